Background: an optimization exercise with open tools, aiming at small area and a short achievable clock period. Do not read the settings as production practice. At most, simulation tests tie the RTL to the original design; equivalence was not proved. Runs are listed by start time; runs that overlapped did not see each other's results, and the first one shown may already differ from the original design. Some runs may be left out. An edit can pass the tests and still lose a function that they never use. No functional check of the RTL was part of run 14. No activity file was given, so power comes from the tool's default toggle rates.

**design.v**
```verilog
package booth_mul_pkg;
  typedef enum logic [2:0]
  {
    DIGIT_ZERO = 3'b000,  
    DIGIT_POS1 = 3'b001,  
    DIGIT_POS2 = 3'b010,  
    DIGIT_NEG1 = 3'b101,  
    DIGIT_NEG2 = 3'b110   
  } booth_digit_e;
  typedef logic signed [32-1:0] operand_t;
  typedef logic signed [32:0] pp_t;
  typedef logic signed [64-1:0] product_t;
endpackage
`timescale 1ns/1ps
module booth_decode
(
  input  booth_mul_pkg::operand_t                        i_multa,  
  input  booth_mul_pkg::operand_t                        i_multb,  
  output logic [16*(32+1)-1:0] o_pp,     
  output logic [16*3-1:0]                   o_digit   
);
  localparam int PP_W = 32 + 1;
  booth_mul_pkg::pp_t x;          
  booth_mul_pkg::pp_t x_neg;      
  booth_mul_pkg::pp_t x_dbl;      
  booth_mul_pkg::pp_t x_neg_dbl;  
  logic [32:0] y_ext;  
  assign x         = {i_multa[32-1], i_multa};  
  assign x_neg     = -x;
  assign x_dbl     = x << 1;
  assign x_neg_dbl = x_neg << 1;
  assign y_ext     = {i_multb, 1'b0};
  for (genvar k = 0; k < 16; k++)
  begin : g_digit
    logic [2:0]         digit;
    booth_mul_pkg::pp_t pp;
    always_comb
    begin
      case (y_ext[2*k+2 -: 3])
        3'b001, 3'b010: digit = booth_mul_pkg::DIGIT_POS1;
        3'b011:         digit = booth_mul_pkg::DIGIT_POS2;
        3'b100:         digit = booth_mul_pkg::DIGIT_NEG2;
        3'b101, 3'b110: digit = booth_mul_pkg::DIGIT_NEG1;
        default:        digit = booth_mul_pkg::DIGIT_ZERO;  
      endcase
    end
    always_comb
    begin
      case (digit)
        booth_mul_pkg::DIGIT_POS1: pp = x;
        booth_mul_pkg::DIGIT_POS2: pp = x_dbl;
        booth_mul_pkg::DIGIT_NEG1: pp = x_neg;
        booth_mul_pkg::DIGIT_NEG2: pp = x_neg_dbl;
        default:                   pp = '0;
      endcase
    end
    assign o_digit[3*k +: 3]     = digit;
    assign o_pp[PP_W*k +: PP_W]  = pp;
  end
endmodule
`timescale 1ns/1ps
module compressor_4to2
#(
  parameter int WIDTH = 40
)
(
  input  logic [WIDTH-1:0] i_y,
  input  logic [WIDTH-1:0] i_z,
  input  logic [WIDTH-1:0] i_a,
  input  logic [WIDTH-1:0] i_b,
  output logic [WIDTH-1:0] o_d,  
  output logic [WIDTH-1:0] o_c   
);
  logic [WIDTH-1:0] s1;     
  logic [WIDTH-1:0] chain;  
  logic [WIDTH-1:0] cin;    
  assign cin = {chain[WIDTH-2:0], 1'b0};
  for (genvar i = 0; i < WIDTH; i++)
  begin : g_bit
    assign s1[i]    = i_y[i] ^ i_z[i] ^ i_a[i];
    assign chain[i] = (i_y[i] & i_z[i]) | (i_y[i] & i_a[i]) | (i_z[i] & i_a[i]);
    assign o_d[i] = s1[i] ^ i_b[i] ^ cin[i];
    assign o_c[i] = (s1[i] & i_b[i]) | (s1[i] & cin[i]) | (i_b[i] & cin[i]);
  end
endmodule
`timescale 1ns/1ps
module csa_tree
(
  input  logic                     i_clkp,
  input  logic                     i_reset,
  input  logic [16*(32+1)-1:0] i_pp,     
  input  logic [16*3-1:0]                   i_digit,  
  output booth_mul_pkg::product_t  o_sum,    
  output booth_mul_pkg::product_t  o_carry   
);
  localparam int PP_W   = 32 + 1;   
  localparam int EXT_W  = PP_W + 1;              
  localparam int L1_W   = EXT_W + 6;             
  localparam int L2_W   = L1_W + 9;              
  localparam int L3_W   = 64;
  localparam int L1_CNT = 16 / 4;
  localparam int L2_CNT = L1_CNT / 2;
  logic [EXT_W-1:0] pp_ext [16];  
  for (genvar k = 0; k < 16; k++)
  begin : g_ext
    logic wrap;
    logic [PP_W-1:0] pp;
    assign pp   = i_pp[PP_W*k +: PP_W];
    assign wrap = (i_digit[3*k +: 3] == booth_mul_pkg::DIGIT_NEG2) &&
                  (pp[PP_W-2:0] == '0);
    assign pp_ext[k] = {pp[PP_W-1] & ~wrap, pp};
  end
  logic [L1_W-1:0] l1_in  [L1_CNT][4];
  logic [L1_W-1:0] l1_d   [L1_CNT];
  logic [L1_W-1:0] l1_c   [L1_CNT];
  logic [L1_W-1:0] l1_d_q [L1_CNT];
  logic [L1_W-1:0] l1_c_q [L1_CNT];
  for (genvar g = 0; g < L1_CNT; g++)
  begin : g_l1
    for (genvar j = 0; j < 4; j++)
    begin : g_in
      assign l1_in[g][j] = {{(L1_W-EXT_W){pp_ext[4*g+j][EXT_W-1]}}, pp_ext[4*g+j]} << (2*j);
    end
    compressor_4to2 #(.WIDTH(L1_W)) u_cmp
    (
      .i_y (l1_in[g][0]),
      .i_z (l1_in[g][1]),
      .i_a (l1_in[g][2]),
      .i_b (l1_in[g][3]),  
      .o_d (l1_d[g]),
      .o_c (l1_c[g])
    );
  end
  always_ff @(posedge i_clkp)
  begin
    for (int g = 0; g < L1_CNT; g++)
    begin
      if (i_reset)
      begin
        l1_d_q[g] <= '0;
        l1_c_q[g] <= '0;
      end
      else
      begin
        l1_d_q[g] <= l1_d[g];
        l1_c_q[g] <= l1_c[g];
      end
    end
  end
  logic [L2_W-1:0] l2_d   [L2_CNT];
  logic [L2_W-1:0] l2_c   [L2_CNT];
  logic [L2_W-1:0] l2_d_q [L2_CNT];
  logic [L2_W-1:0] l2_c_q [L2_CNT];
  for (genvar h = 0; h < L2_CNT; h++)
  begin : g_l2
    logic [L2_W-1:0] y, z, a, b;
    assign y = {{(L2_W-L1_W){l1_d_q[2*h][L1_W-1]}}, l1_d_q[2*h]};
    assign z = {{(L2_W-L1_W){l1_c_q[2*h][L1_W-1]}}, l1_c_q[2*h]} << 1;    
    assign a = {{(L2_W-L1_W){l1_d_q[2*h+1][L1_W-1]}}, l1_d_q[2*h+1]} << 8;  
    assign b = {{(L2_W-L1_W){l1_c_q[2*h+1][L1_W-1]}}, l1_c_q[2*h+1]} << 9;
    compressor_4to2 #(.WIDTH(L2_W)) u_cmp
    (
      .i_y (y),
      .i_z (z),
      .i_a (a),
      .i_b (b),
      .o_d (l2_d[h]),
      .o_c (l2_c[h])
    );
  end
  always_ff @(posedge i_clkp)
  begin
    for (int h = 0; h < L2_CNT; h++)
    begin
      if (i_reset)
      begin
        l2_d_q[h] <= '0;
        l2_c_q[h] <= '0;
      end
      else
      begin
        l2_d_q[h] <= l2_d[h];
        l2_c_q[h] <= l2_c[h];
      end
    end
  end
  logic [L3_W-1:0] l3_y, l3_z, l3_a, l3_b;
  logic [L3_W-1:0] l3_d, l3_c;
  logic [L3_W-1:0] l3_d_q, l3_c_q;
  assign l3_y = {{(L3_W-L2_W){l2_d_q[0][L2_W-1]}}, l2_d_q[0]};
  assign l3_z = {{(L3_W-L2_W){l2_c_q[0][L2_W-1]}}, l2_c_q[0]} << 1;
  assign l3_a = {{(L3_W-L2_W){l2_d_q[1][L2_W-1]}}, l2_d_q[1]} << 16;  
  assign l3_b = {{(L3_W-L2_W){l2_c_q[1][L2_W-1]}}, l2_c_q[1]} << 17;
  compressor_4to2 #(.WIDTH(L3_W)) u_cmp_l3
  (
    .i_y (l3_y),
    .i_z (l3_z),
    .i_a (l3_a),
    .i_b (l3_b),
    .o_d (l3_d),
    .o_c (l3_c)
  );
  always_ff @(posedge i_clkp)
  begin
    if (i_reset)
    begin
      l3_d_q <= '0;
      l3_c_q <= '0;
    end
    else
    begin
      l3_d_q <= l3_d;
      l3_c_q <= l3_c;
    end
  end
  assign o_sum   = l3_d_q;
  assign o_carry = {l3_c_q[L3_W-2:0], 1'b0};  
endmodule
`timescale 1ns/1ps
module final_adder
(
  input  booth_mul_pkg::product_t i_sum,
  input  booth_mul_pkg::product_t i_carry,
  output booth_mul_pkg::product_t o_product
);
  localparam int GRP_CNT = 64 / 4;  
  logic [64-1:0] g;   
  logic [64-1:0] p;   
  logic [64-1:0] c;   
  logic [GRP_CNT-1:0]           gg;  
  logic [GRP_CNT-1:0]           gp;  
  logic [GRP_CNT-1:0]           gc;  
  assign g = i_sum & i_carry;
  assign p = i_sum ^ i_carry;
  always_comb
  begin
    for (int j = 0; j < GRP_CNT; j++)
    begin
      gg[j] = g[4*j+3] | (p[4*j+3] & g[4*j+2]) |
              (p[4*j+3] & p[4*j+2] & g[4*j+1]) |
              (p[4*j+3] & p[4*j+2] & p[4*j+1] & g[4*j]);
      gp[j] = &p[4*j +: 4];
    end
    gc[0] = 1'b0;
    for (int j = 1; j < GRP_CNT; j++)
      gc[j] = gg[j-1] | (gp[j-1] & gc[j-1]);
    for (int j = 0; j < GRP_CNT; j++)
    begin
      c[4*j] = gc[j];
      for (int k = 1; k < 4; k++)
        c[4*j+k] = g[4*j+k-1] | (p[4*j+k-1] & c[4*j+k-1]);
    end
  end
  assign o_product = p ^ c;
endmodule
`timescale 1ns/1ps
module booth_mul32
(
  input  logic                          i_clkp,
  input  logic                          i_reset,
  input  logic [32-1:0]    i_multa,    
  input  logic [32-1:0]    i_multb,    
  output logic [64-1:0]  o_product   
);
  booth_mul_pkg::product_t sum_word;
  booth_mul_pkg::product_t carry_word;
  logic [16*(32+1)-1:0] pp;
  logic [16*3-1:0]                   digit;
  booth_decode u_decode
  (
    .i_multa (i_multa),
    .i_multb (i_multb),
    .o_pp    (pp),
    .o_digit (digit)
  );
  csa_tree u_tree
  (
    .i_clkp  (i_clkp),
    .i_reset (i_reset),
    .i_pp    (pp),
    .i_digit (digit),
    .o_sum   (sum_word),
    .o_carry (carry_word)
  );
  final_adder u_adder
  (
    .i_sum     (sum_word),
    .i_carry   (carry_word),
    .o_product (o_product)
  );
endmodule
```
**config.mk**
```make
export PLATFORM = sky130hd
export DESIGN_NAME = booth_mul32
export DESIGN_NICKNAME = booth_mul32
export VERILOG_FILES = /design/flow/design.v
export SDC_FILE = /design/flow/constraint.sdc
export NUM_CORES = 4
export LEC_CHECK = 0
export CAP_MARGIN = 20
export CORE_MARGIN = 2
export CORE_UTILIZATION = 40
export SLEW_MARGIN = 20
```
**constraint.sdc**
```tcl
create_clock -name core_clock -period 6.5 [get_ports {i_clkp}]
set_input_delay 1.3000 -clock core_clock [delete_from_list [all_inputs] [get_ports {i_clkp}]]
set_output_delay 1.3000 -clock core_clock [all_outputs]
set_load 0.01 [all_outputs]
```
**run.sh**
```bash
#!/bin/bash
# synth_recipe.tcl (not shown) runs the flow's synth.tcl, then flattens the netlist and writes it again
# the make line also repeats each setting of config.mk as NAME=value (left out here)
make -C /OpenROAD-flow-scripts/flow DESIGN_CONFIG=/design/flow/config.mk WORK_HOME=/design/flow/orfs CLKGATE_MAP_FILE= SYNTH_SCRIPT=/design/flow/synth_recipe.tcl finish
```
==> results of run 1 <==
Yosys cell counts (142+ instances only):
library cell | instances | area (um^2)
inv_1 | 142 | 533
o21ai_0 | 263 | 1320
nor2b_1 | 360 | 2250
clkbuf_1 | 386 | 1450
ha_1 | 146 | 1830
nor2_1 | 616 | 2310
xnor2_1 | 358 | 3140
fa_1 | 551 | 11000
a21oi_1 | 199 | 996
dfxtp_1 | 610 | 12200
nand2_1 | 365 | 1370
a22oi_1 | 148 | 1110
power groups by stage:
stage                     logic [mW]  clock network (mW)  registers (mW)
final                           7.90                3.93            5.06
after global routing            8.50                4.14            5.14
after CTS                       7.72                4.01            5.07
after detailed placement        7.65                   0            5.14
after global placement          7.58                   0            5.11
after floorplan                 4.23                   0            4.96
critical path, cell delays in order (launching register included):
cell      delay (ps)
dfxtp_1          300
ha_1             330
a21oi_2          170
o21ai_2          100
a221oi_2         270
buf_4            180
a211oi_1          80
buf_4            180
o211ai_1         180
buf_4            210
and4_4           280
o31ai_1           90
buf_4            160
a21oi_4          150
o21ai_2           80
fa_2             340
fa_2             340
fa_2             360
xnor2_2          150
xnor2_1          190
buf_2            170
stage by stage:
stage               setup TNS [ps]  setup slack (ps)  std cells
floorplan                        0              98.5       5586
finish                           0               196       8158
CTS                           -462              -155       8146
global route                 -10.4             -10.4       8147
global placement             -7020              -479       8028
detailed placement           -7300              -495       8028
kinds of logic (layout without fill, tap and decap cells):
family	Yosys count	in the layout
mux	22	22
simple gates	1877	1877
flops	610	610
xor+xnor	463	463
other cells	0	12
buf+inv	639	1549
fa+ha+maj	697	697
compound gates	1278	1278
sequential cells by signal (all words and copies together) (netlist names):
register / cells
u_tree.l2_d_q: 97
u_tree.l1_c_q: 147
u_tree.l1_d_q: 160
u_tree.l2_c_q: 86
u_tree.l3_d_q: 64
u_tree.l3_c_q: 56
area by class of cell:
type                            count  area, um^2
Antenna cell                       12        30.0
Clock buffer                       93        1900
Clock inverter                     24         388
Fill cell                       11900       61700
Inverter                          156         586
Multi-Input combinational cell   4337       35700
Sequential cell                   610       12200
Tap cell                         1650        2060
Timing Repair Buffer             1276       10400
layer usage:
| metal | vias up | part of all wire [%] |
|---|---|---|
| li1 | 20900 | - |
| met2 | 3658 | 39 |
| met4 | 16 | 6.5 |
| met1 | 25000 | 41 |
| met3 | 783 | 13 |
| met5 | - | 0.033 |
final timing paths:
check	cells past startpoint	end	from
max	20	o_product[63]	u_tree.l3_d_q[15]
min	1	u_tree.l3_d_q[0]	u_tree.l2_d_q[0][0]
max reg2reg	3	u_tree.l2_d_q[0][47]	u_tree.l1_d_q[0][39]
min reg2reg	1	u_tree.l3_d_q[0]	u_tree.l2_d_q[0][0]
timing repair:
item	in CTS	in global routing
pin swaps	5	14
setup buffers	1	1
resized for setup	31	21
setup endpoints to repair	16	11
hold endpoints to repair	0	0
==> flow_metrics.env, run 1 <==
export IMPL_hold_ws_ps=427
export IMPL_ios=130
export IMPL_cellLeakagePower_nw=26.2
export IMPL_synth_edff_count=0
export IMPL_num_vias=50300
export IMPL_netlist_area_um2=50200
export IMPL_slew_violations=0
export IMPL_synth_seq_cells=610
export IMPL_yosys_area_share_simple_pct=18.8
export IMPL_place_area_um2=60900
export IMPL_worst_path_max_fanout=3
export IMPL_synth_cell_type_count=97
export IMPL_clk_path_buf_depth=3
export IMPL_die_w_um=358
export IMPL_rrSetupSlack_ps=4150
export IMPL_final_cell_mix="buf_4 (1104), nor2_1 (615), dfxtp_1 (608)"
export IMPL_cts_tree="built"
export IMPL_setup_viol=0
export IMPL_synth_compound_area_share_pct=17.9
export IMPL_h_tree_depth=3
export IMPL_relSlewSlack_pct=31.5
export IMPL_drive_above_1_share_pct=22.6
export IMPL_avgSynthCellArea_um2=8.99
export IMPL_critPathKind="flip-flop to primary output"
export IMPL_dieArea_um2=128000
export IMPL_antenna_found_initial=19
export IMPL_fin_nets=7210
export IMPL_switching_share_pct=39.7
export IMPL_syn_num_nets=6349
export IMPL_grt_busiest_layer="met1"
export IMPL_grt_pass1_wl_um=394000
export IMPL_worstSkewPairLatency_ps=700
export IMPL_port_buffers=129
export IMPL_p_switching_mw=6.72
export IMPL_grt_max_degree=191
export IMPL_synthMuxAreaShare_pct=0.461
export IMPL_cts_sinks=610
export IMPL_powerDensity_nw_per_um2=267
export IMPL_final_cell_area_um2=63300
export IMPL_worst_slew_pin_slew_ps=1020
export IMPL_clkTransAtPathRegs_ps=60
export IMPL_drc=0
export IMPL_synth_comb_area_leader="adder cells"
export IMPL_first_iter_violations=7856
export IMPL_gp_congestion=1.08
export IMPL_start_kind="flip-flop"
export IMPL_wire_per_inst_um=35.7
export IMPL_irDropWorstVdd_uv=268
export IMPL_coreArea_um2=125000
export IMPL_grt_pass1_vias=48700
export IMPL_post_route_period_util_pct=97.0
export IMPL_synth_xor_area_share_pct=8.07
export IMPL_gr_usage_all_layers_pct=44.6
export IMPL_yosysSeqAreaShare_pct=24.3
export IMPL_met2_usage_pct=60.6
export IMPL_cp_data_required_time_ps=5200
export IMPL_power_share_sequential_pct=30.0
export IMPL_worstPathArrival_ps=5000
export IMPL_dp_hpwl_um=233000
export IMPL_cts_hold_buf=0
export IMPL_p_int_mw=10.2
export IMPL_drt_wl_total_um=291000
export IMPL_fmaxAchievable_mhz=159
export IMPL_synthAdderAreaFrac_pct=25.6
export IMPL_area_delta_synth_final_pct=26.1
export IMPL_pwr_share_comb_pct=46.8
export IMPL_use_met3_pct=16.6
export IMPL_fin_util_pct=50.6
export IMPL_power_mw=16.9
export IMPL_final_common_cell="buf_4"
export IMPL_std_cell_rows=130
export IMPL_layout_min_cycle_time_ps=6300
export IMPL_ant_nets=0
export IMPL_dr_pass1_iters=6
export IMPL_root_buffer="clkbuf_16"
export IMPL_finalClockSkew_ps=43.5
export IMPL_hold_class="flip-flop to flip-flop"
export IMPL_viasPerCell=6.17
export IMPL_synth_ff_type="dfxtp_1"
export IMPL_yosys_warnings=19
export IMPL_hold_viol_final=0
export IMPL_grt_remaining_overflow=0
export IMPL_syn_instance_count=5586
export IMPL_synthArstFlopShare_pct=0
export IMPL_start_util_pct=40.2
export IMPL_gr_usage_met1_pct=60.9
export IMPL_clock_power_share_pct=23.3
export IMPL_outcome="no timing/DRC/antenna violations"
export IMPL_die_height_um=358
export IMPL_setup_worst_path_end_class="primary output"
export IMPL_max_cap_violations=0
export IMPL_cts_buffers=66
--- run 2: outline of the changes from run 1 ---
design.v: 291 -> 4798 lines; modules unchanged: 0
  booth_mul32: edited, 35 -> 4797 lines, shown in part
  removed: booth_decode, compressor_4to2, csa_tree, final_adder
  code outside the modules changed too, not shown
==> module booth_mul32, changes in run 2, first 83 of 4829 lines <==
@@ -1,35 +1,4797 @@
 module booth_mul32
 (
-  input  logic                          i_clkp,
-  input  logic                          i_reset,
-  input  logic [32-1:0]    i_multa,    
-  input  logic [32-1:0]    i_multb,    
-  output logic [64-1:0]  o_product   
+  input  logic        i_clkp,
+  input  logic        i_reset,
+  input  logic [31:0] i_multa,
+  input  logic [31:0] i_multb,
+  output logic [63:0] o_product
 );
-  booth_mul_pkg::product_t sum_word;
-  booth_mul_pkg::product_t carry_word;
-  logic [16*(32+1)-1:0] pp;
-  logic [16*3-1:0]                   digit;
-  booth_decode u_decode
-  (
-    .i_multa (i_multa),
-    .i_multb (i_multb),
-    .o_pp    (pp),
-    .o_digit (digit)
-  );
-  csa_tree u_tree
-  (
-    .i_clkp  (i_clkp),
-    .i_reset (i_reset),
-    .i_pp    (pp),
-    .i_digit (digit),
-    .o_sum   (sum_word),
-    .o_carry (carry_word)
-  );
-  final_adder u_adder
-  (
-    .i_sum     (sum_word),
-    .i_carry   (carry_word),
-    .o_product (o_product)
-  );
+  logic r1_one0;
+  logic r1_two0;
+  logic r1_neg0;
+  logic r1_one1;
+  logic r1_two1;
+  logic r1_neg1;
+  logic r1_one2;
+  logic r1_two2;
+  logic r1_neg2;
+  logic r1_one3;
+  logic r1_two3;
+  logic r1_neg3;
+  logic r1_one4;
+  logic r1_two4;
+  logic r1_neg4;
+  logic r1_one5;
+  logic r1_two5;
+  logic r1_neg5;
+  logic r1_one6;
+  logic r1_two6;
+  logic r1_neg6;
+  logic r1_one7;
+  logic r1_two7;
+  logic r1_neg7;
+  logic r1_one8;
+  logic r1_two8;
+  logic r1_neg8;
+  logic r1_one9;
+  logic r1_two9;
+  logic r1_neg9;
+  logic r1_one10;
+  logic r1_two10;
+  logic r1_neg10;
+  logic r1_one11;
+  logic r1_two11;
+  logic r1_neg11;
+  logic r1_one12;
+  logic r1_two12;
+  logic r1_neg12;
+  logic r1_one13;
+  logic r1_two13;
+  logic r1_neg13;
+  logic r1_one14;
==> flow_metrics.env, run 2 <==
export IMPL_outcome="no timing/DRC/antenna violations"
export IMPL_fin_nets=3610
export IMPL_dieArea_um2=78600
export IMPL_die_w_um=280
export IMPL_cellLeakagePower_nw=14.0
export IMPL_drt_wl_total_um=97900
export IMPL_coreArea_um2=75800
export IMPL_root_buffer="clkbuf_16"
export IMPL_first_iter_violations=2392
export IMPL_synthMuxAreaShare_pct=0.0696
export IMPL_finalClockSkew_ps=32.8
export IMPL_fillCellCount=7226
export IMPL_path_buf_inv=2
export IMPL_cts_sinks=311
export IMPL_netlist_area_um2=30600
export IMPL_synth_seq_cells=311
export IMPL_synth_comb_area_leader="adder cells"
export IMPL_path_cells="ha_1 > inv_1 > fa_1 > fa_1 > inv_1 > ha_1 > a21oi_2 > o211ai_1 > and3_1 > o41ai_4 > a21oi_2 > o211a_1 > or4_1 > nand3_1"
export IMPL_syn_num_nets=3747
export IMPL_dr_pass1_iters=6
export IMPL_grt_busiest_layer="met2"
export IMPL_clk_path_buf_depth=3
export IMPL_synth_area_leaders="fa_1 (28%), dfxtp_1 (20%), a22oi_1 (12%), xor2_1 (9.5%), xnor2_1 (6.4%)"
export IMPL_avgSynthCellArea_um2=9.73
export IMPL_multi_input_area_um2=21000
export IMPL_grt_pass1_wl_um=150000
export IMPL_max_cap_violations=0
export IMPL_stdcell_count=4007
export IMPL_std_cell_rows=101
export IMPL_yosys_area_top_type="fa_1"
export IMPL_fmaxAchievable_mhz=234
export IMPL_drive_above_1_share_pct=6.04
export IMPL_setup_worst_path_end_class="flip-flop"
export IMPL_critPathTopFamily="compound AO/OA/AOI/OAI gates"
export IMPL_worst_path_max_fanout=7
export IMPL_synthAdderAreaFrac_pct=32.7
export IMPL_port_buffers=129
export IMPL_wire_per_inst_um=24.4
export IMPL_antenna_found_initial=0
export IMPL_start_kind="flip-flop"
export IMPL_gr_usage_met1_pct=35.0
export IMPL_worst_slew_pin_slew_ps=1130
export IMPL_synth_ff_type="dfxtp_1"
export IMPL_powerDensity_nw_per_um2=565
export IMPL_dp_cells=3940
export IMPL_area_delta_synth_final_pct=8.60
export IMPL_clkTransAtPathRegs_ps=70
export IMPL_start_util_pct=40.3
export IMPL_gr_usage_all_layers_pct=25.1
export IMPL_setup_viol=0
export IMPL_cts_post_setup_buffers_inserted=0
export IMPL_critPathSlowestCell="o41ai_4"
export IMPL_synth_edff_count=0
export IMPL_synth_compound_area_share_pct=16.0
export IMPL_synth_top_area_share_pct=28.1
export IMPL_dp_hpwl_um=62800
export IMPL_max_stage_delay_ps=630
export IMPL_yosys_warnings=1
export IMPL_power_mw=18.8
export IMPL_num_antenna_cells=0
export IMPL_hold_class="flip-flop to flip-flop"
export IMPL_cts_tree="built"
export IMPL_post_route_period_util_pct=65.9
export IMPL_worstPathArrival_ps=4800
export IMPL_rsz0062_at_grt="no"
export IMPL_cts_resized_gates=0
export IMPL_hold_viol_final=0
export IMPL_cts_hold_buf=0
export IMPL_relSlewSlack_pct=24.7
export IMPL_worstSkewPairLatency_ps=580
export IMPL_ios=130
export IMPL_grt_max_degree=40
export IMPL_drc=0
export IMPL_grt_pass1_vias=23900
export IMPL_regArea_um2=6310
export IMPL_num_vias=22700
export IMPL_cts_buffers=38
export IMPL_irDropWorstVdd_uv=390
export IMPL_layout_min_cycle_time_ps=4280
export IMPL_yosysSeqAreaShare_pct=20.4
export IMPL_met2_usage_pct=36.0
export IMPL_setup_tns_ps=0
export IMPL_gp_congestion=0.865
export IMPL_h_tree_depth=2
export IMPL_slew_violations=0
export IMPL_yosysMostFrequentCell="a22oi_1"
export IMPL_syn_instance_count=3139
export IMPL_final_common_cell="a22oi_1"
export IMPL_synth_xor_area_share_pct=16.0
export IMPL_synthTopCellsByCount="a22oi_1 (497), inv_1 (476), fa_1 (429)"
export IMPL_viasPerCell=5.67
export IMPL_synth_cell_type_count=58
export IMPL_critPathKind="flip-flop to flip-flop"
export IMPL_yosys_area_share_simple_pct=3.96
export IMPL_ant_nets=0
export IMPL_die_height_um=280
export IMPL_grt_remaining_overflow=0
export IMPL_synthArstFlopShare_pct=0
export IMPL_final_cell_mix="a22oi_1 (497), inv_1 (476), fa_1 (429)"
export IMPL_use_met3_pct=9.10
export IMPL_cp_data_required_time_ps=7020
## run 2: worst reg2reg max path, stage by stage (launching register included)
cell,delay [ps]
dfxtp_1,310
ha_1,170
inv_1,60
fa_1,430
fa_1,540
inv_1,40
ha_1,340
a21oi_2,240
o211ai_1,110
and3_1,230
o41ai_4,630
a21oi_2,210
o211a_1,310
or4_1,510
nand3_1,90
## run 2: report_power, final
group / switching (mW) / leakage [nW] / total [mW] / internal [mW]
Combinational: 7.69 / 10.8 / 13.2 / 5.51
Sequential: 0.632 / 2.61 / 3.36 / 2.73
Clock: 0.919 / 0.611 / 2.20 / 1.28
Total: 9.24 / 14.0 / 18.8 / 9.52
## run 2: cells by family (layout without fill, tap and decap cells)
family | Yosys count | after routing
AOI/OAI and AO/OA | 679 | 679
xor gates and xnor gates | 557 | 557
adders and majority gates | 542 | 542
buffers and inverters | 820 | 710
DFF | 311 | 311
muxes | 2 | 2
and+or+nand+nor | 228 | 228
## run 2: stage by stage
stage	hold WS (ps)	worst slack, ps	area [um^2]	util, %
floorplan	329	2700	30600	-
global placement	414	2250	31900	42.1
detailed placement	440	2170	31900	42.1
CTS	442	2190	33200	43.8
global route	476	1930	33200	43.8
finish	436	2220	33200	43.8
## run 2: cell type report
type / instances / share of cell area [%]
sequential: 311 / 19.0
multi-input combinational: 2008 / 63.3
clock buffer: 49 / 3.18
inverter: 478 / 5.41
tap: 978 / 3.69
clock inverter: 18 / 0.664
timing repair buffer: 165 / 4.71
## run 2: per-layer routing
metal	part of all wire [%]	routed length (um)	vias up
met5	0	0	-
met4	2.7	2680	0
met3	13	13100	216
met2	42	40700	1497
met1	42	41500	11100
li1	-	-	9876
## run 2: worst paths after layout
path / start / endpoint / slack, ps / cells after the start
worst min register to register: r1_v / r2_v / 440 / 1
worst max register to register: r2_c28_1 / r3_p42 / 2220 / 14
worst max-delay path: r2_c28_1 / r3_p42 / 2220 / 14
worst min-delay path: r1_v / r2_v / 440 / 1
==> run 3: changes to the inputs <==
--- a/config.mk
+++ b/config.mk
@@ -5,7 +5,9 @@
 export SDC_FILE = /design/flow/constraint.sdc
 export NUM_CORES = 4
 export LEC_CHECK = 0
+export ABC_AREA = 1
 export CAP_MARGIN = 20
 export CORE_MARGIN = 2
 export CORE_UTILIZATION = 40
+export SETUP_SLACK_MARGIN = 3.5
 export SLEW_MARGIN = 20
==> flow_metrics.env, run 3 <==
export IMPL_gp_congestion=0.908
export IMPL_relSlewSlack_pct=45.7
export IMPL_drt_wl_total_um=115000
export IMPL_num_antenna_cells=0
export IMPL_ios=130
export IMPL_synth_top_area_share_pct=27.7
export IMPL_wl_met1_um=41200
export IMPL_std_cell_rows=102
export IMPL_hold_ws_ps=407
export IMPL_rsz0062_at_grt="yes"
export IMPL_post_route_period_util_pct=52.6
export IMPL_max_stage_delay_ps=540
export IMPL_antenna_found_initial=0
export IMPL_final_cell_mix="inv_1 (507), xor2_1 (469), o22ai_1 (348)"
export IMPL_path_buf_inv=7
export IMPL_wire_per_inst_um=24.5
export IMPL_netlist_area_um2=31000
export IMPL_synth_seq_cells=311
export IMPL_grt_pass1_wl_um=162000
export IMPL_setup_ws_ps=3080
export IMPL_avgSynthCellArea_um2=8.91
export IMPL_layout_min_cycle_time_ps=3420
export IMPL_worst_path_max_fanout=4
export IMPL_die_height_um=282
export IMPL_grt_remaining_overflow=0
export IMPL_setup_worst_path_end_class="flip-flop"
export IMPL_critPathKind="flip-flop to flip-flop"
export IMPL_cellLeakagePower_nw=18.0
export IMPL_hold_class="flip-flop to flip-flop"
export IMPL_coreArea_um2=77100
export IMPL_setup_tns_ps=0
export IMPL_worstSkewPairLatency_ps=580
export IMPL_synthTopCellsByCount="inv_1 (649), xor2_1 (528), o22ai_1 (496)"
export IMPL_viasPerCell=5.75
export IMPL_multi_input_area_um2=23800
export IMPL_syn_instance_count=3478
export IMPL_outcome="no timing/DRC/antenna violations"
export IMPL_gr_usage_all_layers_pct=26.9
export IMPL_synth_area_leaders="fa_1 (28%), dfxtp_1 (20%), xor2_1 (15%), o22ai_1 (10%), inv_1 (7.9%)"
export IMPL_cts_hold_buf=0
export IMPL_yosys_area_top_type="fa_1"
export IMPL_fmaxAchievable_mhz=292
export IMPL_start_kind="flip-flop"
export IMPL_critPathSlowestCell="fa_1"
export IMPL_cpMostUsedCell="buf_12"
export IMPL_critPathTopFamily="adder cells"
export IMPL_dp_cells=4403
export IMPL_fin_util_pct=52.9
export IMPL_cts_sinks=311
export IMPL_clk_path_buf_depth=3
export IMPL_final_cell_area_um2=40800
export IMPL_dieArea_um2=79700
export IMPL_path_cells="inv_6 > buf_12 > buf_12 > buf_12 > o22ai_1 > xor2_1 > fa_2 > inv_1 > fa_1 > inv_2 > fa_1 > inv_2 > fa_2"
export IMPL_setup_viol=0
export IMPL_final_common_cell="inv_1"
export IMPL_fin_nets=4234
export IMPL_regArea_um2=6360
export IMPL_place_area_um2=32700
export IMPL_yosys_warnings=1
export IMPL_slew_violations=0
export IMPL_synthArstFlopShare_pct=0
export IMPL_first_iter_violations=3480
export IMPL_yosysSeqAreaShare_pct=20.1
export IMPL_port_buffers=129
export IMPL_max_cap_violations=0
export IMPL_wl_met2_um=48500
export IMPL_powerDensity_nw_per_um2=617
export IMPL_h_tree_depth=2
export IMPL_area_delta_synth_final_pct=31.6
export IMPL_dp_hpwl_um=67500
export IMPL_grt_pass1_vias=26400
export IMPL_stdcell_count=4695
export IMPL_synth_edff_count=0
export IMPL_wl_met3_um=15500
export IMPL_num_vias=27000
export IMPL_place_ws_ps=2260
export IMPL_worstPathArrival_ps=3930
export IMPL_top_layer="met4"
export IMPL_die_w_um=282
export IMPL_cts_buffers=39
export IMPL_cts_tree="built"
export IMPL_clkTransAtPathRegs_ps=60
export IMPL_irDropWorstVdd_uv=1170
export IMPL_dr_pass1_iters=8
export IMPL_yosysMostFrequentCell="inv_1"
export IMPL_cp_data_required_time_ps=7020
export IMPL_ant_nets=0
export IMPL_start_util_pct=40.2
export IMPL_worst_slew_pin_slew_ps=812
export IMPL_synth_ff_type="dfxtp_1"
export IMPL_drive_above_1_share_pct=30.8
export IMPL_synth_cell_type_count=40
export IMPL_syn_num_nets=4086
export IMPL_finalClockSkew_ps=20.6
export IMPL_hold_viol_final=0
export IMPL_drc=0
export IMPL_power_mw=25.2
export IMPL_grt_max_degree=38
export IMPL_root_buffer="clkbuf_16"
export IMPL_fillCellCount=6642
[run 3: cell count changes after synthesis, sizes merged, moves of 189 or more]
cell	before	now
a22oi	497	0
xnor2	225	0
nand2	51	242
o22ai	1	496
xor2	332	528
inv	478	667
[run 3: tightest hold or removal path: stages (launching register included)]
cell     delay, ps
dfxtp_1        290
inv_1           40
nor2_1          30
[run 3: logic make-up (layout without fill, tap and decap cells)]
group / after synthesis / count (layout) / synth area share [%]
compound gates: 646 / 646 / 12.6
xor+xnor: 528 / 528 / 14.9
fa+ha+maj: 542 / 542 / 32.3
buf+inv: 986 / 1162 / 13.0
flops: 311 / 311 / 20.1
mux: 16 / 16 / 0.581
simple gates: 449 / 450 / 6.52
[run 3: final timing paths]
kind         slack (ps)   start       end  depth (start not counted)
max reg2reg        3080  r1_a15  r2_c18_1                         13
min reg2reg         410    r1_v      r2_v                          2
min                 410    r1_v      r2_v                          2
max                3080  r1_a15  r2_c18_1                         13
[run 3: layout make-up]
cell class / count / area share, %
clock buffers: 54 / 2.85
clock inverters: 16 / 0.304
repair buffers: 414 / 12.8
repair inverters: 9 / 0.166
inverters: 669 / 6.71
well taps: 1040 / 3.19
multi-input cells: 2182 / 58.4
flip-flops and latches: 311 / 15.6
[run 3: what timing repair did]
| action | CTS | global route |
|---|---|---|
| pin swaps | 106 | 199 |
| setup endpoints to repair | 176 | 129 |
| resized for setup | 557 | 531 |
| setup buffers | 128 | 57 |
| cloned | 23 | 14 |
[run 3: power breakdown]
part | switching, mW | internal (mW) | total [mW]
registers | 0.306 | 2.70 | 3.01
clock network | 0.893 | 1.26 | 2.15
logic | 11.7 | 8.34 | 20.0
total | 12.9 | 12.3 | 25.2
[run 3: routing by layer]
| layer | GRT usage (%) | vias to the layer above |
|---|---|---|
| li1 | - | 11200 |
| met1 | 33.9 | 13000 |
| met2 | 40.5 | 2109 |
| met3 | 7.94 | 733 |
| met4 | 16.9 | 0 |
| met5 | 0 | - |
==> run 4: changes to the inputs <==
--- a/config.mk
+++ b/config.mk
@@ -9,5 +9,4 @@
 export CAP_MARGIN = 20
 export CORE_MARGIN = 2
 export CORE_UTILIZATION = 40
-export SETUP_SLACK_MARGIN = 3.5
 export SLEW_MARGIN = 20
==> flow_metrics.env, run 4 <==
export IMPL_r2r_cells=10
export IMPL_fmaxAchievable_mhz=240
export IMPL_cts_tree="built"
export IMPL_clk_path_buf_depth=3
export IMPL_cts_hold_buf=0
export IMPL_hold_class="flip-flop to flip-flop"
export IMPL_max_cap_violations=0
export IMPL_grt_pass1_wl_um=151000
export IMPL_die_w_um=282
export IMPL_dp_hpwl_um=69300
export IMPL_setup_worst_path_end_class="flip-flop"
export IMPL_grt_pass1_vias=25300
export IMPL_drc=0
export IMPL_min_delay_start="r1_v"
export IMPL_critPathKind="flip-flop to flip-flop"
export IMPL_critPathSlowestCell="dfxtp_1"
export IMPL_irDropWorstVdd_uv=456
export IMPL_ios=130
export IMPL_num_vias=24400
export IMPL_drive_above_1_share_pct=6.55
export IMPL_max_stage_delay_ps=820
export IMPL_worstPathArrival_ps=4600
export IMPL_synth_seq_cells=311
export IMPL_ant_nets=0
export IMPL_cts_post_setup_buffers_inserted=0
export IMPL_drt_wl_total_um=97600
export IMPL_grt_remaining_overflow=0
export IMPL_std_cell_rows=102
export IMPL_outcome="no timing/DRC/antenna violations"
export IMPL_start_util_pct=40.2
export IMPL_synth_ff_type="dfxtp_1"
export IMPL_cts_buffers=39
export IMPL_powerDensity_nw_per_um2=566
export IMPL_synthArstFlopShare_pct=0
export IMPL_start_kind="flip-flop"
export IMPL_synth_area_leaders="fa_1 (28%), dfxtp_1 (20%), xor2_1 (15%), o22ai_1 (10%), inv_1 (7.9%)"
export IMPL_grt_max_degree=44
export IMPL_path_cells="clkinv_1 > buf_4 > xor2_1 > fa_1 > inv_1 > fa_1 > inv_1 > fa_1 > inv_1 > fa_1"
export IMPL_cpMostUsedCell="fa_1"
export IMPL_gr_usage_all_layers_pct=24.9
export IMPL_setup_tns_ps=0
export IMPL_worst_path_max_fanout=15
export IMPL_port_buffers=129
export IMPL_layout_min_cycle_time_ps=4160
export IMPL_gp_congestion=0.933
export IMPL_relSlewSlack_pct=17.3
export IMPL_worst_slew_pin_slew_ps=1240
export IMPL_yosys_area_top_type="fa_1"
export IMPL_yosys_area_share_simple_pct=6.52
export IMPL_worstSkewPairLatency_ps=570
export IMPL_syn_instance_count=3478
export IMPL_synth_comb_area_leader="adder cells"
export IMPL_dieArea_um2=79700
export IMPL_first_iter_violations=2625
export IMPL_slew_violations=0
export IMPL_viasPerCell=5.45
export IMPL_yosysMostFrequentCell="inv_1"
export IMPL_cts_resized_gates=0
export IMPL_fillCellCount=7562
export IMPL_hold_viol_final=0
export IMPL_netlist_area_um2=31000
export IMPL_coreArea_um2=77100
export IMPL_cellLeakagePower_nw=16.1
export IMPL_final_cell_mix="inv_1 (646), xor2_1 (528), o22ai_1 (496)"
export IMPL_crit_path_start="r1_neg5"
export IMPL_synthAdderAreaFrac_pct=32.3
export IMPL_synth_compound_area_share_pct=12.6
export IMPL_synth_cell_type_count=40
export IMPL_rsz0062_at_grt="no"
export IMPL_hold_ws_ps=406
export IMPL_h_tree_depth=2
export IMPL_die_height_um=282
export IMPL_r2r_start="r1_neg5"
export IMPL_final_common_cell="inv_1"
export IMPL_root_buffer="clkbuf_16"
export IMPL_post_route_period_util_pct=64.0
export IMPL_clkTransAtPathRegs_ps=60
export IMPL_setup_viol=0
export IMPL_synth_top_area_share_pct=27.7
export IMPL_antenna_found_initial=1
export IMPL_yosys_warnings=1
export IMPL_cts_sinks=311
export IMPL_area_delta_synth_final_pct=9.78
export IMPL_yosysSeqAreaShare_pct=20.1
export IMPL_power_mw=19.3
export IMPL_fin_nets=4015
export IMPL_wire_per_inst_um=21.8
export IMPL_synthMuxAreaShare_pct=0.581
export IMPL_hold_depth=2
export IMPL_synth_edff_count=0
export IMPL_syn_num_nets=4086
export IMPL_dr_pass1_iters=6
export IMPL_synth_xor_area_share_pct=14.9
export IMPL_avgSynthCellArea_um2=8.91
export IMPL_synthTopCellsByCount="inv_1 (649), xor2_1 (528), o22ai_1 (496)"
export IMPL_finalClockSkew_ps=26.1
export IMPL_cp_data_required_time_ps=6940
[run 4: cell counts after synthesis]
Identical to the previous run, type by type.
[run 4: kinds of logic (layout without fill, tap and decap cells)]
| group | count (synthesis) | in the layout |
|---|---|---|
| AOI/OAI and AO/OA | 646 | 646 |
| muxes | 16 | 16 |
| adders and majority gates | 542 | 542 |
| buffers and inverters | 986 | 944 |
| DFF | 311 | 311 |
| other | 0 | 1 |
| and+or+nand+nor | 449 | 449 |
| xor gates and xnor gates | 528 | 528 |
[run 4: stage by stage]
step | setup slack, ps | instances | cell area (um^2) | util [%]
2_1_floorplan | 3160 | 3478 | 31000 | -
3_3_place_gp | 2470 | 4405 | 32600 | 42.3
3_5_place_dp | 2400 | 4406 | 32700 | 42.4
4_1_cts | 2400 | 4476 | 34000 | 44.1
5_1_grt | 2190 | 4477 | 34000 | 44.1
6_report | 2340 | 4477 | 34000 | 44.1
[run 4: worst paths after layout]
path | endpoint | slack (ps)
setup / recovery | r2_c26_1 | 2340
hold / removal | r2_v | 410
setup reg to reg | r2_c26_1 | 2340
hold reg to reg | r2_v | 410
[run 4: layout make-up]
cell class / instances / area [um^2] / area share [%]
flip-flops and latches: 311 / 6230 / 18.3
clock inverters: 23 / 294 / 0.864
multi-input cells: 2181 / 20700 / 61.0
clock buffers: 47 / 1080 / 3.17
well taps: 1040 / 1300 / 3.82
diodes: 1 / 2.50 / 0.00735
repair buffers: 205 / 1870 / 5.49
inverters: 669 / 2510 / 7.38
[run 4: power breakdown]
group	internal (mW)	switching [mW]
combinational	5.15	8.85
clock	1.40	0.904
sequential	2.70	0.276
total	9.24	10.0
[run 4: per-layer routing]
layer  track usage, %  part of all wire [%]  up-vias
met1             32.2                    39    11800
met2             38.9                    45     1442
met5                0                     0        -
met4             12.6                   5.5        0
met3             6.02                    11      369
li1                 -                     -    10800
[run 4: worst max-delay path: cells and delay by family, from the launching register on]
family	cells	cell delay [ps]
adder cells (fa/ha/maj)	4	1780
buffers and inverters	5	1200
flip-flops	1	820
XOR/XNOR	1	210
## Run 5: large edit since run 4, in outline
design.v: 4798 -> 3718 lines; modules unchanged: 0
  booth_mul32: edited, 4797 -> 3709 lines, shown in part
  bm_fa: new, 4 lines
  bm_ha: new, 4 lines
==> module booth_mul32, changes in run 5, first 98 of 6361 lines <==
@@ -6,54 +6,61 @@
   input  logic [31:0] i_multb,
   output logic [63:0] o_product
 );
-  logic r1_one0;
-  logic r1_two0;
+  logic r1_s1_0;
+  logic r1_s2_0;
+  logic r1_s3_0;
+  logic r1_s4_0;
   logic r1_neg0;
-  logic r1_one1;
-  logic r1_two1;
+  logic r1_s1_1;
+  logic r1_s2_1;
+  logic r1_s3_1;
+  logic r1_s4_1;
   logic r1_neg1;
-  logic r1_one2;
-  logic r1_two2;
+  logic r1_s1_2;
+  logic r1_s2_2;
+  logic r1_s3_2;
+  logic r1_s4_2;
   logic r1_neg2;
-  logic r1_one3;
-  logic r1_two3;
+  logic r1_s1_3;
+  logic r1_s2_3;
+  logic r1_s3_3;
+  logic r1_s4_3;
   logic r1_neg3;
-  logic r1_one4;
-  logic r1_two4;
+  logic r1_s1_4;
+  logic r1_s2_4;
+  logic r1_s3_4;
+  logic r1_s4_4;
   logic r1_neg4;
-  logic r1_one5;
-  logic r1_two5;
+  logic r1_s1_5;
+  logic r1_s2_5;
+  logic r1_s3_5;
+  logic r1_s4_5;
   logic r1_neg5;
-  logic r1_one6;
-  logic r1_two6;
+  logic r1_s1_6;
+  logic r1_s2_6;
+  logic r1_s3_6;
+  logic r1_s4_6;
   logic r1_neg6;
-  logic r1_one7;
-  logic r1_two7;
+  logic r1_s1_7;
+  logic r1_s2_7;
+  logic r1_s3_7;
+  logic r1_s4_7;
   logic r1_neg7;
-  logic r1_one8;
-  logic r1_two8;
+  logic r1_s1_8;
+  logic r1_s2_8;
+  logic r1_s3_8;
+  logic r1_s4_8;
   logic r1_neg8;
-  logic r1_one9;
-  logic r1_two9;
+  logic r1_s1_9;
+  logic r1_s2_9;
+  logic r1_s3_9;
+  logic r1_s4_9;
   logic r1_neg9;
-  logic r1_one10;
-  logic r1_two10;
+  logic r1_s1_10;
+  logic r1_s2_10;
+  logic r1_s3_10;
+  logic r1_s4_10;
   logic r1_neg10;
-  logic r1_one11;
-  logic r1_two11;
-  logic r1_neg11;
-  logic r1_one12;
-  logic r1_two12;
-  logic r1_neg12;
-  logic r1_one13;
-  logic r1_two13;
-  logic r1_neg13;
-  logic r1_one14;
-  logic r1_two14;
-  logic r1_neg14;
-  logic r1_one15;
-  logic r1_two15;
-  logic r1_neg15;
   logic r1_a0;
   logic r1_a1;
==> module bm_fa as of run 5 <==
module bm_fa (input logic a, input logic b, input logic c, output logic s, output logic co);
  assign s  = a ^ b ^ c;
  assign co = (a & b) | (a & c) | (b & c);
endmodule
==> module bm_ha as of run 5 <==
module bm_ha (input logic a, input logic b, output logic s, output logic co);
  assign s  = a ^ b;
  assign co = a & b;
endmodule
--- a/config.mk
+++ b/config.mk
@@ -8,5 +8,7 @@
 export ABC_AREA = 1
 export CAP_MARGIN = 20
 export CORE_MARGIN = 2
-export CORE_UTILIZATION = 40
+export CORE_UTILIZATION = 50
+export SETUP_SLACK_MARGIN = 3.0
 export SLEW_MARGIN = 20
+export SYNTH_HIERARCHICAL = 1
==> flow_metrics.env, run 5 <==
export IMPL_outcome="no timing/DRC/antenna violations"
export IMPL_netlist_area_um2=30000
export IMPL_critPathTopFamily="adder cells"
export IMPL_fmaxAchievable_mhz=278
export IMPL_dp_cells=3971
export IMPL_synth_xor_area_share_pct=12.4
export IMPL_first_iter_violations=4975
export IMPL_critPathKind="flip-flop to flip-flop"
export IMPL_synthMuxAreaShare_pct=0.0375
export IMPL_path_buf_inv=2
export IMPL_cellLeakagePower_nw=13.3
export IMPL_hold_class="flip-flop to flip-flop"
export IMPL_relSlewSlack_pct=18.6
export IMPL_dp_hpwl_um=82400
export IMPL_cts_buffers=39
export IMPL_gr_usage_all_layers_pct=38.6
export IMPL_antenna_found_initial=3
export IMPL_worstSkewPairLatency_ps=600
export IMPL_power_share_sequential_pct=17.6
export IMPL_synthAdderAreaFrac_pct=25.3
export IMPL_pwr_share_comb_pct=71.5
export IMPL_crit_path_start="r1_s2_3"
export IMPL_slew_violations=0
export IMPL_path_cells="clkinvlp_4 > buf_4 > o22ai_1 > a221oi_1 > xor2_1 > fa_1 > fa_1 > fa_1"
export IMPL_max_stage_delay_ps=730
export IMPL_ant_nets=0
export IMPL_cp_data_required_time_ps=6950
export IMPL_start_util_pct=50.7
export IMPL_cpMostUsedCell="fa_1"
export IMPL_dieArea_um2=62100
export IMPL_port_buffers=129
export IMPL_drive_above_1_share_pct=9.57
export IMPL_fin_util_pct=55.8
export IMPL_drc=0
export IMPL_hold_depth=2
export IMPL_synth_area_leaders="dfxtp_1 (23%), fa_1 (19%), xor2_1 (11%), a221oi_1 (8.8%), o22ai_1 (6.9%)"
export IMPL_std_cell_rows=89
export IMPL_synth_seq_cells=352
export IMPL_die_height_um=249
export IMPL_worst_path_max_fanout=19
export IMPL_num_vias=28500
export IMPL_clock_power_share_pct=10.9
export IMPL_area_delta_synth_final_pct=9.96
export IMPL_yosysSeqAreaShare_pct=23.5
export IMPL_h_tree_depth=2
export IMPL_grt_busiest_layer="met2"
export IMPL_worstPathArrival_ps=4040
export IMPL_final_cell_area_um2=33000
export IMPL_start_kind="flip-flop"
export IMPL_viasPerCell=6.94
export IMPL_met2_usage_pct=53.1
export IMPL_place_ws_ps=2610
export IMPL_irDropWorstVdd_uv=813
export IMPL_setup_ws_ps=2910
export IMPL_setup_worst_path_end_class="flip-flop"
export IMPL_switching_share_pct=52.6
export IMPL_clk_path_buf_depth=3
export IMPL_synth_comb_area_leader="adder cells"
export IMPL_regArea_um2=7090
export IMPL_grt_remaining_overflow=0
export IMPL_min_delay_start="r1_v"
export IMPL_yosys_area_share_simple_pct=9.22
export IMPL_multi_input_area_um2=20400
export IMPL_hold_viol_final=0
export IMPL_synth_edff_count=0
export IMPL_cts_tree="built"
export IMPL_die_w_um=249
export IMPL_finalClockSkew_ps=33.3
export IMPL_dr_pass1_iters=15
export IMPL_final_cell_mix="xor2_1 (387), nand2_1 (334), o22ai_1 (331)"
export IMPL_ios=130
export IMPL_rsz0062_at_grt="yes"
export IMPL_yosys_warnings=7
export IMPL_fillCellCount=5384
export IMPL_avgSynthCellArea_um2=8.83
export IMPL_syn_instance_count=3402
export IMPL_fin_nets=3806
export IMPL_grt_max_degree=48
export IMPL_post_route_period_util_pct=55.3
export IMPL_cts_sinks=352
export IMPL_wire_per_inst_um=30.1
export IMPL_cts_hold_buf=0
export IMPL_worst_slew_pin_slew_ps=1220
export IMPL_yosysMostFrequentCell="xor2_1"
export IMPL_use_met3_pct=18.8
export IMPL_r2r_start="r1_s2_3"
export IMPL_r2r_end="r2_c35_3"
export IMPL_synth_cell_type_count=50
export IMPL_gp_congestion=1.02
export IMPL_synth_ff_type="dfxtp_1"
export IMPL_syn_num_nets=3904
export IMPL_synth_compound_area_share_pct=20.6
export IMPL_yosys_area_top_type="dfxtp_1"
export IMPL_setup_viol=0
export IMPL_synth_top_area_share_pct=23.5
export IMPL_synthTopCellsByCount="xor2_1 (389), dfxtp_1 (352), nand2_1 (334)"
export IMPL_synthArstFlopShare_pct=0
export IMPL_holdPathEnd="r2_v"
export IMPL_max_cap_violations=0
export IMPL_place_area_um2=31000
export IMPL_critPathSlowestCell="dfxtp_1"
export IMPL_drt_wl_total_um=123000
export IMPL_powerDensity_nw_per_um2=639
export IMPL_root_buffer="clkbuf_16"
export IMPL_layout_min_cycle_time_ps=3590
export IMPL_gr_usage_met1_pct=49.0
export IMPL_p_int_mw=10.0
export IMPL_clkTransAtPathRegs_ps=60
export IMPL_r2r_cells=8
export IMPL_stdcell_count=4108
export IMPL_coreArea_um2=59200
export IMPL_grt_pass1_vias=27900
export IMPL_grt_pass1_wl_um=179000
export IMPL_rrSetupSlack_ps=2910
export IMPL_p_switching_mw=11.1
export IMPL_setup_tns_ps=0
export IMPL_final_common_cell="xor2_1"
-- run 5: per-layer routing --
layer	part of all wire (%)	routed length (um)
met1	38	47200
met2	38	47000
met3	15	19000
met4	8.2	10200
met5	0.16	200
-- run 5: per-module statistics from Yosys, one instance, submodules excluded --
module | cells inside | area, um^2
bm_fa | 1 | 20.0
bm_ha | 1 | 12.5
booth_mul32 | 3062 | 23700
-- run 5: logic make-up after synthesis --
logic type               count (synthesis)
flip-flops                             352
AO/OA/AOI/OAI                          896
multiplexers                             1
adder cells (fa/ha/maj)                436
AND/OR/NAND/NOR                        657
XOR/XNOR                               426
buffers and inverters                  634
-- run 5: area by class of cell --
cell class                 instances  area share, %
inverter                         249           3.27
timing repair inverter            28          0.598
clock inverter                    17          0.583
multi-input combinational       2417           61.7
timing repair buffer             217           6.01
antenna                            2         0.0152
sequential                       352           21.5
clock buffer                      53           3.45
tap                              773           2.93
-- run 5: timing repair --
item	CTS	global route
setup buffers	9	27
setup endpoints to repair	77	79
gates cloned	27	2
gates resized for setup	74	33
pin swaps	2	0
-- run 5: how the worst max path moves through the flow --
stage	cells past startpoint	end	slack (ps)
global route	8	r2_c42_1	2940
global placement	9	r2_c34_3	2600
finish	8	r2_c35_3	2910
CTS	7	r2_c26_1	2970
detailed placement	9	r2_c34_3	2610
floorplan	14	r3_p33	3420
-- run 5: power by group through the flow --
stage               clock network, mW  logic [mW]  registers, mW
global route                     2.44        16.8           3.73
CTS                              2.34        14.9           3.64
finish                           2.30        15.1           3.72
detailed placement                  0        14.1           3.67
global placement                    0        13.7           3.65
floorplan                           0        10.7           3.25
-- run 5: through the flow --
| stage | hold WS [ps] | power, mW |
|---|---|---|
| final | 403 | 21.1 |
| after floorplan | 388 | 13.9 |
| after detailed placement | 395 | 17.8 |
| after global routing | 425 | 23.0 |
| after global placement | 395 | 17.4 |
| after CTS | 404 | 20.9 |
-- run 5: worst register-to-register path: cells and delay by family (launching register included) --
kind | cells | cell delay [ps]
flops | 1 | 730
buf+inv | 2 | 650
fa+ha+maj | 3 | 1410
compound gates | 2 | 270
xor+xnor | 1 | 380
==> run 6: changes to the inputs <==
--- a/config.mk
+++ b/config.mk
@@ -6,9 +6,9 @@
 export NUM_CORES = 4
 export LEC_CHECK = 0
 export ABC_AREA = 1
-export CAP_MARGIN = 20
+export CAP_MARGIN = 60
 export CORE_MARGIN = 2
 export CORE_UTILIZATION = 50
 export SETUP_SLACK_MARGIN = 3.0
-export SLEW_MARGIN = 20
+export SLEW_MARGIN = 60
 export SYNTH_HIERARCHICAL = 1
==> flow_metrics.env, run 6 <==
export IMPL_outcome="no timing/DRC/antenna violations"
export IMPL_ios=130
export IMPL_power_mw=21.2
export IMPL_holdPathEnd="r2_v"
export IMPL_dp_cells=3971
export IMPL_die_w_um=249
export IMPL_drc=0
export IMPL_stdcell_count=4060
export IMPL_grt_pass1_wl_um=172000
export IMPL_die_height_um=249
export IMPL_pwr_share_comb_pct=70.9
export IMPL_p_int_mw=10.1
export IMPL_worstSkewPairLatency_ps=580
export IMPL_r2r_cells=7
export IMPL_grt_remaining_overflow=0
export IMPL_relSlewSlack_pct=55.0
export IMPL_cts_buffers=41
export IMPL_r2r_end="r2_c18_1"
export IMPL_start_util_pct=50.7
export IMPL_grt_pass1_vias=27100
export IMPL_h_tree_depth=2
export IMPL_post_route_period_util_pct=54.0
export IMPL_max_cap_violations=0
export IMPL_rrSetupSlack_ps=2990
export IMPL_rsz0062_at_grt="yes"
export IMPL_ant_nets=0
export IMPL_synthTopCellsByCount="xor2_1 (389), dfxtp_1 (352), nand2_1 (334)"
export IMPL_worst_path_max_fanout=22
export IMPL_yosysSeqAreaShare_pct=23.5
export IMPL_finalClockSkew_ps=23.0
export IMPL_num_vias=27500
export IMPL_clkTransAtPathRegs_ps=60
export IMPL_hold_class="flip-flop to flip-flop"
export IMPL_layout_min_cycle_time_ps=3510
export IMPL_synthArstFlopShare_pct=0
export IMPL_avgSynthCellArea_um2=8.83
export IMPL_cts_tree="built"
export IMPL_synth_top_area_share_pct=23.5
export IMPL_r2r_start="r1_a9"
export IMPL_netlist_area_um2=30000
export IMPL_slew_violations=0
export IMPL_critPathKind="flip-flop to flip-flop"
export IMPL_setup_tns_ps=0
export IMPL_hold_depth=2
export IMPL_area_delta_synth_final_pct=8.94
export IMPL_setup_viol=0
export IMPL_cp_data_required_time_ps=6950
export IMPL_yosys_warnings=7
export IMPL_synth_ff_type="dfxtp_1"
export IMPL_gr_usage_all_layers_pct=36.5
export IMPL_start_kind="flip-flop"
export IMPL_root_buffer="clkbuf_16"
export IMPL_powerDensity_nw_per_um2=647
export IMPL_worstPathArrival_ps=3960
export IMPL_syn_instance_count=3402
export IMPL_synth_cell_type_count=50
export IMPL_port_buffers=129
export IMPL_synth_edff_count=0
export IMPL_dp_hpwl_um=82500
export IMPL_worst_slew_pin_slew_ps=673
export IMPL_drt_wl_total_um=117000
export IMPL_min_delay_start="r1_v"
export IMPL_clk_path_buf_depth=3
export IMPL_dr_pass1_iters=12
export IMPL_gp_congestion=1.02
export IMPL_yosysMostFrequentCell="xor2_1"
export IMPL_cts_sinks=352
export IMPL_switching_share_pct=52.2
export IMPL_std_cell_rows=89
export IMPL_setup_worst_path_end_class="flip-flop"
export IMPL_drive_above_1_share_pct=9.07
export IMPL_synth_seq_cells=352
export IMPL_p_switching_mw=11.1
export IMPL_power_share_sequential_pct=17.5
export IMPL_hold_viol_final=0
export IMPL_yosys_area_top_type="dfxtp_1"
export IMPL_dieArea_um2=62100
export IMPL_grt_max_degree=48
export IMPL_coreArea_um2=59200
export IMPL_viasPerCell=6.77
export IMPL_fin_util_pct=55.2
export IMPL_final_common_cell="xor2_1"
export IMPL_synth_area_leaders="dfxtp_1 (23%), fa_1 (19%), xor2_1 (11%), a221oi_1 (8.8%), o22ai_1 (6.9%)"
export IMPL_irDropWorstVdd_uv=638
export IMPL_wire_per_inst_um=28.8
export IMPL_clock_power_share_pct=11.6
export IMPL_final_cell_mix="xor2_1 (386), nand2_1 (334), o22ai_1 (331)"
export IMPL_fillCellCount=5364
export IMPL_fmaxAchievable_mhz=285
export IMPL_first_iter_violations=4225
export IMPL_cts_hold_buf=0
export IMPL_fin_nets=3757
export IMPL_cellLeakagePower_nw=13.3
export IMPL_syn_num_nets=3904
export IMPL_antenna_found_initial=0
[run 6: worst max-delay path by stage]
stage	from	slack, ps	end
floorplan	r2_c28_0	3420	r3_p33
global placement	r1_s2_1	2600	r2_c34_3
detailed placement	i_multa[1]	2780	r1_t31
CTS	r2_c28_0	2940	r3_p32
global route	r2_c28_0	2970	r3_p32
finish	r1_a9	2990	r2_c18_1
[run 6: kinds of logic after synthesis]
family	after synthesis	share of synthesized area (%)
flip-flops	352	23.5
multiplexers	1	0.0375
AO/OA/AOI/OAI	896	20.6
AND/OR/NAND/NOR	657	9.22
buffers and inverters	634	8.91
adder cells (fa/ha/maj)	436	25.3
XOR/XNOR	426	12.4
[run 6: timing repair]
item                                    in CTS  in global routing
resized for setup                            7                 15
gates cloned                                 0                  1
setup buffers                                0                 12
pin swaps                                    0                  2
endpoints found under the setup margin       7                 35
[run 6: per-module statistics from Yosys (local to each module, per instance)]
module       cell area [um^2]  times used
booth_mul32             23700           1
bm_fa                    20.0         282
bm_ha                    12.5          58
[run 6: power by group through the flow]
stage	Clock, mW	Combinational [mW]	Sequential (mW)
6_report	2.47	15.0	3.70
5_1_grt	2.60	16.7	3.73
4_1_cts	2.50	14.3	3.64
3_5_place_dp	0	14.1	3.68
3_3_place_gp	0	13.7	3.65
2_1_floorplan	0	10.7	3.25
[run 6: per-stage QoR]
stage / setup slack, ps / hold slack, ps / area (um^2)
after floorplan: 3420 / 388 / 30000
after global placement: 2600 / 395 / 31000
after detailed placement: 2780 / 396 / 31100
after CTS: 2940 / 404 / 32500
after global routing: 2970 / 425 / 32700
final: 2990 / 402 / 32700
[run 6: final cells by class]
type / instances / area, um^2 / share of cell area [%]
multi-input combinational: 2417 / 20400 / 62.3
sequential: 352 / 7130 / 21.8
timing repair buffer: 194 / 1820 / 5.55
clock buffer: 60 / 1220 / 3.73
inverter: 249 / 996 / 3.04
tap: 773 / 967 / 2.96
clock inverter: 14 / 211 / 0.646
antenna: 1 / 2.50 / 0.00765
[run 6: routing by layer]
layer  vias up  GRT usage, %  part of all wire [%]
met5         -             0                     0
met4         0          18.5                   6.7
met3       646          14.5                    14
met2      2224          51.7                    40
met1     13100          48.2                    39
li1      11500             -                     -
[run 6: critical path, cell delays in order, from the launching register on]
cell      delay [ps]
dfxtp_2          680
clkinv_2         580
o22ai_1          330
a221oi_1          90
xor2_1           190
fa_1             590
fa_1             450
fa_1             440
==> run 7: changes to the inputs <==
--- a/design.v
+++ b/design.v
@@ -1787,180 +1787,104 @@
   logic G1485;
   logic P1486;
   logic G1487;
-  logic P1488;
+  logic G1488;
   logic G1489;
-  logic P1490;
+  logic G1490;
   logic G1491;
-  logic P1492;
+  logic G1492;
   logic G1493;
-  logic P1494;
+  logic G1494;
   logic G1495;
-  logic P1496;
+  logic G1496;
   logic G1497;
-  logic P1498;
+  logic G1498;
   logic G1499;
-  logic P1500;
+  logic G1500;
   logic G1501;
-  logic P1502;
+  logic G1502;
   logic G1503;
-  logic P1504;
+  logic G1504;
   logic G1505;
-  logic P1506;
+  logic G1506;
   logic G1507;
-  logic P1508;
+  logic G1508;
   logic G1509;
-  logic P1510;
+  logic G1510;
   logic G1511;
-  logic P1512;
+  logic G1512;
   logic G1513;
-  logic P1514;
+  logic G1514;
   logic G1515;
-  logic P1516;
+  logic G1516;
   logic G1517;
-  logic P1518;
+  logic G1518;
   logic G1519;
-  logic P1520;
+  logic G1520;
   logic G1521;
-  logic P1522;
-  logic G1523;
-  logic P1524;
-  logic G1525;
-  logic P1526;
-  logic G1527;
-  logic P1528;
-  logic G1529;
-  logic P1530;
-  logic G1531;
-  logic P1532;
-  logic G1533;
-  logic P1534;
-  logic G1535;
-  logic P1536;
-  logic G1537;
-  logic P1538;
-  logic G1539;
-  logic P1540;
-  logic G1541;
-  logic P1542;
-  logic G1543;
-  logic P1544;
-  logic G1545;
-  logic P1546;
-  logic G1547;
-  logic P1548;
-  logic G1549;
-  logic P1550;
-  logic G1551;
-  logic P1552;
-  logic G1553;
-  logic P1554;
-  logic G1555;
-  logic P1556;
-  logic G1557;
-  logic P1558;
-  logic G1559;
-  logic P1560;
-  logic G1561;
-  logic P1562;
-  logic G1563;
-  logic P1564;
-  logic G1565;
-  logic P1566;
-  logic G1567;
-  logic P1568;
-  logic G1569;
-  logic P1570;
-  logic G1571;
-  logic P1572;
-  logic G1573;
-  logic P1574;
-  logic G1575;
-  logic P1576;
-  logic G1577;
-  logic P1578;
-  logic G1579;
-  logic P1580;
-  logic G1581;
-  logic P1582;
-  logic G1583;
-  logic P1584;
-  logic G1585;
-  logic P1586;
-  logic G1587;
-  logic P1588;
-  logic G1589;
-  logic P1590;
-  logic G1591;
-  logic P1592;
-  logic G1593;
-  logic P1594;
-  logic G1595;
-  logic P1596;
-  logic G1597;
-  logic P1598;
-  logic sum1599;
-  logic sum1600;
-  logic sum1601;
-  logic sum1602;
-  logic sum1603;
-  logic sum1604;
-  logic sum1605;
-  logic sum1606;
-  logic sum1607;
-  logic sum1608;
-  logic sum1609;
-  logic sum1610;
-  logic sum1611;
-  logic sum1612;
-  logic sum1613;
-  logic sum1614;
-  logic sum1615;
-  logic sum1616;
-  logic sum1617;
-  logic sum1618;
-  logic sum1619;
-  logic sum1620;
-  logic sum1621;
-  logic sum1622;
-  logic sum1623;
-  logic sum1624;
-  logic sum1625;
-  logic sum1626;
-  logic sum1627;
-  logic sum1628;
-  logic sum1629;
-  logic sum1630;
-  logic sum1631;
-  logic sum1632;
-  logic sum1633;
-  logic sum1634;
-  logic sum1635;
-  logic sum1636;
-  logic sum1637;
-  logic sum1638;
-  logic sum1639;
-  logic sum1640;
-  logic sum1641;
-  logic sum1642;
-  logic sum1643;
-  logic sum1644;
-  logic sum1645;
-  logic sum1646;
-  logic sum1647;
-  logic sum1648;
-  logic sum1649;
-  logic sum1650;
-  logic sum1651;
-  logic sum1652;
-  logic sum1653;
-  logic sum1654;
-  logic sum1655;
-  logic sum1656;
-  logic sum1657;
-  logic sum1658;
-  logic sum1659;
-  logic sum1660;
-  logic sum1661;
+  logic G1522;
+  logic sum1523;
+  logic sum1524;
+  logic sum1525;
+  logic sum1526;
+  logic sum1527;
+  logic sum1528;
+  logic sum1529;
+  logic sum1530;
+  logic sum1531;
+  logic sum1532;
+  logic sum1533;
+  logic sum1534;
+  logic sum1535;
+  logic sum1536;
+  logic sum1537;
+  logic sum1538;
+  logic sum1539;
+  logic sum1540;
+  logic sum1541;
+  logic sum1542;
+  logic sum1543;
+  logic sum1544;
+  logic sum1545;
+  logic sum1546;
+  logic sum1547;
+  logic sum1548;
+  logic sum1549;
+  logic sum1550;
+  logic sum1551;
+  logic sum1552;
+  logic sum1553;
+  logic sum1554;
+  logic sum1555;
+  logic sum1556;
+  logic sum1557;
+  logic sum1558;
+  logic sum1559;
+  logic sum1560;
+  logic sum1561;
+  logic sum1562;
+  logic sum1563;
+  logic sum1564;
+  logic sum1565;
+  logic sum1566;
+  logic sum1567;
+  logic sum1568;
+  logic sum1569;
+  logic sum1570;
+  logic sum1571;
+  logic sum1572;
+  logic sum1573;
+  logic sum1574;
+  logic sum1575;
+  logic sum1576;
+  logic sum1577;
+  logic sum1578;
+  logic sum1579;
+  logic sum1580;
+  logic sum1581;
+  logic sum1582;
+  logic sum1583;
+  logic sum1584;
+  logic sum1585;
   logic r3_p0;
   logic r3_p1;
   logic r3_p2;
@@ -2928,425 +2852,349 @@
   assign P1240 = p1176 & p1175;
   assign G1241 = g1114 | (p1178 & g1113);
   assign P1242 = p1178 & p1177;
-  assign G1243 = g1116 | (p1180 & g1115);
-  assign P1244 = p1180 & p1179;
-  assign G1245 = g1118 | (p1182 & g1117);
-  assign P1246 = p1182 & p1181;
-  assign G1247 = g1120 | (p1184 & g1119);
-  assign P1248 = p1184 & p1183;
-  assign G1249 = g1122 | (p1186 & g1121);
-  assign P1250 = p1186 & p1185;
-  assign G1251 = g1124 | (p1188 & g1123);
-  assign P1252 = p1188 & p1187;
-  assign G1253 = g1126 | (p1190 & g1125);
-  assign P1254 = p1190 & p1189;
-  assign G1255 = g1128 | (p1192 & g1127);
-  assign P1256 = p1192 & p1191;
-  assign G1257 = g1130 | (p1194 & g1129);
-  assign P1258 = p1194 & p1193;
-  assign G1259 = g1132 | (p1196 & g1131);
-  assign P1260 = p1196 & p1195;
-  assign G1261 = g1134 | (p1198 & g1133);
-  assign P1262 = p1198 & p1197;
-  assign G1263 = g1136 | (p1200 & g1135);
-  assign P1264 = p1200 & p1199;
-  assign G1265 = g1138 | (p1202 & g1137);
-  assign P1266 = p1202 & p1201;
-  assign G1267 = g1140 | (p1204 & g1139);
-  assign P1268 = p1204 & p1203;
-  assign G1269 = g1142 | (p1206 & g1141);
-  assign P1270 = p1206 & p1205;
-  assign G1271 = g1144 | (p1208 & g1143);
-  assign P1272 = p1208 & p1207;
-  assign G1273 = g1146 | (p1210 & g1145);
-  assign P1274 = p1210 & p1209;
-  assign G1275 = g1148 | (p1212 & g1147);
-  assign P1276 = p1212 & p1211;
-  assign G1277 = g1150 | (p1214 & g1149);
-  assign P1278 = p1214 & p1213;
-  assign G1279 = g1089 | (p1153 & G1215);
-  assign P1280 = p1153 & P1216;
-  assign G1281 = G1217 | (P1218 & G1215);
-  assign P1282 = P1218 & P1216;
-  assign G1283 = g1093 | (p1157 & G1219);
-  assign P1284 = p1157 & P1220;
-  assign G1285 = G1221 | (P1222 & G1219);
-  assign P1286 = P1222 & P1220;
-  assign G1287 = g1097 | (p1161 & G1223);
-  assign P1288 = p1161 & P1224;
-  assign G1289 = G1225 | (P1226 & G1223);
-  assign P1290 = P1226 & P1224;
-  assign G1291 = g1101 | (p1165 & G1227);
-  assign P1292 = p1165 & P1228;
-  assign G1293 = G1229 | (P1230 & G1227);
-  assign P1294 = P1230 & P1228;
-  assign G1295 = g1105 | (p1169 & G1231);
-  assign P1296 = p1169 & P1232;
-  assign G1297 = G1233 | (P1234 & G1231);
-  assign P1298 = P1234 & P1232;
-  assign G1299 = g1109 | (p1173 & G1235);
-  assign P1300 = p1173 & P1236;
-  assign G1301 = G1237 | (P1238 & G1235);
-  assign P1302 = P1238 & P1236;
-  assign G1303 = g1113 | (p1177 & G1239);
-  assign P1304 = p1177 & P1240;
-  assign G1305 = G1241 | (P1242 & G1239);
-  assign P1306 = P1242 & P1240;
-  assign G1307 = g1117 | (p1181 & G1243);
-  assign P1308 = p1181 & P1244;
-  assign G1309 = G1245 | (P1246 & G1243);
-  assign P1310 = P1246 & P1244;
-  assign G1311 = g1121 | (p1185 & G1247);
-  assign P1312 = p1185 & P1248;
-  assign G1313 = G1249 | (P1250 & G1247);
-  assign P1314 = P1250 & P1248;
-  assign G1315 = g1125 | (p1189 & G1251);
-  assign P1316 = p1189 & P1252;
-  assign G1317 = G1253 | (P1254 & G1251);
-  assign P1318 = P1254 & P1252;
-  assign G1319 = g1129 | (p1193 & G1255);
-  assign P1320 = p1193 & P1256;
-  assign G1321 = G1257 | (P1258 & G1255);
-  assign P1322 = P1258 & P1256;
-  assign G1323 = g1133 | (p1197 & G1259);
-  assign P1324 = p1197 & P1260;
-  assign G1325 = G1261 | (P1262 & G1259);
-  assign P1326 = P1262 & P1260;
-  assign G1327 = g1137 | (p1201 & G1263);
-  assign P1328 = p1201 & P1264;
-  assign G1329 = G1265 | (P1266 & G1263);
-  assign P1330 = P1266 & P1264;
-  assign G1331 = g1141 | (p1205 & G1267);
-  assign P1332 = p1205 & P1268;
-  assign G1333 = G1269 | (P1270 & G1267);
-  assign P1334 = P1270 & P1268;
-  assign G1335 = g1145 | (p1209 & G1271);
-  assign P1336 = p1209 & P1272;
-  assign G1337 = G1273 | (P1274 & G1271);
-  assign P1338 = P1274 & P1272;
-  assign G1339 = g1149 | (p1213 & G1275);
-  assign P1340 = p1213 & P1276;
-  assign G1341 = G1277 | (P1278 & G1275);
-  assign P1342 = P1278 & P1276;
-  assign G1343 = g1091 | (p1155 & G1281);
-  assign P1344 = p1155 & P1282;
-  assign G1345 = G1219 | (P1220 & G1281);
-  assign P1346 = P1220 & P1282;
-  assign G1347 = G1283 | (P1284 & G1281);
-  assign P1348 = P1284 & P1282;
-  assign G1349 = G1285 | (P1286 & G1281);
-  assign P1350 = P1286 & P1282;
-  assign G1351 = g1099 | (p1163 & G1289);
-  assign P1352 = p1163 & P1290;
-  assign G1353 = G1227 | (P1228 & G1289);
-  assign P1354 = P1228 & P1290;
-  assign G1355 = G1291 | (P1292 & G1289);
-  assign P1356 = P1292 & P1290;
-  assign G1357 = G1293 | (P1294 & G1289);
-  assign P1358 = P1294 & P1290;
-  assign G1359 = g1107 | (p1171 & G1297);
-  assign P1360 = p1171 & P1298;
-  assign G1361 = G1235 | (P1236 & G1297);
-  assign P1362 = P1236 & P1298;
-  assign G1363 = G1299 | (P1300 & G1297);
-  assign P1364 = P1300 & P1298;
-  assign G1365 = G1301 | (P1302 & G1297);
-  assign P1366 = P1302 & P1298;
-  assign G1367 = g1115 | (p1179 & G1305);
-  assign P1368 = p1179 & P1306;
-  assign G1369 = G1243 | (P1244 & G1305);
-  assign P1370 = P1244 & P1306;
-  assign G1371 = G1307 | (P1308 & G1305);
-  assign P1372 = P1308 & P1306;
-  assign G1373 = G1309 | (P1310 & G1305);
-  assign P1374 = P1310 & P1306;
-  assign G1375 = g1123 | (p1187 & G1313);
-  assign P1376 = p1187 & P1314;
-  assign G1377 = G1251 | (P1252 & G1313);
-  assign P1378 = P1252 & P1314;
-  assign G1379 = G1315 | (P1316 & G1313);
-  assign P1380 = P1316 & P1314;
-  assign G1381 = G1317 | (P1318 & G1313);
-  assign P1382 = P1318 & P1314;
-  assign G1383 = g1131 | (p1195 & G1321);
-  assign P1384 = p1195 & P1322;
-  assign G1385 = G1259 | (P1260 & G1321);
-  assign P1386 = P1260 & P1322;
-  assign G1387 = G1323 | (P1324 & G1321);
-  assign P1388 = P1324 & P1322;
-  assign G1389 = G1325 | (P1326 & G1321);
-  assign P1390 = P1326 & P1322;
-  assign G1391 = g1139 | (p1203 & G1329);
-  assign P1392 = p1203 & P1330;
-  assign G1393 = G1267 | (P1268 & G1329);
-  assign P1394 = P1268 & P1330;
-  assign G1395 = G1331 | (P1332 & G1329);
-  assign P1396 = P1332 & P1330;
-  assign G1397 = G1333 | (P1334 & G1329);
-  assign P1398 = P1334 & P1330;
-  assign G1399 = g1147 | (p1211 & G1337);
-  assign P1400 = p1211 & P1338;
-  assign G1401 = G1275 | (P1276 & G1337);
-  assign P1402 = P1276 & P1338;
-  assign G1403 = G1339 | (P1340 & G1337);
-  assign P1404 = P1340 & P1338;
-  assign G1405 = G1341 | (P1342 & G1337);
-  assign P1406 = P1342 & P1338;
-  assign G1407 = g1095 | (p1159 & G1349);
-  assign P1408 = p1159 & P1350;
-  assign G1409 = G1223 | (P1224 & G1349);
-  assign P1410 = P1224 & P1350;
-  assign G1411 = G1287 | (P1288 & G1349);
-  assign P1412 = P1288 & P1350;
-  assign G1413 = G1289 | (P1290 & G1349);
-  assign P1414 = P1290 & P1350;
-  assign G1415 = G1351 | (P1352 & G1349);
-  assign P1416 = P1352 & P1350;
-  assign G1417 = G1353 | (P1354 & G1349);
-  assign P1418 = P1354 & P1350;
-  assign G1419 = G1355 | (P1356 & G1349);
-  assign P1420 = P1356 & P1350;
-  assign G1421 = G1357 | (P1358 & G1349);
-  assign P1422 = P1358 & P1350;
-  assign G1423 = g1111 | (p1175 & G1365);
-  assign P1424 = p1175 & P1366;
-  assign G1425 = G1239 | (P1240 & G1365);
-  assign P1426 = P1240 & P1366;
-  assign G1427 = G1303 | (P1304 & G1365);
-  assign P1428 = P1304 & P1366;
-  assign G1429 = G1305 | (P1306 & G1365);
-  assign P1430 = P1306 & P1366;
-  assign G1431 = G1367 | (P1368 & G1365);
-  assign P1432 = P1368 & P1366;
-  assign G1433 = G1369 | (P1370 & G1365);
-  assign P1434 = P1370 & P1366;
-  assign G1435 = G1371 | (P1372 & G1365);
-  assign P1436 = P1372 & P1366;
-  assign G1437 = G1373 | (P1374 & G1365);
-  assign P1438 = P1374 & P1366;
-  assign G1439 = g1127 | (p1191 & G1381);
-  assign P1440 = p1191 & P1382;
-  assign G1441 = G1255 | (P1256 & G1381);
-  assign P1442 = P1256 & P1382;
-  assign G1443 = G1319 | (P1320 & G1381);
-  assign P1444 = P1320 & P1382;
-  assign G1445 = G1321 | (P1322 & G1381);
-  assign P1446 = P1322 & P1382;
-  assign G1447 = G1383 | (P1384 & G1381);
-  assign P1448 = P1384 & P1382;
-  assign G1449 = G1385 | (P1386 & G1381);
-  assign P1450 = P1386 & P1382;
-  assign G1451 = G1387 | (P1388 & G1381);
-  assign P1452 = P1388 & P1382;
-  assign G1453 = G1389 | (P1390 & G1381);
-  assign P1454 = P1390 & P1382;
-  assign G1455 = g1143 | (p1207 & G1397);
-  assign P1456 = p1207 & P1398;
-  assign G1457 = G1271 | (P1272 & G1397);
-  assign P1458 = P1272 & P1398;
-  assign G1459 = G1335 | (P1336 & G1397);
-  assign P1460 = P1336 & P1398;
-  assign G1461 = G1337 | (P1338 & G1397);
-  assign P1462 = P1338 & P1398;
-  assign G1463 = G1399 | (P1400 & G1397);
-  assign P1464 = P1400 & P1398;
-  assign G1465 = G1401 | (P1402 & G1397);
-  assign P1466 = P1402 & P1398;
-  assign G1467 = G1403 | (P1404 & G1397);
-  assign P1468 = P1404 & P1398;
-  assign G1469 = G1405 | (P1406 & G1397);
-  assign P1470 = P1406 & P1398;
-  assign G1471 = g1103 | (p1167 & G1421);
-  assign P1472 = p1167 & P1422;
-  assign G1473 = G1231 | (P1232 & G1421);
-  assign P1474 = P1232 & P1422;
-  assign G1475 = G1295 | (P1296 & G1421);
-  assign P1476 = P1296 & P1422;
-  assign G1477 = G1297 | (P1298 & G1421);
-  assign P1478 = P1298 & P1422;
-  assign G1479 = G1359 | (P1360 & G1421);
-  assign P1480 = P1360 & P1422;
-  assign G1481 = G1361 | (P1362 & G1421);
-  assign P1482 = P1362 & P1422;
-  assign G1483 = G1363 | (P1364 & G1421);
-  assign P1484 = P1364 & P1422;
-  assign G1485 = G1365 | (P1366 & G1421);
-  assign P1486 = P1366 & P1422;
-  assign G1487 = G1423 | (P1424 & G1421);
-  assign P1488 = P1424 & P1422;
-  assign G1489 = G1425 | (P1426 & G1421);
-  assign P1490 = P1426 & P1422;
-  assign G1491 = G1427 | (P1428 & G1421);
-  assign P1492 = P1428 & P1422;
-  assign G1493 = G1429 | (P1430 & G1421);
-  assign P1494 = P1430 & P1422;
-  assign G1495 = G1431 | (P1432 & G1421);
-  assign P1496 = P1432 & P1422;
-  assign G1497 = G1433 | (P1434 & G1421);
-  assign P1498 = P1434 & P1422;
-  assign G1499 = G1435 | (P1436 & G1421);
-  assign P1500 = P1436 & P1422;
-  assign G1501 = G1437 | (P1438 & G1421);
-  assign P1502 = P1438 & P1422;
-  assign G1503 = g1135 | (p1199 & G1453);
-  assign P1504 = p1199 & P1454;
-  assign G1505 = G1263 | (P1264 & G1453);
-  assign P1506 = P1264 & P1454;
-  assign G1507 = G1327 | (P1328 & G1453);
-  assign P1508 = P1328 & P1454;
-  assign G1509 = G1329 | (P1330 & G1453);
-  assign P1510 = P1330 & P1454;
-  assign G1511 = G1391 | (P1392 & G1453);
-  assign P1512 = P1392 & P1454;
-  assign G1513 = G1393 | (P1394 & G1453);
-  assign P1514 = P1394 & P1454;
-  assign G1515 = G1395 | (P1396 & G1453);
-  assign P1516 = P1396 & P1454;
-  assign G1517 = G1397 | (P1398 & G1453);
-  assign P1518 = P1398 & P1454;
-  assign G1519 = G1455 | (P1456 & G1453);
-  assign P1520 = P1456 & P1454;
-  assign G1521 = G1457 | (P1458 & G1453);
-  assign P1522 = P1458 & P1454;
-  assign G1523 = G1459 | (P1460 & G1453);
-  assign P1524 = P1460 & P1454;
-  assign G1525 = G1461 | (P1462 & G1453);
-  assign P1526 = P1462 & P1454;
-  assign G1527 = G1463 | (P1464 & G1453);
-  assign P1528 = P1464 & P1454;
-  assign G1529 = G1465 | (P1466 & G1453);
-  assign P1530 = P1466 & P1454;
-  assign G1531 = G1467 | (P1468 & G1453);
-  assign P1532 = P1468 & P1454;
-  assign G1533 = G1469 | (P1470 & G1453);
-  assign P1534 = P1470 & P1454;
-  assign G1535 = g1119 | (p1183 & G1501);
-  assign P1536 = p1183 & P1502;
-  assign G1537 = G1247 | (P1248 & G1501);
-  assign P1538 = P1248 & P1502;
-  assign G1539 = G1311 | (P1312 & G1501);
-  assign P1540 = P1312 & P1502;
-  assign G1541 = G1313 | (P1314 & G1501);
-  assign P1542 = P1314 & P1502;
-  assign G1543 = G1375 | (P1376 & G1501);
-  assign P1544 = P1376 & P1502;
-  assign G1545 = G1377 | (P1378 & G1501);
-  assign P1546 = P1378 & P1502;
-  assign G1547 = G1379 | (P1380 & G1501);
-  assign P1548 = P1380 & P1502;
-  assign G1549 = G1381 | (P1382 & G1501);
-  assign P1550 = P1382 & P1502;
-  assign G1551 = G1439 | (P1440 & G1501);
-  assign P1552 = P1440 & P1502;
-  assign G1553 = G1441 | (P1442 & G1501);
-  assign P1554 = P1442 & P1502;
-  assign G1555 = G1443 | (P1444 & G1501);
-  assign P1556 = P1444 & P1502;
-  assign G1557 = G1445 | (P1446 & G1501);
-  assign P1558 = P1446 & P1502;
-  assign G1559 = G1447 | (P1448 & G1501);
-  assign P1560 = P1448 & P1502;
-  assign G1561 = G1449 | (P1450 & G1501);
-  assign P1562 = P1450 & P1502;
-  assign G1563 = G1451 | (P1452 & G1501);
-  assign P1564 = P1452 & P1502;
-  assign G1565 = G1453 | (P1454 & G1501);
-  assign P1566 = P1454 & P1502;
-  assign G1567 = G1503 | (P1504 & G1501);
-  assign P1568 = P1504 & P1502;
-  assign G1569 = G1505 | (P1506 & G1501);
-  assign P1570 = P1506 & P1502;
-  assign G1571 = G1507 | (P1508 & G1501);
-  assign P1572 = P1508 & P1502;
-  assign G1573 = G1509 | (P1510 & G1501);
-  assign P1574 = P1510 & P1502;
-  assign G1575 = G1511 | (P1512 & G1501);
-  assign P1576 = P1512 & P1502;
-  assign G1577 = G1513 | (P1514 & G1501);
-  assign P1578 = P1514 & P1502;
-  assign G1579 = G1515 | (P1516 & G1501);
-  assign P1580 = P1516 & P1502;
-  assign G1581 = G1517 | (P1518 & G1501);
-  assign P1582 = P1518 & P1502;
-  assign G1583 = G1519 | (P1520 & G1501);
-  assign P1584 = P1520 & P1502;
-  assign G1585 = G1521 | (P1522 & G1501);
-  assign P1586 = P1522 & P1502;
-  assign G1587 = G1523 | (P1524 & G1501);
-  assign P1588 = P1524 & P1502;
-  assign G1589 = G1525 | (P1526 & G1501);
-  assign P1590 = P1526 & P1502;
-  assign G1591 = G1527 | (P1528 & G1501);
-  assign P1592 = P1528 & P1502;
-  assign G1593 = G1529 | (P1530 & G1501);
-  assign P1594 = P1530 & P1502;
-  assign G1595 = G1531 | (P1532 & G1501);
-  assign P1596 = P1532 & P1502;
-  assign G1597 = G1533 | (P1534 & G1501);
-  assign P1598 = P1534 & P1502;
-  assign sum1599 = p1152 ^ g1087;
-  assign sum1600 = p1153 ^ G1215;
-  assign sum1601 = p1154 ^ G1279;
-  assign sum1602 = p1155 ^ G1281;
-  assign sum1603 = p1156 ^ G1343;
-  assign sum1604 = p1157 ^ G1345;
-  assign sum1605 = p1158 ^ G1347;
-  assign sum1606 = p1159 ^ G1349;
-  assign sum1607 = p1160 ^ G1407;
-  assign sum1608 = p1161 ^ G1409;
-  assign sum1609 = p1162 ^ G1411;
-  assign sum1610 = p1163 ^ G1413;
-  assign sum1611 = p1164 ^ G1415;
-  assign sum1612 = p1165 ^ G1417;
-  assign sum1613 = p1166 ^ G1419;
-  assign sum1614 = p1167 ^ G1421;
-  assign sum1615 = p1168 ^ G1471;
-  assign sum1616 = p1169 ^ G1473;
-  assign sum1617 = p1170 ^ G1475;
-  assign sum1618 = p1171 ^ G1477;
-  assign sum1619 = p1172 ^ G1479;
-  assign sum1620 = p1173 ^ G1481;
-  assign sum1621 = p1174 ^ G1483;
-  assign sum1622 = p1175 ^ G1485;
-  assign sum1623 = p1176 ^ G1487;
-  assign sum1624 = p1177 ^ G1489;
-  assign sum1625 = p1178 ^ G1491;
-  assign sum1626 = p1179 ^ G1493;
-  assign sum1627 = p1180 ^ G1495;
-  assign sum1628 = p1181 ^ G1497;
-  assign sum1629 = p1182 ^ G1499;
-  assign sum1630 = p1183 ^ G1501;
-  assign sum1631 = p1184 ^ G1535;
-  assign sum1632 = p1185 ^ G1537;
-  assign sum1633 = p1186 ^ G1539;
-  assign sum1634 = p1187 ^ G1541;
-  assign sum1635 = p1188 ^ G1543;
-  assign sum1636 = p1189 ^ G1545;
-  assign sum1637 = p1190 ^ G1547;
-  assign sum1638 = p1191 ^ G1549;
-  assign sum1639 = p1192 ^ G1551;
-  assign sum1640 = p1193 ^ G1553;
-  assign sum1641 = p1194 ^ G1555;
-  assign sum1642 = p1195 ^ G1557;
-  assign sum1643 = p1196 ^ G1559;
-  assign sum1644 = p1197 ^ G1561;
-  assign sum1645 = p1198 ^ G1563;
-  assign sum1646 = p1199 ^ G1565;
-  assign sum1647 = p1200 ^ G1567;
-  assign sum1648 = p1201 ^ G1569;
-  assign sum1649 = p1202 ^ G1571;
-  assign sum1650 = p1203 ^ G1573;
-  assign sum1651 = p1204 ^ G1575;
-  assign sum1652 = p1205 ^ G1577;
-  assign sum1653 = p1206 ^ G1579;
-  assign sum1654 = p1207 ^ G1581;
-  assign sum1655 = p1208 ^ G1583;
-  assign sum1656 = p1209 ^ G1585;
-  assign sum1657 = p1210 ^ G1587;
-  assign sum1658 = p1211 ^ G1589;
-  assign sum1659 = p1212 ^ G1591;
-  assign sum1660 = p1213 ^ G1593;
-  assign sum1661 = p1214 ^ G1595;
+  assign G1243 = G1217 | (P1218 & G1215);
+  assign P1244 = P1218 & P1216;
+  assign G1245 = G1221 | (P1222 & G1219);
+  assign P1246 = P1222 & P1220;
+  assign G1247 = G1225 | (P1226 & G1223);
+  assign P1248 = P1226 & P1224;
+  assign G1249 = G1229 | (P1230 & G1227);
+  assign P1250 = P1230 & P1228;
+  assign G1251 = G1233 | (P1234 & G1231);
+  assign P1252 = P1234 & P1232;
+  assign G1253 = G1237 | (P1238 & G1235);
+  assign P1254 = P1238 & P1236;
+  assign G1255 = G1241 | (P1242 & G1239);
+  assign P1256 = P1242 & P1240;
+  assign G1257 = G1245 | (P1246 & G1243);
+  assign P1258 = P1246 & P1244;
+  assign G1259 = G1249 | (P1250 & G1247);
+  assign P1260 = P1250 & P1248;
+  assign G1261 = G1253 | (P1254 & G1251);
+  assign P1262 = P1254 & P1252;
+  assign G1263 = G1259 | (P1260 & G1257);
+  assign P1264 = P1260 & P1258;
+  assign G1265 = G1261 | (P1262 & G1263);
+  assign P1266 = P1262 & P1264;
+  assign G1267 = G1247 | (P1248 & G1257);
+  assign P1268 = P1248 & P1258;
+  assign G1269 = G1251 | (P1252 & G1263);
+  assign P1270 = P1252 & P1264;
+  assign G1271 = G1255 | (P1256 & G1265);
+  assign P1272 = P1256 & P1266;
+  assign G1273 = G1219 | (P1220 & G1243);
+  assign P1274 = P1220 & P1244;
+  assign G1275 = G1223 | (P1224 & G1257);
+  assign P1276 = P1224 & P1258;
+  assign G1277 = G1227 | (P1228 & G1267);
+  assign P1278 = P1228 & P1268;
+  assign G1279 = G1231 | (P1232 & G1263);
+  assign P1280 = P1232 & P1264;
+  assign G1281 = G1235 | (P1236 & G1269);
+  assign P1282 = P1236 & P1270;
+  assign G1283 = G1239 | (P1240 & G1265);
+  assign P1284 = P1240 & P1266;
+  assign G1285 = g1089 | (p1153 & G1215);
+  assign P1286 = p1153 & P1216;
+  assign G1287 = g1091 | (p1155 & G1243);
+  assign P1288 = p1155 & P1244;
+  assign G1289 = g1093 | (p1157 & G1273);
+  assign P1290 = p1157 & P1274;
+  assign G1291 = g1095 | (p1159 & G1257);
+  assign P1292 = p1159 & P1258;
+  assign G1293 = g1097 | (p1161 & G1275);
+  assign P1294 = p1161 & P1276;
+  assign G1295 = g1099 | (p1163 & G1267);
+  assign P1296 = p1163 & P1268;
+  assign G1297 = g1101 | (p1165 & G1277);
+  assign P1298 = p1165 & P1278;
+  assign G1299 = g1103 | (p1167 & G1263);
+  assign P1300 = p1167 & P1264;
+  assign G1301 = g1105 | (p1169 & G1279);
+  assign P1302 = p1169 & P1280;
+  assign G1303 = g1107 | (p1171 & G1269);
+  assign P1304 = p1171 & P1270;
+  assign G1305 = g1109 | (p1173 & G1281);
+  assign P1306 = p1173 & P1282;
+  assign G1307 = g1111 | (p1175 & G1265);
+  assign P1308 = p1175 & P1266;
+  assign G1309 = g1113 | (p1177 & G1283);
+  assign P1310 = p1177 & P1284;
+  assign G1311 = g1116 | (p1180 & g1115);
+  assign P1312 = p1180 & p1179;
+  assign G1313 = g1118 | (p1182 & g1117);
+  assign P1314 = p1182 & p1181;
+  assign G1315 = g1120 | (p1184 & g1119);
+  assign P1316 = p1184 & p1183;
+  assign G1317 = g1122 | (p1186 & g1121);
+  assign P1318 = p1186 & p1185;
+  assign G1319 = g1124 | (p1188 & g1123);
+  assign P1320 = p1188 & p1187;
+  assign G1321 = g1126 | (p1190 & g1125);
+  assign P1322 = p1190 & p1189;
+  assign G1323 = g1128 | (p1192 & g1127);
+  assign P1324 = p1192 & p1191;
+  assign G1325 = g1130 | (p1194 & g1129);
+  assign P1326 = p1194 & p1193;
+  assign G1327 = g1132 | (p1196 & g1131);
+  assign P1328 = p1196 & p1195;
+  assign G1329 = g1134 | (p1198 & g1133);
+  assign P1330 = p1198 & p1197;
+  assign G1331 = g1136 | (p1200 & g1135);
+  assign P1332 = p1200 & p1199;
+  assign G1333 = g1138 | (p1202 & g1137);
+  assign P1334 = p1202 & p1201;
+  assign G1335 = g1140 | (p1204 & g1139);
+  assign P1336 = p1204 & p1203;
+  assign G1337 = g1142 | (p1206 & g1141);
+  assign P1338 = p1206 & p1205;
+  assign G1339 = g1144 | (p1208 & g1143);
+  assign P1340 = p1208 & p1207;
+  assign G1341 = g1146 | (p1210 & g1145);
+  assign P1342 = p1210 & p1209;
+  assign G1343 = g1148 | (p1212 & g1147);
+  assign P1344 = p1212 & p1211;
+  assign G1345 = g1150 | (p1214 & g1149);
+  assign P1346 = p1214 & p1213;
+  assign G1347 = g1117 | (p1181 & G1311);
+  assign P1348 = p1181 & P1312;
+  assign G1349 = G1313 | (P1314 & G1311);
+  assign P1350 = P1314 & P1312;
+  assign G1351 = g1121 | (p1185 & G1315);
+  assign P1352 = p1185 & P1316;
+  assign G1353 = G1317 | (P1318 & G1315);
+  assign P1354 = P1318 & P1316;
+  assign G1355 = g1125 | (p1189 & G1319);
+  assign P1356 = p1189 & P1320;
+  assign G1357 = G1321 | (P1322 & G1319);
+  assign P1358 = P1322 & P1320;
+  assign G1359 = g1129 | (p1193 & G1323);
+  assign P1360 = p1193 & P1324;
+  assign G1361 = G1325 | (P1326 & G1323);
+  assign P1362 = P1326 & P1324;
+  assign G1363 = g1133 | (p1197 & G1327);
+  assign P1364 = p1197 & P1328;
+  assign G1365 = G1329 | (P1330 & G1327);
+  assign P1366 = P1330 & P1328;
+  assign G1367 = g1137 | (p1201 & G1331);
+  assign P1368 = p1201 & P1332;
+  assign G1369 = G1333 | (P1334 & G1331);
+  assign P1370 = P1334 & P1332;
+  assign G1371 = g1141 | (p1205 & G1335);
+  assign P1372 = p1205 & P1336;
+  assign G1373 = G1337 | (P1338 & G1335);
+  assign P1374 = P1338 & P1336;
+  assign G1375 = g1145 | (p1209 & G1339);
+  assign P1376 = p1209 & P1340;
+  assign G1377 = G1341 | (P1342 & G1339);
+  assign P1378 = P1342 & P1340;
+  assign G1379 = g1149 | (p1213 & G1343);
+  assign P1380 = p1213 & P1344;
+  assign G1381 = G1345 | (P1346 & G1343);
+  assign P1382 = P1346 & P1344;
+  assign G1383 = g1119 | (p1183 & G1349);
+  assign P1384 = p1183 & P1350;
+  assign G1385 = G1315 | (P1316 & G1349);
+  assign P1386 = P1316 & P1350;
+  assign G1387 = G1351 | (P1352 & G1349);
+  assign P1388 = P1352 & P1350;
+  assign G1389 = G1353 | (P1354 & G1349);
+  assign P1390 = P1354 & P1350;
+  assign G1391 = g1127 | (p1191 & G1357);
+  assign P1392 = p1191 & P1358;
+  assign G1393 = G1323 | (P1324 & G1357);
+  assign P1394 = P1324 & P1358;
+  assign G1395 = G1359 | (P1360 & G1357);
+  assign P1396 = P1360 & P1358;
+  assign G1397 = G1361 | (P1362 & G1357);
+  assign P1398 = P1362 & P1358;
+  assign G1399 = g1135 | (p1199 & G1365);
+  assign P1400 = p1199 & P1366;
+  assign G1401 = G1331 | (P1332 & G1365);
+  assign P1402 = P1332 & P1366;
+  assign G1403 = G1367 | (P1368 & G1365);
+  assign P1404 = P1368 & P1366;
+  assign G1405 = G1369 | (P1370 & G1365);
+  assign P1406 = P1370 & P1366;
+  assign G1407 = g1143 | (p1207 & G1373);
+  assign P1408 = p1207 & P1374;
+  assign G1409 = G1339 | (P1340 & G1373);
+  assign P1410 = P1340 & P1374;
+  assign G1411 = G1375 | (P1376 & G1373);
+  assign P1412 = P1376 & P1374;
+  assign G1413 = G1377 | (P1378 & G1373);
+  assign P1414 = P1378 & P1374;
+  assign G1415 = g1123 | (p1187 & G1389);
+  assign P1416 = p1187 & P1390;
+  assign G1417 = G1319 | (P1320 & G1389);
+  assign P1418 = P1320 & P1390;
+  assign G1419 = G1355 | (P1356 & G1389);
+  assign P1420 = P1356 & P1390;
+  assign G1421 = G1357 | (P1358 & G1389);
+  assign P1422 = P1358 & P1390;
+  assign G1423 = G1391 | (P1392 & G1389);
+  assign P1424 = P1392 & P1390;
+  assign G1425 = G1393 | (P1394 & G1389);
+  assign P1426 = P1394 & P1390;
+  assign G1427 = G1395 | (P1396 & G1389);
+  assign P1428 = P1396 & P1390;
+  assign G1429 = G1397 | (P1398 & G1389);
+  assign P1430 = P1398 & P1390;
+  assign G1431 = g1139 | (p1203 & G1405);
+  assign P1432 = p1203 & P1406;
+  assign G1433 = G1335 | (P1336 & G1405);
+  assign P1434 = P1336 & P1406;
+  assign G1435 = G1371 | (P1372 & G1405);
+  assign P1436 = P1372 & P1406;
+  assign G1437 = G1373 | (P1374 & G1405);
+  assign P1438 = P1374 & P1406;
+  assign G1439 = G1407 | (P1408 & G1405);
+  assign P1440 = P1408 & P1406;
+  assign G1441 = G1409 | (P1410 & G1405);
+  assign P1442 = P1410 & P1406;
+  assign G1443 = G1411 | (P1412 & G1405);
+  assign P1444 = P1412 & P1406;
+  assign G1445 = G1413 | (P1414 & G1405);
+  assign P1446 = P1414 & P1406;
+  assign G1447 = g1131 | (p1195 & G1429);
+  assign P1448 = p1195 & P1430;
+  assign G1449 = G1327 | (P1328 & G1429);
+  assign P1450 = P1328 & P1430;
+  assign G1451 = G1363 | (P1364 & G1429);
+  assign P1452 = P1364 & P1430;
+  assign G1453 = G1365 | (P1366 & G1429);
+  assign P1454 = P1366 & P1430;
+  assign G1455 = G1399 | (P1400 & G1429);
+  assign P1456 = P1400 & P1430;
+  assign G1457 = G1401 | (P1402 & G1429);
+  assign P1458 = P1402 & P1430;
+  assign G1459 = G1403 | (P1404 & G1429);
+  assign P1460 = P1404 & P1430;
+  assign G1461 = G1405 | (P1406 & G1429);
+  assign P1462 = P1406 & P1430;
+  assign G1463 = G1431 | (P1432 & G1429);
+  assign P1464 = P1432 & P1430;
+  assign G1465 = G1433 | (P1434 & G1429);
+  assign P1466 = P1434 & P1430;
+  assign G1467 = G1435 | (P1436 & G1429);
+  assign P1468 = P1436 & P1430;
+  assign G1469 = G1437 | (P1438 & G1429);
+  assign P1470 = P1438 & P1430;
+  assign G1471 = G1439 | (P1440 & G1429);
+  assign P1472 = P1440 & P1430;
+  assign G1473 = G1441 | (P1442 & G1429);
+  assign P1474 = P1442 & P1430;
+  assign G1475 = G1443 | (P1444 & G1429);
+  assign P1476 = P1444 & P1430;
+  assign G1477 = G1445 | (P1446 & G1429);
+  assign P1478 = P1446 & P1430;
+  assign G1479 = g1147 | (p1211 & G1477);
+  assign P1480 = p1211 & P1478;
+  assign G1481 = G1343 | (P1344 & G1477);
+  assign P1482 = P1344 & P1478;
+  assign G1483 = G1379 | (P1380 & G1477);
+  assign P1484 = P1380 & P1478;
+  assign G1485 = G1381 | (P1382 & G1477);
+  assign P1486 = P1382 & P1478;
+  assign G1487 = g1115 | (p1179 & G1271);
+  assign G1488 = G1311 | (P1312 & G1271);
+  assign G1489 = G1347 | (P1348 & G1271);
+  assign G1490 = G1349 | (P1350 & G1271);
+  assign G1491 = G1383 | (P1384 & G1271);
+  assign G1492 = G1385 | (P1386 & G1271);
+  assign G1493 = G1387 | (P1388 & G1271);
+  assign G1494 = G1389 | (P1390 & G1271);
+  assign G1495 = G1415 | (P1416 & G1271);
+  assign G1496 = G1417 | (P1418 & G1271);
+  assign G1497 = G1419 | (P1420 & G1271);
+  assign G1498 = G1421 | (P1422 & G1271);
+  assign G1499 = G1423 | (P1424 & G1271);
+  assign G1500 = G1425 | (P1426 & G1271);
+  assign G1501 = G1427 | (P1428 & G1271);
+  assign G1502 = G1429 | (P1430 & G1271);
+  assign G1503 = G1447 | (P1448 & G1271);
+  assign G1504 = G1449 | (P1450 & G1271);
+  assign G1505 = G1451 | (P1452 & G1271);
+  assign G1506 = G1453 | (P1454 & G1271);
+  assign G1507 = G1455 | (P1456 & G1271);
+  assign G1508 = G1457 | (P1458 & G1271);
+  assign G1509 = G1459 | (P1460 & G1271);
+  assign G1510 = G1461 | (P1462 & G1271);
+  assign G1511 = G1463 | (P1464 & G1271);
+  assign G1512 = G1465 | (P1466 & G1271);
+  assign G1513 = G1467 | (P1468 & G1271);
+  assign G1514 = G1469 | (P1470 & G1271);
+  assign G1515 = G1471 | (P1472 & G1271);
+  assign G1516 = G1473 | (P1474 & G1271);
+  assign G1517 = G1475 | (P1476 & G1271);
+  assign G1518 = G1477 | (P1478 & G1271);
+  assign G1519 = G1479 | (P1480 & G1271);
+  assign G1520 = G1481 | (P1482 & G1271);
+  assign G1521 = G1483 | (P1484 & G1271);
+  assign G1522 = G1485 | (P1486 & G1271);
+  assign sum1523 = p1152 ^ g1087;
+  assign sum1524 = p1153 ^ G1215;
+  assign sum1525 = p1154 ^ G1285;
+  assign sum1526 = p1155 ^ G1243;
+  assign sum1527 = p1156 ^ G1287;
+  assign sum1528 = p1157 ^ G1273;
+  assign sum1529 = p1158 ^ G1289;
+  assign sum1530 = p1159 ^ G1257;
+  assign sum1531 = p1160 ^ G1291;
+  assign sum1532 = p1161 ^ G1275;
+  assign sum1533 = p1162 ^ G1293;
+  assign sum1534 = p1163 ^ G1267;
+  assign sum1535 = p1164 ^ G1295;
+  assign sum1536 = p1165 ^ G1277;
+  assign sum1537 = p1166 ^ G1297;
+  assign sum1538 = p1167 ^ G1263;
+  assign sum1539 = p1168 ^ G1299;
+  assign sum1540 = p1169 ^ G1279;
+  assign sum1541 = p1170 ^ G1301;
+  assign sum1542 = p1171 ^ G1269;
+  assign sum1543 = p1172 ^ G1303;
+  assign sum1544 = p1173 ^ G1281;
+  assign sum1545 = p1174 ^ G1305;
+  assign sum1546 = p1175 ^ G1265;
+  assign sum1547 = p1176 ^ G1307;
+  assign sum1548 = p1177 ^ G1283;
+  assign sum1549 = p1178 ^ G1309;
+  assign sum1550 = p1179 ^ G1271;
+  assign sum1551 = p1180 ^ G1487;
+  assign sum1552 = p1181 ^ G1488;
+  assign sum1553 = p1182 ^ G1489;
+  assign sum1554 = p1183 ^ G1490;
+  assign sum1555 = p1184 ^ G1491;
+  assign sum1556 = p1185 ^ G1492;
+  assign sum1557 = p1186 ^ G1493;
+  assign sum1558 = p1187 ^ G1494;
+  assign sum1559 = p1188 ^ G1495;
+  assign sum1560 = p1189 ^ G1496;
+  assign sum1561 = p1190 ^ G1497;
+  assign sum1562 = p1191 ^ G1498;
+  assign sum1563 = p1192 ^ G1499;
+  assign sum1564 = p1193 ^ G1500;
+  assign sum1565 = p1194 ^ G1501;
+  assign sum1566 = p1195 ^ G1502;
+  assign sum1567 = p1196 ^ G1503;
+  assign sum1568 = p1197 ^ G1504;
+  assign sum1569 = p1198 ^ G1505;
+  assign sum1570 = p1199 ^ G1506;
+  assign sum1571 = p1200 ^ G1507;
+  assign sum1572 = p1201 ^ G1508;
+  assign sum1573 = p1202 ^ G1509;
+  assign sum1574 = p1203 ^ G1510;
+  assign sum1575 = p1204 ^ G1511;
+  assign sum1576 = p1205 ^ G1512;
+  assign sum1577 = p1206 ^ G1513;
+  assign sum1578 = p1207 ^ G1514;
+  assign sum1579 = p1208 ^ G1515;
+  assign sum1580 = p1209 ^ G1516;
+  assign sum1581 = p1210 ^ G1517;
+  assign sum1582 = p1211 ^ G1518;
+  assign sum1583 = p1212 ^ G1519;
+  assign sum1584 = p1213 ^ G1520;
+  assign sum1585 = p1214 ^ G1521;
   always_ff @(posedge i_clkp)
   begin
     r1_s1_0 <= ~(i_multb[1] ^ i_multb[2]) & ((i_multb[0] ^ i_multb[2]) ^ (1'b0 ^ i_multb[2]));
@@ -3642,69 +3490,69 @@
     r2_c63_1 <= pp383;
     r2_v <= r1_v & ~i_reset;
     r3_p0 <= p1151 & r2_v & ~i_reset;
-    r3_p1 <= sum1599 & r2_v & ~i_reset;
-    r3_p2 <= sum1600 & r2_v & ~i_reset;
-    r3_p3 <= sum1601 & r2_v & ~i_reset;
-    r3_p4 <= sum1602 & r2_v & ~i_reset;
-    r3_p5 <= sum1603 & r2_v & ~i_reset;
-    r3_p6 <= sum1604 & r2_v & ~i_reset;
-    r3_p7 <= sum1605 & r2_v & ~i_reset;
-    r3_p8 <= sum1606 & r2_v & ~i_reset;
-    r3_p9 <= sum1607 & r2_v & ~i_reset;
-    r3_p10 <= sum1608 & r2_v & ~i_reset;
-    r3_p11 <= sum1609 & r2_v & ~i_reset;
-    r3_p12 <= sum1610 & r2_v & ~i_reset;
-    r3_p13 <= sum1611 & r2_v & ~i_reset;
-    r3_p14 <= sum1612 & r2_v & ~i_reset;
-    r3_p15 <= sum1613 & r2_v & ~i_reset;
-    r3_p16 <= sum1614 & r2_v & ~i_reset;
-    r3_p17 <= sum1615 & r2_v & ~i_reset;
-    r3_p18 <= sum1616 & r2_v & ~i_reset;
-    r3_p19 <= sum1617 & r2_v & ~i_reset;
-    r3_p20 <= sum1618 & r2_v & ~i_reset;
-    r3_p21 <= sum1619 & r2_v & ~i_reset;
-    r3_p22 <= sum1620 & r2_v & ~i_reset;
-    r3_p23 <= sum1621 & r2_v & ~i_reset;
-    r3_p24 <= sum1622 & r2_v & ~i_reset;
-    r3_p25 <= sum1623 & r2_v & ~i_reset;
-    r3_p26 <= sum1624 & r2_v & ~i_reset;
-    r3_p27 <= sum1625 & r2_v & ~i_reset;
-    r3_p28 <= sum1626 & r2_v & ~i_reset;
-    r3_p29 <= sum1627 & r2_v & ~i_reset;
-    r3_p30 <= sum1628 & r2_v & ~i_reset;
-    r3_p31 <= sum1629 & r2_v & ~i_reset;
-    r3_p32 <= sum1630 & r2_v & ~i_reset;
-    r3_p33 <= sum1631 & r2_v & ~i_reset;
-    r3_p34 <= sum1632 & r2_v & ~i_reset;
-    r3_p35 <= sum1633 & r2_v & ~i_reset;
-    r3_p36 <= sum1634 & r2_v & ~i_reset;
-    r3_p37 <= sum1635 & r2_v & ~i_reset;
-    r3_p38 <= sum1636 & r2_v & ~i_reset;
-    r3_p39 <= sum1637 & r2_v & ~i_reset;
-    r3_p40 <= sum1638 & r2_v & ~i_reset;
-    r3_p41 <= sum1639 & r2_v & ~i_reset;
-    r3_p42 <= sum1640 & r2_v & ~i_reset;
-    r3_p43 <= sum1641 & r2_v & ~i_reset;
-    r3_p44 <= sum1642 & r2_v & ~i_reset;
-    r3_p45 <= sum1643 & r2_v & ~i_reset;
-    r3_p46 <= sum1644 & r2_v & ~i_reset;
-    r3_p47 <= sum1645 & r2_v & ~i_reset;
-    r3_p48 <= sum1646 & r2_v & ~i_reset;
-    r3_p49 <= sum1647 & r2_v & ~i_reset;
-    r3_p50 <= sum1648 & r2_v & ~i_reset;
-    r3_p51 <= sum1649 & r2_v & ~i_reset;
-    r3_p52 <= sum1650 & r2_v & ~i_reset;
-    r3_p53 <= sum1651 & r2_v & ~i_reset;
-    r3_p54 <= sum1652 & r2_v & ~i_reset;
-    r3_p55 <= sum1653 & r2_v & ~i_reset;
-    r3_p56 <= sum1654 & r2_v & ~i_reset;
-    r3_p57 <= sum1655 & r2_v & ~i_reset;
-    r3_p58 <= sum1656 & r2_v & ~i_reset;
-    r3_p59 <= sum1657 & r2_v & ~i_reset;
-    r3_p60 <= sum1658 & r2_v & ~i_reset;
-    r3_p61 <= sum1659 & r2_v & ~i_reset;
-    r3_p62 <= sum1660 & r2_v & ~i_reset;
-    r3_p63 <= sum1661 & r2_v & ~i_reset;
+    r3_p1 <= sum1523 & r2_v & ~i_reset;
+    r3_p2 <= sum1524 & r2_v & ~i_reset;
+    r3_p3 <= sum1525 & r2_v & ~i_reset;
+    r3_p4 <= sum1526 & r2_v & ~i_reset;
+    r3_p5 <= sum1527 & r2_v & ~i_reset;
+    r3_p6 <= sum1528 & r2_v & ~i_reset;
+    r3_p7 <= sum1529 & r2_v & ~i_reset;
+    r3_p8 <= sum1530 & r2_v & ~i_reset;
+    r3_p9 <= sum1531 & r2_v & ~i_reset;
+    r3_p10 <= sum1532 & r2_v & ~i_reset;
+    r3_p11 <= sum1533 & r2_v & ~i_reset;
+    r3_p12 <= sum1534 & r2_v & ~i_reset;
+    r3_p13 <= sum1535 & r2_v & ~i_reset;
+    r3_p14 <= sum1536 & r2_v & ~i_reset;
+    r3_p15 <= sum1537 & r2_v & ~i_reset;
+    r3_p16 <= sum1538 & r2_v & ~i_reset;
+    r3_p17 <= sum1539 & r2_v & ~i_reset;
+    r3_p18 <= sum1540 & r2_v & ~i_reset;
+    r3_p19 <= sum1541 & r2_v & ~i_reset;
+    r3_p20 <= sum1542 & r2_v & ~i_reset;
+    r3_p21 <= sum1543 & r2_v & ~i_reset;
+    r3_p22 <= sum1544 & r2_v & ~i_reset;
+    r3_p23 <= sum1545 & r2_v & ~i_reset;
+    r3_p24 <= sum1546 & r2_v & ~i_reset;
+    r3_p25 <= sum1547 & r2_v & ~i_reset;
+    r3_p26 <= sum1548 & r2_v & ~i_reset;
+    r3_p27 <= sum1549 & r2_v & ~i_reset;
+    r3_p28 <= sum1550 & r2_v & ~i_reset;
+    r3_p29 <= sum1551 & r2_v & ~i_reset;
+    r3_p30 <= sum1552 & r2_v & ~i_reset;
+    r3_p31 <= sum1553 & r2_v & ~i_reset;
+    r3_p32 <= sum1554 & r2_v & ~i_reset;
+    r3_p33 <= sum1555 & r2_v & ~i_reset;
+    r3_p34 <= sum1556 & r2_v & ~i_reset;
+    r3_p35 <= sum1557 & r2_v & ~i_reset;
+    r3_p36 <= sum1558 & r2_v & ~i_reset;
+    r3_p37 <= sum1559 & r2_v & ~i_reset;
+    r3_p38 <= sum1560 & r2_v & ~i_reset;
+    r3_p39 <= sum1561 & r2_v & ~i_reset;
+    r3_p40 <= sum1562 & r2_v & ~i_reset;
+    r3_p41 <= sum1563 & r2_v & ~i_reset;
+    r3_p42 <= sum1564 & r2_v & ~i_reset;
+    r3_p43 <= sum1565 & r2_v & ~i_reset;
+    r3_p44 <= sum1566 & r2_v & ~i_reset;
+    r3_p45 <= sum1567 & r2_v & ~i_reset;
+    r3_p46 <= sum1568 & r2_v & ~i_reset;
+    r3_p47 <= sum1569 & r2_v & ~i_reset;
+    r3_p48 <= sum1570 & r2_v & ~i_reset;
+    r3_p49 <= sum1571 & r2_v & ~i_reset;
+    r3_p50 <= sum1572 & r2_v & ~i_reset;
+    r3_p51 <= sum1573 & r2_v & ~i_reset;
+    r3_p52 <= sum1574 & r2_v & ~i_reset;
+    r3_p53 <= sum1575 & r2_v & ~i_reset;
+    r3_p54 <= sum1576 & r2_v & ~i_reset;
+    r3_p55 <= sum1577 & r2_v & ~i_reset;
+    r3_p56 <= sum1578 & r2_v & ~i_reset;
+    r3_p57 <= sum1579 & r2_v & ~i_reset;
+    r3_p58 <= sum1580 & r2_v & ~i_reset;
+    r3_p59 <= sum1581 & r2_v & ~i_reset;
+    r3_p60 <= sum1582 & r2_v & ~i_reset;
+    r3_p61 <= sum1583 & r2_v & ~i_reset;
+    r3_p62 <= sum1584 & r2_v & ~i_reset;
+    r3_p63 <= sum1585 & r2_v & ~i_reset;
   end
   assign o_product = {r3_p63, r3_p62, r3_p61, r3_p60, r3_p59, r3_p58, r3_p57, r3_p56, r3_p55, r3_p54, r3_p53, r3_p52, r3_p51, r3_p50, r3_p49, r3_p48, r3_p47, r3_p46, r3_p45, r3_p44, r3_p43, r3_p42, r3_p41, r3_p40, r3_p39, r3_p38, r3_p37, r3_p36, r3_p35, r3_p34, r3_p33, r3_p32, r3_p31, r3_p30, r3_p29, r3_p28, r3_p27, r3_p26, r3_p25, r3_p24, r3_p23, r3_p22, r3_p21, r3_p20, r3_p19, r3_p18, r3_p17, r3_p16, r3_p15, r3_p14, r3_p13, r3_p12, r3_p11, r3_p10, r3_p9, r3_p8, r3_p7, r3_p6, r3_p5, r3_p4, r3_p3, r3_p2, r3_p1, r3_p0};
 endmodule
--- a/config.mk
+++ b/config.mk
@@ -8,7 +8,7 @@
 export ABC_AREA = 1
 export CAP_MARGIN = 60
 export CORE_MARGIN = 2
-export CORE_UTILIZATION = 50
+export CORE_UTILIZATION = 40
 export SETUP_SLACK_MARGIN = 3.0
 export SLEW_MARGIN = 60
 export SYNTH_HIERARCHICAL = 1
==> flow_metrics.env, run 7 <==
export IMPL_dieArea_um2=76700
export IMPL_syn_num_nets=3841
export IMPL_irDropWorstVdd_uv=564
export IMPL_grt_remaining_overflow=0
export IMPL_worstSkewPairLatency_ps=580
export IMPL_hold_ws_ps=405
export IMPL_post_route_period_util_pct=53.5
export IMPL_fin_util_pct=44.2
export IMPL_cts_hold_buf=0
export IMPL_root_buffer="clkbuf_16"
export IMPL_num_vias=26700
export IMPL_relSlewSlack_pct=56.9
export IMPL_start_util_pct=40.2
export IMPL_wire_per_inst_um=26.7
export IMPL_finalClockSkew_ps=37.2
export IMPL_synth_seq_cells=352
export IMPL_worst_slew_pin_slew_ps=646
export IMPL_viasPerCell=6.42
export IMPL_powerDensity_nw_per_um2=600
export IMPL_avgSynthCellArea_um2=8.95
export IMPL_yosys_area_share_simple_pct=7.93
export IMPL_final_cell_mix="xor2_1 (379), o22ai_1 (331), a221oi_1 (298)"
export IMPL_synthArstFlopShare_pct=0
export IMPL_grt_pass1_vias=27100
export IMPL_die_w_um=277
export IMPL_yosysSeqAreaShare_pct=23.6
export IMPL_antenna_found_initial=1
export IMPL_synthMuxAreaShare_pct=0.0378
export IMPL_max_cap_violations=0
export IMPL_area_delta_synth_final_pct=9.75
export IMPL_critPathKind="flip-flop to flip-flop"
export IMPL_grt_max_degree=39
export IMPL_fin_nets=3679
export IMPL_drive_above_1_share_pct=8.45
export IMPL_std_cell_rows=100
export IMPL_synth_edff_count=0
export IMPL_gp_congestion=1.01
export IMPL_dr_pass1_iters=16
export IMPL_hold_viol_final=0
export IMPL_synthAdderAreaFrac_pct=26.1
export IMPL_cellLeakagePower_nw=13.2
export IMPL_port_buffers=129
export IMPL_gr_usage_all_layers_pct=28.8
export IMPL_cp_data_required_time_ps=6940
export IMPL_synth_area_leaders="dfxtp_1 (24%), fa_1 (20%), xor2_1 (11%), a221oi_1 (8.8%), o22ai_1 (6.9%)"
export IMPL_netlist_area_um2=29800
export IMPL_setup_tns_ps=0
export IMPL_first_iter_violations=3793
export IMPL_slew_violations=0
export IMPL_synth_cell_type_count=41
export IMPL_setup_worst_path_end_class="flip-flop"
export IMPL_rsz0062_at_grt="yes"
export IMPL_layout_min_cycle_time_ps=3480
export IMPL_clkTransAtPathRegs_ps=60
export IMPL_clk_path_buf_depth=3
export IMPL_yosys_area_top_type="dfxtp_1"
export IMPL_dp_hpwl_um=76600
export IMPL_grt_pass1_wl_um=169000
export IMPL_synth_ff_type="dfxtp_1"
export IMPL_power_mw=19.6
export IMPL_coreArea_um2=74100
export IMPL_worst_path_max_fanout=26
export IMPL_cts_sinks=352
export IMPL_synth_top_area_share_pct=23.6
export IMPL_yosysMostFrequentCell="xor2_1"
export IMPL_die_height_um=277
export IMPL_ant_nets=0
export IMPL_final_common_cell="xor2_1"
export IMPL_synth_comb_area_leader="adder cells"
export IMPL_syn_instance_count=3330
export IMPL_worstPathArrival_ps=3920
export IMPL_fmaxAchievable_mhz=287
export IMPL_ios=130
export IMPL_start_kind="flip-flop"
export IMPL_synth_compound_area_share_pct=20.8
export IMPL_synth_xor_area_share_pct=12.5
export IMPL_hold_class="flip-flop to flip-flop"
export IMPL_drt_wl_total_um=111000
export IMPL_synthTopCellsByCount="xor2_1 (388), dfxtp_1 (352), o22ai_1 (331)"
export IMPL_drc=0
export IMPL_cts_tree="built"
export IMPL_h_tree_depth=2
export IMPL_outcome="no timing/DRC/antenna violations"
export IMPL_yosys_warnings=7
export IMPL_cts_buffers=40
export IMPL_setup_viol=0
## run 7: per-stage QoR
stage,cell area (um^2),instances,worst slack [ps]
6_report,32700,4165,3020
5_1_grt,32700,4164,2970
4_1_cts,32500,4159,3010
3_5_place_dp,31100,4090,2500
3_3_place_gp,30900,4089,1720
2_1_floorplan,29800,3330,3480
## run 7: cells by family (layout without fill, tap and decap cells)
| logic type | Yosys count | in the layout |
|---|---|---|
| flops | 352 | 352 |
| mux | 1 | 1 |
| fa+ha+maj | 445 | 445 |
| compound gates | 900 | 900 |
| simple gates | 568 | 568 |
| xor+xnor | 426 | 426 |
| other cells | 0 | 1 |
| buf+inv | 638 | 503 |
## run 7: power by group
part | total [mW] | internal, mW | switching (mW)
Clock | 2.31 | 1.37 | 0.938
Sequential | 3.71 | 3.02 | 0.697
Combinational | 13.6 | 5.27 | 8.35
Total | 19.6 | 9.66 | 9.98
## run 7: Yosys stat by module, one instance, submodules excluded
module       area, um^2  flops+latches
bm_fa              20.0              0
bm_ha              12.5              0
booth_mul32       23400            352
## run 7: layout make-up
class | instances | area, um^2
clock inverter | 17 | 223
antenna | 1 | 2.50
multi-input combinational | 2340 | 20300
sequential | 352 | 7140
tap | 969 | 1210
fill | 7215 | 41400
inverter | 256 | 1020
timing repair buffer | 178 | 1700
clock buffer | 52 | 1110
## run 7: per-layer routing
layer / wire length, um / track usage [%] / vias up
met5: 103 / 0.938 / -
li1: - / - / 11300
met1: 40900 / 34.5 / 12700
met4: 9080 / 18.4 / 4
met2: 46000 / 42.4 / 2123
met3: 15200 / 12.0 / 654
## run 7: repair_timing
item / CTS / global route
endpoints found under the setup margin: 5 / 27
setup buffers: 0 / 1
gates resized for setup: 3 / 20
endpoints found under the hold margin: 0 / 0
## run 7: path summary, 6_finish.rpt
kind	startpoint	slack (ps)	cells after the start	end
max	r1_a29	3020	9	r2_c47_1
min	r1_v	410	2	r2_v
max reg2reg	r1_a29	3020	9	r2_c47_1
min reg2reg	r1_v	410	2	r2_v
## run 7: worst max-delay path: stages (launching register included)
cell and delay, ps:
dfxtp_1 450, clkinv_1 90, buf_4 370, o22ai_1 130
a221oi_1 360, xor2_1 450, inv_1 140, fa_1 500
fa_1 390, fa_1 450
==> run 8: changes to the inputs <==
==> flow/run.sh (new file) <==
#!/bin/bash
# Layout flow: the standard layout (standard.sh, unchanged synthesis and
# steps), with the port buffers that global placement inserts made plain
# buf_2 cells instead of the default delay buffer. All of make's output goes
# to flow_make.log in this folder; ORFS keeps each step's log under orfs/logs.
set -euo pipefail
bash standard.sh "BUFFER_PORTS_ARGS=-buffer_cell sky130_fd_sc_hd__buf_2" finish > flow_make.log 2>&1
==> standard.sh (new file) <==
#!/bin/bash
# synth_recipe.tcl (not shown) runs the flow's synth.tcl, then flattens the netlist and writes it again
# the make line also repeats each setting of config.mk as NAME=value (left out here)
make -C /OpenROAD-flow-scripts/flow DESIGN_CONFIG=/design/flow/config.mk WORK_HOME=/design/flow/orfs CLKGATE_MAP_FILE= SYNTH_SCRIPT=/design/flow/synth_recipe.tcl "${@:-finish}"
removed: run.sh
==> flow_metrics.env, run 8 <==
export IMPL_outcome="no timing/DRC/antenna violations"
export IMPL_worst_path_max_fanout=14
export IMPL_die_w_um=277
export IMPL_avgSynthCellArea_um2=8.95
export IMPL_final_common_cell="xor2_1"
export IMPL_die_height_um=277
export IMPL_critPathKind="flip-flop to flip-flop"
export IMPL_grt_max_degree=43
export IMPL_gr_usage_all_layers_pct=30.1
export IMPL_ios=130
export IMPL_viasPerCell=6.51
export IMPL_worstPathArrival_ps=3930
export IMPL_num_vias=27200
export IMPL_dp_cells=4095
export IMPL_synth_edff_count=0
export IMPL_drive_above_1_share_pct=13.5
export IMPL_cts_buffers=42
export IMPL_gp_congestion=1.01
export IMPL_final_cell_mix="xor2_1 (370), o22ai_1 (331), a221oi_1 (298)"
export IMPL_num_antenna_cells=0
export IMPL_syn_num_nets=3841
export IMPL_clk_path_buf_depth=3
export IMPL_std_cell_rows=100
export IMPL_switching_share_pct=51.4
export IMPL_synth_area_leaders="dfxtp_1 (24%), fa_1 (20%), xor2_1 (11%), a221oi_1 (8.8%), o22ai_1 (6.9%)"
export IMPL_post_route_period_util_pct=53.6
export IMPL_yosys_warnings=7
export IMPL_setup_viol=0
export IMPL_cellLeakagePower_nw=13.4
export IMPL_max_cap_violations=0
export IMPL_dieArea_um2=76700
export IMPL_relSlewSlack_pct=55.8
export IMPL_cp_data_required_time_ps=6950
export IMPL_fin_nets=3696
export IMPL_yosysMostFrequentCell="xor2_1"
export IMPL_finalClockSkew_ps=24.6
export IMPL_worst_slew_pin_slew_ps=662
export IMPL_slew_violations=0
export IMPL_port_buffers=129
export IMPL_root_buffer="clkbuf_16"
export IMPL_synth_top_area_share_pct=23.6
export IMPL_grt_pass1_vias=27200
export IMPL_place_ws_ps=2900
export IMPL_p_int_mw=9.62
export IMPL_wire_per_inst_um=27.8
export IMPL_grt_remaining_overflow=0
export IMPL_start_kind="flip-flop"
export IMPL_netlist_area_um2=29800
export IMPL_h_tree_depth=2
export IMPL_clkTransAtPathRegs_ps=60
export IMPL_fmaxAchievable_mhz=287
export IMPL_layout_min_cycle_time_ps=3480
export IMPL_clock_power_share_pct=11.5
export IMPL_antenna_found_initial=1
export IMPL_pwr_share_comb_pct=69.5
export IMPL_setup_tns_ps=0
export IMPL_area_delta_synth_final_pct=8.42
export IMPL_setup_ws_ps=3020
export IMPL_grt_pass1_wl_um=174000
export IMPL_powerDensity_nw_per_um2=612
export IMPL_worstSkewPairLatency_ps=590
export IMPL_synth_ff_type="dfxtp_1"
export IMPL_coreArea_um2=74100
export IMPL_yosysSeqAreaShare_pct=23.6
export IMPL_yosys_area_top_type="dfxtp_1"
export IMPL_irDropWorstVdd_uv=529
export IMPL_start_util_pct=40.2
export IMPL_hold_viol_final=0
export IMPL_first_iter_violations=4292
export IMPL_power_share_sequential_pct=18.9
export IMPL_synth_cell_type_count=41
export IMPL_synthTopCellsByCount="xor2_1 (388), dfxtp_1 (352), o22ai_1 (331)"
export IMPL_hold_class="flip-flop to flip-flop"
export IMPL_p_switching_mw=10.2
export IMPL_setup_worst_path_end_class="flip-flop"
export IMPL_synth_seq_cells=352
export IMPL_drt_wl_total_um=116000
export IMPL_dr_pass1_iters=14
export IMPL_rsz0062_at_grt="no"
export IMPL_drc=0
export IMPL_synthArstFlopShare_pct=0
export IMPL_cts_tree="built"
export IMPL_ant_nets=0
export IMPL_cts_sinks=352
export IMPL_stdcell_count=4182
export IMPL_dp_hpwl_um=78000
export IMPL_syn_instance_count=3330
[run 8: cell types whose count changed in the layout (fill, tap and decap cells not counted), moves of 4 or more]
cell | before | now
buf_1 | 0 | 6
buf_2 | 0 | 130
clkdlybuf4s50_1 | 129 | 0
dfxtp_1 | 289 | 281
dfxtp_2 | 56 | 63
dlymetal6s2s_1 | 3 | 7
inv_2 | 28 | 34
xor2_1 | 379 | 370
xor2_2 | 6 | 14
[run 8: cell type report]
class | instances | area, um^2
Clock buffer | 55 | 1170
Clock inverter | 17 | 156
Fill cell | 7309 | 41800
Inverter | 256 | 1020
Multi-Input combinational cell | 2340 | 20400
Sequential cell | 352 | 7160
Tap cell | 969 | 1210
Timing Repair Buffer | 193 | 1160
[run 8: final timing paths]
| path | from | end | slack, ps | cells past startpoint |
|---|---|---|---|---|
| setup reg to reg | r1_a18 | r2_c44_1 | 3020 | 8 |
| hold / removal | r1_v | r2_v | 410 | 2 |
| setup / recovery | r1_a18 | r2_c44_1 | 3020 | 8 |
| hold reg to reg | r1_v | r2_v | 410 | 2 |
[run 8: logic make-up after synthesis]
logic type / count (synthesis) / synth area share [%]
flops: 352 / 23.6
simple gates: 568 / 7.93
compound gates: 900 / 20.8
xor+xnor: 426 / 12.5
fa+ha+maj: 445 / 26.1
mux: 1 / 0.0378
buf+inv: 638 / 8.95
[run 8: stage by stage]
stage / hold WS, ps / total power, mW / instance area, um^2 / util, %
after floorplan: 388 / 13.2 / 29800 / -
after global placement: 391 / 16.6 / 30300 / 40.9
after detailed placement: 398 / 16.9 / 30500 / 41.2
after CTS: 403 / 19.3 / 31800 / 43.0
after global routing: 430 / 21.9 / 32300 / 43.6
final: 405 / 19.8 / 32300 / 43.6
[run 8: routing by layer]
layer / part of all wire, % / GRT usage (%) / routed length (um) / vias up
met2: 41 / 44.1 / 47600 / 2207
met4: 8.4 / 17.9 / 9730 / 4
met3: 14 / 13.6 / 16700 / 710
li1: - / - / - / 11300
met1: 36 / 36.0 / 42200 / 13000
met5: 0.089 / 1.69 / 103 / -
[run 8: critical path: stages (launching register included)]
cell and delay, ps:
dfxtp_2 680, clkinvlp_4 400, buf_4 300, o22ai_1 170, a221oi_1 80, xor2_1 190
fa_1 400, fa_1 570, fa_1 520
[run 8: power by group through the flow]
stage	clock [mW]	sequential (mW)	combinational, mW
finish	2.28	3.75	13.8
global route	2.43	3.77	15.7
floorplan	0	3.26	9.96
global placement	0	3.69	12.9
detailed placement	0	3.72	13.2
CTS	2.34	3.67	13.3
[run 8: what timing repair did]
action	in CTS	in global routing
setup buffers	0	4
gates resized for setup	3	28
hold buffers	0	0
endpoints found under the setup margin	6	32
pin swaps	0	3
[run 8: Yosys stat by module (local to each module, per instance)]
module / copies in the design / flops+latches / area, um^2 / cells inside
bm_fa: 282 / 0 / 20.0 / 1
bm_ha: 58 / 0 / 12.5 / 1
booth_mul32: 1 / 352 / 23400 / 2990
==> run 9: changes to the inputs <==
--- a/config.mk
+++ b/config.mk
@@ -9,6 +9,6 @@
 export CAP_MARGIN = 60
 export CORE_MARGIN = 2
 export CORE_UTILIZATION = 40
-export SETUP_SLACK_MARGIN = 3.0
+export SETUP_SLACK_MARGIN = 3.3
 export SLEW_MARGIN = 60
 export SYNTH_HIERARCHICAL = 1
==> flow_metrics.env, run 9 <==
export IMPL_ant_nets=0
export IMPL_cp_data_required_time_ps=6950
export IMPL_synthMuxAreaShare_pct=0.0378
export IMPL_worstSkewPairLatency_ps=590
export IMPL_grt_max_degree=43
export IMPL_clk_path_buf_depth=3
export IMPL_r2r_end="r2_c31_1"
export IMPL_wl_met3_um=16700
export IMPL_finalClockSkew_ps=26.4
export IMPL_synth_ff_type="dfxtp_1"
export IMPL_layout_min_cycle_time_ps=3260
export IMPL_fmaxAchievable_mhz=307
export IMPL_hold_class="flip-flop to flip-flop"
export IMPL_root_buffer="clkbuf_16"
export IMPL_start_kind="flip-flop"
export IMPL_gr_usage_all_layers_pct=30.3
export IMPL_holdPathEnd="r2_v"
export IMPL_die_height_um=277
export IMPL_grt_pass1_wl_um=176000
export IMPL_synth_xor_area_share_pct=12.5
export IMPL_min_delay_start="r1_v"
export IMPL_std_cell_rows=100
export IMPL_grt_remaining_overflow=0
export IMPL_setup_tns_ps=0
export IMPL_synthAdderAreaFrac_pct=26.1
export IMPL_synth_top_area_share_pct=23.6
export IMPL_yosysSeqAreaShare_pct=23.6
export IMPL_dp_hpwl_um=78000
export IMPL_yosys_warnings=7
export IMPL_synth_cell_type_count=41
export IMPL_outcome="no timing/DRC/antenna violations"
export IMPL_wire_per_inst_um=27.9
export IMPL_fin_nets=3725
export IMPL_first_iter_violations=4135
export IMPL_r2r_start="r1_a8"
export IMPL_area_delta_synth_final_pct=11.9
export IMPL_worst_slew_pin_slew_ps=679
export IMPL_synth_seq_cells=352
export IMPL_synth_comb_area_leader="adder cells"
export IMPL_cpMostUsedCell="fa_1"
export IMPL_max_cap_violations=0
export IMPL_fillCellCount=7199
export IMPL_hold_depth=2
export IMPL_final_cell_mix="xor2_1 (368), o22ai_1 (331), fa_1 (294)"
export IMPL_synth_edff_count=0
export IMPL_cts_sinks=352
export IMPL_rrSetupSlack_ps=3240
export IMPL_synth_area_leaders="dfxtp_1 (24%), fa_1 (20%), xor2_1 (11%), a221oi_1 (8.8%), o22ai_1 (6.9%)"
export IMPL_powerDensity_nw_per_um2=669
export IMPL_slew_violations=0
export IMPL_coreArea_um2=74100
export IMPL_fin_util_pct=45.0
export IMPL_synthTopCellsByCount="xor2_1 (388), dfxtp_1 (352), o22ai_1 (331)"
export IMPL_relSlewSlack_pct=54.7
export IMPL_setup_viol=0
export IMPL_cts_buffers=42
export IMPL_cts_hold_buf=0
export IMPL_syn_num_nets=3841
export IMPL_ios=130
export IMPL_die_w_um=277
export IMPL_hold_ws_ps=405
export IMPL_path_cells="inv_6 > o22ai_1 > a221oi_1 > xor2_1 > fa_1 > fa_1 > fa_1"
export IMPL_grt_pass1_vias=27200
export IMPL_port_buffers=129
export IMPL_path_buf_inv=1
export IMPL_max_stage_delay_ps=530
export IMPL_synth_compound_area_share_pct=20.8
export IMPL_wl_met1_um=42900
export IMPL_start_util_pct=40.2
export IMPL_gp_congestion=1.01
export IMPL_avgSynthCellArea_um2=8.95
export IMPL_critPathTopFamily="adder cells"
export IMPL_post_route_period_util_pct=50.1
export IMPL_final_common_cell="xor2_1"
export IMPL_setup_worst_path_end_class="flip-flop"
export IMPL_h_tree_depth=2
export IMPL_netlist_area_um2=29800
export IMPL_worstPathArrival_ps=3710
export IMPL_syn_instance_count=3330
export IMPL_num_vias=27300
export IMPL_wl_met2_um=48300
export IMPL_cts_tree="built"
export IMPL_critPathKind="flip-flop to flip-flop"
export IMPL_dieArea_um2=76700
export IMPL_drive_above_1_share_pct=16.8
export IMPL_irDropWorstVdd_uv=603
export IMPL_drt_wl_total_um=117000
export IMPL_drc=0
export IMPL_yosysMostFrequentCell="xor2_1"
export IMPL_synthArstFlopShare_pct=0
export IMPL_yosys_area_top_type="dfxtp_1"
export IMPL_hold_viol_final=0
export IMPL_cellLeakagePower_nw=13.8
export IMPL_antenna_found_initial=3
export IMPL_top_layer="met5"
export IMPL_dr_pass1_iters=15
export IMPL_clkTransAtPathRegs_ps=60
export IMPL_r2r_cells=7
export IMPL_worst_path_max_fanout=22
export IMPL_critPathSlowestCell="fa_1"
export IMPL_yosys_area_share_simple_pct=7.93
export IMPL_viasPerCell=6.48
export IMPL_rsz0062_at_grt="yes"
## run 9: report_power, final
| part | internal [mW] | switching [mW] |
|---|---|---|
| Sequential | 3.02 | 0.749 |
| Combinational | 6.62 | 9.63 |
| Clock | 1.32 | 0.965 |
| Total | 11.0 | 11.3 |
## run 9: cell type report
class	count	area, um^2	area share, %
Timing Repair Buffer	220	1500	4.50
Sequential cell	352	7170	21.5
Tap cell	969	1210	3.64
Clock buffer	55	1170	3.51
Clock inverter	17	156	0.469
Multi-Input combinational cell	2342	21000	63.1
Antenna cell	1	2.50	0.00750
Inverter	256	1100	3.31
## run 9: modules after synthesis (local to each module, per instance)
module | flip-flops and latches | copies in the design
bm_fa | 0 | 282
bm_ha | 0 | 58
booth_mul32 | 352 | 1
## run 9: what timing repair did
| action | 4_1_cts | 5_1_grt |
|---|---|---|
| gates resized for setup | 68 | 160 |
| setup buffers | 8 | 27 |
| pin swaps | 7 | 27 |
| gates cloned | 1 | 1 |
| endpoints found under the setup margin | 85 | 94 |
## run 9: worst max path at each step
stage | depth (start not counted) | end | from | slack, ps
2_1_floorplan | 9 | r1_t29 | i_multa[0] | 3480
3_3_place_gp | 10 | r3_p28 | r2_c25_0 | 1520
4_1_cts | 18 | r3_p61 | r2_c28_0 | 3280
5_1_grt | 17 | r3_p52 | r2_c29_1 | 3240
3_5_place_dp | 9 | r2_c42_1 | r1_s2_3 | 2900
6_report | 7 | r2_c31_1 | r1_a8 | 3240
## run 9: worst reg2reg max path, stage by stage (launching register included)
cell	delay, ps
dfxtp_2	470
inv_6	280
o22ai_1	120
a221oi_1	390
xor2_1	480
fa_1	530
fa_1	400
fa_1	450
## run 9: per-stage QoR
step | worst slack [ps] | area [um^2] | cells | total power, mW
floorplan | 3480 | 29800 | 3330 | 13.2
global placement | 1520 | 30300 | 4086 | 16.6
detailed placement | 2900 | 30500 | 4095 | 16.9
CTS | 3280 | 32200 | 4176 | 20.1
global route | 3240 | 33300 | 4212 | 24.4
finish | 3240 | 33300 | 4212 | 22.3
## run 9: metal layers
metal	up-vias	track usage, %
met1	13000	36.5
met3	740	13.8
met2	2187	44.0
met4	6	18.1
met5	-	1.63
li1	11400	-
## run 9: cells by family (layout without fill, tap and decap cells)
logic type / count (synthesis) / after routing
flops: 352 / 352
other cells: 0 / 1
fa+ha+maj: 445 / 445
compound gates: 900 / 900
mux: 1 / 1
buf+inv: 638 / 548
simple gates: 568 / 570
xor+xnor: 426 / 426
--- run 10: outline of the changes from run 9 ---
design.v: 3566 -> 4068 lines; modules unchanged: 2
  booth_mul32: edited, 3557 -> 4056 lines, shown in part
  bm_sum: new, 3 lines
==> module booth_mul32, changes in run 10, first 126 of 5702 lines <==
@@ -94,6 +94,240 @@
   logic r1_a30;
   logic r1_a31;
   logic [33:0] a3;
+  logic e1;
+  logic e2;
+  logic e3;
+  logic e4;
+  logic e5;
+  logic e6;
+  logic e7;
+  logic e8;
+  logic e9;
+  logic e10;
+  logic e11;
+  logic e12;
+  logic e13;
+  logic e14;
+  logic e15;
+  logic e16;
+  logic e17;
+  logic e18;
+  logic e19;
+  logic e20;
+  logic e21;
+  logic e22;
+  logic e23;
+  logic e24;
+  logic e25;
+  logic e26;
+  logic e27;
+  logic e28;
+  logic e29;
+  logic e30;
+  logic e31;
+  logic e32;
+  logic e33;
+  logic e34;
+  logic e35;
+  logic e36;
+  logic e37;
+  logic e38;
+  logic e39;
+  logic e40;
+  logic e41;
+  logic e42;
+  logic e43;
+  logic e44;
+  logic e45;
+  logic e46;
+  logic e47;
+  logic e48;
+  logic e49;
+  logic e50;
+  logic e51;
+  logic e52;
+  logic e53;
+  logic e54;
+  logic e55;
+  logic e56;
+  logic e57;
+  logic e58;
+  logic e59;
+  logic e60;
+  logic e61;
+  logic e62;
+  logic e63;
+  logic e64;
+  logic e65;
+  logic e66;
+  logic e67;
+  logic e68;
+  logic e69;
+  logic e70;
+  logic e71;
+  logic e72;
+  logic e73;
+  logic e74;
+  logic e75;
+  logic e76;
+  logic e77;
+  logic e78;
+  logic e79;
+  logic e80;
+  logic e81;
+  logic e82;
+  logic e83;
+  logic e84;
+  logic e85;
+  logic e86;
+  logic e87;
+  logic e88;
+  logic e89;
+  logic e90;
+  logic e91;
+  logic e92;
+  logic e93;
+  logic e94;
+  logic e95;
+  logic e96;
+  logic e97;
+  logic e98;
+  logic e99;
+  logic e100;
+  logic e101;
+  logic e102;
+  logic e103;
+  logic e104;
+  logic e105;
+  logic e106;
+  logic e107;
+  logic e108;
+  logic e109;
+  logic e110;
+  logic e111;
+  logic e112;
+  logic e113;
+  logic e114;
+  logic e115;
+  logic e116;
+  logic e117;
+  logic e118;
+  logic e119;
+  logic e120;
+  logic e121;
+  logic e122;
==> module bm_sum as of run 10 <==
module bm_sum (input logic p, input logic g, input logic v, output logic s);
  assign s = (p ^ g) & v;
endmodule
--- a/config.mk
+++ b/config.mk
@@ -9,6 +9,7 @@
 export CAP_MARGIN = 60
 export CORE_MARGIN = 2
 export CORE_UTILIZATION = 40
+export GPL_ROUTABILITY_DRIVEN = 0
 export SETUP_SLACK_MARGIN = 3.3
 export SLEW_MARGIN = 60
 export SYNTH_HIERARCHICAL = 1
==> flow_metrics.env, run 10 <==
export IMPL_r2r_cells=7
export IMPL_die_w_um=276
export IMPL_port_buffers=129
export IMPL_wire_per_inst_um=26.7
export IMPL_cp_data_required_time_ps=6930
export IMPL_hold_viol_final=0
export IMPL_viasPerCell=6.40
export IMPL_relSlewSlack_pct=55.8
export IMPL_outcome="no timing/DRC/antenna violations"
export IMPL_r2r_start="r1_t32"
export IMPL_antenna_found_initial=1
export IMPL_synth_top_area_share_pct=23.8
export IMPL_setup_worst_path_end_class="flip-flop"
export IMPL_hold_class="flip-flop to flip-flop"
export IMPL_fmaxAchievable_mhz=310
export IMPL_h_tree_depth=2
export IMPL_cts_tree="built"
export IMPL_final_cell_area_um2=33000
export IMPL_final_common_cell="xor2_1"
export IMPL_slew_violations=0
export IMPL_root_buffer="clkbuf_16"
export IMPL_cts_buffers=42
export IMPL_yosys_area_top_type="dfxtp_1"
export IMPL_grt_pass1_wl_um=165000
export IMPL_yosys_warnings=7
export IMPL_synthTopCellsByCount="xor2_1 (379), dfxtp_1 (352), o22ai_1 (331)"
export IMPL_drive_above_1_share_pct=17.5
export IMPL_critPathKind="flip-flop to flip-flop"
export IMPL_synth_area_leaders="dfxtp_1 (24%), fa_1 (20%), xor2_1 (11%), a221oi_1 (8.9%), o22ai_1 (7.0%)"
export IMPL_clk_path_buf_depth=3
export IMPL_yosysSeqAreaShare_pct=23.8
export IMPL_syn_instance_count=3282
export IMPL_cts_hold_buf=0
export IMPL_drc=0
export IMPL_drt_wl_total_um=110000
export IMPL_gr_usage_all_layers_pct=28.1
export IMPL_rsz0062_at_grt="yes"
export IMPL_holdPathEnd="r2_v"
export IMPL_grt_max_degree=38
export IMPL_rrSetupSlack_ps=3280
export IMPL_synth_ff_type="dfxtp_1"
export IMPL_avgSynthCellArea_um2=9.04
export IMPL_fin_nets=3660
export IMPL_synth_edff_count=0
export IMPL_max_cap_violations=0
export IMPL_place_area_um2=30200
export IMPL_grt_pass1_vias=26000
export IMPL_start_kind="flip-flop"
export IMPL_powerDensity_nw_per_um2=692
export IMPL_ant_nets=0
export IMPL_min_delay_start="r1_v"
export IMPL_synthArstFlopShare_pct=0
export IMPL_std_cell_rows=99
export IMPL_final_cell_mix="xor2_1 (367), o22ai_1 (331), fa_1 (295)"
export IMPL_irDropWorstVdd_uv=596
export IMPL_syn_num_nets=3796
export IMPL_clkTransAtPathRegs_ps=60
export IMPL_worst_slew_pin_slew_ps=663
export IMPL_num_antenna_cells=0
export IMPL_die_height_um=276
export IMPL_ios=130
export IMPL_grt_remaining_overflow=0
export IMPL_yosysMostFrequentCell="xor2_1"
export IMPL_r2r_end="r2_c42_1"
export IMPL_setup_tns_ps=0
export IMPL_worst_path_max_fanout=10
export IMPL_netlist_area_um2=29700
export IMPL_worstPathArrival_ps=3650
export IMPL_layout_min_cycle_time_ps=3220
export IMPL_dieArea_um2=76400
export IMPL_synth_seq_cells=352
export IMPL_hold_depth=2
export IMPL_dp_hpwl_um=74000
export IMPL_dr_pass1_iters=8
export IMPL_start_util_pct=40.5
export IMPL_num_vias=26500
export IMPL_post_route_period_util_pct=49.6
export IMPL_synth_cell_type_count=50
export IMPL_coreArea_um2=73200
export IMPL_finalClockSkew_ps=52.7
export IMPL_first_iter_violations=4157
export IMPL_area_delta_synth_final_pct=11.2
export IMPL_cts_sinks=352
export IMPL_setup_viol=0
export IMPL_hold_ws_ps=413
export IMPL_cellLeakagePower_nw=13.7
export IMPL_worstSkewPairLatency_ps=600
## run 10: changes by cell type in the layout (fill, tap and decap cells not counted), moves of 7 or more
cell      change
nor2_2        +7
dfxtp_2      -10
buf_6         -8
a221oi_1      +8
nand2_2      +16
dfxtp_1      +10
a21oi_1      -25
inv_1        -12
nor2_1       -23
o21ai_0      -18
nand3_1      +17
## run 10: layout make-up
cell class | instances | area, um^2
timing repair buffer | 202 | 1310
multi-input combinational | 2301 | 20800
clock inverter | 16 | 251
fill | 6897 | 40200
tap | 959 | 1200
inverter | 247 | 1080
sequential | 352 | 7160
clock buffer | 59 | 1210
## run 10: report_power, final
group / leakage (nW) / internal [mW] / switching (mW)
clock: 0.722 / 1.54 / 0.969
combinational: 10.0 / 6.69 / 9.96
sequential: 2.95 / 3.01 / 0.673
total: 13.7 / 11.2 / 11.6
## run 10: worst max-delay path: stages, from the launching register on
cell and delay (ps):
dfxtp_1 730, nand2_1 110, nand3_1 110, xor2_1 490
inv_1 140, fa_1 470, fa_1 590, fa_1 420
## run 10: worst max path at each step
| stage | from | end | slack (ps) | cells after the start |
|---|---|---|---|---|
| floorplan | i_multa[2] | r1_t17 | 3390 | 11 |
| global placement | r1_a31 | r2_c34_3 | 2810 | 8 |
| detailed placement | i_multa[3] | r1_t17 | 2800 | 11 |
| CTS | r2_c35_0 | r3_p61 | 3290 | 16 |
| global route | r2_c28_1 | r3_p54 | 3190 | 15 |
| finish | r1_t32 | r2_c42_1 | 3280 | 7 |
## run 10: timing repair
| action | CTS | global route |
|---|---|---|
| gates resized for setup | 50 | 201 |
| cloned | 0 | 1 |
| pin swaps | 3 | 47 |
| setup endpoints to repair | 85 | 80 |
| setup buffers | 10 | 20 |
## run 10: layer usage
metal	global-route usage (%)	part of all wire, %	wire length [um]
met1	35.2	37	41400
met2	39.8	40	43900
met3	12.3	15	16600
met4	16.0	7.6	8440
met5	1.13	0.12	134
## run 10: logic make-up after synthesis
logic type,after synthesis,share of synthesized area (%)
AOI/OAI and AO/OA,851,20.1
muxes,1,0.0380
and+or+nand+nor,588,8.57
DFF,352,23.8
adders and majority gates,448,26.4
buffers and inverters,630,8.97
xor gates and xnor gates,412,12.2
## run 10: per-stage QoR
stage / worst slack, ps / util, % / power [mW] / cells
6_report: 3280 / 45.1 / 22.8 / 4136
2_1_floorplan: 3390 / - / 13.4 / 3282
5_1_grt: 3190 / 45.1 / 24.9 / 4136
3_5_place_dp: 2800 / 41.3 / 16.9 / 4027
4_1_cts: 3290 / 43.7 / 20.0 / 4112
3_3_place_gp: 2810 / 41.1 / 16.7 / 4025
## run 10: modules after synthesis (local to each module, per instance)
module / cells / flops+latches
bm_fa: 1 / 0
bm_ha: 1 / 0
booth_mul32: 2942 / 352
==> run 11: changes to the inputs <==
--- a/config.mk
+++ b/config.mk
@@ -9,6 +9,8 @@
 export CAP_MARGIN = 60
 export CORE_MARGIN = 2
 export CORE_UTILIZATION = 40
+export CTS_CLUSTER_DIAMETER = 120
+export CTS_CLUSTER_SIZE = 16
 export GPL_ROUTABILITY_DRIVEN = 0
 export SETUP_SLACK_MARGIN = 3.3
 export SLEW_MARGIN = 60
==> flow_metrics.env, run 11 <==
export IMPL_syn_num_nets=3796
export IMPL_final_common_cell="xor2_1"
export IMPL_std_cell_rows=99
export IMPL_start_util_pct=40.5
export IMPL_clkTransAtPathRegs_ps=70
export IMPL_finalClockSkew_ps=49.4
export IMPL_path_buf_inv=2
export IMPL_netlist_area_um2=29700
export IMPL_dieArea_um2=76400
export IMPL_cts_hold_buf=0
export IMPL_synthArstFlopShare_pct=0
export IMPL_yosysMostFrequentCell="xor2_1"
export IMPL_die_height_um=276
export IMPL_gr_usage_all_layers_pct=27.9
export IMPL_dp_cells=4027
export IMPL_num_vias=26200
export IMPL_port_buffers=129
export IMPL_relSlewSlack_pct=55.7
export IMPL_layout_min_cycle_time_ps=3220
export IMPL_powerDensity_nw_per_um2=676
export IMPL_post_route_period_util_pct=49.5
export IMPL_clk_path_buf_depth=3
export IMPL_synth_top_area_share_pct=23.8
export IMPL_setup_tns_ps=0
export IMPL_ant_nets=0
export IMPL_synth_cell_type_count=50
export IMPL_synth_comb_area_leader="adder cells"
export IMPL_dr_pass1_iters=11
export IMPL_wire_per_inst_um=26.9
export IMPL_cp_data_required_time_ps=6980
export IMPL_worstSkewPairLatency_ps=650
export IMPL_cts_buffers=27
export IMPL_path_cells="buf_4 > nand2_1 > nand3_1 > xor2_1 > inv_1 > fa_1 > fa_1 > fa_1"
export IMPL_slew_violations=0
export IMPL_hold_viol_final=0
export IMPL_syn_instance_count=3282
export IMPL_grt_pass1_vias=25900
export IMPL_yosys_area_top_type="dfxtp_1"
export IMPL_grt_busiest_layer="met2"
export IMPL_viasPerCell=6.39
export IMPL_yosys_warnings=7
export IMPL_synthAdderAreaFrac_pct=26.4
export IMPL_synth_xor_area_share_pct=12.2
export IMPL_synthMuxAreaShare_pct=0.0380
export IMPL_fmaxAchievable_mhz=311
export IMPL_start_kind="flip-flop"
export IMPL_worst_slew_pin_slew_ps=663
export IMPL_yosys_area_share_simple_pct=8.57
export IMPL_area_delta_synth_final_pct=9.12
export IMPL_fin_nets=3644
export IMPL_root_buffer="clkbuf_16"
export IMPL_antenna_found_initial=0
export IMPL_setup_worst_path_end_class="flip-flop"
export IMPL_cts_tree="built"
export IMPL_first_iter_violations=3986
export IMPL_drc=0
export IMPL_setup_viol=0
export IMPL_worstPathArrival_ps=3700
export IMPL_coreArea_um2=73200
export IMPL_critPathSlowestCell="fa_1"
export IMPL_critPathKind="flip-flop to flip-flop"
export IMPL_synth_compound_area_share_pct=20.1
export IMPL_worst_path_max_fanout=32
export IMPL_h_tree_depth=1
export IMPL_max_stage_delay_ps=590
export IMPL_irDropWorstVdd_uv=661
export IMPL_use_met3_pct=11.6
export IMPL_drive_above_1_share_pct=16.9
export IMPL_grt_max_degree=38
export IMPL_final_cell_mix="xor2_1 (367), o22ai_1 (330), fa_1 (294)"
export IMPL_num_antenna_cells=0
export IMPL_outcome="no timing/DRC/antenna violations"
export IMPL_stdcell_count=4096
export IMPL_drt_wl_total_um=110000
export IMPL_hold_class="flip-flop to flip-flop"
export IMPL_ios=130
export IMPL_grt_pass1_wl_um=164000
export IMPL_synthTopCellsByCount="xor2_1 (379), dfxtp_1 (352), o22ai_1 (331)"
export IMPL_gr_usage_met1_pct=35.4
export IMPL_met2_usage_pct=39.4
export IMPL_avgSynthCellArea_um2=9.04
export IMPL_synth_area_leaders="dfxtp_1 (24%), fa_1 (20%), xor2_1 (11%), a221oi_1 (8.9%), o22ai_1 (7.0%)"
export IMPL_cpMostUsedCell="fa_1"
export IMPL_yosysSeqAreaShare_pct=23.8
export IMPL_synth_ff_type="dfxtp_1"
export IMPL_die_w_um=276
export IMPL_critPathTopFamily="adder cells"
export IMPL_grt_remaining_overflow=0
export IMPL_synth_edff_count=0
export IMPL_cellLeakagePower_nw=13.3
export IMPL_dp_hpwl_um=74000
export IMPL_rsz0062_at_grt="yes"
export IMPL_synth_seq_cells=352
export IMPL_max_cap_violations=0
export IMPL_cts_sinks=352
run 11: cell counts after synthesis:
Identical to the previous run, type by type.
run 11: metrics by stage:
stage	area, um^2	util, %	hold WS (ps)	power [mW]	setup slack (ps)
final	32400	44.2	415	21.9	3280
after global routing	32400	44.2	445	24.0	3160
after CTS	31300	42.7	420	19.2	3290
after detailed placement	30200	41.3	406	16.9	2800
after global placement	30100	41.1	392	16.7	2810
after floorplan	29700	-	388	13.4	3390
run 11: metal layers:
layer,vias to the layer above,share of wire (%)
li1,11100,-
met1,12400,38
met2,2107,40
met3,600,15
met4,4,7.8
met5,-,0.064
run 11: worst register-to-register path: cells and delay by family (launching register included):
kind | cells | cell delay, ps
XOR/XNOR | 1 | 470
adder cells (fa/ha/maj) | 3 | 1490
buffers and inverters | 2 | 580
flip-flops | 1 | 310
AND/OR/NAND/NOR | 2 | 220
run 11: area by class of cell:
type | count | area, um^2
Multi-Input combinational cell | 2301 | 20800
Tap cell | 959 | 1200
Timing Repair Buffer | 201 | 1320
Fill cell | 6959 | 40800
Clock inverter | 6 | 85.1
Inverter | 247 | 1080
Clock buffer | 30 | 687
Sequential cell | 352 | 7160
run 11: path summary, 6_finish.rpt:
kind              end     from  slack, ps  cells past startpoint
max          r2_c42_1  r1_s4_3       3280                      8
min              r2_v     r1_v        420                      2
max reg2reg  r2_c42_1  r1_s4_3       3280                      8
min reg2reg      r2_v     r1_v        420                      2
run 11: kinds of logic after synthesis:
group           after synthesis
fa+ha+maj                   448
simple gates                588
flops                       352
mux                           1
compound gates              851
xor+xnor                    412
buf+inv                     630
run 11: Yosys stat by module, one instance, submodules excluded:
module / copies in the design / flip-flops and latches / cells / area (um^2)
booth_mul32: 1 / 352 / 2942 / 23300
bm_fa: 282 / 0 / 1 / 20.0
bm_ha: 58 / 0 / 1 / 12.5
run 11: what timing repair did:
item,CTS,global route
gates cloned,0,1
resized for setup,52,205
setup endpoints to repair,87,79
setup buffers,11,18
pin swaps,3,51
run 11: power by group:
part           switching (mW)  total (mW)  internal [mW]  leakage (nW)
Clock                   0.854        1.65          0.798         0.379
Sequential              0.674        3.68           3.01          2.95
Combinational            9.87        16.6           6.70          10.0
Total                    11.4        21.9           10.5          13.3
==> run 12: changes to the inputs <==
--- a/config.mk
+++ b/config.mk
@@ -9,8 +9,8 @@
 export CAP_MARGIN = 60
 export CORE_MARGIN = 2
 export CORE_UTILIZATION = 40
-export CTS_CLUSTER_DIAMETER = 120
-export CTS_CLUSTER_SIZE = 16
+export CTS_CLUSTER_DIAMETER = 150
+export CTS_CLUSTER_SIZE = 20
 export GPL_ROUTABILITY_DRIVEN = 0
 export SETUP_SLACK_MARGIN = 3.3
 export SLEW_MARGIN = 60
==> flow_metrics.env, run 12 <==
export IMPL_synth_cell_type_count=50
export IMPL_cts_sinks=352
export IMPL_synthTopCellsByCount="xor2_1 (379), dfxtp_1 (352), o22ai_1 (331)"
export IMPL_synth_area_leaders="dfxtp_1 (24%), fa_1 (20%), xor2_1 (11%), a221oi_1 (8.9%), o22ai_1 (7.0%)"
export IMPL_die_height_um=276
export IMPL_hold_ws_ps=418
export IMPL_netlist_area_um2=29700
export IMPL_dp_hpwl_um=74000
export IMPL_grt_pass1_vias=25700
export IMPL_setup_ws_ps=3290
export IMPL_clk_path_buf_depth=3
export IMPL_crit_path_start="r1_a31"
export IMPL_fin_nets=3640
export IMPL_wire_per_inst_um=26.8
export IMPL_syn_instance_count=3282
export IMPL_dieArea_um2=76400
export IMPL_worst_path_max_fanout=20
export IMPL_setup_viol=0
export IMPL_synthArstFlopShare_pct=0
export IMPL_cts_hold_buf=0
export IMPL_path_buf_inv=1
export IMPL_worstSkewPairLatency_ps=590
export IMPL_post_route_period_util_pct=49.4
export IMPL_path_cells="o21ai_0 > nand3_1 > xor2_1 > inv_1 > fa_1 > fa_1 > fa_1"
export IMPL_start_util_pct=40.5
export IMPL_gr_usage_all_layers_pct=27.8
export IMPL_final_common_cell="xor2_1"
export IMPL_outcome="no timing/DRC/antenna violations"
export IMPL_final_cell_area_um2=32100
export IMPL_h_tree_depth=1
export IMPL_yosysMostFrequentCell="xor2_1"
export IMPL_max_cap_violations=0
export IMPL_powerDensity_nw_per_um2=671
export IMPL_synth_seq_cells=352
export IMPL_antenna_found_initial=1
export IMPL_cp_data_required_time_ps=6950
export IMPL_hold_class="flip-flop to flip-flop"
export IMPL_drt_wl_total_um=109000
export IMPL_synth_edff_count=0
export IMPL_port_buffers=129
export IMPL_start_kind="flip-flop"
export IMPL_yosysSeqAreaShare_pct=23.8
export IMPL_hold_viol_final=0
export IMPL_place_ws_ps=2800
export IMPL_cpMostUsedCell="fa_1"
export IMPL_min_delay_start="r1_v"
export IMPL_coreArea_um2=73200
export IMPL_irDropWorstVdd_uv=668
export IMPL_place_area_um2=30200
export IMPL_fillCellCount=7006
export IMPL_cts_buffers=21
export IMPL_relSlewSlack_pct=56.1
export IMPL_synth_top_area_share_pct=23.8
export IMPL_dr_pass1_iters=10
export IMPL_cellLeakagePower_nw=13.2
export IMPL_r2r_start="r1_a31"
export IMPL_ant_nets=0
export IMPL_critPathKind="flip-flop to flip-flop"
export IMPL_yosys_warnings=7
export IMPL_max_stage_delay_ps=590
export IMPL_synth_ff_type="dfxtp_1"
export IMPL_ios=130
export IMPL_worst_slew_pin_slew_ps=657
export IMPL_grt_remaining_overflow=0
export IMPL_drc=0
export IMPL_clkTransAtPathRegs_ps=80
export IMPL_critPathTopFamily="adder cells"
export IMPL_first_iter_violations=4097
export IMPL_drive_above_1_share_pct=16.2
export IMPL_num_vias=26300
export IMPL_finalClockSkew_ps=21.1
export IMPL_die_w_um=276
export IMPL_viasPerCell=6.43
export IMPL_worstPathArrival_ps=3660
export IMPL_root_buffer="clkbuf_16"
export IMPL_fmaxAchievable_mhz=312
export IMPL_setup_tns_ps=0
export IMPL_avgSynthCellArea_um2=9.04
export IMPL_final_cell_mix="xor2_1 (368), o22ai_1 (330), fa_1 (294)"
export IMPL_cts_tree="built"
export IMPL_rsz0062_at_grt="yes"
export IMPL_layout_min_cycle_time_ps=3210
export IMPL_grt_pass1_wl_um=164000
export IMPL_std_cell_rows=99
export IMPL_area_delta_synth_final_pct=8.19
export IMPL_slew_violations=0
export IMPL_syn_num_nets=3796
export IMPL_yosys_area_top_type="dfxtp_1"
export IMPL_critPathSlowestCell="fa_1"
export IMPL_grt_max_degree=38
export IMPL_setup_worst_path_end_class="flip-flop"
[run 12: cell counts after synthesis]
No cell type changed its count.
[run 12: layer usage]
layer,wire (um),vias up,track usage [%]
met2,43600,2101,39.4
met4,8390,2,16.0
met5,14,-,0
met1,41800,12400,35.5
li1,-,11100,-
met3,15800,664,11.5
[run 12: worst register-to-register path, cell delays in order, from the launching register on]
cell and delay (ps):
dfxtp_4 520, o21ai_0 270, nand3_1 140, xor2_1 510, inv_1 150, fa_1 470, fa_1 590, fa_1 420
[run 12: per-stage QoR]
step / std cells / utilization [%] / power, mW
detailed placement: 4027 / 41.3 / 16.9
global placement: 4025 / 41.1 / 16.7
floorplan: 3282 / - / 13.4
finish: 4091 / 43.8 / 21.5
CTS: 4063 / 42.4 / 18.8
global route: 4089 / 43.8 / 23.6
[run 12: where the power goes]
part	switching, mW	leakage, nW	total, mW	internal, mW
combinational	9.87	10.0	16.5	6.62
clock	0.773	0.271	1.36	0.589
sequential	0.663	2.95	3.67	3.01
total	11.3	13.2	21.5	10.2
[run 12: cell families (layout without fill, tap and decap cells)]
group                    after synthesis  count (layout)  share of synthesized area [%]
adder cells (fa/ha/maj)              448             448                           26.4
other                                  0               2                              0
AO/OA/AOI/OAI                        851             851                           20.1
flip-flops                           352             352                           23.8
AND/OR/NAND/NOR                      588             589                           8.57
XOR/XNOR                             412             412                           12.2
multiplexers                           1               1                         0.0380
buffers and inverters                630             477                           8.97
[run 12: final timing paths]
path | end | slack, ps | cells past startpoint
min | r2_v | 420 | 2
min reg2reg | r2_v | 420 | 2
max reg2reg | r2_c42_1 | 3290 | 7
max | r2_c42_1 | 3290 | 7
[run 12: layout make-up]
cell class                      instances  area, um^2  share of cell area, %
Multi-Input combinational cell       2301       20800                   64.7
Sequential cell                       352        7160                   22.3
Timing Repair Buffer                  202        1310                   4.09
Tap cell                              959        1200                   3.74
Inverter                              247        1080                   3.37
Clock buffer                           24         537                   1.67
Clock inverter                          3        21.3                 0.0663
Antenna cell                            2        5.00                 0.0156
Timing Repair inverter                  1        3.75                 0.0117
[run 12: repair_timing]
| item | in CTS | in global routing |
|---|---|---|
| setup buffers | 8 | 21 |
| pin swaps | 3 | 45 |
| gates cloned | 1 | 1 |
| resized for setup | 49 | 188 |
| setup endpoints to repair | 84 | 82 |
[run 12: per-module statistics from Yosys (local to each module, per instance)]
module,cells,area [um^2],copies in the design,flops+latches
bm_fa,1,20.0,282,0
booth_mul32,2942,23300,1,352
bm_ha,1,12.5,58,0
==> run 13: changes to the inputs <==
--- a/config.mk
+++ b/config.mk
@@ -12,6 +12,6 @@
 export CTS_CLUSTER_DIAMETER = 150
 export CTS_CLUSTER_SIZE = 20
 export GPL_ROUTABILITY_DRIVEN = 0
-export SETUP_SLACK_MARGIN = 3.3
+export SETUP_SLACK_MARGIN = 3.2
 export SLEW_MARGIN = 60
 export SYNTH_HIERARCHICAL = 1
==> flow_metrics.env, run 13 <==
export IMPL_fmaxAchievable_mhz=302
export IMPL_ant_nets=0
export IMPL_rsz0062_at_grt="yes"
export IMPL_cts_tree="built"
export IMPL_first_iter_violations=4139
export IMPL_worst_path_max_fanout=22
export IMPL_final_common_cell="xor2_1"
export IMPL_fin_util_pct=43.1
export IMPL_drive_above_1_share_pct=14.0
export IMPL_clkTransAtPathRegs_ps=100
export IMPL_hold_class="flip-flop to flip-flop"
export IMPL_root_buffer="clkbuf_16"
export IMPL_fillCellCount=7055
export IMPL_dp_cells=4027
export IMPL_clk_path_buf_depth=3
export IMPL_netlist_area_um2=29700
export IMPL_start_util_pct=40.5
export IMPL_rrSetupSlack_ps=3190
export IMPL_yosysSeqAreaShare_pct=23.8
export IMPL_max_stage_delay_ps=550
export IMPL_std_cell_rows=99
export IMPL_clock_power_share_pct=6.6
export IMPL_syn_num_nets=3796
export IMPL_area_delta_synth_final_pct=6.32
export IMPL_cpMostUsedCell="fa_1"
export IMPL_met2_usage_pct=39.0
export IMPL_synth_seq_cells=352
export IMPL_max_cap_violations=0
export IMPL_final_cell_area_um2=31500
export IMPL_gr_usage_all_layers_pct=27.7
export IMPL_cts_sinks=352
export IMPL_layout_min_cycle_time_ps=3310
export IMPL_fin_nets=3625
export IMPL_cts_hold_buf=0
export IMPL_place_area_um2=30200
export IMPL_yosys_area_top_type="dfxtp_1"
export IMPL_hold_ws_ps=417
export IMPL_path_buf_inv=1
export IMPL_final_cell_mix="xor2_1 (370), o22ai_1 (330), fa_1 (298)"
export IMPL_cts_buffers=21
export IMPL_power_mw=20.4
export IMPL_cellLeakagePower_nw=13.1
export IMPL_h_tree_depth=1
export IMPL_gr_usage_met1_pct=34.8
export IMPL_path_cells="inv_2 > o22ai_1 > a221oi_1 > xor2_1 > fa_1 > fa_1 > fa_1"
export IMPL_grt_pass1_wl_um=163000
export IMPL_worstSkewPairLatency_ps=590
export IMPL_worstPathArrival_ps=3760
export IMPL_pwr_share_comb_pct=75.5
export IMPL_stdcell_count=4075
export IMPL_avgSynthCellArea_um2=9.04
export IMPL_worst_slew_pin_slew_ps=651
export IMPL_relSlewSlack_pct=56.6
export IMPL_ios=130
export IMPL_drt_wl_total_um=109000
export IMPL_port_buffers=129
export IMPL_yosysMostFrequentCell="xor2_1"
export IMPL_r2r_start="r1_a20"
export IMPL_grt_busiest_layer="met2"
export IMPL_powerDensity_nw_per_um2=646
export IMPL_hold_viol_final=0
export IMPL_setup_viol=0
export IMPL_dieArea_um2=76400
export IMPL_critPathSlowestCell="fa_1"
export IMPL_setup_ws_ps=3190
export IMPL_num_vias=26000
export IMPL_synth_area_leaders="dfxtp_1 (24%), fa_1 (20%), xor2_1 (11%), a221oi_1 (8.9%), o22ai_1 (7.0%)"
export IMPL_synth_cell_type_count=50
export IMPL_outcome="no timing/DRC/antenna violations"
export IMPL_holdPathEnd="r2_v"
export IMPL_critPathTopFamily="adder cells"
export IMPL_irDropWorstVdd_uv=601
export IMPL_coreArea_um2=73200
export IMPL_synth_top_area_share_pct=23.8
export IMPL_grt_remaining_overflow=0
export IMPL_post_route_period_util_pct=50.9
export IMPL_yosys_warnings=7
export IMPL_wire_per_inst_um=26.7
export IMPL_synth_edff_count=0
export IMPL_switching_share_pct=52.6
export IMPL_use_met3_pct=12.0
export IMPL_synth_ff_type="dfxtp_1"
export IMPL_r2r_end="r2_c42_1"
export IMPL_synthTopCellsByCount="xor2_1 (379), dfxtp_1 (352), o22ai_1 (331)"
export IMPL_hold_depth=2
export IMPL_viasPerCell=6.39
export IMPL_syn_instance_count=3282
export IMPL_p_switching_mw=10.7
export IMPL_drc=0
export IMPL_antenna_found_initial=1
export IMPL_grt_pass1_vias=25800
export IMPL_dp_hpwl_um=74000
export IMPL_die_w_um=276
export IMPL_critPathKind="flip-flop to flip-flop"
export IMPL_synthArstFlopShare_pct=0
export IMPL_dr_pass1_iters=9
export IMPL_min_delay_start="r1_v"
export IMPL_setup_worst_path_end_class="flip-flop"
export IMPL_die_height_um=276
export IMPL_finalClockSkew_ps=28.1
export IMPL_place_ws_ps=2800
export IMPL_setup_tns_ps=0
export IMPL_slew_violations=0
export IMPL_grt_max_degree=38
export IMPL_start_kind="flip-flop"
export IMPL_cp_data_required_time_ps=6940
export IMPL_r2r_cells=7
export IMPL_power_share_sequential_pct=17.9
export IMPL_p_int_mw=9.67
[run 13: cell families after synthesis]
| kind of cell | Yosys count | synth area share (%) |
|---|---|---|
| adders and majority gates | 448 | 26.4 |
| muxes | 1 | 0.0380 |
| AOI/OAI and AO/OA | 851 | 20.1 |
| and+or+nand+nor | 588 | 8.57 |
| buffers and inverters | 630 | 8.97 |
| xor gates and xnor gates | 412 | 12.2 |
| DFF | 352 | 23.8 |
[run 13: power by group through the flow]
stage	logic (mW)	registers, mW	clock network [mW]
after global placement	13.1	3.62	0
after floorplan	10.2	3.25	0
after CTS	13.6	3.59	1.42
after global routing	17.3	3.69	1.47
final	15.4	3.65	1.35
after detailed placement	13.3	3.64	0
[run 13: cell type report]
type                       count  area [um^2]  area share [%]
clock buffer                  24          537            1.70
antenna                        1         2.50         0.00793
timing repair buffer         187         1160            3.67
sequential                   352         7150            22.7
clock inverter                 3         21.3          0.0674
inverter                     247         1030            3.26
tap                          959         1200            3.80
multi-input combinational   2302        20500            64.8
[run 13: tightest hold or removal path: stages, from the launching register on]
cell and delay, ps:
dfxtp_1 300, inv_1 40, nor2_1 30
[run 13: modules after synthesis, one instance, submodules excluded]
module	cell area (um^2)	cells	copies in the design
bm_ha	12.5	1	58
bm_fa	20.0	1	282
booth_mul32	23300	2942	1
[run 13: repair_timing]
action                     in CTS  in global routing
pin swaps                       1                 10
gates cloned                    0                  2
setup buffers                   5                 10
gates resized for setup        19                 92
setup endpoints to repair      45                 67
[run 13: how the worst max path moves through the flow]
| stage | slack (ps) | depth (start not counted) | startpoint | endpoint |
|---|---|---|---|---|
| after floorplan | 3390 | 11 | i_multa[2] | r1_t17 |
| after global placement | 2810 | 8 | r1_a31 | r2_c34_3 |
| after detailed placement | 2800 | 11 | i_multa[3] | r1_t17 |
| after CTS | 3170 | 18 | r2_c30_0 | r3_p61 |
| after global routing | 3140 | 18 | r2_c28_0 | r3_p63 |
| final | 3190 | 7 | r1_a20 | r2_c42_1 |
[run 13: routing by layer]
layer / vias up / share of wire [%] / routed length (um)
li1: 11100 / - / -
met1: 12300 / 38 / 41200
met2: 2095 / 39 / 42700
met3: 625 / 15 / 15900
met4: 4 / 8.0 / 8730
met5: - / 0.13 / 138
--- run 14: outline of the changes from run 13 ---
design.v: 4068 -> 3976 lines; modules unchanged: 3
  booth_mul32: edited, 4056 -> 3964 lines, shown in part
==> module booth_mul32, changes in run 14, first 114 of 4061 lines <==
@@ -282,52 +282,6 @@
   logic e186;
   logic e187;
   logic e188;
-  logic e189;
-  logic e190;
-  logic e191;
-  logic e192;
-  logic e193;
-  logic e194;
-  logic e195;
-  logic e196;
-  logic e197;
-  logic e198;
-  logic e199;
-  logic e200;
-  logic e201;
-  logic e202;
-  logic e203;
-  logic e204;
-  logic e205;
-  logic e206;
-  logic e207;
-  logic e208;
-  logic e209;
-  logic e210;
-  logic e211;
-  logic e212;
-  logic e213;
-  logic e214;
-  logic e215;
-  logic e216;
-  logic e217;
-  logic e218;
-  logic e219;
-  logic e220;
-  logic e221;
-  logic e222;
-  logic e223;
-  logic e224;
-  logic e225;
-  logic e226;
-  logic e227;
-  logic e228;
-  logic e229;
-  logic e230;
-  logic e231;
-  logic e232;
-  logic e233;
-  logic e234;
   logic r1_t1;
   logic r1_t2;
   logic r1_t3;
@@ -361,6 +315,52 @@
   logic r1_t31;
   logic r1_t32;
   logic r1_v;
+  logic pp189;
+  logic pp190;
+  logic pp191;
+  logic pp192;
+  logic pp193;
+  logic pp194;
+  logic pp195;
+  logic pp196;
+  logic pp197;
+  logic pp198;
+  logic pp199;
+  logic pp200;
+  logic pp201;
+  logic pp202;
+  logic pp203;
+  logic pp204;
+  logic pp205;
+  logic pp206;
+  logic pp207;
+  logic pp208;
+  logic pp209;
+  logic pp210;
+  logic pp211;
+  logic pp212;
+  logic pp213;
+  logic pp214;
+  logic pp215;
+  logic pp216;
+  logic pp217;
+  logic pp218;
+  logic pp219;
+  logic pp220;
+  logic pp221;
+  logic pp222;
+  logic pp223;
+  logic pp224;
+  logic pp225;
+  logic pp226;
+  logic pp227;
+  logic pp228;
+  logic pp229;
+  logic pp230;
+  logic pp231;
+  logic pp232;
+  logic pp233;
+  logic pp234;
   logic pp235;
   logic pp236;
   logic pp237;
@@ -721,52 +721,52 @@
   logic pp592;
   logic pp593;
   logic pp594;
-  logic pp595;
-  logic pp596;
-  logic pp597;
-  logic pp598;
--- a/config.mk
+++ b/config.mk
@@ -12,6 +12,6 @@
 export CTS_CLUSTER_DIAMETER = 150
 export CTS_CLUSTER_SIZE = 20
 export GPL_ROUTABILITY_DRIVEN = 0
-export SETUP_SLACK_MARGIN = 3.2
+export SETUP_SLACK_MARGIN = 3.3
 export SLEW_MARGIN = 60
 export SYNTH_HIERARCHICAL = 1
==> flow_metrics.env, run 14 <==
export IMPL_drt_wl_total_um=109000
export IMPL_regArea_um2=7150
export IMPL_ios=130
export IMPL_powerDensity_nw_per_um2=673
export IMPL_dr_pass1_iters=13
export IMPL_critPathKind="flip-flop to flip-flop"
export IMPL_cellLeakagePower_nw=13.1
export IMPL_yosys_area_top_type="dfxtp_1"
export IMPL_gr_usage_all_layers_pct=28.2
export IMPL_wire_per_inst_um=27.3
export IMPL_synthArstFlopShare_pct=0
export IMPL_fmaxAchievable_mhz=310
export IMPL_worstPathArrival_ps=3690
export IMPL_cp_data_required_time_ps=6960
export IMPL_h_tree_depth=1
export IMPL_worst_path_max_fanout=22
export IMPL_fin_util_pct=43.8
export IMPL_grt_pass1_wl_um=162000
export IMPL_post_route_period_util_pct=49.6
export IMPL_setup_viol=0
export IMPL_worst_slew_pin_slew_ps=682
export IMPL_start_kind="flip-flop"
export IMPL_yosysMostFrequentCell="xor2_1"
export IMPL_yosysSeqAreaShare_pct=23.9
export IMPL_avgSynthCellArea_um2=9.22
export IMPL_layout_min_cycle_time_ps=3220
export IMPL_hold_class="flip-flop to flip-flop"
export IMPL_stdcell_count=4007
export IMPL_dp_cells=3948
export IMPL_ant_nets=0
export IMPL_final_common_cell="xor2_1"
export IMPL_synthTopCellsByCount="xor2_1 (380), dfxtp_1 (352), o22ai_1 (331)"
export IMPL_std_cell_rows=99
export IMPL_synth_ff_type="dfxtp_1"
export IMPL_synth_top_area_share_pct=23.9
export IMPL_relSlewSlack_pct=54.4
export IMPL_area_delta_synth_final_pct=8.36
export IMPL_num_vias=25800
export IMPL_multi_input_area_um2=20700
export IMPL_slew_violations=0
export IMPL_drc=0
export IMPL_synth_seq_cells=352
export IMPL_syn_instance_count=3199
export IMPL_grt_pass1_vias=25100
export IMPL_grt_max_degree=40
export IMPL_cts_sinks=352
export IMPL_grt_remaining_overflow=0
export IMPL_clk_path_buf_depth=3
export IMPL_cts_hold_buf=0
export IMPL_synth_edff_count=0
export IMPL_worstSkewPairLatency_ps=590
export IMPL_hold_ws_ps=414
export IMPL_yosys_warnings=7
export IMPL_final_cell_mix="xor2_1 (371), o22ai_1 (331), fa_1 (307)"
export IMPL_dp_hpwl_um=73800
export IMPL_finalClockSkew_ps=33.0
export IMPL_hold_viol_final=0
export IMPL_fin_nets=3569
export IMPL_dieArea_um2=76000
export IMPL_viasPerCell=6.43
export IMPL_synth_cell_type_count=48
export IMPL_clkTransAtPathRegs_ps=80
export IMPL_fillCellCount=6963
export IMPL_port_buffers=129
export IMPL_first_iter_violations=4605
export IMPL_start_util_pct=40.4
export IMPL_setup_tns_ps=0
export IMPL_coreArea_um2=73000
export IMPL_netlist_area_um2=29500
export IMPL_cts_tree="built"
export IMPL_drive_above_1_share_pct=16.3
export IMPL_die_w_um=276
export IMPL_synth_area_leaders="dfxtp_1 (24%), fa_1 (21%), xor2_1 (11%), a221oi_1 (8.9%), o22ai_1 (7.0%)"
export IMPL_root_buffer="clkbuf_16"
export IMPL_outcome="no timing/DRC/antenna violations"
export IMPL_setup_worst_path_end_class="flip-flop"
export IMPL_die_height_um=276
export IMPL_rsz0062_at_grt="yes"
export IMPL_irDropWorstVdd_uv=649
export IMPL_antenna_found_initial=2
export IMPL_max_cap_violations=0
export IMPL_syn_num_nets=3724
export IMPL_cts_buffers=21
run 14: final cells by class:
type	count	share of cell area, %
inverters	239	3.21
diodes	1	0.00783
clock buffers	24	1.68
repair buffers	203	4.30
well taps	959	3.75
flip-flops and latches	352	22.4
clock inverters	2	0.0548
multi-input cells	2226	64.6
repair inverters	1	0.0157
run 14: report_power, final:
| group | internal, mW | leakage [nW] | switching, mW |
|---|---|---|---|
| Sequential | 3.01 | 2.95 | 0.696 |
| Clock | 0.588 | 0.271 | 0.746 |
| Combinational | 6.64 | 9.90 | 9.82 |
run 14: what timing repair did:
action                     CTS  global route
setup endpoints to repair   86            96
gates resized for setup     59           182
pin swaps                    6            32
gates cloned                 0             3
setup buffers                7            19
run 14: cells by family after synthesis:
logic type                 share of synthesized area [%]
AOI/OAI and AO/OA                                   19.9
buffers and inverters                               8.94
and+or+nand+nor                                     7.51
adders and majority gates                           27.3
xor gates and xnor gates                            12.4
DFF                                                 23.9
muxes                                             0.0382
run 14: final timing paths:
| kind | end | startpoint | slack (ps) | cells past startpoint |
|---|---|---|---|---|
| setup / recovery | r2_c27_2 | r1_a11 | 3280 | 7 |
| hold / removal | r2_v | r1_v | 410 | 2 |
| setup reg to reg | r2_c27_2 | r1_a11 | 3280 | 7 |
| hold reg to reg | r2_v | r1_v | 410 | 2 |
run 14: metal layers:
| metal | global-route usage, % | vias to the layer above | share of wire, % |
|---|---|---|---|
| li1 | - | 10800 | - |
| met1 | 36.8 | 12100 | 38 |
| met2 | 40.3 | 2215 | 40 |
| met3 | 11.2 | 612 | 15 |
| met4 | 14.1 | 6 | 7.0 |
| met5 | 0.940 | - | 0.21 |
run 14: per-module statistics from Yosys, one instance, submodules excluded:
module	flops+latches	cell area (um^2)	cells
booth_mul32	352	23100	2859
bm_fa	0	20.0	1
bm_ha	0	12.5	1
run 14: metrics by stage:
stage / worst slack (ps) / cell area (um^2) / total power [mW]
after detailed placement: 2730 / 30100 / 17.1
after CTS: 3270 / 31000 / 19.3
after floorplan: 3300 / 29600 / 13.5
after global routing: 3180 / 32000 / 23.5
final: 3280 / 32000 / 21.5
after global placement: 2340 / 30000 / 16.9
run 14: worst max-delay path, cell delays in order, from the launching register on:
cell,delay [ps]
dfxtp_1,720
inv_4,240
o22ai_1,210
a221oi_1,80
xor2_1,370
fa_1,560
fa_1,450
fa_1,470
==> run 15: changes to the inputs <==
==> design.v: back to that of run 10 <==
--- a/config.mk
+++ b/config.mk
@@ -12,6 +12,6 @@
 export CTS_CLUSTER_DIAMETER = 150
 export CTS_CLUSTER_SIZE = 20
 export GPL_ROUTABILITY_DRIVEN = 0
-export SETUP_SLACK_MARGIN = 3.3
+export SETUP_SLACK_MARGIN = 3.35
 export SLEW_MARGIN = 60
 export SYNTH_HIERARCHICAL = 1
==> flow_metrics.env, run 15 <==
export IMPL_outcome="no timing/DRC/antenna violations"
export IMPL_power_share_sequential_pct=16.7
export IMPL_path_buf_inv=2
export IMPL_clkTransAtPathRegs_ps=80
export IMPL_die_height_um=276
export IMPL_synth_edff_count=0
export IMPL_slew_violations=0
export IMPL_ant_nets=0
export IMPL_setup_worst_path_end_class="flip-flop"
export IMPL_start_kind="flip-flop"
export IMPL_dr_pass1_iters=10
export IMPL_final_common_cell="xor2_1"
export IMPL_fillCellCount=6983
export IMPL_grt_busiest_layer="met2"
export IMPL_clk_path_buf_depth=3
export IMPL_fin_nets=3649
export IMPL_worst_slew_pin_slew_ps=678
export IMPL_path_cells="inv_1 > buf_6 > o22ai_1 > a221oi_1 > xor2_1 > fa_1 > fa_1 > fa_1"
export IMPL_coreArea_um2=73200
export IMPL_synthTopCellsByCount="xor2_1 (379), dfxtp_1 (352), o22ai_1 (331)"
export IMPL_num_vias=26300
export IMPL_dieArea_um2=76400
export IMPL_critPathTopFamily="adder cells"
export IMPL_pwr_share_comb_pct=77.1
export IMPL_worstSkewPairLatency_ps=580
export IMPL_p_int_mw=10.6
export IMPL_syn_instance_count=3282
export IMPL_clock_power_share_pct=6.2
export IMPL_wire_per_inst_um=26.7
export IMPL_met2_usage_pct=39.6
export IMPL_cpMostUsedCell="fa_1"
export IMPL_grt_pass1_wl_um=164000
export IMPL_drt_wl_total_um=109000
export IMPL_max_stage_delay_ps=560
export IMPL_gr_usage_met1_pct=35.2
export IMPL_dp_hpwl_um=74000
export IMPL_use_met3_pct=11.3
export IMPL_critPathSlowestCell="a221oi_1"
export IMPL_synth_seq_cells=352
export IMPL_fmaxAchievable_mhz=312
export IMPL_yosysSeqAreaShare_pct=23.8
export IMPL_drive_above_1_share_pct=16.9
export IMPL_hold_viol_final=0
export IMPL_rsz0062_at_grt="yes"
export IMPL_h_tree_depth=1
export IMPL_finalClockSkew_ps=23.6
export IMPL_r2r_start="r1_s1_6"
export IMPL_max_cap_violations=0
export IMPL_critPathKind="flip-flop to flip-flop"
export IMPL_syn_num_nets=3796
export IMPL_ios=130
export IMPL_yosys_area_top_type="dfxtp_1"
export IMPL_post_route_period_util_pct=49.2
export IMPL_p_switching_mw=11.4
export IMPL_relSlewSlack_pct=54.7
export IMPL_yosys_warnings=7
export IMPL_grt_max_degree=38
export IMPL_gr_usage_all_layers_pct=27.8
export IMPL_dp_cells=4027
export IMPL_grt_pass1_vias=26000
export IMPL_cts_hold_buf=0
export IMPL_netlist_area_um2=29700
export IMPL_synthArstFlopShare_pct=0
export IMPL_cts_buffers=21
export IMPL_worst_path_max_fanout=31
export IMPL_cp_data_required_time_ps=6950
export IMPL_start_util_pct=40.5
export IMPL_layout_min_cycle_time_ps=3200
export IMPL_antenna_found_initial=1
export IMPL_std_cell_rows=99
export IMPL_port_buffers=129
export IMPL_final_cell_mix="xor2_1 (368), o22ai_1 (331), fa_1 (295)"
export IMPL_min_delay_start="r1_v"
export IMPL_cts_sinks=352
export IMPL_yosysMostFrequentCell="xor2_1"
export IMPL_crit_path_start="r1_s1_6"
export IMPL_synth_top_area_share_pct=23.8
export IMPL_die_w_um=276
export IMPL_hold_class="flip-flop to flip-flop"
export IMPL_setup_tns_ps=0
export IMPL_first_iter_violations=4228
export IMPL_avgSynthCellArea_um2=9.04
export IMPL_synth_cell_type_count=50
export IMPL_grt_remaining_overflow=0
export IMPL_cts_tree="built"
export IMPL_drc=0
export IMPL_switching_share_pct=52.0
export IMPL_viasPerCell=6.41
export IMPL_setup_viol=0
export IMPL_worstPathArrival_ps=3650
export IMPL_powerDensity_nw_per_um2=682
export IMPL_cellLeakagePower_nw=13.3
export IMPL_irDropWorstVdd_uv=941
export IMPL_synth_area_leaders="dfxtp_1 (24%), fa_1 (20%), xor2_1 (11%), a221oi_1 (8.9%), o22ai_1 (7.0%)"
export IMPL_root_buffer="clkbuf_16"
export IMPL_stdcell_count=4099
export IMPL_area_delta_synth_final_pct=8.72
export IMPL_synth_ff_type="dfxtp_1"
-- run 15: cell types whose count changed in the layout (fill, tap and decap cells not counted), moves of 8 or more --
cell / previous run / this run
buf_4: 42 / 50
fa_1: 307 / 295
nand2_1: 216 / 255
nand2_2: 28 / 36
nand3_1: 64 / 82
nor2_1: 121 / 133
nor3_1: 7 / 15
-- run 15: final timing paths --
kind / to / slack (ps) / cells past startpoint
worst max-delay path: r2_c27_2 / 3300 / 8
worst min-delay path: r2_v / 420 / 2
worst max register to register: r2_c27_2 / 3300 / 8
worst min register to register: r2_v / 420 / 2
-- run 15: worst min-delay path: cells and delay by family (launching register included) --
family | cells | cell delay [ps]
flops | 1 | 300
buf+inv | 1 | 40
simple gates | 1 | 30
-- run 15: power by group through the flow --
stage	clock network, mW	logic, mW	registers [mW]
2_1_floorplan	0	10.2	3.25
3_3_place_gp	0	13.1	3.62
3_5_place_dp	0	13.3	3.64
4_1_cts	1.42	14.5	3.60
5_1_grt	1.47	18.9	3.71
6_report	1.36	17.0	3.67
-- run 15: modules after synthesis, one instance, submodules excluded --
module,flops+latches,copies in the design,cells inside,area [um^2]
bm_ha,0,58,1,12.5
bm_fa,0,282,1,20.0
booth_mul32,352,1,2942,23300
-- run 15: timing repair --
action | 4_1_cts | 5_1_grt
endpoints found under the hold margin | 0 | 0
gates resized for setup | 81 | 193
setup buffers | 15 | 24
pin swaps | 8 | 36
cloned | 2 | 2
endpoints found under the setup margin | 98 | 91
-- run 15: metrics by stage --
| stage | area, um^2 | setup slack [ps] | total power, mW | utilization, % | hold slack (ps) |
|---|---|---|---|---|---|
| global route | 32300 | 3200 | 24.1 | 44.1 | 441 |
| CTS | 31300 | 3330 | 19.5 | 42.7 | 415 |
| global placement | 30100 | 2810 | 16.7 | 41.1 | 392 |
| finish | 32300 | 3300 | 22.0 | 44.1 | 417 |
| detailed placement | 30200 | 2800 | 16.9 | 41.3 | 406 |
| floorplan | 29700 | 3390 | 13.4 | - | 388 |
-- run 15: logic make-up after synthesis --
group                    after synthesis  share of synthesized area [%]
AND/OR/NAND/NOR                      588                           8.57
buffers and inverters                630                           8.97
multiplexers                           1                         0.0380
AO/OA/AOI/OAI                        851                           20.1
XOR/XNOR                             412                           12.2
adder cells (fa/ha/maj)              448                           26.4
flip-flops                           352                           23.8
-- run 15: final cells by class --
| class | instances | area (um^2) | area share, % |
|---|---|---|---|
| Antenna cell | 1 | 2.50 | 0.00776 |
| Clock buffer | 24 | 537 | 1.66 |
| Clock inverter | 3 | 21.3 | 0.0659 |
| Inverter | 247 | 1110 | 3.44 |
| Multi-Input combinational cell | 2302 | 20800 | 64.5 |
| Sequential cell | 352 | 7160 | 22.2 |
| Tap cell | 959 | 1200 | 3.72 |
| Timing Repair Buffer | 209 | 1410 | 4.36 |
| Timing Repair inverter | 2 | 8.76 | 0.0272 |
-- run 15: metal layers --
layer,vias to the layer above,part of all wire (%)
met5,-,0.094
met4,6,7.5
met3,601,15
met2,2137,40
met1,12400,38
li1,11100,-
==> run 16: changes to the inputs <==
--- a/config.mk
+++ b/config.mk
@@ -8,10 +8,10 @@
 export ABC_AREA = 1
 export CAP_MARGIN = 60
 export CORE_MARGIN = 2
-export CORE_UTILIZATION = 40
+export CORE_UTILIZATION = 35
 export CTS_CLUSTER_DIAMETER = 150
 export CTS_CLUSTER_SIZE = 20
 export GPL_ROUTABILITY_DRIVEN = 0
-export SETUP_SLACK_MARGIN = 3.35
+export SETUP_SLACK_MARGIN = 3.3
 export SLEW_MARGIN = 60
 export SYNTH_HIERARCHICAL = 1
==> flow_metrics.env, run 16 <==
export IMPL_place_area_um2=30500
export IMPL_worst_slew_pin_slew_ps=704
export IMPL_cts_hold_buf=0
export IMPL_synth_compound_area_share_pct=20.1
export IMPL_std_cell_rows=106
export IMPL_final_cell_area_um2=32000
export IMPL_r2r_cells=8
export IMPL_setup_tns_ps=0
export IMPL_cellLeakagePower_nw=13.1
export IMPL_fillCellCount=8404
export IMPL_coreArea_um2=83800
export IMPL_synth_ff_type="dfxtp_1"
export IMPL_syn_num_nets=3796
export IMPL_synth_seq_cells=352
export IMPL_dp_hpwl_um=75800
export IMPL_ios=130
export IMPL_fin_nets=3629
export IMPL_h_tree_depth=1
export IMPL_dr_pass1_iters=11
export IMPL_dieArea_um2=87100
export IMPL_outcome="no timing/DRC/antenna violations"
export IMPL_first_iter_violations=4332
export IMPL_synthMuxAreaShare_pct=0.0380
export IMPL_slew_violations=0
export IMPL_ant_nets=0
export IMPL_hold_depth=2
export IMPL_synth_comb_area_leader="adder cells"
export IMPL_cp_data_required_time_ps=7040
export IMPL_synthArstFlopShare_pct=0
export IMPL_grt_max_degree=38
export IMPL_hold_ws_ps=406
export IMPL_wire_per_inst_um=26.2
export IMPL_syn_instance_count=3282
export IMPL_post_route_period_util_pct=49.4
export IMPL_antenna_found_initial=1
export IMPL_hold_class="flip-flop to flip-flop"
export IMPL_start_kind="flip-flop"
export IMPL_setup_viol=0
export IMPL_powerDensity_nw_per_um2=632
export IMPL_yosysMostFrequentCell="xor2_1"
export IMPL_fin_util_pct=38.2
export IMPL_cts_sinks=352
export IMPL_irDropWorstVdd_uv=578
export IMPL_drt_wl_total_um=111000
export IMPL_relSlewSlack_pct=53.0
export IMPL_drive_above_1_share_pct=15.2
export IMPL_worstPathArrival_ps=3750
export IMPL_multi_input_area_um2=20600
export IMPL_finalClockSkew_ps=29.2
export IMPL_synth_edff_count=0
export IMPL_critPathKind="flip-flop to flip-flop"
export IMPL_yosys_area_share_simple_pct=8.57
export IMPL_regArea_um2=7150
export IMPL_rsz0062_at_grt="yes"
export IMPL_gr_usage_all_layers_pct=25.0
export IMPL_max_cap_violations=0
export IMPL_dp_cells=4205
export IMPL_final_cell_mix="xor2_1 (366), o22ai_1 (331), fa_1 (297)"
export IMPL_clkTransAtPathRegs_ps=90
export IMPL_synth_xor_area_share_pct=12.2
export IMPL_die_height_um=295
export IMPL_grt_pass1_wl_um=165000
export IMPL_layout_min_cycle_time_ps=3210
export IMPL_synth_cell_type_count=50
export IMPL_fmaxAchievable_mhz=311
export IMPL_viasPerCell=6.15
export IMPL_cts_buffers=21
export IMPL_final_common_cell="xor2_1"
export IMPL_netlist_area_um2=29700
export IMPL_worstSkewPairLatency_ps=600
export IMPL_synthTopCellsByCount="xor2_1 (379), dfxtp_1 (352), o22ai_1 (331)"
export IMPL_grt_remaining_overflow=0
export IMPL_yosysSeqAreaShare_pct=23.8
export IMPL_cts_tree="built"
export IMPL_stdcell_count=4255
export IMPL_start_util_pct=35.4
export IMPL_yosys_warnings=7
export IMPL_setup_worst_path_end_class="flip-flop"
export IMPL_num_vias=26200
export IMPL_die_w_um=295
export IMPL_clk_path_buf_depth=3
export IMPL_area_delta_synth_final_pct=7.96
export IMPL_drc=0
export IMPL_grt_pass1_vias=25600
export IMPL_avgSynthCellArea_um2=9.04
export IMPL_hold_viol_final=0
export IMPL_synth_area_leaders="dfxtp_1 (24%), fa_1 (20%), xor2_1 (11%), a221oi_1 (8.9%), o22ai_1 (7.0%)"
export IMPL_root_buffer="clkbuf_16"
export IMPL_port_buffers=129
export IMPL_synth_top_area_share_pct=23.8
export IMPL_worst_path_max_fanout=19
export IMPL_synthAdderAreaFrac_pct=26.4
export IMPL_yosys_area_top_type="dfxtp_1"
run 16: cell counts after synthesis:
Identical to the previous run, type by type.
run 16: path summary, 6_finish.rpt:
check	from	endpoint	slack (ps)
worst max-delay path	r1_s2_0	r2_c33_3	3290
worst min-delay path	r1_v	r2_v	410
worst max register to register	r1_s2_0	r2_c33_3	3290
worst min register to register	r1_v	r2_v	410
run 16: metrics by stage:
| step | worst slack (ps) | power (mW) |
|---|---|---|
| final | 3290 | 20.2 |
| after global routing | 3220 | 22.3 |
| after CTS | 3210 | 18.8 |
| after detailed placement | 2980 | 16.9 |
| after global placement | 2760 | 16.8 |
| after floorplan | 3390 | 13.4 |
run 16: report_power, final:
| part | internal, mW | total (mW) | switching (mW) |
|---|---|---|---|
| clock | 0.597 | 1.38 | 0.786 |
| combinational | 5.89 | 15.2 | 9.28 |
| sequential | 3.00 | 3.67 | 0.670 |
| total | 9.49 | 20.2 | 10.7 |
run 16: cells by family after synthesis:
family / Yosys count
AOI/OAI and AO/OA: 851
xor gates and xnor gates: 412
adders and majority gates: 448
buffers and inverters: 630
DFF: 352
muxes: 1
and+or+nand+nor: 588
run 16: what timing repair did:
item                                    CTS  global route
gates resized for setup                  51           146
pin swaps                                 2            14
setup buffers                             3            13
gates cloned                              0             3
endpoints found under the setup margin   79            84
run 16: final cells by class:
class | count | share of cell area, %
diodes | 3 | 0.0234
clock buffers | 24 | 1.71
clock inverters | 2 | 0.0469
multi-input cells | 2302 | 64.2
repair inverters | 1 | 0.0156
well taps | 1134 | 4.43
flip-flops and latches | 352 | 22.3
inverters | 247 | 3.36
repair buffers | 190 | 3.86
run 16: critical path, cell delays in order, from the launching register on:
cell and delay (ps):
dfxtp_1 350, inv_4 220, buf_6 240, a21oi_1 90, a221oi_1 290, xor2_1 480, fa_1 520, fa_1 420
fa_1 540
run 16: Yosys stat by module (local to each module, per instance):
| module | copies in the design | flip-flops and latches | cells |
|---|---|---|---|
| bm_fa | 282 | 0 | 1 |
| bm_ha | 58 | 0 | 1 |
| booth_mul32 | 1 | 352 | 2942 |
run 16: per-layer routing:
layer	vias to the layer above	GRT usage, %	routed length, um
li1	11100	-	-
met5	-	0.887	160
met2	2122	36.6	44800
met4	4	13.3	8620
met3	640	10.4	16400
met1	12400	31.0	41400

afterwards: timing with drivers on the ports:
In the flow no input, the clock included, has a driving cell. The finished layouts below were timed again as built, in two steps.
Step 1 assumes that a clkbuf_16 drives the clock port and a buf_2 every other input.
Step 2 times the ports against the registers' clock, not the clock port: input delays grow and output delays shrink by t, the midpoint of the rising clock arrivals with the driver on.
a / b / c = ideal ports / drivers / drivers and shift; a / b = the first two.
run	shift t [ns]	setup WS [ns]	latest minus earliest clock arrival (ns)
run 1	0.758	0.196 / 0.112 / -0.461	0.044 / 0.044
run 2	0.631	2.219 / 2.219 / 2.219	0.035 / 0.035
run 3	0.631	3.081 / 3.081 / 3.081	0.021 / 0.022
run 4	0.627	2.339 / 2.339 / 2.339	0.026 / 0.026
run 5	0.641	2.908 / 2.908 / 2.667	0.034 / 0.033
run 6	0.635	2.987 / 2.987 / 2.742	0.023 / 0.023
run 7	0.631	3.021 / 3.021 / 2.611	0.041 / 0.041
run 8	0.643	3.019 / 3.019 / 2.934	0.024 / 0.025
run 9	0.640	3.241 / 3.241 / 2.941	0.027 / 0.028
run 10	0.641	3.275 / 3.275 / 2.924	0.052 / 0.053
run 11	0.688	3.283 / 3.283 / 2.949	0.050 / 0.050
run 12	0.643	3.290 / 3.290 / 2.939	0.022 / 0.022
run 13	0.637	3.188 / 3.188 / 2.960	0.028 / 0.028
run 14	0.641	3.276 / 3.276 / 2.902	0.037 / 0.037
run 15	0.641	3.299 / 3.299 / 3.001	0.025 / 0.025
run 16	0.647	3.287 / 3.287 / 3.006	0.029 / 0.029
Met with ideal ports but missed after step 2: setup timing in run 1. For run 1, which loses most, drivers alone change the setup slack by -0.084 ns; drivers and shift together by -0.657 ns.
